This is an optimization exercise on Yosys and OpenROAD, whose aim is small area, a short achievable clock period and few clock cycles per item, not a production implementation.
The RTL was checked by simulation tests, not by an equivalence proof against the original design.
Order is by start time. A run may have started before the one above it ended, and the first run may already hold edits.
Some runs may be left out. An edit can pass the tests and still lose a function that they never use.

==> design/flow/design.v <==
`timescale 1ns / 1ps
package nmpt_pkg;
   localparam int PAGE_W     = 11;
   localparam int WAIT_W     = 16;
   localparam int RETRY_W    = 8;
   localparam int TOTAL_W    = 32;
   localparam int CMP_W      = 17;   
   localparam int CSR_IDX_W  = 2;
   localparam int CSR_DATA_W = 16;
   localparam logic [PAGE_W-1:0]  PAGE_COUNT_RST  = 11'd1024;
   localparam logic [WAIT_W-1:0]  WAIT_TICKS_RST  = 16'd1000;
   localparam logic [RETRY_W-1:0] RETRY_LIMIT_RST = 8'd5;
   typedef enum logic [2:0] {
      OP_COMPLAINT   = 3'd0,
      OP_PAGE_RESENT = 3'd1,
      OP_QUERY_PAGE  = 3'd2,
      OP_TICK        = 3'd3,
      OP_ARM_WAIT    = 3'd4,
      OP_CLEAR_ALL   = 3'd5
   } op_type;
   typedef enum logic [2:0] {
      CC_PAGE_RECEIVED = 3'd0,
      CC_START_OK      = 3'd1,
      CC_EOF_OK        = 3'd2,
      CC_MISSING_PAGE  = 3'd3,
      CC_LAST_MISSING  = 3'd4
   } complaint_type;
   typedef enum logic [CSR_IDX_W-1:0] {
      CSR_PAGE_COUNT  = 2'd0,
      CSR_WAIT_TICKS  = 2'd1,
      CSR_RETRY_LIMIT = 2'd2
   } csr_index_type;
   typedef enum logic [1:0] {
      ST_SWEEP,
      ST_IDLE,
      ST_EXEC
   } state_type;
   typedef struct packed {
      logic [2:0]        operation;
      logic [2:0]        complaint_code;
      logic              frame_ok;
      logic [PAGE_W-1:0] page;
   } req_type;
   typedef struct packed {
      logic               handled;
      logic               page_missing;
      logic               any_missing;
      logic [TOTAL_W-1:0] missing_reports;
      logic               peer_ready;
      logic               resend;
      logic               timed_out;
   } rsp_type;
endpackage
`timescale 1ns / 1ps
module nmpt_ram #(
   parameter int WIDTH = 1,
   parameter int DEPTH = 1024
) (
   input  logic                     clock,
   input  logic                     wr_en,
   input  logic [$clog2(DEPTH)-1:0] wr_addr,
   input  logic [WIDTH-1:0]         wr_data,
   input  logic [$clog2(DEPTH)-1:0] rd_addr,
   output logic [WIDTH-1:0]         rd_data
);
   logic [WIDTH-1:0] mem [DEPTH];
   always_ff @(posedge clock) begin
      if (wr_en) begin
         mem[wr_addr] <= wr_data;
      end
      rd_data <= mem[rd_addr];
   end
endmodule
`timescale 1ns / 1ps
import nmpt_pkg::*;
module nak_missing_page_tracker #(
   parameter int MAX_PAGES = 1024
) (
   input  logic                  clock,
   input  logic                  reset,
   input  logic                  req_valid,
   output logic                  req_stall,
   input  nmpt_pkg::req_type               req_data,
   output logic                  rsp_valid,
   input  logic                  rsp_stall,
   output nmpt_pkg::rsp_type               rsp_data,
   input  logic                  csr_wr_en,
   input  logic [CSR_IDX_W-1:0]  csr_index,
   input  logic [CSR_DATA_W-1:0] csr_wr_data
);
   localparam int AW = $clog2(MAX_PAGES);        
   localparam int CW = $clog2(MAX_PAGES + 1);    
   localparam logic [CMP_W-1:0] MAX_PAGES_W = CMP_W'(MAX_PAGES);
   localparam logic [AW-1:0]    LAST_ADDR   = AW'(MAX_PAGES - 1);
   nmpt_pkg::state_type            state_ff,        state_in;
   logic [AW-1:0]        sweep_addr_ff,   sweep_addr_in;
   nmpt_pkg::req_type              item_ff;
   logic [AW-1:0]        item_addr_ff;
   logic                 rsp_valid_ff,    rsp_valid_in;
   nmpt_pkg::rsp_type              rsp_ff,          rsp_in;
   logic [PAGE_W-1:0]    page_count_ff;
   logic [WAIT_W-1:0]    wait_ticks_ff;
   logic [RETRY_W-1:0]   retry_limit_ff;
   logic [CW-1:0]        marked_count_ff, marked_count_in;
   logic [TOTAL_W-1:0]   report_total_ff, report_total_in;
   logic                 ready_ff,        ready_in;
   logic                 waiting_ff,      waiting_in;
   logic [WAIT_W-1:0]    elapsed_ff,      elapsed_in;
   logic [RETRY_W-1:0]   expiry_ff,       expiry_in;
   logic                 out_free;
   logic                 req_accept;
   logic                 exec_fire;
   logic                 sweep_last;
   logic                 ram_wr_en;
   logic [AW-1:0]        ram_wr_addr;
   logic                 ram_wr_data;
   logic [AW-1:0]        ram_rd_addr;
   logic                 ram_rd_data;
   logic [AW-1:0]        req_addr;
   logic [CMP_W-1:0]     item_page_w;
   logic [CMP_W-1:0]     page_limit;
   logic                 report_in_range;
   logic                 page_in_store;
   logic                 bit_wr;
   logic                 bit_value;
   logic                 handled;
   logic                 page_missing;
   logic                 resend;
   logic                 timed_out;
   logic [WAIT_W-1:0]    elapsed_inc;
   logic [RETRY_W-1:0]   expiry_inc;
   nmpt_ram #(
      .WIDTH (1),
      .DEPTH (MAX_PAGES)
   ) u_bitmap (
      .clock   (clock),
      .wr_en   (ram_wr_en),
      .wr_addr (ram_wr_addr),
      .wr_data (ram_wr_data),
      .rd_addr (ram_rd_addr),
      .rd_data (ram_rd_data)
   );
   assign req_addr = (req_data.operation == OP_COMPLAINT)
                   ? AW'(CMP_W'(req_data.page) - CMP_W'(1))
                   : AW'(CMP_W'(req_data.page));
   assign item_page_w     = CMP_W'(item_ff.page);
   assign page_limit      = (CMP_W'(page_count_ff) > MAX_PAGES_W)
                          ? MAX_PAGES_W : CMP_W'(page_count_ff);
   assign report_in_range = (item_page_w != '0) && (item_page_w <= page_limit);
   assign page_in_store   = item_page_w < MAX_PAGES_W;
   assign out_free   = !rsp_valid_ff || !rsp_stall;
   assign req_accept = req_valid && !req_stall;
   assign exec_fire  = (state_ff == ST_EXEC) && out_free;
   assign sweep_last = sweep_addr_ff == LAST_ADDR;
   assign rsp_valid  = rsp_valid_ff;
   assign rsp_data   = rsp_ff;
   always_comb begin : next_state
      state_in = state_ff;
      unique case (state_ff)
         ST_SWEEP: begin
            if (sweep_last) begin
               state_in = ST_IDLE;
            end
         end
         ST_IDLE: begin
            if (req_accept) begin
               state_in = ST_EXEC;
            end
         end
         ST_EXEC: begin
            if (exec_fire) begin
               state_in = (item_ff.operation == OP_CLEAR_ALL) ? ST_SWEEP : ST_IDLE;
            end
         end
         default: state_in = ST_SWEEP;
      endcase
   end
   always_comb begin : seq_outputs
      req_stall     = 1'b1;
      sweep_addr_in = sweep_addr_ff;
      ram_wr_en     = 1'b0;
      ram_wr_addr   = item_addr_ff;
      ram_wr_data   = bit_value;
      ram_rd_addr   = item_addr_ff;
      unique case (state_ff)
         ST_SWEEP: begin
            ram_wr_en     = 1'b1;
            ram_wr_addr   = sweep_addr_ff;
            ram_wr_data   = 1'b0;
            sweep_addr_in = sweep_last ? '0 : sweep_addr_ff + AW'(1);
         end
         ST_IDLE: begin
            req_stall   = 1'b0;
            ram_rd_addr = req_addr;
         end
         ST_EXEC: begin
            ram_wr_en = exec_fire && bit_wr;
         end
         default: ;
      endcase
   end
   assign elapsed_inc = (elapsed_ff != '1) ? elapsed_ff + WAIT_W'(1) : elapsed_ff;
   always_comb begin : word_update
      marked_count_in = marked_count_ff;
      report_total_in = report_total_ff;
      ready_in        = ready_ff;
      waiting_in      = waiting_ff;
      elapsed_in      = elapsed_ff;
      expiry_in       = expiry_ff;
      expiry_inc      = expiry_ff;
      bit_wr          = 1'b0;
      bit_value       = 1'b0;
      handled         = 1'b0;
      page_missing    = 1'b0;
      resend          = 1'b0;
      timed_out       = 1'b0;
      if (exec_fire) begin
         unique case (item_ff.operation)
            OP_COMPLAINT: begin
               if (item_ff.frame_ok) begin
                  unique case (item_ff.complaint_code)
                     CC_PAGE_RECEIVED: begin
                        handled = 1'b1;
                     end
                     CC_START_OK, CC_EOF_OK: begin
                        handled    = 1'b1;
                        ready_in   = 1'b1;
                        waiting_in = 1'b0;
                     end
                     CC_MISSING_PAGE, CC_LAST_MISSING: begin
                        handled = 1'b1;
                        if (report_in_range) begin
                           if (!ram_rd_data) begin
                              bit_wr          = 1'b1;
                              bit_value       = 1'b1;
                              marked_count_in = marked_count_ff + CW'(1);
                           end
                           if (report_total_ff != '1) begin
                              report_total_in = report_total_ff + TOTAL_W'(1);
                           end
                           if (item_ff.complaint_code == CC_LAST_MISSING) begin
                              ready_in   = 1'b1;
                              waiting_in = 1'b0;
                           end
                        end
                     end
                     default: ;
                  endcase
                  if (handled && waiting_in) begin
                     elapsed_in = '0;
                  end
               end
            end
            OP_PAGE_RESENT: begin
               if (page_in_store && ram_rd_data) begin
                  bit_wr          = 1'b1;
                  bit_value       = 1'b0;
                  marked_count_in = marked_count_ff - CW'(1);
               end
            end
            OP_QUERY_PAGE: begin
               page_missing = page_in_store && ram_rd_data;
            end
            OP_TICK: begin
               if (waiting_ff && !ready_ff) begin
                  elapsed_in = elapsed_inc;
                  if (elapsed_inc >= wait_ticks_ff) begin
                     expiry_inc = (expiry_ff != '1) ? expiry_ff + RETRY_W'(1) : expiry_ff;
                     expiry_in  = expiry_inc;
                     if (expiry_inc < retry_limit_ff) begin
                        resend     = 1'b1;
                        elapsed_in = '0;
                     end else begin
                        timed_out  = 1'b1;
                        waiting_in = 1'b0;
                     end
                  end
               end
            end
            OP_ARM_WAIT: begin
               ready_in   = 1'b0;
               waiting_in = 1'b1;
               elapsed_in = '0;
               expiry_in  = '0;
            end
            OP_CLEAR_ALL: begin
               marked_count_in = '0;
            end
            default: ;
         endcase
      end
      rsp_in.handled         = handled;
      rsp_in.page_missing    = page_missing;
      rsp_in.any_missing     = marked_count_in != '0;
      rsp_in.missing_reports = report_total_in;
      rsp_in.peer_ready      = ready_in;
      rsp_in.resend          = resend;
      rsp_in.timed_out       = timed_out;
      rsp_valid_in = exec_fire ? 1'b1 : (rsp_valid_ff && rsp_stall);
   end
   always_ff @(posedge clock) begin
      if (reset) begin
         state_ff        <= ST_SWEEP;
         sweep_addr_ff   <= '0;
         rsp_valid_ff    <= 1'b0;
         page_count_ff   <= PAGE_COUNT_RST;
         wait_ticks_ff   <= WAIT_TICKS_RST;
         retry_limit_ff  <= RETRY_LIMIT_RST;
         marked_count_ff <= '0;
         report_total_ff <= '0;
         ready_ff        <= 1'b0;
         waiting_ff      <= 1'b0;
         elapsed_ff      <= '0;
         expiry_ff       <= '0;
      end else begin
         state_ff        <= state_in;
         sweep_addr_ff   <= sweep_addr_in;
         rsp_valid_ff    <= rsp_valid_in;
         marked_count_ff <= marked_count_in;
         report_total_ff <= report_total_in;
         ready_ff        <= ready_in;
         waiting_ff      <= waiting_in;
         elapsed_ff      <= elapsed_in;
         expiry_ff       <= expiry_in;
         if (csr_wr_en) begin
            case (csr_index)
               CSR_PAGE_COUNT:  page_count_ff  <= csr_wr_data[PAGE_W-1:0];
               CSR_WAIT_TICKS:  wait_ticks_ff  <= csr_wr_data[WAIT_W-1:0];
               CSR_RETRY_LIMIT: retry_limit_ff <= csr_wr_data[RETRY_W-1:0];
               default: ;
            endcase
         end
      end
   end
   always_ff @(posedge clock) begin
      if (req_accept) begin
         item_ff      <= req_data;
         item_addr_ff <= req_addr;
      end
      if (exec_fire) begin
         rsp_ff <= rsp_in;
      end
   end
endmodule
`timescale 1ns / 1ps
module nmpt_top (
   input  logic        clock,
   input  logic        reset,
   input  logic        req_valid,
   output logic        req_stall,
   input  logic [2:0]  req_op,
   input  logic [2:0]  req_code,
   input  logic        req_frame_ok,
   input  logic [10:0] req_page,
   output logic        rsp_valid,
   input  logic        rsp_stall,
   output logic        rsp_handled,
   output logic        rsp_page_missing,
   output logic        rsp_any_missing,
   output logic [31:0] rsp_missing_reports,
   output logic        rsp_peer_ready,
   output logic        rsp_resend,
   output logic        rsp_timed_out,
   input  logic        csr_wr_en,
   input  logic [1:0]  csr_index,
   input  logic [15:0] csr_wr_data
);
   nmpt_pkg::req_type req_word;
   nmpt_pkg::rsp_type rsp_word;
   assign req_word.operation      = req_op;
   assign req_word.complaint_code = req_code;
   assign req_word.frame_ok       = req_frame_ok;
   assign req_word.page           = req_page;
   assign rsp_handled         = rsp_word.handled;
   assign rsp_page_missing    = rsp_word.page_missing;
   assign rsp_any_missing     = rsp_word.any_missing;
   assign rsp_missing_reports = rsp_word.missing_reports;
   assign rsp_peer_ready      = rsp_word.peer_ready;
   assign rsp_resend          = rsp_word.resend;
   assign rsp_timed_out       = rsp_word.timed_out;
   nak_missing_page_tracker #(
      .MAX_PAGES (1024)
   ) u_tracker (
      .clock       (clock),
      .reset       (reset),
      .req_valid   (req_valid),
      .req_stall   (req_stall),
      .req_data    (req_word),
      .rsp_valid   (rsp_valid),
      .rsp_stall   (rsp_stall),
      .rsp_data    (rsp_word),
      .csr_wr_en   (csr_wr_en),
      .csr_index   (csr_index),
      .csr_wr_data (csr_wr_data)
   );
endmodule
==> design/flow/run.sh <==
#!/bin/bash
# synth_recipe.tcl (not shown) runs the flow's synth.tcl, then flattens the netlist and writes it again
# the make line also repeats each setting of config.mk as NAME=value (left out here)
make -C /OpenROAD-flow-scripts/flow DESIGN_CONFIG=/design/flow/config.mk WORK_HOME=/design/flow/orfs CLKGATE_MAP_FILE= SYNTH_SCRIPT=/design/flow/synth_recipe.tcl finish
==> design/flow/config.mk <==
export PLATFORM = sky130hd
export DESIGN_NAME = nmpt_top
export DESIGN_NICKNAME = nmpt_top
export VERILOG_FILES = /design/flow/design.v
export SDC_FILE = /design/flow/constraint.sdc
export NUM_CORES = 4
export LEC_CHECK = 0
export CAP_MARGIN = 20
export CORE_MARGIN = 2
export CORE_UTILIZATION = 40
export SLEW_MARGIN = 20
==> design/flow/constraint.sdc <==
create_clock -name core_clock -period 8.0 [get_ports {clock}]
set_input_delay 1.6000 -clock core_clock [delete_from_list [all_inputs] [get_ports {clock}]]
set_output_delay 1.6000 -clock core_clock [all_outputs]
set_load 0.01 [all_outputs]
==> flow_summary.yaml, run 1 <==
routing:
  drc_errors: 0
  drtAntennaViolNets: 0
  wire_per_inst_um: 26.16
  dr.pass1.iters: 8
  drtIter0Drc: 5234
  routed_wl_um: 170200
  vias: 39337
  via_per_inst: 6.045
clock_tree:
  cts_resized: 0
  post-cts-setup-buffer-count: 0
  cts_tree: "built"
  clock_latency_ns: 0.76
  clkTransAtPathRegs_ns: 0.06
  postCtsHoldBufs: 0
  cts_root_buf: "clkbuf_16"
  cts_sinks: 1208
  ctsLongestPathBuffers: 3
  htree_num_levels: 4
  cts_buffers: 133
global_route:
  grt_pass1_vias: 37584
  grt_pass1_wl_um: 250500
  grt_max_degree: 241
  overflow: 0
  track_usage_pct: 23.76
  grt_antenna_before_repair: 2
floorplan:
  core_um2: 137200
  dieArea_um2: 140900
  ios: 81
  std_cell_rows: 136
  fp.dieW_um: 375.4
  initial_core_util_pct: 40.23
  die_h_um: 375.4
worst_setup_path:
  cp-end-kind: "register"
  critPathKind: "in -> reg"
  regToRegSetupSlack_ns: 2.64
  endpoint: "u_tracker.u_bitmap.rd_data"
  cp_data_arrival_time_ns: 6.98
  r2r-end: "u_tracker.u_bitmap.rd_data"
  path_max_fanout: 19
  critPathLaunch: "req_page[1]"
  ff2ff_path_depth: 15
  worstPathRequired_ns: 8.66
  cp-start-kind: "input pin"
  worstReg2RegStart: "u_tracker.state_ff[0]"
sta:
  layout_setup_ws_ns: 1.680
  skew_ns: 0.03496
  hold_ws_ns: 0.4590
  tightest_slew_ns: 1.237
  finalSetupTns_ns: 0
  hold_viol: 0
  slew_headroom_pct: 17.52
  min_period_ns: 6.320
  rsz0062_at_grt: "no"
  finalSetupViolations: 0
  fin_crit_sh_pct: 79.00
  fmaxAchievable_mhz: 158.2
  slew_violations: 0
place:
  port_buffers: 80
  preCtsSetupSlack_ns: 1.015
  finalWeightedCongestion: 0.9009
  dp_hpwl_um: 95430
yosys:
  syn_area_um2: 55180
  synthTopCellsByArea: "edfxtp_1 (59%), mux4_2 (5.5%), nor2_1 (5.3%)"
  avgSynthCellArea_um2: 11.78
  synth-edff-count: 1090
  synth_seq_area_share_pct: 63.60
  synth_top_area_share_pct: 59.32
  ys_dominant_reg_cell: "edfxtp_1"
  synthArstFlopShare_pct: 0
  yosysTopAreaCell: "edfxtp_1"
  yosys_register_bits: 1208
  synth_nets: 4765
  synth_cell_type_count: 87
  ys_warn_count: 2
  synth_cells: 4683
worst_hold_path:
  hp-class: "reg -> reg"
final_layout:
  drive_gt1_share_pct: 10.82
  fin_nets: 4687
  syn2layout_area_growth_pct: 12.24
  utilization_pct: 45.16
outcome:
  status: "complete, no violations"
flow_run:
  maxCapViolations: 0
-- synthesized netlist by cell type, types with 20 or more instances --
cell type and number:
edfxtp_1 1090, nor2_1 777, nand2_1 591, nor3_1 438
clkbuf_1 251, nand3_1 223, mux4_2 134, dfxtp_1 118
buf_2 79, mux2i_1 65, and3_1 62, a21oi_1 60
a22oi_1 58, inv_1 49, nand4_1 48, nor2b_1 48
a31oi_1 43, xnor2_1 43, buf_1 41, ha_1 41
o21ai_0 32, a211oi_1 27, o21a_1 21, a311oi_1 20
-- state kept, by name, indices dropped and copies added (netlist names) --
register and cells:
u_tracker.elapsed_ff 16, u_tracker.expiry_ff 8, u_tracker.item_addr_ff 10, u_tracker.item_ff 18
u_tracker.marked_count_ff 11, u_tracker.page_count_ff 11, u_tracker.ready_ff 1, u_tracker.report_total_ff 32
u_tracker.retry_limit_ff 8, u_tracker.rsp_ff 38, u_tracker.rsp_valid_ff 1, u_tracker.state_ff 2
u_tracker.sweep_addr_ff 10, u_tracker.u_bitmap.mem 1024, u_tracker.u_bitmap.rd_data 1, u_tracker.wait_ticks_ff 16
u_tracker.waiting_ff 1
-- worst min-delay path by stage --
stage                                 from                     endpoint  slack, ns  cells after the start
6_report        u_tracker.wait_ticks_ff[2]   u_tracker.wait_ticks_ff[2]       0.46                      2
5_1_grt        u_tracker.wait_ticks_ff[13]  u_tracker.wait_ticks_ff[13]       0.49                      2
4_1_cts         u_tracker.wait_ticks_ff[2]   u_tracker.wait_ticks_ff[2]       0.46                      2
3_5_place_dp    u_tracker.wait_ticks_ff[2]   u_tracker.wait_ticks_ff[2]       0.45                      2
3_3_place_gp   u_tracker.wait_ticks_ff[11]  u_tracker.wait_ticks_ff[11]       0.45                      2
2_1_floorplan  u_tracker.retry_limit_ff[0]  u_tracker.retry_limit_ff[0]       0.43                      1
-- worst max-delay path, cell delays in order --
cell	delay [ns]
clkdlybuf4s50_1	0.50
inv_1	0.10
ha_1	0.19
or4b_1	0.62
mux2i_4	0.30
or2_2	0.56
buf_4	0.34
nor2_2	0.51
buf_4	0.38
nand3_1	0.15
o2111ai_1	0.21
nand3_1	0.11
nor4_1	0.77
o22ai_1	0.32
a41o_1	0.29
-- metal layers --
metal  wire length, um  global-route usage [%]  up-vias  share of wire [%]
li1                  -                       -    17020                  -
met2             78770                   37.40     2090                 46
met4              6215                   8.850        2                3.7
met3             17100                   4.566      346                 10
met5                13                       0        -             0.0076
met1             68110                   32.71    19879                 40
-- layout by cell type (no fill, tap or decap), types with 12 or more instances in the layout --
master / n
dfxtp_1: 118
xor2_1: 19
inv_1: 48
a21oi_1: 60
nand3_1: 211
a22oi_1: 58
or3_1: 13
nor3_1: 436
a32oi_1: 13
clkbuf_16: 135
ha_1: 41
a311oi_1: 20
nor2b_1: 48
a31oi_1: 43
o21a_1: 21
and3_1: 61
mux2i_1: 65
edfxtp_1: 1090
buf_12: 15
mux4_2: 134
nand4_1: 48
xnor2_1: 43
o21ai_0: 32
a211oi_1: 27
and2_1: 12
clkinv_2: 18
buf_4: 88
nand2_1: 573
nor2_1: 766
clkdlybuf4s50_1: 79
a21o_1: 13
clkbuf_1: 36
clkinv_1: 24
nand2b_1: 15
a22o_1: 19
-- per-stage QoR --
step / cells / area [um^2]
after floorplan: 4683 / 55240
after global placement: 6264 / 57780
after detailed placement: 6264 / 57800
after CTS: 6506 / 61920
after global routing: 6506 / 61930
final: 6507 / 61930
-- kinds of logic (layout without fill, tap and decap cells) --
kind of cell	Yosys count	after routing	share of synthesized area [%]
compound gates	425	425	5.660
mux	209	209	6.900
other cells	0	1	0
buf+inv	445	474	3.404
flops	1208	1208	63.60
xor+xnor	62	62	0.9841
simple gates	2293	2293	18.52
fa+ha+maj	41	41	0.9297
-- cell type report --
| type | instances | area [um^2] |
|---|---|---|
| clock inverters | 67 | 563.0 |
| well taps | 1794 | 2245 |
| flip-flops and latches | 1208 | 35090 |
| inverters | 50 | 191.4 |
| multi-input cells | 3030 | 18520 |
| repair buffers | 182 | 1752 |
| clock buffers | 175 | 3562 |
| fillers | 12479 | 75220 |
| diodes | 1 | 2.502 |
Testbench counts, summed over its fixed seeds: cycles 73,592, items 16,320.
Power of run 1 is not shown: the default activity estimate is doubtful for this run.
==> run 2: changes to the inputs <==
==> design/flow/design.v (replaced) <==
`timescale 1ns / 1ps
package nmpt_pkg;
   localparam int PAGE_W     = 11;
   localparam int WAIT_W     = 16;
   localparam int RETRY_W    = 8;
   localparam int TOTAL_W    = 32;
   localparam int CMP_W      = 17;   
   localparam int CSR_IDX_W  = 2;
   localparam int CSR_DATA_W = 16;
   localparam logic [PAGE_W-1:0]  PAGE_COUNT_RST  = 11'd1024;
   localparam logic [WAIT_W-1:0]  WAIT_TICKS_RST  = 16'd1000;
   localparam logic [RETRY_W-1:0] RETRY_LIMIT_RST = 8'd5;
   typedef enum logic [2:0] {
      OP_COMPLAINT   = 3'd0,
      OP_PAGE_RESENT = 3'd1,
      OP_QUERY_PAGE  = 3'd2,
      OP_TICK        = 3'd3,
      OP_ARM_WAIT    = 3'd4,
      OP_CLEAR_ALL   = 3'd5
   } op_type;
   typedef enum logic [2:0] {
      CC_PAGE_RECEIVED = 3'd0,
      CC_START_OK      = 3'd1,
      CC_EOF_OK        = 3'd2,
      CC_MISSING_PAGE  = 3'd3,
      CC_LAST_MISSING  = 3'd4
   } complaint_type;
   typedef enum logic [CSR_IDX_W-1:0] {
      CSR_PAGE_COUNT  = 2'd0,
      CSR_WAIT_TICKS  = 2'd1,
      CSR_RETRY_LIMIT = 2'd2
   } csr_index_type;
   typedef enum logic [1:0] {
      ST_SWEEP,
      ST_IDLE,
      ST_EXEC
   } state_type;
   typedef struct packed {
      logic [2:0]        operation;
      logic [2:0]        complaint_code;
      logic              frame_ok;
      logic [PAGE_W-1:0] page;
   } req_type;
   typedef struct packed {
      logic               handled;
      logic               page_missing;
      logic               any_missing;
      logic [TOTAL_W-1:0] missing_reports;
      logic               peer_ready;
      logic               resend;
      logic               timed_out;
   } rsp_type;
endpackage
`timescale 1ns / 1ps
module nmpt_ram (
   input  logic        clock,
   input  logic        clr_all,    
   input  logic        set_en,     
   input  logic        clr_en,     
   input  logic [9:0]  addr,       
   output logic [31:0] col_bits    
);
   logic [31:0] row_hot, col_hot;
   logic [31:0] row_set, row_clr, col_wr;
   always_comb begin
      row_hot = 32'b1 << addr[9:5];
      col_hot = 32'b1 << addr[4:0];
   end
   assign row_set = row_hot & {32{set_en}};
   assign row_clr = (row_hot & {32{clr_en}}) | {32{clr_all}};
   assign col_wr  = col_hot | {32{clr_all}};
   for (genvar r = 0; r < 32; r++) begin : g_row
      logic [31:0] bits;
      always_ff @(posedge clock) begin
         bits <= ({32{row_set[r]}} & col_wr)
               | (bits & ~({32{row_clr[r]}} & col_wr));
      end
      assign col_bits[r] = |(bits & col_hot);
   end
endmodule
`timescale 1ns / 1ps
import nmpt_pkg::*;
module nak_missing_page_tracker #(
   parameter int MAX_PAGES = 1024
) (
   input  logic                  clock,
   input  logic                  reset,
   input  logic                  req_valid,
   output logic                  req_stall,
   input  nmpt_pkg::req_type     req_data,
   output logic                  rsp_valid,
   input  logic                  rsp_stall,
   output nmpt_pkg::rsp_type     rsp_data,
   input  logic                  csr_wr_en,
   input  logic [CSR_IDX_W-1:0]  csr_index,
   input  logic [CSR_DATA_W-1:0] csr_wr_data
);
   logic [PAGE_W-1:0]    page_count_ff;
   logic [WAIT_W-1:0]    wait_ticks_ff;
   logic [RETRY_W-1:0]   retry_limit_ff;
   logic                 reset_q;
   logic [2:0]           owed_ff,   owed_in;
   logic                 stall_ff;
   logic                 b_valid, b_set, b_clr, b_clrall, b_qry;
   logic                 b_handled, b_ready, b_tick, b_arm;
   logic [9:0]           b_addr;
   logic                 c_valid, c_set, c_clr, c_clrall, c_qry;
   logic                 c_handled, c_ready, c_tick, c_arm;
   logic [4:0]           c_row;
   logic [31:0]          c_bits;
   logic [10:0]          marked_ff;
   logic                 ready_ff,  waiting_ff;
   logic [WAIT_W-1:0]    e1_ff;      
   logic [RETRY_W-1:0]   x1_ff;      
   typedef struct packed {
      logic handled;
      logic page_missing;
      logic any_missing;
      logic report;
      logic peer_ready;
      logic resend;
      logic timed_out;
   } res_type;
   logic                 r_valid;
   res_type              r_res;
   logic [TOTAL_W-1:0]   r_total;
   res_type              q0, q1, q2;    
   logic [1:0]           q_head, q_tail, q_cnt;
   logic              accept;
   logic              is_cmp, in_range, is_report;
   logic [PAGE_W-1:0] page;
   assign req_stall = stall_ff;
   assign accept    = req_valid && !stall_ff;
   assign page      = req_data.page;
   assign is_cmp    = req_data.operation == 3'd0;
   assign in_range  = (page != '0) && (page <= page_count_ff)
                   && (!page[10] || (page[9:0] == '0));
   assign is_report = is_cmp && req_data.frame_ok
                   && (req_data.complaint_code == 3'd3 || req_data.complaint_code == 3'd4);
   always_ff @(posedge clock) begin
      b_valid   <= accept && !reset;
      b_set     <= accept && !reset && is_report && in_range;
      b_clr     <= accept && !reset && req_data.operation == 3'd1 && !page[10];
      b_clrall  <= accept && !reset && req_data.operation == 3'd5;
      b_qry     <= accept && !reset && req_data.operation == 3'd2 && !page[10];
      b_handled <= accept && !reset && is_cmp && req_data.frame_ok
                && (req_data.complaint_code <= 3'd4);
      b_ready   <= accept && !reset && is_cmp && req_data.frame_ok
                && (req_data.complaint_code == 3'd1 || req_data.complaint_code == 3'd2
                    || (req_data.complaint_code == 3'd4 && in_range));
      b_tick    <= accept && !reset && req_data.operation == 3'd3;
      b_arm     <= accept && !reset && req_data.operation == 3'd4;
      b_addr    <= is_cmp ? page[9:0] - 10'd1 : page[9:0];
   end
   logic [31:0] col_bits;
   nmpt_ram u_bitmap (
      .clock    (clock),
      .clr_all  (b_clrall || reset_q),
      .set_en   (b_set),
      .clr_en   (b_clr),
      .addr     (b_addr),
      .col_bits (col_bits)
   );
   always_ff @(posedge clock) begin
      c_valid   <= b_valid   && !reset;
      c_set     <= b_set     && !reset;
      c_clr     <= b_clr     && !reset;
      c_clrall  <= b_clrall  && !reset;
      c_qry     <= b_qry     && !reset;
      c_handled <= b_handled && !reset;
      c_ready   <= b_ready   && !reset;
      c_tick    <= b_tick    && !reset;
      c_arm     <= b_arm     && !reset;
      c_row     <= b_addr[9:5];
      c_bits    <= col_bits;
   end
   logic              old_bit, mark, unmark;
   logic [10:0]       marked_in;
   logic              any_in;
   logic              ready_in, waiting_in;
   logic [WAIT_W-1:0] e1_in, e1_inc;
   logic [RETRY_W-1:0] x1_in, x1_inc;
   logic              ticking, expired, retry_left;
   res_type           res;
   assign old_bit = c_bits[c_row];
   assign mark    = c_set && !old_bit;
   assign unmark  = c_clr && old_bit;
   always_comb begin
      if (c_clrall) begin
         marked_in = '0;
         any_in    = 1'b0;
      end else if (mark) begin
         marked_in = marked_ff + 11'd1;
         any_in    = 1'b1;
      end else if (unmark) begin
         marked_in = marked_ff - 11'd1;
         any_in    = marked_ff != 11'd1;
      end else begin
         marked_in = marked_ff;
         any_in    = marked_ff != 11'd0;
      end
   end
   assign e1_inc     = (e1_ff != '1) ? e1_ff + WAIT_W'(1) : e1_ff;
   assign x1_inc     = (x1_ff != '1) ? x1_ff + RETRY_W'(1) : x1_ff;
   assign ticking    = c_tick && waiting_ff && !ready_ff;
   assign expired    = e1_ff >= wait_ticks_ff;
   assign retry_left = x1_ff < retry_limit_ff;
   always_comb begin
      ready_in   = ready_ff;
      waiting_in = waiting_ff;
      e1_in      = e1_ff;
      x1_in      = x1_ff;
      if (c_ready) begin
         ready_in   = 1'b1;
         waiting_in = 1'b0;
      end
      if (c_handled && waiting_in) begin
         e1_in = WAIT_W'(1);
      end
      if (ticking) begin
         e1_in = e1_inc;
         if (expired) begin
            x1_in = x1_inc;
            if (retry_left) begin
               e1_in = WAIT_W'(1);
            end else begin
               waiting_in = 1'b0;
            end
         end
      end
      if (c_arm) begin
         ready_in   = 1'b0;
         waiting_in = 1'b1;
         e1_in      = WAIT_W'(1);
         x1_in      = RETRY_W'(1);
      end
   end
   assign res.handled      = c_handled;
   assign res.page_missing = c_qry && old_bit;
   assign res.any_missing  = any_in;
   assign res.report       = c_set;
   assign res.peer_ready   = ready_in;
   assign res.resend       = ticking && expired && retry_left;
   assign res.timed_out    = ticking && expired && !retry_left;
   logic    r_free, take, from_q, from_res, push;
   res_type ld_res;
   logic [1:0] q_head_nx, q_tail_nx;
   assign r_free   = !r_valid || !rsp_stall;
   assign take     = r_valid && !rsp_stall;
   assign from_q   = r_free && (q_cnt != 2'd0);
   assign from_res = r_free && (q_cnt == 2'd0) && c_valid;
   assign push     = c_valid && !from_res;
   always_comb begin
      if (q_cnt == 2'd0) begin
         ld_res = res;
      end else begin
         case (q_head)
            2'd0:    ld_res = q0;
            2'd1:    ld_res = q1;
            default: ld_res = q2;
         endcase
      end
   end
   assign q_head_nx = (q_head == 2'd2) ? 2'd0 : q_head + 2'd1;
   assign q_tail_nx = (q_tail == 2'd2) ? 2'd0 : q_tail + 2'd1;
   assign rsp_valid               = r_valid;
   assign rsp_data.handled        = r_res.handled;
   assign rsp_data.page_missing   = r_res.page_missing;
   assign rsp_data.any_missing    = r_res.any_missing;
   assign rsp_data.missing_reports = r_total;
   assign rsp_data.peer_ready     = r_res.peer_ready;
   assign rsp_data.resend         = r_res.resend;
   assign rsp_data.timed_out      = r_res.timed_out;
   always_comb begin
      owed_in = owed_ff + 3'(accept) - 3'(take);
   end
   always_ff @(posedge clock) begin
      if (reset) begin
         r_valid  <= 1'b0;
         q_head   <= '0;
         q_tail   <= '0;
         q_cnt    <= '0;
         r_total  <= '0;
         owed_ff  <= '0;
         stall_ff <= 1'b0;
      end else begin
         owed_ff  <= owed_in;
         stall_ff <= owed_in >= 3'd4;
         if (r_free) begin
            r_valid <= (q_cnt != 2'd0) || c_valid;
         end
         if (from_q || from_res) begin
            if (ld_res.report && r_total != '1) begin
               r_total <= r_total + TOTAL_W'(1);
            end
         end
         if (from_q) begin
            q_head <= q_head_nx;
         end
         if (push) begin
            q_tail <= q_tail_nx;
         end
         q_cnt <= q_cnt + 2'(push) - 2'(from_q);
      end
   end
   always_ff @(posedge clock) begin
      if (from_q || from_res) begin
         r_res <= ld_res;
      end
      if (push && q_tail == 2'd0) q0 <= res;
      if (push && q_tail == 2'd1) q1 <= res;
      if (push && q_tail == 2'd2) q2 <= res;
   end
   always_ff @(posedge clock) begin
      reset_q <= reset;
      if (reset) begin
         page_count_ff  <= PAGE_COUNT_RST;
         wait_ticks_ff  <= WAIT_TICKS_RST;
         retry_limit_ff <= RETRY_LIMIT_RST;
         marked_ff      <= '0;
         ready_ff       <= 1'b0;
         waiting_ff     <= 1'b0;
         e1_ff          <= WAIT_W'(1);
         x1_ff          <= RETRY_W'(1);
      end else begin
         marked_ff  <= marked_in;
         ready_ff   <= ready_in;
         waiting_ff <= waiting_in;
         e1_ff      <= e1_in;
         x1_ff      <= x1_in;
         if (csr_wr_en) begin
            case (csr_index)
               CSR_PAGE_COUNT:  page_count_ff  <= csr_wr_data[PAGE_W-1:0];
               CSR_WAIT_TICKS:  wait_ticks_ff  <= csr_wr_data[WAIT_W-1:0];
               CSR_RETRY_LIMIT: retry_limit_ff <= csr_wr_data[RETRY_W-1:0];
               default: ;
            endcase
         end
      end
   end
endmodule
`timescale 1ns / 1ps
module nmpt_top (
   input  logic        clock,
   input  logic        reset,
   input  logic        req_valid,
   output logic        req_stall,
   input  logic [2:0]  req_op,
   input  logic [2:0]  req_code,
   input  logic        req_frame_ok,
   input  logic [10:0] req_page,
   output logic        rsp_valid,
   input  logic        rsp_stall,
   output logic        rsp_handled,
   output logic        rsp_page_missing,
   output logic        rsp_any_missing,
   output logic [31:0] rsp_missing_reports,
   output logic        rsp_peer_ready,
   output logic        rsp_resend,
   output logic        rsp_timed_out,
   input  logic        csr_wr_en,
   input  logic [1:0]  csr_index,
   input  logic [15:0] csr_wr_data
);
   nmpt_pkg::req_type req_word;
   nmpt_pkg::rsp_type rsp_word;
   assign req_word.operation      = req_op;
   assign req_word.complaint_code = req_code;
   assign req_word.frame_ok       = req_frame_ok;
   assign req_word.page           = req_page;
   assign rsp_handled         = rsp_word.handled;
   assign rsp_page_missing    = rsp_word.page_missing;
   assign rsp_any_missing     = rsp_word.any_missing;
   assign rsp_missing_reports = rsp_word.missing_reports;
   assign rsp_peer_ready      = rsp_word.peer_ready;
   assign rsp_resend          = rsp_word.resend;
   assign rsp_timed_out       = rsp_word.timed_out;
   nak_missing_page_tracker #(
      .MAX_PAGES (1024)
   ) u_tracker (
      .clock       (clock),
      .reset       (reset),
      .req_valid   (req_valid),
      .req_stall   (req_stall),
      .req_data    (req_word),
      .rsp_valid   (rsp_valid),
      .rsp_stall   (rsp_stall),
      .rsp_data    (rsp_word),
      .csr_wr_en   (csr_wr_en),
      .csr_index   (csr_index),
      .csr_wr_data (csr_wr_data)
   );
endmodule
==> run 2 against run 1 <==
Global-route usage grew 5.4 points. Worst hold slack lost 0.020 ns. Sequential cell count grew 23. Still clean. Design area shrank 13%. Setup slack gained 2.5 ns. Core utilization grew 0.69 points. Synthesized area shrank 14%. Critical path type is now reg -> reg. Synthesized cell count grew 15%.
==> flow_summary.yaml, run 2 <==
floorplan:
  initial_core_util_pct: 40.34
  dieArea_um2: 121900
  fp.dieW_um: 349.1
  std_cell_rows: 126
  die_h_um: 349.1
  ios: 81
  core_um2: 118100
sta:
  slew_violations: 0
  rsz0062_at_grt: "no"
  tightest_slew_ns: 1.277
  fmaxAchievable_mhz: 259.8
  skew_ns: 0.04216
  hold_viol: 0
  min_period_ns: 3.849
  finalSetupViolations: 0
  finalSetupTns_ns: 0
  slew_headroom_pct: 14.69
  fin_crit_sh_pct: 48.11
yosys:
  ys_dominant_reg_cell: "dfxtp_1"
  ys_warn_count: 2
  synth_cell_type_count: 72
  synth_seq_area_share_pct: 52.31
  yosys_register_bits: 1231
  synth_nets: 5494
  synth_top_area_share_pct: 50.61
  synthArstFlopShare_pct: 0
  synth-edff-count: 27
  syn_area_um2: 47630
  avgSynthCellArea_um2: 8.810
  synthTopCellsByArea: "dfxtp_1 (51%), o21ai_0 (22%), a22oi_1 (5.8%)"
  yosysTopAreaCell: "dfxtp_1"
  synth_cells: 5406
  netlist_top_cells_count: "o21ai_0 (2056), dfxtp_1 (1204), clkbuf_1 (511)"
  synth.most_common_cell: "o21ai_0"
routing:
  vias: 43239
  drc_errors: 0
  wire_per_inst_um: 26.95
  drtIter0Drc: 6308
  routed_wl_um: 183600
  dr.pass1.iters: 7
  drtAntennaViolNets: 0
  via_per_inst: 6.346
global_route:
  grt_antenna_before_repair: 1
  track_usage_pct: 29.15
  overflow: 0
  grt_pass1_wl_um: 264100
  grt_max_degree: 68
  grt_pass1_vias: 38191
clock_tree:
  cts_buffers: 132
  cts_resized: 0
  postCtsHoldBufs: 0
  clkTransAtPathRegs_ns: 0.06
  htree_num_levels: 4
  post-cts-setup-buffer-count: 0
  cts_sinks: 1231
  cts_root_buf: "clkbuf_16"
  clock_latency_ns: 0.76
  ctsLongestPathBuffers: 3
  cts_tree: "built"
final_layout:
  drive_gt1_share_pct: 8.261
  fill_cells: 11149
  syn2layout_area_growth_pct: 13.65
  final_cell_mix: "o21ai_0 (2056), dfxtp_1 (1204), a22oi_1 (367)"
  n_antenna_cell: 0
  largest-register: "u_tracker.u_bitmap.g_row.bits"
  layout_commonest_cell: "o21ai_0"
  largest_registers: "u_tracker.u_bitmap.g_row.bits: 1024 flops, u_tracker.c_bits: 32 flops, u_tracker.r_total: 32 flops"
  fin_nets: 5265
  largest_reg_flops: 1024
worst_setup_path:
  worstReg2RegStart: "u_tracker.b_addr[1]"
  cp-end-kind: "register"
  path_buf_inv: 3
  critPathLaunch: "u_tracker.b_addr[1]"
  critPathKind: "reg -> reg"
  slowest_stage: "nor2_4"
  cp_num_cells: 8
  cp_data_arrival_time_ns: 4.47
  crit_chain: "inv_1 > nand2_1 > nor2_4 > buf_4 > nor2_4 > buf_4 > o21ai_0 > o21ai_0"
  worstPathRequired_ns: 8.62
  max_stage_delay_ns: 0.85
  cp-start-kind: "register"
  path_max_fanout: 38
  critPathTopFamily: "simple AND/OR/NAND/NOR gates"
  ff2ff_path_depth: 8
worst_hold_path:
  hp-class: "reg -> reg"
  hold_depth: 1
  worstHoldStart: "u_tracker.b_tick"
place:
  finalWeightedCongestion: 0.8571
  port_buffers: 80
  dp_hpwl_um: 101900
flow_run:
  maxCapViolations: 0
outcome:
  status: "complete, no violations"
run 2: cell type report:
class | instances | area (um^2) | share of cell area [%]
tap | 1536 | 1922 | 3.550
clock inverter | 42 | 499.2 | 0.9222
inverter | 59 | 221.5 | 0.4091
sequential | 1231 | 24910 | 46.02
multi-input combinational | 3578 | 21250 | 39.26
timing repair buffer | 175 | 1511 | 2.792
clock buffer | 193 | 3814 | 7.045
run 2: cell families after synthesis:
family	count (synthesis)	share of synthesized area, %
compound gates	2738	32.17
flops	1231	52.31
simple gates	696	7.400
buf+inv	597	4.757
xor+xnor	55	1.011
fa+ha+maj	47	1.250
mux	42	1.098
run 2: path summary, 6_finish.rpt:
check | endpoint | slack [ns]
setup reg to reg | u_tracker.u_bitmap.g_row[7].bits[24] | 4.15
setup / recovery | u_tracker.u_bitmap.g_row[7].bits[24] | 4.15
hold reg to reg | u_tracker.c_tick | 0.44
hold / removal | u_tracker.c_tick | 0.44
run 2: stage by stage:
stage	cells	area, um^2	utilization [%]	worst slack [ns]	hold slack [ns]
floorplan	5406	47630	-	5.001	0.3290
global placement	6579	49630	42.03	4.085	0.4232
detailed placement	6579	49700	42.09	4.093	0.4227
CTS	6814	54020	45.74	4.340	0.4426
global route	6814	54130	45.84	4.158	0.4637
finish	6814	54130	45.84	4.151	0.4385
run 2: worst reg2reg max path: stages (launching register included):
cell     delay [ns]
dfxtp_1        0.67
inv_1          0.26
nand2_1        0.35
nor2_4         0.18
buf_4          0.45
nor2_4         0.86
buf_4          0.65
o21ai_0        0.19
o21ai_0        0.09
run 2: layer usage:
layer | vias to the layer above | part of all wire [%] | track usage [%]
li1 | 19359 | - | -
met1 | 21003 | 42 | 40.77
met2 | 2368 | 43 | 43.54
met3 | 509 | 11 | 5.493
met4 | 0 | 4.7 | 12.99
met5 | - | 0 | 0
Testbench counts for the RTL of run 2, summed over its fixed seeds: cycles 16,352, items 16,320.
Power of run 2 is not shown: the default activity estimate is doubtful for this run.
==> run 3: changes to the inputs <==
--- a/design/flow/design.v
+++ b/design/flow/design.v
@@ -54,21 +54,21 @@
 `timescale 1ns / 1ps
 module nmpt_ram (
    input  logic        clock,
-   input  logic        clr_all,    
-   input  logic        set_en,     
-   input  logic        clr_en,     
-   input  logic [9:0]  addr,       
-   output logic [31:0] col_bits    
+   input  logic        clr_all,      
+   input  logic [3:0]  row_lo,       
+   input  logic [7:0]  row_hi_set,   
+   input  logic [7:0]  row_hi_clr,   
+   input  logic [3:0]  col_lo,       
+   input  logic [7:0]  col_hi,       
+   output logic [31:0] col_bits      
 );
-   logic [31:0] row_hot, col_hot;
-   logic [31:0] row_set, row_clr, col_wr;
-   always_comb begin
-      row_hot = 32'b1 << addr[9:5];
-      col_hot = 32'b1 << addr[4:0];
+   logic [31:0] col_hot, row_set, row_clr, col_wr;
+   for (genvar i = 0; i < 32; i++) begin : g_line
+      assign col_hot[i] = col_lo[i % 4] && col_hi[i / 4];
+      assign row_set[i] = row_lo[i % 4] && row_hi_set[i / 4];
+      assign row_clr[i] = (row_lo[i % 4] && row_hi_clr[i / 4]) || clr_all;
+      assign col_wr[i]  = col_hot[i] || clr_all;
    end
-   assign row_set = row_hot & {32{set_en}};
-   assign row_clr = (row_hot & {32{clr_en}}) | {32{clr_all}};
-   assign col_wr  = col_hot | {32{clr_all}};
    for (genvar r = 0; r < 32; r++) begin : g_row
       logic [31:0] bits;
       always_ff @(posedge clock) begin
@@ -103,7 +103,9 @@
    logic                 stall_ff;
    logic                 b_valid, b_set, b_clr, b_clrall, b_qry;
    logic                 b_handled, b_ready, b_tick, b_arm;
-   logic [9:0]           b_addr;
+   logic [4:0]           b_row;
+   logic [3:0]           b_col_lo, b_row_lo;
+   logic [7:0]           b_col_hi, b_row_hs, b_row_hc;
    logic                 c_valid, c_set, c_clr, c_clrall, c_qry;
    logic                 c_handled, c_ready, c_tick, c_arm;
    logic [4:0]           c_row;
@@ -137,10 +139,15 @@
                    && (!page[10] || (page[9:0] == '0));
    assign is_report = is_cmp && req_data.frame_ok
                    && (req_data.complaint_code == 3'd3 || req_data.complaint_code == 3'd4);
+   logic [9:0] entry;
+   logic       set_w, clr_w;
+   assign entry = is_cmp ? page[9:0] - 10'd1 : page[9:0];
+   assign set_w = accept && !reset && is_report && in_range;
+   assign clr_w = accept && !reset && req_data.operation == 3'd1 && !page[10];
    always_ff @(posedge clock) begin
       b_valid   <= accept && !reset;
-      b_set     <= accept && !reset && is_report && in_range;
-      b_clr     <= accept && !reset && req_data.operation == 3'd1 && !page[10];
+      b_set     <= set_w;
+      b_clr     <= clr_w;
       b_clrall  <= accept && !reset && req_data.operation == 3'd5;
       b_qry     <= accept && !reset && req_data.operation == 3'd2 && !page[10];
       b_handled <= accept && !reset && is_cmp && req_data.frame_ok
@@ -150,15 +157,22 @@
                     || (req_data.complaint_code == 3'd4 && in_range));
       b_tick    <= accept && !reset && req_data.operation == 3'd3;
       b_arm     <= accept && !reset && req_data.operation == 3'd4;
-      b_addr    <= is_cmp ? page[9:0] - 10'd1 : page[9:0];
+      b_row     <= entry[9:5];
+      b_col_lo  <= 4'b1 << entry[1:0];
+      b_col_hi  <= 8'b1 << entry[4:2];
+      b_row_lo  <= 4'b1 << entry[6:5];
+      b_row_hs  <= (8'b1 << entry[9:7]) & {8{set_w}};
+      b_row_hc  <= (8'b1 << entry[9:7]) & {8{clr_w}};
    end
    logic [31:0] col_bits;
    nmpt_ram u_bitmap (
       .clock    (clock),
-      .clr_all  (b_clrall || reset_q),
-      .set_en   (b_set),
-      .clr_en   (b_clr),
-      .addr     (b_addr),
+      .clr_all    (b_clrall || reset_q),
+      .row_lo     (b_row_lo),
+      .row_hi_set (b_row_hs),
+      .row_hi_clr (b_row_hc),
+      .col_lo     (b_col_lo),
+      .col_hi     (b_col_hi),
       .col_bits (col_bits)
    );
    always_ff @(posedge clock) begin
@@ -171,7 +185,7 @@
       c_ready   <= b_ready   && !reset;
       c_tick    <= b_tick    && !reset;
       c_arm     <= b_arm     && !reset;
-      c_row     <= b_addr[9:5];
+      c_row     <= b_row;
       c_bits    <= col_bits;
    end
    logic              old_bit, mark, unmark;
--- a/design/flow/config.mk
+++ b/design/flow/config.mk
@@ -7,5 +7,6 @@
 export LEC_CHECK = 0
 export CAP_MARGIN = 20
 export CORE_MARGIN = 2
-export CORE_UTILIZATION = 40
+export CORE_UTILIZATION = 55
+export SETUP_SLACK_MARGIN = 4.6
 export SLEW_MARGIN = 20
==> run 3 against run 2 <==
Still clean on timing, DRC and antenna. Maximum frequency increased by 13%. Worst hold slack got worse by 0.11 ns. Global-route usage increased by 12 points. Via count increased by 2.8%. Wire length increased by 3.3%. Largest cell class unchanged. Highest routed layer is now met5.
==> flow_summary.yaml, run 3 <==
outcome:
  status: "complete, no violations"
clock_tree:
  postCtsHoldBufs: 0
  cts_sinks: 1258
  clock_latency_ns: 0.76
  ctsLongestPathBuffers: 3
  clkTransAtPathRegs_ns: 0.06
  cts_buffers: 134
  htree_num_levels: 4
  cts_root_buf: "clkbuf_16"
  cts_tree: "built"
worst_setup_path:
  worstPathRequired_ns: 8.59
  max_stage_delay_ns: 0.69
  path_max_fanout: 44
  cp-start-kind: "register"
  crit_top_cell: "buf_4"
  critPathKind: "reg -> reg"
  critPathTopFamily: "buffers and inverters"
  slowest_stage: "dfxtp_4"
  cp_data_arrival_time_ns: 3.99
  crit_chain: "buf_4 > and2_2 > buf_4 > nor2_4 > buf_4 > o21ai_0 > o21ai_0"
  path_buf_inv: 3
  cp-end-kind: "register"
routing:
  via_per_inst: 6.849
  drtIter0Drc: 7029
  wl_met1_um: 76090
  drtAntennaViolNets: 0
  dr.pass1.iters: 6
  drc_errors: 0
  top_layer_used: "met5"
  met3WireLength_um: 22630
  wl_met2_um: 80350
  vias: 44457
  wire_per_inst_um: 29.23
  routed_wl_um: 189800
final_layout:
  largest_reg_flops: 1024
  syn2layout_area_growth_pct: 12.52
  largest-register: "u_tracker.u_bitmap.g_row.bits"
  drive_gt1_share_pct: 8.704
  utilization_pct: 62.65
  fill_cells: 7445
  largest_registers: "u_tracker.u_bitmap.g_row.bits: 1024 flops, u_tracker.c_bits: 32 flops, u_tracker.r_total: 32 flops"
  fin_nets: 5323
  final_cell_mix: "o21ai_0 (2098), dfxtp_1 (1213), a22oi_1 (185)"
  layout_commonest_cell: "o21ai_0"
  design_area_um2: 54610
sta:
  rsz0062_at_grt: "yes"
  slew_headroom_pct: 8.162
  slew_violations: 0
  fin_crit_sh_pct: 42.55
  tightest_slew_ns: 1.376
  finalSetupTns_ns: 0
  layout_setup_ws_ns: 4.596
  finalSetupViolations: 0
  fmaxAchievable_mhz: 293.8
  min_period_ns: 3.404
  hold_viol: 0
  skew_ns: 0.02772
floorplan:
  fp.dieW_um: 301.0
  die_h_um: 301.0
  ios: 81
  core_um2: 87160
  initial_core_util_pct: 55.68
  dieArea_um2: 90630
  std_cell_rows: 108
flow_run:
  maxCapViolations: 0
yosys:
  syn_area_um2: 48530
  yosysTopAreaCell: "dfxtp_1"
  synth.most_common_cell: "o21ai_0"
  yosys_register_bits: 1258
  synth_cell_type_count: 74
  synth_nets: 5557
  ys_dominant_reg_cell: "dfxtp_1"
  synth_seq_area_share_pct: 52.45
  netlist_top_cells_count: "o21ai_0 (2099), dfxtp_1 (1231), clkbuf_1 (528)"
  synthTopCellsByArea: "dfxtp_1 (51%), o21ai_0 (22%), clkbuf_1 (4.1%)"
  avgSynthCellArea_um2: 8.874
  synth_cells: 5469
  ys_warn_count: 2
  synth_top_area_share_pct: 50.78
  synthArstFlopShare_pct: 0
  synth-edff-count: 27
place:
  preCtsSetupSlack_ns: 3.619
  finalWeightedCongestion: 0.8681
  port_buffers: 80
  placed_area_um2: 50040
  dp_hpwl_um: 106100
global_route:
  grt_pass1_vias: 39610
  grt_pass1_wl_um: 272400
  grt_antenna_before_repair: 11
  overflow: 0
  track_usage_pct: 40.73
  grt_max_degree: 73
worst_hold_path:
  hp-class: "reg -> reg"
## run 3: metrics by stage
step / hold slack [ns] / instances
finish: 0.3263 / 6491
global route: 0.3339 / 6487
CTS: 0.3265 / 6479
detailed placement: 0.3121 / 6247
global placement: 0.3122 / 6245
floorplan: 0.3096 / 5469
## run 3: cells by family (layout without fill, tap and decap cells)
family | after synthesis | in the layout | share of synthesized area, %
DFF | 1258 | 1258 | 52.45
muxes | 39 | 39 | 0.9488
and+or+nand+nor | 655 | 657 | 6.714
xor gates and xnor gates | 53 | 53 | 0.9720
buffers and inverters | 625 | 485 | 4.896
adders and majority gates | 47 | 47 | 1.227
other | 0 | 5 | 0
AOI/OAI and AO/OA | 2792 | 2792 | 32.79
## run 3: worst paths after layout
kind                              start  cells after the start  slack, ns                                  end
setup / recovery  u_tracker.b_col_hi[1]                      7       4.60  u_tracker.u_bitmap.g_row[4].bits[7]
hold / removal       u_tracker.b_row[0]                      0       0.33                   u_tracker.c_row[0]
setup reg to reg  u_tracker.b_col_hi[1]                      7       4.60  u_tracker.u_bitmap.g_row[4].bits[7]
hold reg to reg      u_tracker.b_row[0]                      0       0.33                   u_tracker.c_row[0]
## run 3: metal layers
metal / track usage, % / vias up
li1: - / 19662
met1: 56.18 / 21471
met2: 60.70 / 2727
met3: 8.102 / 587
met4: 20.56 / 10
met5: 0 / -
## run 3: layout make-up
type / instances / area (um^2) / area share, %
Clock inverter: 28 / 227.7 / 0.4170
Inverter: 64 / 249.0 / 0.4560
Timing Repair Buffer: 189 / 1659 / 3.038
Antenna cell: 5 / 12.51 / 0.02291
Clock buffer: 204 / 4118 / 7.541
Sequential cell: 1258 / 25480 / 46.66
Multi-Input combinational cell: 3588 / 21410 / 39.21
Tap cell: 1155 / 1445 / 2.646
## run 3: what timing repair did
item / in CTS / in global routing
gates cloned: 0 / 2
setup buffers: 0 / 5
pin swaps: 0 / 5
endpoints found under the setup margin: 182 / 114
gates resized for setup: 11 / 16
Testbench counts for the RTL of run 3, summed over its fixed seeds: cycles 16,352, items 16,320.
Power of run 3 is not shown: the default activity estimate is doubtful for this run.
==> run 4: changes to the inputs <==
--- a/design/flow/design.v
+++ b/design/flow/design.v
@@ -108,8 +108,8 @@
    logic [7:0]           b_col_hi, b_row_hs, b_row_hc;
    logic                 c_valid, c_set, c_clr, c_clrall, c_qry;
    logic                 c_handled, c_ready, c_tick, c_arm;
-   logic [4:0]           c_row;
-   logic [31:0]          c_bits;
+   logic [2:0]           c_row_hi;
+   logic [7:0]           c_bits;     
    logic [10:0]          marked_ff;
    logic                 ready_ff,  waiting_ff;
    logic [WAIT_W-1:0]    e1_ff;      
@@ -165,6 +165,10 @@
       b_row_hc  <= (8'b1 << entry[9:7]) & {8{clr_w}};
    end
    logic [31:0] col_bits;
+   logic [7:0]  row_pick;
+   for (genvar j = 0; j < 8; j++) begin : g_pick
+      assign row_pick[j] = |(col_bits[4*j +: 4] & b_row_lo);
+   end
    nmpt_ram u_bitmap (
       .clock    (clock),
       .clr_all    (b_clrall || reset_q),
@@ -185,8 +189,8 @@
       c_ready   <= b_ready   && !reset;
       c_tick    <= b_tick    && !reset;
       c_arm     <= b_arm     && !reset;
-      c_row     <= b_row;
-      c_bits    <= col_bits;
+      c_row_hi  <= b_row[4:2];
+      c_bits    <= row_pick;
    end
    logic              old_bit, mark, unmark;
    logic [10:0]       marked_in;
@@ -196,7 +200,7 @@
    logic [RETRY_W-1:0] x1_in, x1_inc;
    logic              ticking, expired, retry_left;
    res_type           res;
-   assign old_bit = c_bits[c_row];
+   assign old_bit = c_bits[c_row_hi];
    assign mark    = c_set && !old_bit;
    assign unmark  = c_clr && old_bit;
    always_comb begin
--- a/design/flow/config.mk
+++ b/design/flow/config.mk
@@ -8,5 +8,5 @@
 export CAP_MARGIN = 20
 export CORE_MARGIN = 2
 export CORE_UTILIZATION = 55
-export SETUP_SLACK_MARGIN = 4.6
+export SETUP_SLACK_MARGIN = 5.0
 export SLEW_MARGIN = 20
==> run 4 against run 3 <==
Synthesized cell count is 2.1% higher. Cell count is 1.6% higher. Sequential cell count is 28 lower. Clock skew is 0.00052 ns higher. Highest routed layer unchanged. Synthesized area hardly changed. Core utilization is 0.43 points higher. Design area is 0.68% higher. Worst hold slack hardly changed. Critical endpoint is now u_tracker.u_bitmap.g_row[31].bits[4]. Register-to-register slack better by 0.34 ns. First-iteration DRC count is 0.41% lower. Wire length is 3.9% lower.
==> flow_summary.yaml, run 4 <==
final_layout:
  utilization_pct: 63.08
  largest-register: "u_tracker.u_bitmap.g_row.bits"
  largest_reg_flops: 1024
  layout_commonest_cell: "o21ai_0"
  largest_registers: "u_tracker.u_bitmap.g_row.bits: 1024 flops, u_tracker.r_total: 32 flops"
  drive_gt1_share_pct: 8.927
  final_cell_mix: "o21ai_0 (2086), dfxtp_1 (1165), a22oi_1 (327)"
  syn2layout_area_growth_pct: 13.32
  fin_nets: 5421
routing:
  via_per_inst: 6.828
  dr.pass1.iters: 8
  drc_errors: 0
  wire_per_inst_um: 27.66
  vias: 45012
  routed_wl_um: 182400
  drtIter0Drc: 7000
  drtAntennaViolNets: 0
worst_setup_path:
  cp_data_arrival_time_ns: 3.65
  worstPathRequired_ns: 8.59
  path_max_fanout: 54
  cp-start-kind: "register"
  cp-end-kind: "register"
  ff2ff_path_depth: 6
  critPathKind: "reg -> reg"
yosys:
  yosysTopAreaCell: "dfxtp_1"
  synthTopCellsByArea: "dfxtp_1 (50%), o21ai_0 (22%), a22oi_1 (5.1%)"
  avgSynthCellArea_um2: 8.687
  synth-edff-count: 27
  netlist_top_cells_count: "o21ai_0 (2087), dfxtp_1 (1203), clkbuf_1 (536)"
  ys_dominant_reg_cell: "dfxtp_1"
  synth.most_common_cell: "o21ai_0"
  synth_cell_type_count: 80
  synthArstFlopShare_pct: 0
  synth_top_area_share_pct: 49.64
  synth_nets: 5673
  syn_area_um2: 48520
  yosys_register_bits: 1230
  synth_cells: 5585
  ys_warn_count: 2
  synth_seq_area_share_pct: 51.31
floorplan:
  std_cell_rows: 108
  fp.dieW_um: 301.0
  ios: 81
  core_um2: 87160
  die_h_um: 301.0
  initial_core_util_pct: 55.66
  dieArea_um2: 90600
clock_tree:
  cts_sinks: 1230
  postCtsHoldBufs: 0
  cts_root_buf: "clkbuf_16"
  htree_num_levels: 4
  cts_buffers: 132
  clock_latency_ns: 0.75
  ctsLongestPathBuffers: 3
  cts_tree: "built"
  clkTransAtPathRegs_ns: 0.06
sta:
  slew_headroom_pct: 14.69
  layout_setup_ws_ns: 4.937
  fmaxAchievable_mhz: 326.5
  tightest_slew_ns: 1.280
  hold_viol: 0
  hold_ws_ns: 0.3267
  finalSetupViolations: 0
  min_period_ns: 3.063
  rsz0062_at_grt: "yes"
  fin_crit_sh_pct: 38.29
  finalSetupTns_ns: 0
  skew_ns: 0.02824
  slew_violations: 0
worst_hold_path:
  hp-class: "reg -> reg"
  hold_depth: 0
global_route:
  grt_pass1_vias: 40338
  grt_antenna_before_repair: 4
  overflow: 0
  grt_pass1_wl_um: 266900
  grt_max_degree: 100
  track_usage_pct: 39.09
place:
  dp_hpwl_um: 95200
  preCtsSetupSlack_ns: 4.066
  port_buffers: 80
  finalWeightedCongestion: 0.8411
outcome:
  status: "complete, no violations"
flow_run:
  maxCapViolations: 0
-- run 4: stage by stage --
step / std cells / area, um^2
final: 6592 / 54980
after global routing: 6588 / 54970
after CTS: 6567 / 54570
after detailed placement: 6314 / 50030
after global placement: 6310 / 49780
after floorplan: 5585 / 48570
-- run 4: critical path, stage by stage (launching register included) --
cell and delay [ns]:
dfxtp_4 0.71, buf_4 0.62, and2_1 0.55, nor2_4 0.16, buf_4 0.40, o21ai_0 0.27
o21ai_0 0.11
-- run 4: final cells by class --
type	instances	area, um^2
Fill cell	7484	32180
Sequential cell	1230	24970
Multi-Input combinational cell	3707	22140
Clock buffer	199	3976
Timing Repair Buffer	190	1848
Tap cell	1155	1445
Clock inverter	35	301.5
Inverter	72	279.0
Antenna cell	4	10.01
-- run 4: timing repair --
item	in CTS	in global routing
pin swaps	6	6
setup endpoints to repair	580	226
cloned	12	1
setup buffers	7	17
hold endpoints to repair	0	0
resized for setup	122	51
-- run 4: cell families after synthesis --
group | after synthesis | synth area share [%]
AO/OA/AOI/OAI | 2936 | 34.33
flip-flops | 1230 | 51.31
buffers and inverters | 661 | 5.153
AND/OR/NAND/NOR | 632 | 6.434
XOR/XNOR | 56 | 1.011
adder cells (fa/ha/maj) | 47 | 1.228
multiplexers | 23 | 0.5338
-- run 4: path summary, 6_finish.rpt --
path	endpoint	startpoint	slack (ns)
worst max register to register	u_tracker.u_bitmap.g_row[31].bits[4]	u_tracker.b_col_lo[0]	4.94
worst max-delay path	u_tracker.u_bitmap.g_row[31].bits[4]	u_tracker.b_col_lo[0]	4.94
worst min register to register	u_tracker.c_row_hi[2]	u_tracker.b_row[4]	0.33
worst min-delay path	u_tracker.c_row_hi[2]	u_tracker.b_row[4]	0.33
-- run 4: routing by layer --
layer / global-route usage, % / part of all wire, % / up-vias / wire length [um]
li1: - / - / 20132 / -
met1: 54.94 / 41 / 21932 / 75460
met2: 58.87 / 44 / 2499 / 79700
met3: 7.446 / 11 / 445 / 19750
met4: 16.25 / 4.1 / 4 / 7415
met5: 0 / 0.017 / - / 31
Testbench counts for the RTL of run 4, summed over its fixed seeds: cycles 16,352, items 16,320.
Power of run 4 is not shown: the default activity estimate is doubtful for this run.
==> run 5: changes to the inputs <==
--- a/design/flow/config.mk
+++ b/design/flow/config.mk
@@ -7,6 +7,6 @@
 export LEC_CHECK = 0
 export CAP_MARGIN = 20
 export CORE_MARGIN = 2
-export CORE_UTILIZATION = 55
+export CORE_UTILIZATION = 65
 export SETUP_SLACK_MARGIN = 5.0
 export SLEW_MARGIN = 20
==> run 5 against run 4 <==
Cell count fell by 3.0%. Critical endpoint is now u_tracker.u_bitmap.g_row[14].bits[31]. Synthesized cell count stayed put. Sequential cell count unchanged. Register-to-register slack is essentially flat. Non-clock buffer count is 9 lower. Synthesized area unchanged. The layout now fails its checks (capacitance limit, slew limit). Setup slack worse by 0.014 ns.
==> flow_summary.yaml, run 5 <==
final_layout:
  fill_cells: 5693
  syn2layout_area_growth_pct: 12.67
  largest_registers: "u_tracker.u_bitmap.g_row.bits: 1024 flops, u_tracker.r_total: 32 flops"
  layout_commonest_cell: "o21ai_0"
  seq_area_um2: 24970
  drive_gt1_share_pct: 8.655
  fin_nets: 5415
  final_cell_mix: "o21ai_0 (2084), dfxtp_1 (1166), a22oi_1 (327)"
  multiInputGateArea_um2: 22200
  largest_reg_flops: 1024
  largest-register: "u_tracker.u_bitmap.g_row.bits"
global_route:
  track_usage_pct: 43.47
  overflow: 0
  grt_pass1_wl_um: 256500
  grt_antenna_before_repair: 7
  grt_pass1_vias: 40843
  grt_max_degree: 92
sta:
  finalSetupViolations: 0
  slew_violations: 15
  min_period_ns: 3.077
  fmaxAchievable_mhz: 325.0
  finalSetupTns_ns: 0
  slew_headroom_pct: -4.760
  tightest_slew_ns: 1.571
  hold_viol: 0
  rsz0062_at_grt: "yes"
  fin_crit_sh_pct: 38.46
  skew_ns: 0.03196
worst_setup_path:
  cp-end-kind: "register"
  worstReg2RegStart: "u_tracker.reset_q"
  cp_data_arrival_time_ns: 3.72
  ff2ff_path_depth: 6
  r2r-end: "u_tracker.u_bitmap.g_row[14].bits[31]"
  cp-start-kind: "register"
  critPathKind: "reg -> reg"
  regToRegSetupSlack_ns: 4.92
  worstPathRequired_ns: 8.64
  path_max_fanout: 38
clock_tree:
  htree_num_levels: 4
  cts_sinks: 1230
  cts_buffers: 130
  ctsLongestPathBuffers: 3
  cts_root_buf: "clkbuf_16"
  clkTransAtPathRegs_ns: 0.06
  clock_latency_ns: 0.73
  postCtsHoldBufs: 0
  cts_tree: "built"
yosys:
  synth_cells: 5585
  synth.most_common_cell: "o21ai_0"
  ys_warn_count: 2
  synth_nets: 5673
  synth-edff-count: 27
  synthTopCellsByArea: "dfxtp_1 (50%), o21ai_0 (22%), a22oi_1 (5.1%)"
  syn_area_um2: 48520
  synth_cell_type_count: 80
  synth_comb_area_leader: "compound AO/OA/AOI/OAI gates"
  avgSynthCellArea_um2: 8.687
  synthXorXnorAreaFrac_pct: 1.011
  yosys_register_bits: 1230
  synth-compound-area-share_pct: 34.33
  synthArstFlopShare_pct: 0
  synth_top_area_share_pct: 49.64
  synth_mux_area_share_pct: 0.5338
  synth_simple_gate_area_share_pct: 6.434
  ys_dominant_reg_cell: "dfxtp_1"
  synthAdderAreaFrac_pct: 1.228
  yosysTopAreaCell: "dfxtp_1"
  netlist_top_cells_count: "o21ai_0 (2087), dfxtp_1 (1203), clkbuf_1 (536)"
  synth_seq_area_share_pct: 51.31
routing:
  wire_per_inst_um: 27.92
  drc_errors: 0
  dr.pass1.iters: 10
  routed_wl_um: 178500
  drtAntennaViolNets: 0
  drtIter0Drc: 7899
  vias: 46229
  via_per_inst: 7.229
worst_hold_path:
  worstHoldStart: "u_tracker.b_row[4]"
  hold_depth: 0
  hp-class: "reg -> reg"
  min_to: "u_tracker.c_row_hi[2]"
floorplan:
  dieArea_um2: 76840
  die_h_um: 277.2
  fp.dieW_um: 277.2
  ios: 81
  initial_core_util_pct: 65.39
  std_cell_rows: 100
  core_um2: 74200
outcome:
  so_faults: "capacitance limit, slew limit"
  status: "failed layout checks"
flow_run:
  maxCapViolations: 1
place:
  finalWeightedCongestion: 0.8663
  port_buffers: 80
  dp_hpwl_um: 91500
## run 5: cell counts after synthesis
No cell type changed its count.
## run 5: cells by family (layout without fill, tap and decap cells)
kind of cell,after synthesis,after routing
AOI/OAI and AO/OA,2936,2952
xor gates and xnor gates,56,56
adders and majority gates,47,47
buffers and inverters,661,477
DFF,1230,1230
muxes,23,23
other,0,7
and+or+nand+nor,632,634
## run 5: metal layers
layer / wire length [um] / GRT usage (%)
met1: 66650 / 58.35
met5: 82 / 0
met2: 75260 / 64.71
met4: 11300 / 22.52
met3: 25250 / 11.25
## run 5: timing repair
item	CTS	global route
setup endpoints to repair	281	515
pin swaps	4	4
cloned	7	12
setup buffers	5	20
resized for setup	105	41
## run 5: through the flow
stage	hold WS, ns	setup WS [ns]	cell area, um^2	utilization [%]	std cells
floorplan	0.3096	4.870	48570	-	5585
global placement	0.3392	4.143	49490	66.70	6120
detailed placement	0.3198	4.070	49500	66.72	6120
CTS	0.3332	4.874	53970	72.75	6356
global route	0.3391	4.968	54650	73.65	6388
finish	0.3312	4.923	54660	73.67	6395
## run 5: how the worst max path moves through the flow
stage,startpoint,endpoint,slack (ns),depth (start not counted)
4_1_cts,u_tracker.reset_q,u_tracker.u_bitmap.g_row[14].bits[31],4.87,6
6_report,u_tracker.reset_q,u_tracker.u_bitmap.g_row[14].bits[31],4.92,6
3_5_place_dp,req_op[1],u_tracker.b_row_hs[2],4.07,8
3_3_place_gp,req_op[1],u_tracker.b_row_hs[3],4.14,8
2_1_floorplan,rsp_stall,u_tracker.q2[0],4.87,4
5_1_grt,u_tracker.reset_q,u_tracker.u_bitmap.g_row[11].bits[8],4.97,6
## run 5: critical path, stage by stage, from the launching register on
cell and delay [ns]:
dfxtp_1 0.30, or2_4 0.48, buf_6 0.41, a21oi_4 0.78, buf_4 0.68, o21ai_0 0.20
o21ai_0 0.12
## run 5: cell type report
class | count | share of cell area [%]
Clock inverter | 38 | 0.8972
Tap cell | 969 | 2.218
Timing Repair Buffer | 181 | 3.191
Clock buffer | 186 | 6.853
Multi-Input combinational cell | 3712 | 40.61
Sequential cell | 1230 | 45.68
Antenna cell | 7 | 0.03204
Inverter | 72 | 0.5150
Power of run 5 is not shown: the default activity estimate is doubtful for this run.
==> run 6: changes to the inputs <==
--- a/design/flow/config.mk
+++ b/design/flow/config.mk
@@ -7,6 +7,8 @@
 export LEC_CHECK = 0
 export CAP_MARGIN = 20
 export CORE_MARGIN = 2
-export CORE_UTILIZATION = 65
+export CORE_UTILIZATION = 55
+export CTS_CLUSTER_DIAMETER = 120
+export CTS_CLUSTER_SIZE = 24
 export SETUP_SLACK_MARGIN = 5.0
 export SLEW_MARGIN = 20
==> run 6 against run 5 <==
The run now finishes clean. Design area is 4.4% lower. Critical endpoint is now u_tracker.c_bits[3]. Cell count is 0.47% higher. Sequential cell count stayed put. Wire length is 0.67% higher. Die area is 18% higher. Sequential share of layout area is 2.2 points higher. Maximum frequency is 2.6% lower. Synthesized area stayed put.
==> flow_summary.yaml, run 6 <==
yosys:
  synthAdderAreaFrac_pct: 1.228
  ys_dominant_reg_cell: "dfxtp_1"
  yosys_register_bits: 1230
  synth-compound-area-share_pct: 34.33
  synth-edff-count: 27
  synthArstFlopShare_pct: 0
  synthTopCellsByArea: "dfxtp_1 (50%), o21ai_0 (22%), a22oi_1 (5.1%)"
  synth.most_common_cell: "o21ai_0"
  synth_nets: 5673
  netlist_top_cells_count: "o21ai_0 (2087), dfxtp_1 (1203), clkbuf_1 (536)"
  syn_area_um2: 48520
  avgSynthCellArea_um2: 8.687
  yosysTopAreaCell: "dfxtp_1"
  synth_simple_gate_area_share_pct: 6.434
  ys_warn_count: 2
  synth_cell_type_count: 80
  synth_comb_area_leader: "compound AO/OA/AOI/OAI gates"
  synth_cells: 5585
  synth_seq_area_share_pct: 51.31
  synth_top_area_share_pct: 49.64
  synth_mux_area_share_pct: 0.5338
  synthXorXnorAreaFrac_pct: 1.011
global_route:
  track_usage_pct: 38.38
  grt_pass1_wl_um: 263200
  grt_antenna_before_repair: 6
  grt_pass1_vias: 39316
  overflow: 0
  grt_max_degree: 100
routing:
  drc_errors: 0
  dr.pass1.iters: 7
  vias: 44052
  via_per_inst: 6.856
  drtIter0Drc: 6756
  drtAntennaViolNets: 0
  routed_wl_um: 179700
  wire_per_inst_um: 27.97
floorplan:
  initial_core_util_pct: 55.66
  std_cell_rows: 108
  fp.dieW_um: 301.0
  ios: 81
  die_h_um: 301.0
  dieArea_um2: 90600
  core_um2: 87160
worst_setup_path:
  worstPathRequired_ns: 8.56
  path_max_fanout: 77
  cp-start-kind: "register"
  cp_data_arrival_time_ns: 3.72
  slowest_stage: "inv_1"
  crit_chain: "buf_12 > inv_1 > o22a_1 > o221ai_1 > or4_1 > o41ai_1 > nand4_1"
  regToRegSetupSlack_ns: 4.84
  worstReg2RegStart: "u_tracker.b_col_hi[5]"
  max_stage_delay_ns: 0.55
  ff2ff_path_depth: 7
  r2r-end: "u_tracker.c_bits[3]"
  cp-end-kind: "register"
  critPathKind: "reg -> reg"
clock_tree:
  cts_sinks: 1230
  htree_num_levels: 2
  clkTransAtPathRegs_ns: 0.10
  cts_tree: "built"
  postCtsHoldBufs: 0
  cts_buffers: 57
  clock_latency_ns: 0.71
  ctsLongestPathBuffers: 3
  cts_root_buf: "clkbuf_16"
outcome:
  status: "complete, no violations"
place:
  port_buffers: 80
  dpl.cell_count: 6314
  dp_hpwl_um: 95200
  finalWeightedCongestion: 0.8411
  placed_area_um2: 50030
final_layout:
  drive_gt1_share_pct: 6.549
  fin_nets: 5346
  final_cell_mix: "o21ai_0 (2085), dfxtp_1 (1161), a22oi_1 (327)"
  largest-register: "u_tracker.u_bitmap.g_row.bits"
  syn2layout_area_growth_pct: 7.659
  layout_commonest_cell: "o21ai_0"
  largest_registers: "u_tracker.u_bitmap.g_row.bits: 1024 flops, u_tracker.r_total: 32 flops"
  largest_reg_flops: 1024
  stdcell_count: 6425
  design_area_um2: 52230
sta:
  hold_viol: 0
  min_period_ns: 3.160
  finalSetupTns_ns: 0
  tightest_slew_ns: 1.320
  slew_headroom_pct: 11.99
  fin_crit_sh_pct: 39.50
  slew_violations: 0
  finalSetupViolations: 0
  rsz0062_at_grt: "yes"
  fmaxAchievable_mhz: 316.5
  skew_ns: 0.03001
worst_hold_path:
  hp-class: "reg -> reg"
  hold_depth: 0
  min_to: "u_tracker.c_row_hi[2]"
  worstHoldStart: "u_tracker.b_row[4]"
flow_run:
  maxCapViolations: 0
==> run 6: cell counts after synthesis <==
Identical to the previous run, type by type.
==> run 6: worst max path at each step <==
stage	startpoint	end	slack (ns)	depth (start not counted)
floorplan	rsp_stall	u_tracker.q2[0]	4.87	4
global placement	req_op[1]	u_tracker.b_row_hs[3]	4.10	8
detailed placement	req_op[1]	u_tracker.b_row_hs[2]	4.07	8
CTS	u_tracker.stall_ff	req_stall	5.00	1
global route	u_tracker.b_col_hi[5]	u_tracker.c_bits[7]	4.91	7
finish	u_tracker.b_col_hi[5]	u_tracker.c_bits[3]	4.84	7
==> run 6: routing by layer <==
metal | GRT usage [%] | vias to the layer above | wire length [um]
met5 | 0 | - | 13
met4 | 14.11 | 2 | 7300
met2 | 58.41 | 2360 | 78390
li1 | - | 19877 | -
met3 | 6.703 | 409 | 19840
met1 | 54.53 | 21404 | 74190
==> run 6: logic make-up after synthesis <==
family	after synthesis
AO/OA/AOI/OAI	2936
flip-flops	1230
buffers and inverters	661
AND/OR/NAND/NOR	632
XOR/XNOR	56
adder cells (fa/ha/maj)	47
multiplexers	23
==> run 6: final cells by class <==
cell class,instances,area [um^2]
Clock inverter,2,28.78
Multi-Input combinational cell,3707,22150
Timing Repair Buffer,190,1822
Fill cell,7774,34930
Tap cell,1155,1445
Antenna cell,2,5.005
Inverter,72,284.0
Clock buffer,67,1506
Sequential cell,1230,24990
==> run 6: critical path, delay by kind of cell, from the launching register on <==
family,cells,cell delay (ns)
AND/OR/NAND/NOR,2,0.67
flip-flops,1,0.54
buffers and inverters,2,0.84
AO/OA/AOI/OAI,3,0.74
==> run 6: metrics by stage <==
stage	hold slack, ns	utilization [%]	setup slack (ns)
after detailed placement	0.3295	57.40	4.066
after global placement	0.3313	57.11	4.099
after global routing	0.3556	59.92	4.912
final	0.3561	59.93	4.840
after CTS	0.3508	59.49	5.002
after floorplan	0.3096	-	4.870
==> run 6: repair_timing <==
| item | CTS | global route |
|---|---|---|
| endpoints found under the setup margin | 593 | 211 |
| setup buffers | 9 | 16 |
| pin swaps | 7 | 6 |
| gates cloned | 12 | 1 |
| resized for setup | 104 | 39 |
Power of run 6 is not shown: the default activity estimate is doubtful for this run.
==> run 7: changes to the inputs <==
--- a/design/flow/design.v
+++ b/design/flow/design.v
@@ -54,26 +54,26 @@
 `timescale 1ns / 1ps
 module nmpt_ram (
    input  logic        clock,
-   input  logic        clr_all,      
-   input  logic [3:0]  row_lo,       
-   input  logic [7:0]  row_hi_set,   
-   input  logic [7:0]  row_hi_clr,   
-   input  logic [3:0]  col_lo,       
-   input  logic [7:0]  col_hi,       
+   input  logic [3:0]  row_set_lo,
+   input  logic [7:0]  row_set_hi,
+   input  logic [3:0]  row_clr_lo,
+   input  logic [7:0]  row_clr_hi,
+   input  logic [31:0] col_wr_n,     
+   input  logic [3:0]  col_rd_lo,
+   input  logic [7:0]  col_rd_hi,
    output logic [31:0] col_bits      
 );
-   logic [31:0] col_hot, row_set, row_clr, col_wr;
+   logic [31:0] col_hot, row_set_n, row_clr_n;
    for (genvar i = 0; i < 32; i++) begin : g_line
-      assign col_hot[i] = col_lo[i % 4] && col_hi[i / 4];
-      assign row_set[i] = row_lo[i % 4] && row_hi_set[i / 4];
-      assign row_clr[i] = (row_lo[i % 4] && row_hi_clr[i / 4]) || clr_all;
-      assign col_wr[i]  = col_hot[i] || clr_all;
+      assign col_hot[i] = col_rd_lo[i % 4] && col_rd_hi[i / 4];
+      assign row_set_n[i] = !(row_set_lo[i % 4] && row_set_hi[i / 4]);
+      assign row_clr_n[i] = !(row_clr_lo[i % 4] && row_clr_hi[i / 4]);
    end
    for (genvar r = 0; r < 32; r++) begin : g_row
-      logic [31:0] bits;
+      logic [31:0] bits, kept;
+      assign kept = ~(bits & ({32{row_clr_n[r]}} | col_wr_n));
       always_ff @(posedge clock) begin
-         bits <= ({32{row_set[r]}} & col_wr)
-               | (bits & ~({32{row_clr[r]}} & col_wr));
+         bits <= ~(kept & ({32{row_set_n[r]}} | col_wr_n));
       end
       assign col_bits[r] = |(bits & col_hot);
    end
@@ -98,14 +98,16 @@
    logic [PAGE_W-1:0]    page_count_ff;
    logic [WAIT_W-1:0]    wait_ticks_ff;
    logic [RETRY_W-1:0]   retry_limit_ff;
-   logic                 reset_q;
    logic [2:0]           owed_ff,   owed_in;
    logic                 stall_ff;
    logic                 b_valid, b_set, b_clr, b_clrall, b_qry;
    logic                 b_handled, b_ready, b_tick, b_arm;
    logic [4:0]           b_row;
    logic [3:0]           b_col_lo, b_row_lo;
-   logic [7:0]           b_col_hi, b_row_hs, b_row_hc;
+   logic [7:0]           b_col_hi;
+   logic [31:0]          b_col_wr_n;
+   logic [3:0]           b_row_slo, b_row_clo;
+   logic [7:0]           b_row_shi, b_row_chi;
    logic                 c_valid, c_set, c_clr, c_clrall, c_qry;
    logic                 c_handled, c_ready, c_tick, c_arm;
    logic [2:0]           c_row_hi;
@@ -140,10 +142,11 @@
    assign is_report = is_cmp && req_data.frame_ok
                    && (req_data.complaint_code == 3'd3 || req_data.complaint_code == 3'd4);
    logic [9:0] entry;
-   logic       set_w, clr_w;
+   logic       set_w, clr_w, wipe;
    assign entry = is_cmp ? page[9:0] - 10'd1 : page[9:0];
    assign set_w = accept && !reset && is_report && in_range;
    assign clr_w = accept && !reset && req_data.operation == 3'd1 && !page[10];
+   assign wipe  = reset || (accept && req_data.operation == 3'd5);
    always_ff @(posedge clock) begin
       b_valid   <= accept && !reset;
       b_set     <= set_w;
@@ -158,11 +161,14 @@
       b_tick    <= accept && !reset && req_data.operation == 3'd3;
       b_arm     <= accept && !reset && req_data.operation == 3'd4;
       b_row     <= entry[9:5];
+      b_col_wr_n <= ~((32'b1 << entry[4:0]) | {32{wipe}});
+      b_row_slo <= 4'b1 << entry[6:5];
+      b_row_shi <= (8'b1 << entry[9:7]) & {8{set_w}};
+      b_row_clo <= (4'b1 << entry[6:5]) | {4{wipe}};
+      b_row_chi <= ((8'b1 << entry[9:7]) & {8{clr_w}}) | {8{wipe}};
       b_col_lo  <= 4'b1 << entry[1:0];
       b_col_hi  <= 8'b1 << entry[4:2];
       b_row_lo  <= 4'b1 << entry[6:5];
-      b_row_hs  <= (8'b1 << entry[9:7]) & {8{set_w}};
-      b_row_hc  <= (8'b1 << entry[9:7]) & {8{clr_w}};
    end
    logic [31:0] col_bits;
    logic [7:0]  row_pick;
@@ -171,12 +177,13 @@
    end
    nmpt_ram u_bitmap (
       .clock    (clock),
-      .clr_all    (b_clrall || reset_q),
-      .row_lo     (b_row_lo),
-      .row_hi_set (b_row_hs),
-      .row_hi_clr (b_row_hc),
-      .col_lo     (b_col_lo),
-      .col_hi     (b_col_hi),
+      .row_set_lo (b_row_slo),
+      .row_set_hi (b_row_shi),
+      .row_clr_lo (b_row_clo),
+      .row_clr_hi (b_row_chi),
+      .col_wr_n   (b_col_wr_n),
+      .col_rd_lo  (b_col_lo),
+      .col_rd_hi  (b_col_hi),
       .col_bits (col_bits)
    );
    always_ff @(posedge clock) begin
@@ -330,7 +337,6 @@
       if (push && q_tail == 2'd2) q2 <= res;
    end
    always_ff @(posedge clock) begin
-      reset_q <= reset;
       if (reset) begin
          page_count_ff  <= PAGE_COUNT_RST;
          wait_ticks_ff  <= WAIT_TICKS_RST;
==> run 7 against run 6 <==
Via count is 2.7% lower. Setup slack better by 0.13 ns. Clock-buffer cell count stayed put. Global-route usage is 2.0 points lower. Cell count is 0.26% lower. Maximum frequency is 4.3% higher.
==> flow_summary.yaml, run 7 <==
outcome:
  status: "complete, no violations"
clock_tree:
  ctsLongestPathBuffers: 3
  cts_tree: "built"
  postCtsHoldBufs: 0
  cts_sinks: 1265
  cts_buffers: 58
  htree_num_levels: 2
  clkTransAtPathRegs_ns: 0.10
  cts_root_buf: "clkbuf_16"
  clock_latency_ns: 0.69
yosys:
  synth_simple_gate_area_share_pct: 6.346
  synthXorXnorAreaFrac_pct: 1.068
  yosysTopAreaCell: "dfxtp_1"
  yosys_register_bits: 1265
  synth-compound-area-share_pct: 33.55
  synth_nets: 5723
  ys_warn_count: 2
  synth-edff-count: 27
  synthTopCellsByArea: "dfxtp_1 (50%), o21ai_0 (21%), a22oi_1 (4.4%)"
  synth_seq_area_share_pct: 52.03
  synth_mux_area_share_pct: 0.4680
  synth_cell_type_count: 86
  netlist_top_cells_count: "o21ai_0 (2111), dfxtp_1 (1238), clkbuf_1 (500)"
  avgSynthCellArea_um2: 8.729
  syn_area_um2: 49190
  synth_cells: 5635
  ys_dominant_reg_cell: "dfxtp_1"
  synth.most_common_cell: "o21ai_0"
  synth_comb_area_leader: "compound AO/OA/AOI/OAI gates"
  synthArstFlopShare_pct: 0
  synthAdderAreaFrac_pct: 1.211
  synth_top_area_share_pct: 50.38
worst_setup_path:
  cp-start-kind: "register"
  max_stage_delay_ns: 0.65
  cp-end-kind: "register"
  worstReg2RegStart: "u_tracker.b_col_hi[7]"
  ff2ff_path_depth: 6
  critPathLaunch: "u_tracker.b_col_hi[7]"
  path_buf_inv: 2
  cp_num_cells: 6
  endpoint: "u_tracker.c_bits[2]"
  regToRegSetupSlack_ns: 4.97
  path_max_fanout: 92
  r2r-end: "u_tracker.c_bits[2]"
  critPathKind: "reg -> reg"
  cp_data_arrival_time_ns: 3.56
  crit_chain: "buf_12 > inv_1 > o22ai_1 > or4_1 > o31ai_1 > nand4_1"
  critPathTopFamily: "compound AO/OA/AOI/OAI gates"
  worstPathRequired_ns: 8.53
  slowest_stage: "o31ai_1"
floorplan:
  die_h_um: 303.1
  initial_core_util_pct: 55.57
  fp.dieW_um: 303.1
  ios: 81
  core_um2: 88510
  std_cell_rows: 109
  dieArea_um2: 91850
final_layout:
  largest_reg_flops: 1024
  layout_commonest_cell: "o21ai_0"
  largest_registers: "u_tracker.u_bitmap.g_row.bits: 1024 flops, u_tracker.b_col_wr_n: 32 flops, u_tracker.r_total: 32 flops"
  largest-register: "u_tracker.u_bitmap.g_row.bits"
  syn2layout_area_growth_pct: 5.202
  fin_nets: 5322
  fill_cells: 7953
  drive_gt1_share_pct: 5.569
  final_cell_mix: "o21ai_0 (2109), dfxtp_1 (1162), a22oi_1 (286)"
  design_area_um2: 51750
  n_antenna_cell: 0
sta:
  min_period_ns: 3.031
  layout_setup_ws_ns: 4.969
  fin_crit_sh_pct: 37.88
  fmaxAchievable_mhz: 330.0
  finalSetupTns_ns: 0
  tightest_slew_ns: 1.113
  slew_violations: 0
  hold_viol: 0
  skew_ns: 0.02968
  slew_headroom_pct: 25.79
  rsz0062_at_grt: "no"
  finalSetupViolations: 0
flow_run:
  maxCapViolations: 0
place:
  placed_area_um2: 49750
  dp_hpwl_um: 89770
  port_buffers: 80
  preCtsSetupSlack_ns: 3.910
  finalWeightedCongestion: 0.8410
routing:
  drc_errors: 0
  routed_wl_um: 174200
  dr.pass1.iters: 7
  vias: 42843
  drtIter0Drc: 6228
  via_per_inst: 6.686
  wire_per_inst_um: 27.19
  drtAntennaViolNets: 0
worst_hold_path:
  hp-class: "reg -> reg"
global_route:
  track_usage_pct: 36.39
  overflow: 0
  grt_antenna_before_repair: 5
  grt_max_degree: 98
  grt_pass1_wl_um: 251700
  grt_pass1_vias: 37475
run 7: final cells by class:
class / count / area (um^2) / area share [%]
flip-flops and latches: 1265 / 25740 / 49.75
multi-input cells: 3687 / 21270 / 41.10
clock buffers: 67 / 1516 / 2.930
well taps: 1165 / 1458 / 2.817
repair buffers: 148 / 1448 / 2.797
inverters: 74 / 295.3 / 0.5706
clock inverters: 2 / 16.27 / 0.03143
run 7: worst min-delay path by stage:
stage	start	end	slack (ns)	cells after the start
finish	u_tracker.b_row[3]	u_tracker.c_row_hi[1]	0.36	0
global route	u_tracker.b_row[3]	u_tracker.c_row_hi[1]	0.38	0
CTS	u_tracker.b_row[3]	u_tracker.c_row_hi[1]	0.37	0
detailed placement	u_tracker.b_row[3]	u_tracker.c_row_hi[1]	0.35	0
global placement	u_tracker.b_row[3]	u_tracker.c_row_hi[1]	0.35	0
floorplan	u_tracker.b_row[2]	u_tracker.c_row_hi[0]	0.31	0
run 7: timing repair:
item / CTS / global route
endpoints found under the setup margin: 131 / 76
pin swaps: 2 / 2
gates resized for setup: 134 / 49
setup buffers: 5 / 2
gates cloned: 0 / 1
endpoints found under the hold margin: 0 / 0
run 7: routing by layer:
layer	track usage, %	part of all wire (%)	up-vias
met2	56.84	44	1963
met4	11.48	3.7	4
li1	-	-	19729
met5	0	0.015	-
met1	52.21	43	20811
met3	4.869	9.3	336
run 7: cells by family (layout without fill, tap and decap cells):
family | after synthesis | in the layout
flops | 1265 | 1265
mux | 20 | 20
simple gates | 648 | 648
compound gates | 2912 | 2912
buf+inv | 683 | 291
fa+ha+maj | 47 | 47
xor+xnor | 60 | 60
run 7: metrics by stage:
step / hold WS [ns] / utilization [%] / std cells
finish: 0.3634 / 58.47 / 6408
global route: 0.3797 / 58.47 / 6408
CTS: 0.3657 / 58.22 / 6404
detailed placement: 0.3514 / 56.21 / 6330
global placement: 0.3521 / 56.21 / 6330
floorplan: 0.3096 / - / 5635
Testbench counts for the RTL of run 7, summed over its fixed seeds: cycles 16,352, items 16,320.
Power of run 7 is not shown: the default activity estimate is doubtful for this run.
==> run 8: changes to the inputs <==
--- a/design/flow/design.v
+++ b/design/flow/design.v
@@ -59,13 +59,11 @@
    input  logic [3:0]  row_clr_lo,
    input  logic [7:0]  row_clr_hi,
    input  logic [31:0] col_wr_n,     
-   input  logic [3:0]  col_rd_lo,
-   input  logic [7:0]  col_rd_hi,
+   input  logic [31:0] col_rd,       
    output logic [31:0] col_bits      
 );
-   logic [31:0] col_hot, row_set_n, row_clr_n;
+   logic [31:0] row_set_n, row_clr_n;
    for (genvar i = 0; i < 32; i++) begin : g_line
-      assign col_hot[i] = col_rd_lo[i % 4] && col_rd_hi[i / 4];
       assign row_set_n[i] = !(row_set_lo[i % 4] && row_set_hi[i / 4]);
       assign row_clr_n[i] = !(row_clr_lo[i % 4] && row_clr_hi[i / 4]);
    end
@@ -75,7 +73,7 @@
       always_ff @(posedge clock) begin
          bits <= ~(kept & ({32{row_set_n[r]}} | col_wr_n));
       end
-      assign col_bits[r] = |(bits & col_hot);
+      assign col_bits[r] = |(bits & col_rd);
    end
 endmodule
 `timescale 1ns / 1ps
@@ -103,8 +101,8 @@
    logic                 b_valid, b_set, b_clr, b_clrall, b_qry;
    logic                 b_handled, b_ready, b_tick, b_arm;
    logic [4:0]           b_row;
-   logic [3:0]           b_col_lo, b_row_lo;
-   logic [7:0]           b_col_hi;
+   logic [3:0]           b_row_lo;
+   logic [31:0]          b_col_rd;
    logic [31:0]          b_col_wr_n;
    logic [3:0]           b_row_slo, b_row_clo;
    logic [7:0]           b_row_shi, b_row_chi;
@@ -166,8 +164,7 @@
       b_row_shi <= (8'b1 << entry[9:7]) & {8{set_w}};
       b_row_clo <= (4'b1 << entry[6:5]) | {4{wipe}};
       b_row_chi <= ((8'b1 << entry[9:7]) & {8{clr_w}}) | {8{wipe}};
-      b_col_lo  <= 4'b1 << entry[1:0];
-      b_col_hi  <= 8'b1 << entry[4:2];
+      b_col_rd  <= 32'b1 << entry[4:0];
       b_row_lo  <= 4'b1 << entry[6:5];
    end
    logic [31:0] col_bits;
@@ -182,8 +179,7 @@
       .row_clr_lo (b_row_clo),
       .row_clr_hi (b_row_chi),
       .col_wr_n   (b_col_wr_n),
-      .col_rd_lo  (b_col_lo),
-      .col_rd_hi  (b_col_hi),
+      .col_rd     (b_col_rd),
       .col_bits (col_bits)
    );
    always_ff @(posedge clock) begin
==> run 8 against run 7 <==
Design area is 0.64% lower. Clock skew grew 0.0069 ns. Non-clock buffer count up 6. Largest cell class unchanged. Worst hold slack worse by 0.019 ns. Wire length increased by 6.9%. Clock-buffer cell count rose by 3. Die area down 0.89%. Sequential cell count grew 20. Core utilization decreased by 0.10 points. Synthesized area shrank 0.90%. Global-route usage increased by 3.4 points.
==> flow_summary.yaml, run 8 <==
clock_tree:
  cts_root_buf: "clkbuf_16"
  cts_tree: "built"
  clock_latency_ns: 0.71
  ctsLongestPathBuffers: 3
  htree_num_levels: 2
  clkTransAtPathRegs_ns: 0.09
  cts_buffers: 59
  cts_sinks: 1285
worst_setup_path:
  slowest_stage: "clkdlybuf4s50_1"
  critPathKind: "in -> reg"
  max_stage_delay_ns: 0.63
  worstReg2RegStart: "u_tracker.b_col_rd[31]"
  crit_chain: "clkdlybuf4s50_1 > ha_1 > a21o_1 > a2111oi_4 > buf_4 > o211ai_1 > buf_4 > nor2_1"
  ff2ff_path_depth: 5
  critPathTopFamily: "buffers and inverters"
  r2r-end: "u_tracker.c_bits[3]"
  path_buf_inv: 3
  cp_data_arrival_time_ns: 3.59
  worstPathRequired_ns: 8.61
  regToRegSetupSlack_ns: 5.10
  path_max_fanout: 4
  cp-start-kind: "input pin"
  crit_top_cell: "buf_4"
  cp-end-kind: "register"
floorplan:
  std_cell_rows: 109
  fp.dieW_um: 301.7
  initial_core_util_pct: 55.33
  die_h_um: 301.7
  core_um2: 88100
  dieArea_um2: 91030
  ios: 81
final_layout:
  largest_reg_flops: 1024
  drive_gt1_share_pct: 6.012
  layout_commonest_cell: "o21ai_0"
  syn2layout_area_growth_pct: 5.483
  largest-register: "u_tracker.u_bitmap.g_row.bits"
  utilization_pct: 58.36
  final_cell_mix: "o21ai_0 (2088), dfxtp_1 (1163), a22oi_1 (513)"
  fin_nets: 5234
yosys:
  ys_dominant_reg_cell: "dfxtp_1"
  synth.most_common_cell: "o21ai_0"
  yosysTopAreaCell: "dfxtp_1"
  synth_mux_area_share_pct: 0.6083
  synth_comb_area_leader: "compound AO/OA/AOI/OAI gates"
  synth_seq_area_share_pct: 53.33
  synthArstFlopShare_pct: 0
  synth_simple_gate_area_share_pct: 7.015
  syn_area_um2: 48750
  yosys_register_bits: 1285
  netlist_top_cells_count: "o21ai_0 (2088), dfxtp_1 (1258), clkbuf_1 (537)"
  synth_top_area_share_pct: 51.66
  synth-edff-count: 27
  synth-compound-area-share_pct: 32.06
  synth_cells: 5500
  synthTopCellsByArea: "dfxtp_1 (52%), o21ai_0 (21%), a22oi_1 (7.9%)"
  avgSynthCellArea_um2: 8.863
  synth_nets: 5588
  synthXorXnorAreaFrac_pct: 0.8804
  ys_warn_count: 2
  synthAdderAreaFrac_pct: 1.222
  synth_cell_type_count: 71
place:
  preCtsSetupSlack_ns: 3.792
  dp_hpwl_um: 97570
  port_buffers: 80
  finalWeightedCongestion: 0.8452
sta:
  tightest_slew_ns: 1.181
  hold_viol: 0
  fmaxAchievable_mhz: 335.6
  skew_ns: 0.03656
  finalSetupViolations: 0
  finalSetupTns_ns: 0
  slew_headroom_pct: 20.21
  fin_crit_sh_pct: 37.24
  layout_setup_ws_ns: 5.020
  slew_violations: 0
  rsz0062_at_grt: "yes"
  min_period_ns: 2.980
global_route:
  grt_antenna_before_repair: 1
  track_usage_pct: 39.78
  overflow: 0
  grt_pass1_vias: 37723
  grt_pass1_wl_um: 266200
  grt_max_degree: 65
routing:
  drtIter0Drc: 6603
  wire_per_inst_um: 29.45
  vias: 42878
  routed_wl_um: 186200
  drc_errors: 0
  via_per_inst: 6.782
  drtAntennaViolNets: 0
  dr.pass1.iters: 8
worst_hold_path:
  hp-class: "reg -> reg"
  hold_depth: 0
  min_to: "u_tracker.c_row_hi[0]"
  worstHoldStart: "u_tracker.b_row[2]"
flow_run:
  maxCapViolations: 0
outcome:
  status: "complete, no violations"
==> run 8: changes by cell type in the layout (fill, tap and decap cells not counted), sizes merged, moves of 29 or more <==
cell	previous run	this run
nand3	102	27
o22ai	31	2
a222oi	84	0
a22o	57	0
a22oi	287	513
nand4	29	149
a21oi	162	63
==> run 8: logic make-up (layout without fill, tap and decap cells) <==
family,Yosys count,in the layout
flip-flops,1285,1285
AND/OR/NAND/NOR,673,673
XOR/XNOR,49,49
buffers and inverters,633,289
adder cells (fa/ha/maj),47,47
other,0,1
multiplexers,26,26
AO/OA/AOI/OAI,2787,2787
==> run 8: worst max path at each step <==
stage | startpoint | to | slack, ns | cells past startpoint
2_1_floorplan | rsp_stall | u_tracker.r_total[23] | 4.83 | 6
3_3_place_gp | req_op[1] | u_tracker.b_col_wr_n[23] | 3.80 | 7
3_5_place_dp | req_op[0] | u_tracker.b_row_chi[5] | 3.79 | 7
4_1_cts | u_tracker.r_res[0] | rsp_timed_out | 5.00 | 1
5_1_grt | req_page[10] | u_tracker.b_row_shi[0] | 4.96 | 8
6_report | req_page[10] | u_tracker.b_row_shi[1] | 5.02 | 8
==> run 8: area by class of cell <==
| cell class | instances | area (um^2) |
|---|---|---|
| timing repair buffer | 154 | 1299 |
| antenna | 1 | 2.502 |
| clock inverter | 1 | 16.27 |
| tap | 1165 | 1458 |
| inverter | 64 | 244.0 |
| multi-input combinational | 3582 | 20650 |
| clock buffer | 70 | 1560 |
| sequential | 1285 | 26190 |
| fill | 7991 | 36680 |
==> run 8: stage by stage <==
step	cell area (um^2)	std cells	hold slack [ns]
3_3_place_gp	49600	6239	0.3202
2_1_floorplan	48870	5500	0.3096
6_report	51420	6322	0.3441
5_1_grt	51420	6321	0.3457
4_1_cts	51310	6315	0.3501
3_5_place_dp	49610	6239	0.3249
==> run 8: repair_timing <==
action,CTS,global route
endpoints found under the setup margin,171,69
hold buffers,0,0
setup buffers,5,5
cloned,0,0
resized for setup,109,37
pin swaps,6,7
==> run 8: per-layer routing <==
| layer | routed length [um] | vias up | global-route usage (%) | part of all wire (%) |
|---|---|---|---|---|
| met5 | 13 | - | 0 | 0.0070 |
| met4 | 10770 | 2 | 19.46 | 5.8 |
| met3 | 19330 | 509 | 6.368 | 10 |
| met2 | 79610 | 2305 | 59.99 | 43 |
| met1 | 76500 | 20738 | 55.60 | 41 |
| li1 | - | 19324 | - | - |
Testbench counts for the RTL of run 8, summed over its fixed seeds: cycles 16,352, items 16,320.
Power of run 8 is not shown: the default activity estimate is doubtful for this run.
==> run 9: changes to the inputs <==
==> design/flow/flow/run.sh (new file) <==
#!/bin/bash
export SETUP_SLACK_MARGIN=5.3
bash standard.sh > standard.log 2>&1
status=$?
cp -r orfs/logs/sky130hd/nmpt_top/base orfs_logs 2>/dev/null
exit $status
==> design/flow/standard.sh (new file) <==
#!/bin/bash
# synth_recipe.tcl (not shown) runs the flow's synth.tcl, then flattens the netlist and writes it again
# the make line also repeats each setting of config.mk as NAME=value (left out here)
make -C /OpenROAD-flow-scripts/flow DESIGN_CONFIG=/design/flow/config.mk WORK_HOME=/design/flow/orfs CLKGATE_MAP_FILE= SYNTH_SCRIPT=/design/flow/synth_recipe.tcl "${@:-finish}"
--- a/design/flow/config.mk
+++ b/design/flow/config.mk
@@ -10,5 +10,4 @@
 export CORE_UTILIZATION = 55
 export CTS_CLUSTER_DIAMETER = 120
 export CTS_CLUSTER_SIZE = 24
-export SETUP_SLACK_MARGIN = 5.0
 export SLEW_MARGIN = 20
removed: design/flow/run.sh
==> run 9 against run 8 <==
Sequential share of layout area is 0.93 points lower. Die area stayed put. Non-clock buffer count is 45 higher. Via count is 0.56% higher. Critical path depth is 3 lower. Global-route usage is 0.66 points lower. Largest cell class unchanged.
==> flow_summary.yaml, run 9 <==
outcome:
  status: "complete, no violations"
worst_setup_path:
  critPathLaunch: "u_tracker.b_col_rd[11]"
  cp_data_arrival_time_ns: 3.28
  ff2ff_path_depth: 5
  worstReg2RegStart: "u_tracker.b_col_rd[11]"
  regToRegSetupSlack_ns: 5.16
  slowest_stage: "o41ai_1"
  crit_top_cell: "nand4_1"
  worstPathRequired_ns: 8.44
  max_stage_delay_ns: 0.73
  r2r-end: "u_tracker.c_bits[4]"
  critPathKind: "reg -> reg"
  cp-end-kind: "register"
  path_max_fanout: 18
  crit_chain: "buf_4 > a22oi_1 > nand4_1 > o41ai_1 > nand4_1"
  cp-start-kind: "register"
yosys:
  synth-edff-count: 27
  synth_seq_area_share_pct: 53.33
  avgSynthCellArea_um2: 8.863
  synth.most_common_cell: "o21ai_0"
  yosysTopAreaCell: "dfxtp_1"
  synthTopCellsByArea: "dfxtp_1 (52%), o21ai_0 (21%), a22oi_1 (7.9%)"
  synth_top_area_share_pct: 51.66
  ys_warn_count: 2
  yosys_register_bits: 1285
  syn_area_um2: 48750
  synth_cell_type_count: 71
  ys_dominant_reg_cell: "dfxtp_1"
  synthArstFlopShare_pct: 0
  netlist_top_cells_count: "o21ai_0 (2088), dfxtp_1 (1258), clkbuf_1 (537)"
  synth_nets: 5588
  synth_cells: 5500
final_layout:
  layout_commonest_cell: "o21ai_0"
  multiInputGateArea_um2: 21220
  largest-register: "u_tracker.u_bitmap.g_row.bits"
  drive_gt1_share_pct: 9.056
  final_cell_mix: "o21ai_0 (2076), dfxtp_1 (1158), a22oi_1 (513)"
  fin_nets: 5279
  fill_cells: 7848
  largest_reg_flops: 1024
  syn2layout_area_growth_pct: 7.598
  seq_area_um2: 26230
routing:
  drtIter0Drc: 6187
  wire_per_inst_um: 29.05
  routed_wl_um: 184900
  via_per_inst: 6.772
  vias: 43119
  drc_errors: 0
  drtAntennaViolNets: 0
  dr.pass1.iters: 6
sta:
  hold_viol: 0
  slew_violations: 0
  finalSetupTns_ns: 0
  tightest_slew_ns: 1.119
  fmaxAchievable_mhz: 351.5
  fin_crit_sh_pct: 35.56
  rsz0062_at_grt: "yes"
  finalSetupViolations: 0
  skew_ns: 0.02906
  slew_headroom_pct: 25.41
  min_period_ns: 2.845
clock_tree:
  clock_latency_ns: 0.69
  cts_sinks: 1285
  htree_num_levels: 2
  ctsLongestPathBuffers: 3
  cts_tree: "built"
  cts_root_buf: "clkbuf_16"
  cts_buffers: 59
  clkTransAtPathRegs_ns: 0.10
  postCtsHoldBufs: 0
floorplan:
  std_cell_rows: 109
  core_um2: 88100
  ios: 81
  initial_core_util_pct: 55.33
  die_h_um: 301.7
  dieArea_um2: 91030
  fp.dieW_um: 301.7
place:
  port_buffers: 80
  dp_hpwl_um: 95950
  finalWeightedCongestion: 0.8394
flow_run:
  maxCapViolations: 0
worst_hold_path:
  min_to: "u_tracker.c_row_hi[2]"
  hold_depth: 0
  hp-class: "reg -> reg"
  worstHoldStart: "u_tracker.b_row[4]"
global_route:
  overflow: 0
  grt_max_degree: 71
  grt_pass1_wl_um: 263000
  track_usage_pct: 39.12
  grt_antenna_before_repair: 3
  grt_pass1_vias: 37443
[run 9: cell counts after synthesis]
Identical to the previous run, type by type.
[run 9: repair_timing]
action / CTS / global route
endpoints found under the setup margin: 204 / 117
gates cloned: 1 / 1
resized for setup: 339 / 73
setup buffers: 41 / 20
endpoints found under the hold margin: 0 / 0
pin swaps: 17 / 26
[run 9: area by class of cell]
| class | count | share of cell area (%) |
|---|---|---|
| inverters | 64 | 0.4652 |
| flip-flops and latches | 1285 | 50.01 |
| clock buffers | 70 | 2.975 |
| well taps | 1165 | 2.779 |
| multi-input cells | 3582 | 40.45 |
| diodes | 1 | 0.004771 |
| repair buffers | 199 | 3.280 |
| clock inverters | 1 | 0.03101 |
[run 9: cells by family after synthesis]
logic type / Yosys count / synth area share, %
compound gates: 2787 / 32.06
xor+xnor: 49 / 0.8804
fa+ha+maj: 47 / 1.222
buf+inv: 633 / 4.887
flops: 1285 / 53.33
mux: 26 / 0.6083
simple gates: 673 / 7.015
[run 9: layer usage]
metal / up-vias / track usage (%) / part of all wire, %
li1: 19426 / - / -
met1: 20961 / 54.01 / 41
met2: 2231 / 60.51 / 44
met3: 495 / 6.289 / 10
met4: 6 / 17.44 / 5.2
met5: - / 0 / 0.018
[run 9: stage by stage]
step / util (%) / setup slack [ns] / instances / hold slack, ns / cell area, um^2
global route: 59.53 / 5.136 / 6366 / 0.4026 / 52450
detailed placement: 56.55 / 3.805 / 6232 / 0.3968 / 49820
global placement: 56.55 / 3.800 / 6232 / 0.4044 / 49820
floorplan: - / 4.830 / 5500 / 0.3096 / 49170
finish: 59.53 / 5.155 / 6367 / 0.3916 / 52450
CTS: 59.00 / 5.137 / 6345 / 0.4094 / 51980
[run 9: worst max-delay path by stage]
stage,endpoint,cells after the start
finish,u_tracker.c_bits[4],5
global placement,u_tracker.b_row_shi[2],8
floorplan,u_tracker.r_total[23],6
detailed placement,u_tracker.b_row_shi[2],8
CTS,rsp_peer_ready,1
global route,rsp_timed_out,1
[run 9: critical path, delay by kind of cell, from the launching register on]
| family | cells | cell delay (ns) |
|---|---|---|
| AO/OA/AOI/OAI | 2 | 0.98 |
| AND/OR/NAND/NOR | 2 | 0.51 |
| buffers and inverters | 1 | 0.44 |
| flip-flops | 1 | 0.67 |
Power of run 9 is not shown: the default activity estimate is doubtful for this run.
==> run 10: changes to the inputs <==
==> design/flow/run.sh (new file) <==
#!/bin/bash
# synth_recipe.tcl (not shown) runs the flow's synth.tcl, then flattens the netlist and writes it again
# the make line also repeats each setting of config.mk as NAME=value (left out here)
make -C /OpenROAD-flow-scripts/flow DESIGN_CONFIG=/design/flow/config.mk WORK_HOME=/design/flow/orfs CLKGATE_MAP_FILE= SYNTH_SCRIPT=/design/flow/synth_recipe.tcl finish
--- a/design/flow/config.mk
+++ b/design/flow/config.mk
@@ -7,7 +7,8 @@
 export LEC_CHECK = 0
 export CAP_MARGIN = 20
 export CORE_MARGIN = 2
-export CORE_UTILIZATION = 55
+export CORE_UTILIZATION = 60
 export CTS_CLUSTER_DIAMETER = 120
-export CTS_CLUSTER_SIZE = 24
+export CTS_CLUSTER_SIZE = 26
+export SETUP_SLACK_MARGIN = 5.0
 export SLEW_MARGIN = 20
removed: design/flow/flow/run.sh
removed: design/flow/standard.sh
==> run 10 against run 9 <==
Global-route usage grew 2.0 points. Cell count shrank 2.3%. Clock-buffer cell count shrank 5. Setup slack lost 0.21 ns. Sequential cell count is the same. Wire length shrank 4.6%. Synthesized area is the same. Die area shrank 8.2%. Worst hold slack lost 0.0061 ns. Core utilization grew 4.1 points. Largest cell class unchanged. Sequential share of layout area grew 1.1 points. Design area shrank 2.5%.
==> flow_summary.yaml, run 10 <==
outcome:
  status: "complete, no violations"
worst_setup_path:
  cp_data_arrival_time_ns: 3.46
  slowest_stage: "o41ai_1"
  crit_chain: "buf_4 > a22oi_1 > nand4_1 > o41ai_1 > nand4_1"
  cp-start-kind: "register"
  worstPathRequired_ns: 8.41
  worstReg2RegStart: "u_tracker.b_col_rd[9]"
  critPathKind: "reg -> reg"
  regToRegSetupSlack_ns: 4.95
  critPathLaunch: "u_tracker.b_col_rd[9]"
  cp-end-kind: "register"
  max_stage_delay_ns: 0.93
  crit_top_cell: "nand4_1"
  path_buf_inv: 1
  r2r-end: "u_tracker.c_bits[4]"
  ff2ff_path_depth: 5
  critPathTopFamily: "compound AO/OA/AOI/OAI gates"
  path_max_fanout: 19
sta:
  finalSetupViolations: 0
  skew_ns: 0.03990
  layout_setup_ws_ns: 4.950
  min_period_ns: 3.050
  rsz0062_at_grt: "yes"
  slew_headroom_pct: 21.66
  hold_ws_ns: 0.3855
  tightest_slew_ns: 1.175
  fmaxAchievable_mhz: 327.9
  hold_viol: 0
  slew_violations: 0
  finalSetupTns_ns: 0
  fin_crit_sh_pct: 38.13
worst_hold_path:
  min_to: "u_tracker.c_row_hi[1]"
  hp-class: "reg -> reg"
  hold_depth: 0
  worstHoldStart: "u_tracker.b_row[3]"
yosys:
  synth.most_common_cell: "o21ai_0"
  synth-compound-area-share_pct: 32.06
  synth_comb_area_leader: "compound AO/OA/AOI/OAI gates"
  synthXorXnorAreaFrac_pct: 0.8804
  yosysTopAreaCell: "dfxtp_1"
  syn_area_um2: 48750
  synth_nets: 5588
  synth_mux_area_share_pct: 0.6083
  ys_warn_count: 2
  synth_cells: 5500
  synth_cell_type_count: 71
  synthAdderAreaFrac_pct: 1.222
  yosys_register_bits: 1285
  synth_simple_gate_area_share_pct: 7.015
  synth_top_area_share_pct: 51.66
  avgSynthCellArea_um2: 8.863
  synth_seq_area_share_pct: 53.33
  synthTopCellsByArea: "dfxtp_1 (52%), o21ai_0 (21%), a22oi_1 (7.9%)"
  synth-edff-count: 27
  ys_dominant_reg_cell: "dfxtp_1"
  synthArstFlopShare_pct: 0
  netlist_top_cells_count: "o21ai_0 (2088), dfxtp_1 (1258), clkbuf_1 (537)"
clock_tree:
  htree_num_levels: 2
  cts_buffers: 55
  clkTransAtPathRegs_ns: 0.11
  postCtsHoldBufs: 0
  cts_root_buf: "clkbuf_16"
  clock_latency_ns: 0.69
  cts_sinks: 1285
  ctsLongestPathBuffers: 3
  cts_tree: "built"
final_layout:
  utilization_pct: 63.61
  largest_reg_flops: 1024
  layout_commonest_cell: "o21ai_0"
  final_cell_mix: "o21ai_0 (2088), dfxtp_1 (1164), a22oi_1 (513)"
  drive_gt1_share_pct: 5.837
  fin_nets: 5234
  syn2layout_area_growth_pct: 4.941
  largest-register: "u_tracker.u_bitmap.g_row.bits"
floorplan:
  initial_core_util_pct: 60.62
  core_um2: 80420
  fp.dieW_um: 289.0
  ios: 81
  die_h_um: 289.0
  std_cell_rows: 104
  dieArea_um2: 83540
routing:
  wl_met2_um: 75080
  via_per_inst: 6.885
  met3WireLength_um: 20210
  drtIter0Drc: 6181
  wl_met1_um: 69510
  drc_errors: 0
  drtAntennaViolNets: 0
  top_layer_used: "met5"
  routed_wl_um: 176400
  wire_per_inst_um: 28.36
  vias: 42826
  dr.pass1.iters: 6
place:
  dp_hpwl_um: 91470
  finalWeightedCongestion: 0.8414
  port_buffers: 80
  preCtsSetupSlack_ns: 3.709
global_route:
  grt_pass1_vias: 37471
  grt_antenna_before_repair: 5
  grt_pass1_wl_um: 254500
  grt_max_degree: 77
  overflow: 0
  track_usage_pct: 41.12
flow_run:
  maxCapViolations: 0
-- run 10: cell type report --
| class | count | area, um^2 |
|---|---|---|
| clock inverter | 3 | 41.29 |
| antenna | 3 | 7.507 |
| tap | 1060 | 1326 |
| clock buffer | 65 | 1435 |
| timing repair buffer | 158 | 1315 |
| multi-input combinational | 3582 | 20630 |
| sequential | 1285 | 26160 |
| inverter | 64 | 244.0 |
| fill | 6920 | 29260 |
-- run 10: per-layer routing --
layer  vias up  GRT usage [%]
met5         -              0
met4         2          23.23
met3       600          7.504
met2      2460          61.65
met1     20426          56.07
li1      19338              -
-- run 10: worst max path at each step --
stage / slack, ns / depth (start not counted) / end
after floorplan: 4.83 / 6 / u_tracker.r_total[23]
after global placement: 3.81 / 8 / u_tracker.b_row_shi[2]
after detailed placement: 3.71 / 8 / u_tracker.b_row_chi[7]
after CTS: 5.00 / 1 / rsp_timed_out
after global routing: 4.98 / 10 / u_tracker.b_row_shi[4]
final: 4.95 / 5 / u_tracker.c_bits[4]
-- run 10: logic make-up (layout without fill, tap and decap cells) --
group           Yosys count  in the layout
flops                  1285           1285
buf+inv                 633            290
other cells               0              3
fa+ha+maj                47             47
mux                      26             26
xor+xnor                 49             49
simple gates            673            673
compound gates         2787           2787
-- run 10: what timing repair did --
action                                  in CTS  in global routing
setup buffers                                4                  5
gates resized for setup                     91                 35
pin swaps                                    6                  4
gates cloned                                 0                  0
endpoints found under the setup margin     170                 55
-- run 10: through the flow --
| stage | cell area [um^2] | std cells |
|---|---|---|
| floorplan | 48870 | 5500 |
| global placement | 49480 | 6140 |
| detailed placement | 49490 | 6140 |
| CTS | 51030 | 6212 |
| global route | 51150 | 6217 |
| finish | 51160 | 6220 |
Power of run 10 is not shown: the default activity estimate is doubtful for this run.
==> run 11: changes to the inputs <==
--- a/design/flow/design.v
+++ b/design/flow/design.v
@@ -325,7 +325,9 @@
       end
    end
    always_ff @(posedge clock) begin
-      if (from_q || from_res) begin
+      if (reset) begin
+         r_res <= '0;
+      end else if (from_q || from_res) begin
          r_res <= ld_res;
       end
       if (push && q_tail == 2'd0) q0 <= res;
==> design/flow/flow/run.sh (new file) <==
#!/bin/bash
export SETUP_SLACK_MARGIN=5.5
bash standard.sh > standard.log 2>&1
status=$?
cp -r orfs/logs/sky130hd/nmpt_top/base orfs_logs 2>/dev/null
exit $status
==> design/flow/standard.sh (new file) <==
#!/bin/bash
# synth_recipe.tcl (not shown) runs the flow's synth.tcl, then flattens the netlist and writes it again
# the make line also repeats each setting of config.mk as NAME=value (left out here)
make -C /OpenROAD-flow-scripts/flow DESIGN_CONFIG=/design/flow/config.mk WORK_HOME=/design/flow/orfs CLKGATE_MAP_FILE= SYNTH_SCRIPT=/design/flow/synth_recipe.tcl "${@:-finish}"
--- a/design/flow/config.mk
+++ b/design/flow/config.mk
@@ -7,8 +7,7 @@
 export LEC_CHECK = 0
 export CAP_MARGIN = 20
 export CORE_MARGIN = 2
-export CORE_UTILIZATION = 60
+export CORE_UTILIZATION = 55
 export CTS_CLUSTER_DIAMETER = 120
-export CTS_CLUSTER_SIZE = 26
-export SETUP_SLACK_MARGIN = 5.0
+export CTS_CLUSTER_SIZE = 24
 export SLEW_MARGIN = 20
removed: design/flow/run.sh
==> run 11 against run 10 <==
Still clean. Critical path depth shrank 4. Core utilization decreased by 2.8 points. Global-route usage fell by 1.2 points. Register-to-register slack better by 0.29 ns. Wire length up 6.4%. Via count increased by 1.1%. Maximum frequency rose by 9.6%. Worst hold slack worse by 0.044 ns. Clock skew down 0.019 ns. Cell count is 2.7% higher. Critical endpoint is now rsp_missing_reports[3]. Largest cell class unchanged.
==> flow_summary.yaml, run 11 <==
yosys:
  synth-compound-area-share_pct: 32.09
  synth_top_area_share_pct: 52.10
  synth_comb_area_leader: "compound AO/OA/AOI/OAI gates"
  synthAdderAreaFrac_pct: 1.226
  synth_seq_area_share_pct: 53.39
  synthArstFlopShare_pct: 0
  synth_cells: 5498
  synth_cell_type_count: 61
  synth-edff-count: 21
  yosysTopAreaCell: "dfxtp_1"
  synthXorXnorAreaFrac_pct: 0.9737
  synthTopCellsByArea: "dfxtp_1 (52%), o21ai_0 (21%), a22oi_1 (7.9%)"
  ys_warn_count: 2
  synth_mux_area_share_pct: 0.5332
  synth.most_common_cell: "o21ai_0"
  avgSynthCellArea_um2: 8.835
  yosys_register_bits: 1285
  syn_area_um2: 48570
  synth_nets: 5586
  ys_dominant_reg_cell: "dfxtp_1"
  netlist_top_cells_count: "o21ai_0 (2081), dfxtp_1 (1264), clkbuf_1 (530)"
  synth_simple_gate_area_share_pct: 6.878
global_route:
  grt_pass1_vias: 37954
  grt_max_degree: 65
  track_usage_pct: 39.92
  overflow: 0
  grt_pass1_wl_um: 266300
  grt_antenna_before_repair: 4
worst_setup_path:
  critPathKind: "reg -> out"
  path_max_fanout: 2
  crit_chain: "buf_6"
  slowest_stage: "dfxtp_4"
  cp_data_arrival_time_ns: 1.18
  cp-end-kind: "primary output"
  cp-start-kind: "register"
  max_stage_delay_ns: 0.38
  path_buf_inv: 1
  critPathLaunch: "u_tracker.r_total[3]"
  worstPathRequired_ns: 6.40
  worstReg2RegStart: "u_tracker.b_row_clo[2]"
  critPathTopFamily: "flip-flops"
final_layout:
  syn2layout_area_growth_pct: 9.052
  layout_commonest_cell: "o21ai_0"
  drive_gt1_share_pct: 10.50
  largest-register: "u_tracker.u_bitmap.g_row.bits"
  n_antenna_cell: 0
  fill_cells: 7771
  final_cell_mix: "o21ai_0 (2066), dfxtp_1 (1156), a22oi_1 (512)"
  largest_reg_flops: 1024
  fin_nets: 5306
routing:
  drc_errors: 0
  top_layer_used: "met5"
  met3WireLength_um: 21220
  drtIter0Drc: 6285
  via_per_inst: 6.782
  wl_met2_um: 81460
  routed_wl_um: 187600
  drtAntennaViolNets: 0
  vias: 43300
  dr.pass1.iters: 6
  wl_met1_um: 75470
  wire_per_inst_um: 29.39
outcome:
  status: "complete, no violations"
sta:
  finalSetupTns_ns: 0
  fin_crit_sh_pct: 34.77
  finalSetupViolations: 0
  skew_ns: 0.02120
  tightest_slew_ns: 1.194
  slew_headroom_pct: 20.40
  slew_violations: 0
  min_period_ns: 2.782
  rsz0062_at_grt: "yes"
  hold_viol: 0
  fmaxAchievable_mhz: 359.5
floorplan:
  fp.dieW_um: 301.2
  core_um2: 87160
  initial_core_util_pct: 55.73
  die_h_um: 301.2
  dieArea_um2: 90710
  ios: 81
  std_cell_rows: 108
clock_tree:
  cts_buffers: 59
  cts_sinks: 1285
  cts_root_buf: "clkbuf_16"
  clkTransAtPathRegs_ns: 0.10
  cts_tree: "built"
  clock_latency_ns: 0.70
  ctsLongestPathBuffers: 3
  htree_num_levels: 2
place:
  port_buffers: 80
  finalWeightedCongestion: 0.8317
  dp_hpwl_um: 97950
flow_run:
  maxCapViolations: 0
worst_hold_path:
  hp-class: "reg -> reg"
  worstHoldStart: "u_tracker.b_row[3]"
## run 11: cell types whose count changed in the layout (fill, tap and decap cells not counted), sizes merged, moves of 11 or more
cell / previous run / this run
nand3: 27 / 45
a31oi: 16 / 28
buf: 79 / 196
dlygate4sd2: 40 / 1
and3: 13 / 24
nand4: 149 / 166
xor2: 20 / 33
## run 11: cells by family (layout without fill, tap and decap cells)
| family | Yosys count | count (layout) |
|---|---|---|
| AO/OA/AOI/OAI | 2785 | 2787 |
| flip-flops | 1285 | 1285 |
| AND/OR/NAND/NOR | 672 | 672 |
| buffers and inverters | 632 | 362 |
| XOR/XNOR | 54 | 54 |
| adder cells (fa/ha/maj) | 47 | 47 |
| multiplexers | 23 | 23 |
## run 11: per-stage QoR
step	setup WS (ns)	util, %	hold WS (ns)	instances	cell area (um^2)
after global routing	5.191	60.77	0.3447	6385	52970
final	5.218	60.77	0.3414	6385	52970
after CTS	5.193	59.97	0.3448	6360	52270
after detailed placement	3.904	56.98	0.3226	6238	49660
after floorplan	5.007	-	0.3096	5498	48970
after global placement	3.943	56.97	0.3110	6238	49650
## run 11: repair_timing
action / 4_1_cts / 5_1_grt
pin swaps: 23 / 34
setup buffers: 49 / 22
gates resized for setup: 428 / 138
hold buffers: 0 / 0
cloned: 0 / 3
endpoints found under the setup margin: 246 / 795
## run 11: final timing paths
check	end	slack (ns)	cells after the start
worst min-delay path	u_tracker.c_row_hi[1]	0.34	0
worst max register to register	u_tracker.u_bitmap.g_row[18].bits[24]	5.24	3
worst max-delay path	rsp_missing_reports[3]	5.22	1
worst min register to register	u_tracker.c_row_hi[1]	0.34	0
## run 11: final cells by class
class                   count  area (um^2)  area share [%]
inverters                  68        261.5          0.4937
clock inverters             2        38.79         0.07323
flip-flops and latches   1285        26180           49.43
well taps                1155         1445           2.728
multi-input cells        3583        21460           40.51
clock buffers              71         1564           2.953
repair buffers            221         2017           3.808
## run 11: per-layer routing
metal	GRT usage [%]	up-vias
met3	7.182	493
met2	60.68	2379
met4	17.69	4
li1	-	19456
met1	55.42	20968
met5	1.058	-
Testbench counts for the RTL of run 11, summed over its fixed seeds: cycles 16,352, items 16,320.
Power of run 11 is not shown: the default activity estimate is doubtful for this run.
==> run 12: changes to the inputs <==
==> design/flow/flow/run.sh (replaced) <==
#!/bin/bash
export SETUP_SLACK_MARGIN=5.7
bash standard.sh > standard.log 2>&1
status=$?
cp -r orfs/logs/sky130hd/nmpt_top/base orfs_logs 2>/dev/null
exit $status
==> run 12 against run 11 <==
Clock-buffer cell count is the same. Design area grew 3.4%. Register-to-register slack gained 0.28 ns. Core utilization grew 2.1 points. Synthesized area is the same. Largest cell class unchanged. Highest routed layer unchanged.
==> flow_summary.yaml, run 12 <==
floorplan:
  ios: 81
  dieArea_um2: 90710
  initial_core_util_pct: 55.73
  die_h_um: 301.2
  std_cell_rows: 108
  fp.dieW_um: 301.2
  core_um2: 87160
routing:
  wire_per_inst_um: 29.59
  routed_wl_um: 191000
  wl_met2_um: 82910
  wl_met1_um: 76790
  met3WireLength_um: 21340
  top_layer_used: "met5"
  drc_errors: 0
  vias: 43936
  drtAntennaViolNets: 0
  dr.pass1.iters: 6
  via_per_inst: 6.808
  drtIter0Drc: 6050
worst_setup_path:
  max_stage_delay_ns: 0.37
  path_max_fanout: 3
  worstPathRequired_ns: 6.40
  cp-end-kind: "primary output"
  critPathTopFamily: "flip-flops"
  cp_data_arrival_time_ns: 1.16
  cp-start-kind: "register"
  critPathKind: "reg -> out"
  slowest_stage: "dfxtp_4"
  path_buf_inv: 1
  crit_chain: "buf_6"
final_layout:
  largest-register: "u_tracker.u_bitmap.g_row.bits"
  drive_gt1_share_pct: 13.65
  fin_nets: 5373
  largest_reg_flops: 1024
  fill_cells: 7439
  layout_commonest_cell: "o21ai_0"
  final_cell_mix: "o21ai_0 (2061), dfxtp_1 (1142), a22oi_1 (512)"
  syn2layout_area_growth_pct: 12.76
sta:
  slew_headroom_pct: 21.50
  tightest_slew_ns: 1.178
  rsz0062_at_grt: "yes"
  finalSetupTns_ns: 0
  skew_ns: 0.02674
  min_period_ns: 2.762
  slew_violations: 0
  hold_viol: 0
  fin_crit_sh_pct: 34.53
  finalSetupViolations: 0
  fmaxAchievable_mhz: 362.0
place:
  finalWeightedCongestion: 0.8322
  dp_hpwl_um: 96630
  port_buffers: 80
yosys:
  synth_cell_type_count: 61
  synth_seq_area_share_pct: 53.39
  yosysTopAreaCell: "dfxtp_1"
  synth_top_area_share_pct: 52.10
  syn_area_um2: 48570
  netlist_top_cells_count: "o21ai_0 (2081), dfxtp_1 (1264), clkbuf_1 (530)"
  synth.most_common_cell: "o21ai_0"
  synth-edff-count: 21
  synthArstFlopShare_pct: 0
  synth_cells: 5498
  synth_nets: 5586
  ys_dominant_reg_cell: "dfxtp_1"
  ys_warn_count: 2
  avgSynthCellArea_um2: 8.835
  synthTopCellsByArea: "dfxtp_1 (52%), o21ai_0 (21%), a22oi_1 (7.9%)"
  yosys_register_bits: 1285
global_route:
  grt_pass1_wl_um: 269800
  track_usage_pct: 40.17
  grt_pass1_vias: 38752
  grt_max_degree: 65
  overflow: 0
  grt_antenna_before_repair: 3
outcome:
  status: "complete, no violations"
clock_tree:
  cts_buffers: 59
  clkTransAtPathRegs_ns: 0.11
  ctsLongestPathBuffers: 3
  cts_root_buf: "clkbuf_16"
  clock_latency_ns: 0.69
  htree_num_levels: 2
  cts_sinks: 1285
  cts_tree: "built"
worst_hold_path:
  hp-class: "reg -> reg"
flow_run:
  maxCapViolations: 0
## run 12: cell counts after synthesis
No cell type changed its count.
## run 12: cells by family after synthesis
family | synth area share (%)
AOI/OAI and AO/OA | 32.09
DFF | 53.39
and+or+nand+nor | 6.878
buffers and inverters | 4.910
xor gates and xnor gates | 0.9737
adders and majority gates | 1.226
muxes | 0.5332
## run 12: final timing paths
kind	startpoint	to	slack, ns	cells past startpoint
max	u_tracker.r_total[22]	rsp_missing_reports[22]	5.24	1
min	u_tracker.b_row[3]	u_tracker.c_row_hi[1]	0.37	0
max reg2reg	u_tracker.e1_ff[0]	u_tracker.e1_ff[0]	5.52	10
min reg2reg	u_tracker.b_row[3]	u_tracker.c_row_hi[1]	0.37	0
## run 12: per-layer routing
layer  vias up  track usage [%]
met3       531            7.989
met5         -                0
li1      19610                -
met1     21348            55.28
met4         2            18.27
met2      2445            60.97
## run 12: cell type report
cell class              count  area, um^2  area share (%)
clock inverters             1       16.27         0.02970
well taps                1155        1445           2.638
multi-input cells        3586       22380           40.86
inverters                  68       259.0          0.4729
clock buffers              71        1564           2.855
flip-flops and latches   1285       26230           47.88
diodes                      3       7.507         0.01371
repair buffers            285        2874           5.247
## run 12: timing repair
action	CTS	global route
setup buffers	106	34
pin swaps	86	90
resized for setup	640	165
gates cloned	3	3
endpoints found under the setup margin	781	854
hold buffers	0	0
hold endpoints to repair	0	0
## run 12: per-stage QoR
step | hold slack, ns | utilization [%] | instances | area (um^2) | setup slack [ns]
floorplan | 0.3096 | - | 5498 | 49130 | 5.007
global placement | 0.3327 | 57.04 | 6233 | 49720 | 3.952
detailed placement | 0.3400 | 57.05 | 6233 | 49720 | 3.892
CTS | 0.3701 | 61.62 | 6414 | 53710 | 5.205
global route | 0.3747 | 62.84 | 6452 | 54770 | 5.210
finish | 0.3724 | 62.84 | 6454 | 54770 | 5.238
Power of run 12 is not shown: the default activity estimate is doubtful for this run.
==> run 13: changes to the inputs <==
==> design/flow/flow/run.sh (replaced) <==
#!/bin/bash
export SETUP_SLACK_MARGIN=5.5
bash standard.sh > standard.log 2>&1
status=$?
cp -r orfs/logs/sky130hd/nmpt_top/base orfs_logs 2>/dev/null
exit $status
--- a/design/flow/config.mk
+++ b/design/flow/config.mk
@@ -8,6 +8,6 @@
 export CAP_MARGIN = 20
 export CORE_MARGIN = 2
 export CORE_UTILIZATION = 55
-export CTS_CLUSTER_DIAMETER = 120
-export CTS_CLUSTER_SIZE = 24
+export CTS_CLUSTER_DIAMETER = 100
+export CTS_CLUSTER_SIZE = 28
 export SLEW_MARGIN = 20
==> run 13 against run 12 <==
Sequential share of layout area increased by 1.8 points. First-iteration DRC count increased by 5.9%. Global-route usage decreased by 0.35 points. Synthesized cell count unchanged. Setup slack improved by 0.0075 ns. Critical path depth unchanged. Non-clock buffer count fell by 62. Via count decreased by 1.7%. Maximum frequency rose by 0.27%.
==> flow_summary.yaml, run 13 <==
outcome:
  status: "complete, no violations"
place:
  port_buffers: 80
  dp_hpwl_um: 97950
  preCtsSetupSlack_ns: 3.904
  finalWeightedCongestion: 0.8317
  placed_area_um2: 49660
final_layout:
  largest-register: "u_tracker.u_bitmap.g_row.bits"
  drive_gt1_share_pct: 10.40
  layout_commonest_cell: "o21ai_0"
  fin_nets: 5299
  seq_area_um2: 26180
  design_area_um2: 52730
  syn2layout_area_growth_pct: 8.550
  final_cell_mix: "o21ai_0 (2071), dfxtp_1 (1154), a22oi_1 (512)"
  multiInputGateArea_um2: 21470
  largest_reg_flops: 1024
  utilization_pct: 60.49
  fill_cells: 7753
sta:
  finalSetupViolations: 0
  hold_viol: 0
  finalSetupTns_ns: 0
  rsz0062_at_grt: "yes"
  layout_setup_ws_ns: 5.245
  skew_ns: 0.04317
  min_period_ns: 2.755
  slew_headroom_pct: 19.03
  slew_violations: 0
  fmaxAchievable_mhz: 363.0
  tightest_slew_ns: 1.213
  fin_crit_sh_pct: 34.44
routing:
  vias: 43199
  wire_per_inst_um: 29.38
  drtIter0Drc: 6408
  dr.pass1.iters: 6
  via_per_inst: 6.773
  routed_wl_um: 187400
  drc_errors: 0
  drtAntennaViolNets: 0
worst_setup_path:
  max_stage_delay_ns: 0.38
  worstPathRequired_ns: 6.40
  critPathTopFamily: "flip-flops"
  crit_chain: "buf_6"
  cp_data_arrival_time_ns: 1.15
  slowest_stage: "dfxtp_4"
  cp-start-kind: "register"
  path_buf_inv: 1
  cp-end-kind: "primary output"
  critPathKind: "reg -> out"
  path_max_fanout: 2
clock_tree:
  htree_num_levels: 2
  clkTransAtPathRegs_ns: 0.11
  ctsLongestPathBuffers: 3
  clock_latency_ns: 0.70
  cts_tree: "built"
  cts_sinks: 1285
  cts_root_buf: "clkbuf_16"
  cts_buffers: 51
floorplan:
  core_um2: 87160
  die_h_um: 301.2
  initial_core_util_pct: 55.73
  dieArea_um2: 90710
  std_cell_rows: 108
  ios: 81
  fp.dieW_um: 301.2
flow_run:
  maxCapViolations: 0
yosys:
  synth_seq_area_share_pct: 53.39
  avgSynthCellArea_um2: 8.835
  yosysTopAreaCell: "dfxtp_1"
  synth-edff-count: 21
  synthArstFlopShare_pct: 0
  netlist_top_cells_count: "o21ai_0 (2081), dfxtp_1 (1264), clkbuf_1 (530)"
  synth_top_area_share_pct: 52.10
  ys_warn_count: 2
  synthTopCellsByArea: "dfxtp_1 (52%), o21ai_0 (21%), a22oi_1 (7.9%)"
  synth_cell_type_count: 61
  synth.most_common_cell: "o21ai_0"
  ys_dominant_reg_cell: "dfxtp_1"
  synth_nets: 5586
  yosys_register_bits: 1285
  syn_area_um2: 48570
  synth_cells: 5498
global_route:
  overflow: 0
  grt_max_degree: 65
  track_usage_pct: 39.83
  grt_pass1_vias: 37893
  grt_pass1_wl_um: 266100
  grt_antenna_before_repair: 5
worst_hold_path:
  hp-class: "reg -> reg"
[run 13: cell types whose count changed in the layout (fill, tap and decap cells not counted), moves of 9 or more]
| cell | before | now |
|---|---|---|
| clkbuf_16 | 62 | 53 |
| buf_6 | 106 | 60 |
| dfxtp_1 | 1142 | 1154 |
| buf_12 | 16 | 3 |
| nand2_1 | 89 | 103 |
| nor2_1 | 154 | 172 |
| o21ai_0 | 2061 | 2071 |
| dfxtp_4 | 55 | 41 |
| nor3_4 | 14 | 5 |
| nor2_4 | 29 | 5 |
[run 13: stage by stage]
step                instances  hold WS [ns]
CTS                      6356        0.3415
detailed placement       6238        0.3226
floorplan                5498        0.3096
global route             6377        0.3524
finish                   6378        0.3459
global placement         6238        0.3110
[run 13: area by class of cell]
class	instances	area share, %
Sequential cell	1285	49.64
Multi-Input combinational cell	3582	40.71
Timing Repair Buffer	223	3.787
Tap cell	1155	2.741
Clock buffer	64	2.613
Inverter	68	0.4960
Antenna cell	1	0.004746
[run 13: cell families (layout without fill, tap and decap cells)]
family | count (synthesis) | in the layout | share of synthesized area, %
xor+xnor | 54 | 54 | 0.9737
simple gates | 672 | 672 | 6.878
mux | 23 | 23 | 0.5332
fa+ha+maj | 47 | 47 | 1.226
flops | 1285 | 1285 | 53.39
compound gates | 2785 | 2786 | 32.09
other cells | 0 | 1 | 0
buf+inv | 632 | 355 | 4.910
[run 13: final timing paths]
path	startpoint	to	slack, ns	cells after the start
max	u_tracker.r_total[3]	rsp_missing_reports[3]	5.25	1
min	u_tracker.b_row[3]	u_tracker.c_row_hi[1]	0.35	0
max reg2reg	u_tracker.b_col_rd[24]	u_tracker.c_bits[1]	5.33	5
min reg2reg	u_tracker.b_row[3]	u_tracker.c_row_hi[1]	0.35	0
[run 13: repair_timing]
item	CTS	global route
gates cloned	0	1
setup endpoints to repair	293	669
hold buffers	0	0
pin swaps	21	29
setup buffers	54	20
resized for setup	443	105
[run 13: per-layer routing]
metal	up-vias	wire length, um	global-route usage [%]
li1	19453	-	-
met1	20961	76380	55.24
met2	2267	81060	60.58
met3	512	20310	7.399
met4	6	9487	17.24
met5	-	161	1.111
Power of run 13 is not shown: the default activity estimate is doubtful for this run.
==> run 14: changes to the inputs <==
==> design/flow/flow/run.sh (replaced) <==
#!/bin/bash
export SETUP_SLACK_MARGIN=5.6
bash standard.sh > standard.log 2>&1
status=$?
cp -r orfs/logs/sky130hd/nmpt_top/base orfs_logs 2>/dev/null
exit $status
--- a/design/flow/config.mk
+++ b/design/flow/config.mk
@@ -8,6 +8,6 @@
 export CAP_MARGIN = 20
 export CORE_MARGIN = 2
 export CORE_UTILIZATION = 55
-export CTS_CLUSTER_DIAMETER = 100
-export CTS_CLUSTER_SIZE = 28
+export CTS_CLUSTER_DIAMETER = 120
+export CTS_CLUSTER_SIZE = 24
 export SLEW_MARGIN = 20
==> run 14 against run 13 <==
Die area is the same. Critical endpoint is now rsp_missing_reports[0]. Critical path depth is the same. Sequential cell count is the same. Critical path type unchanged. Register-to-register slack gained 0.10 ns. First-iteration DRC count shrank 1.7%. Core utilization grew 1.5 points. Largest cell class unchanged.
==> flow_summary.yaml, run 14 <==
final_layout:
  largest_reg_flops: 1024
  stdcell_count: 6428
  fin_nets: 5351
  layout_commonest_cell: "o21ai_0"
  final_cell_mix: "o21ai_0 (2064), dfxtp_1 (1148), a22oi_1 (512)"
  largest-register: "u_tracker.u_bitmap.g_row.bits"
  drive_gt1_share_pct: 12.27
  syn2layout_area_growth_pct: 11.32
outcome:
  status: "complete, no violations"
routing:
  via_per_inst: 6.789
  drtAntennaViolNets: 0
  routed_wl_um: 189600
  drtIter0Drc: 6297
  dr.pass1.iters: 7
  wire_per_inst_um: 29.50
  vias: 43637
  drc_errors: 0
yosys:
  ys_dominant_reg_cell: "dfxtp_1"
  syn_area_um2: 48570
  synthArstFlopShare_pct: 0
  synth_nets: 5586
  synth_mux_area_share_pct: 0.5332
  yosysTopAreaCell: "dfxtp_1"
  netlist_top_cells_count: "o21ai_0 (2081), dfxtp_1 (1264), clkbuf_1 (530)"
  synth-edff-count: 21
  synth_simple_gate_area_share_pct: 6.878
  avgSynthCellArea_um2: 8.835
  synth.most_common_cell: "o21ai_0"
  synthXorXnorAreaFrac_pct: 0.9737
  synth_seq_area_share_pct: 53.39
  synthAdderAreaFrac_pct: 1.226
  synth_cell_type_count: 61
  yosys_register_bits: 1285
  ys_warn_count: 2
  synth_top_area_share_pct: 52.10
  synthTopCellsByArea: "dfxtp_1 (52%), o21ai_0 (21%), a22oi_1 (7.9%)"
  synth-compound-area-share_pct: 32.09
  synth_comb_area_leader: "compound AO/OA/AOI/OAI gates"
  synth_cells: 5498
place:
  dp_hpwl_um: 99320
  port_buffers: 80
  finalWeightedCongestion: 0.8392
  dpl.cell_count: 6251
worst_setup_path:
  worstPathRequired_ns: 6.40
  path_buf_inv: 1
  max_stage_delay_ns: 0.37
  cp_data_arrival_time_ns: 1.17
  crit_chain: "buf_6"
  cp-end-kind: "primary output"
  critPathTopFamily: "flip-flops"
  slowest_stage: "dfxtp_4"
  path_max_fanout: 2
  cp-start-kind: "register"
  critPathKind: "reg -> out"
clock_tree:
  clock_latency_ns: 0.70
  cts_tree: "built"
  htree_num_levels: 2
  cts_buffers: 59
  cts_root_buf: "clkbuf_16"
  ctsLongestPathBuffers: 3
  clkTransAtPathRegs_ns: 0.10
  cts_sinks: 1285
floorplan:
  std_cell_rows: 108
  ios: 81
  die_h_um: 301.2
  initial_core_util_pct: 55.73
  fp.dieW_um: 301.2
  dieArea_um2: 90710
  core_um2: 87160
flow_run:
  maxCapViolations: 0
global_route:
  grt_pass1_wl_um: 265800
  grt_antenna_before_repair: 5
  grt_max_degree: 65
  track_usage_pct: 39.81
  overflow: 0
  grt_pass1_vias: 37554
sta:
  hold_viol: 0
  skew_ns: 0.02588
  finalSetupTns_ns: 0
  rsz0062_at_grt: "yes"
  slew_headroom_pct: 21.08
  fin_crit_sh_pct: 34.63
  slew_violations: 0
  fmaxAchievable_mhz: 360.9
  finalSetupViolations: 0
  tightest_slew_ns: 1.184
  min_period_ns: 2.770
worst_hold_path:
  hp-class: "reg -> reg"
run 14: stage by stage:
step | util [%] | hold slack (ns) | cell area [um^2] | worst slack (ns)
4_1_cts | 60.66 | 0.3486 | 52870 | 5.210
3_3_place_gp | 57.12 | 0.3453 | 49780 | 3.898
6_report | 62.04 | 0.3502 | 54070 | 5.230
2_1_floorplan | - | 0.3096 | 49050 | 5.007
5_1_grt | 62.03 | 0.3581 | 54070 | 5.208
3_5_place_dp | 57.13 | 0.3247 | 49800 | 3.919
run 14: area by class of cell:
cell class | instances | area, um^2
Fill cell | 7535 | 33090
Sequential cell | 1285 | 26180
Multi-Input combinational cell | 3584 | 22010
Timing Repair Buffer | 265 | 2604
Clock buffer | 69 | 1556
Tap cell | 1155 | 1445
Inverter | 68 | 259.0
Clock inverter | 1 | 16.27
Antenna cell | 1 | 2.502
run 14: per-layer routing:
| layer | share of wire [%] | global-route usage (%) |
|---|---|---|
| met1 | 41 | 55.90 |
| met2 | 43 | 60.67 |
| met3 | 11 | 7.463 |
| met4 | 4.8 | 15.38 |
| met5 | 0.032 | 0 |
run 14: repair_timing:
item / CTS / global route
resized for setup: 499 / 210
hold buffers: 0 / 0
cloned: 1 / 3
setup buffers: 67 / 35
endpoints found under the setup margin: 264 / 841
pin swaps: 50 / 77
run 14: kinds of logic after synthesis:
family / after synthesis
simple gates: 672
compound gates: 2785
flops: 1285
buf+inv: 632
fa+ha+maj: 47
xor+xnor: 54
mux: 23
run 14: path summary, 6_finish.rpt:
kind,from,to,slack [ns],cells after the start
worst min-delay path,u_tracker.b_row[3],u_tracker.c_row_hi[1],0.35,0
worst min register to register,u_tracker.b_row[3],u_tracker.c_row_hi[1],0.35,0
worst max-delay path,u_tracker.r_total[0],rsp_missing_reports[0],5.23,1
worst max register to register,u_tracker.e1_ff[0],u_tracker.e1_ff[0],5.43,10
Power of run 14 is not shown: the default activity estimate is doubtful for this run.
==> run 15: changes to the inputs <==
==> design/flow/flow/run.sh (replaced) <==
#!/bin/bash
export SETUP_SLACK_MARGIN=5.5
bash standard.sh > standard.log 2>&1
status=$?
cp -r orfs/logs/sky130hd/nmpt_top/base orfs_logs 2>/dev/null
exit $status
--- a/design/flow/config.mk
+++ b/design/flow/config.mk
@@ -8,6 +8,6 @@
 export CAP_MARGIN = 20
 export CORE_MARGIN = 2
 export CORE_UTILIZATION = 55
-export CTS_CLUSTER_DIAMETER = 120
-export CTS_CLUSTER_SIZE = 24
+export CTS_CLUSTER_DIAMETER = 100
+export CTS_CLUSTER_SIZE = 26
 export SLEW_MARGIN = 20
==> run 15 against run 14 <==
First-iteration DRC count up 8.6%. Sequential share of layout area up 1.1 points. Core utilization down 1.4 points. Synthesized cell count unchanged. Worst hold slack worse by 0.0089 ns. Setup slack worse by 0.039 ns. Cell count down 0.73%.
==> flow_summary.yaml, run 15 <==
sta:
  rsz0062_at_grt: "yes"
  hold_viol: 0
  fin_crit_sh_pct: 35.11
  fmaxAchievable_mhz: 356.0
  layout_setup_ws_ns: 5.191
  min_period_ns: 2.809
  slew_violations: 0
  hold_ws_ns: 0.3412
  finalSetupViolations: 0
  tightest_slew_ns: 1.258
  finalSetupTns_ns: 0
  slew_headroom_pct: 16.02
  skew_ns: 0.02818
final_layout:
  layout_commonest_cell: "o21ai_0"
  syn2layout_area_growth_pct: 8.784
  fill_cells: 7753
  drive_gt1_share_pct: 10.35
  fin_nets: 5301
  largest_reg_flops: 1024
  n_antenna_cell: 0
  final_cell_mix: "o21ai_0 (2071), dfxtp_1 (1156), a22oi_1 (512)"
  largest-register: "u_tracker.u_bitmap.g_row.bits"
clock_tree:
  clkTransAtPathRegs_ns: 0.10
  htree_num_levels: 2
  cts_buffers: 56
  clock_latency_ns: 0.68
  postCtsHoldBufs: 0
  cts_sinks: 1285
  cts_root_buf: "clkbuf_16"
  ctsLongestPathBuffers: 3
  cts_tree: "built"
yosys:
  synth_top_area_share_pct: 52.10
  synth_nets: 5586
  avgSynthCellArea_um2: 8.835
  synthArstFlopShare_pct: 0
  netlist_top_cells_count: "o21ai_0 (2081), dfxtp_1 (1264), clkbuf_1 (530)"
  synth_comb_area_leader: "compound AO/OA/AOI/OAI gates"
  synthTopCellsByArea: "dfxtp_1 (52%), o21ai_0 (21%), a22oi_1 (7.9%)"
  synth_mux_area_share_pct: 0.5332
  synth_cell_type_count: 61
  yosys_register_bits: 1285
  synthXorXnorAreaFrac_pct: 0.9737
  ys_warn_count: 2
  synthAdderAreaFrac_pct: 1.226
  ys_dominant_reg_cell: "dfxtp_1"
  synth_cells: 5498
  yosysTopAreaCell: "dfxtp_1"
  synth.most_common_cell: "o21ai_0"
  synth-compound-area-share_pct: 32.09
  synth_simple_gate_area_share_pct: 6.878
  synth_seq_area_share_pct: 53.39
  syn_area_um2: 48570
  synth-edff-count: 21
worst_setup_path:
  critPathTopFamily: "flip-flops"
  critPathKind: "reg -> reg"
  cp-start-kind: "register"
  critPathLaunch: "u_tracker.b_row_clo[2]"
  ff2ff_path_depth: 3
  endpoint: "u_tracker.u_bitmap.g_row[2].bits[31]"
  cp_data_arrival_time_ns: 3.36
  crit_top_cell: "o21ai_0"
  worstPathRequired_ns: 8.55
  regToRegSetupSlack_ns: 5.19
  max_stage_delay_ns: 1.17
  cp-end-kind: "register"
  path_buf_inv: 0
  slowest_stage: "dfxtp_1"
  r2r-end: "u_tracker.u_bitmap.g_row[2].bits[31]"
  worstReg2RegStart: "u_tracker.b_row_clo[2]"
  crit_chain: "nand2_1 > o21ai_0 > o21ai_0"
  path_max_fanout: 32
  cp_num_cells: 3
floorplan:
  initial_core_util_pct: 55.73
  std_cell_rows: 108
  die_h_um: 301.2
  dieArea_um2: 90710
  fp.dieW_um: 301.2
  ios: 81
  core_um2: 87160
global_route:
  track_usage_pct: 39.81
  grt_antenna_before_repair: 5
  grt_max_degree: 65
  overflow: 0
  grt_pass1_wl_um: 266000
  grt_pass1_vias: 37761
place:
  finalWeightedCongestion: 0.8317
  dp_hpwl_um: 97950
  port_buffers: 80
  preCtsSetupSlack_ns: 3.904
routing:
  via_per_inst: 6.788
  vias: 43316
  drtAntennaViolNets: 0
  drtIter0Drc: 6838
  routed_wl_um: 187400
  dr.pass1.iters: 9
  wire_per_inst_um: 29.36
  drc_errors: 0
outcome:
  status: "complete, no violations"
flow_run:
  maxCapViolations: 0
worst_hold_path:
  hp-class: "reg -> reg"
-- run 15: final cells by class --
cell class                 instances  area [um^2]  area share (%)
clock buffer                      66         1460           2.763
tap                             1155         1445           2.735
sequential                      1285        26180           49.54
clock inverter                     5        72.57          0.1373
inverter                          68        259.0          0.4902
multi-input combinational       3582        21460           40.61
timing repair buffer             220         1969           3.727
-- run 15: worst min-delay path by stage --
stage / start / endpoint / slack (ns) / cells after the start
floorplan: u_tracker.b_row[2] / u_tracker.c_row_hi[0] / 0.31 / 0
global placement: u_tracker.b_row[2] / u_tracker.c_row_hi[0] / 0.31 / 0
detailed placement: u_tracker.b_row[3] / u_tracker.c_row_hi[1] / 0.32 / 0
CTS: u_tracker.b_row[3] / u_tracker.c_row_hi[1] / 0.35 / 0
global route: u_tracker.b_row[2] / u_tracker.c_row_hi[0] / 0.35 / 0
finish: u_tracker.b_row[3] / u_tracker.c_row_hi[1] / 0.34 / 0
-- run 15: metal layers --
metal	global-route usage (%)	routed length [um]	share of wire, %	vias to the layer above
met4	17.24	9631	5.1	4
met3	6.909	20390	11	488
met2	60.51	80910	43	2290
li1	-	-	-	19460
met5	0.5291	79	0.042	-
met1	55.63	76340	41	21074
-- run 15: what timing repair did --
item / CTS / global route
resized for setup: 444 / 97
pin swaps: 21 / 25
setup buffers: 55 / 16
endpoints found under the hold margin: 0 / 0
cloned: 0 / 1
endpoints found under the setup margin: 262 / 769
-- run 15: through the flow --
| stage | instance area, um^2 | util, % | instances |
|---|---|---|---|
| 2_1_floorplan | 48970 | - | 5498 |
| 3_3_place_gp | 49650 | 56.97 | 6238 |
| 3_5_place_dp | 49660 | 56.98 | 6238 |
| 4_1_cts | 52290 | 60.00 | 6364 |
| 5_1_grt | 52840 | 60.62 | 6381 |
| 6_report | 52840 | 60.62 | 6381 |
-- run 15: kinds of logic after synthesis --
logic type,count (synthesis)
AO/OA/AOI/OAI,2785
flip-flops,1285
AND/OR/NAND/NOR,672
buffers and inverters,632
XOR/XNOR,54
adder cells (fa/ha/maj),47
multiplexers,23
Power of run 15 is not shown: the default activity estimate is doubtful for this run.
==> run 16: changes to the inputs <==
--- a/design/flow/config.mk
+++ b/design/flow/config.mk
@@ -8,6 +8,6 @@
 export CAP_MARGIN = 20
 export CORE_MARGIN = 2
 export CORE_UTILIZATION = 55
-export CTS_CLUSTER_DIAMETER = 100
-export CTS_CLUSTER_SIZE = 26
+export CTS_CLUSTER_DIAMETER = 70
+export CTS_CLUSTER_SIZE = 28
 export SLEW_MARGIN = 20
==> run 16 against run 15 <==
Setup slack better by 0.018 ns. Synthesized area is the same. Worst hold slack improved by 0.0012 ns. Sequential share of layout area is 0.42 points lower. Register-to-register slack better by 0.21 ns. Synthesized cell count unchanged.
==> flow_summary.yaml, run 16 <==
global_route:
  track_usage_pct: 39.94
  overflow: 0
  met2_usage_pct: 60.39
  grt_max_degree: 65
  grt_antenna_before_repair: 4
  busiest_layer: "met2"
  met3_usage_pct: 7.348
  gr-usage-met1_pct: 55.37
  grt_pass1_vias: 37993
  grt_pass1_wl_um: 266700
yosys:
  synth.most_common_cell: "o21ai_0"
  yosys_register_bits: 1285
  synthTopCellsByArea: "dfxtp_1 (52%), o21ai_0 (21%), a22oi_1 (7.9%)"
  synth_seq_area_share_pct: 53.39
  synth_cell_type_count: 61
  yosysTopAreaCell: "dfxtp_1"
  synth_top_area_share_pct: 52.10
  avgSynthCellArea_um2: 8.835
  syn_area_um2: 48570
  synth_nets: 5586
  synth_cells: 5498
  ys_warn_count: 2
  synth-edff-count: 21
  netlist_top_cells_count: "o21ai_0 (2081), dfxtp_1 (1264), clkbuf_1 (530)"
  ys_dominant_reg_cell: "dfxtp_1"
  synthArstFlopShare_pct: 0
flow_run:
  maxCapViolations: 0
routing:
  drtAntennaViolNets: 0
  wire_per_inst_um: 29.24
  drc_errors: 0
  vias: 43401
  via_per_inst: 6.768
  dr.pass1.iters: 7
  drtIter0Drc: 6506
  routed_wl_um: 187500
sta:
  finalSetupTns_ns: 0
  fin_crit_sh_pct: 34.89
  finalSetupViolations: 0
  hold_viol: 0
  slew_headroom_pct: 10.11
  slew_violations: 0
  fmaxAchievable_mhz: 358.3
  rsz0062_at_grt: "yes"
  tightest_slew_ns: 1.346
  min_period_ns: 2.791
  skew_ns: 0.03824
floorplan:
  core_um2: 87160
  die_h_um: 301.2
  dieArea_um2: 90710
  fp.dieW_um: 301.2
  initial_core_util_pct: 55.73
  std_cell_rows: 108
  ios: 81
clock_tree:
  cts_buffers: 61
  htree_num_levels: 2
  clock_latency_ns: 0.72
  cts_sinks: 1285
  ctsLongestPathBuffers: 3
  cts_root_buf: "clkbuf_16"
  clkTransAtPathRegs_ns: 0.10
  cts_tree: "built"
worst_setup_path:
  cp-end-kind: "primary output"
  path_buf_inv: 1
  worstPathRequired_ns: 6.40
  cp_data_arrival_time_ns: 1.19
  regToRegSetupSlack_ns: 5.40
  critPathTopFamily: "flip-flops"
  crit_chain: "buf_6"
  endpoint: "rsp_missing_reports[3]"
  path_max_fanout: 2
  max_stage_delay_ns: 0.38
  critPathLaunch: "u_tracker.r_total[3]"
  cp-start-kind: "register"
  ff2ff_path_depth: 5
  critPathKind: "reg -> out"
  r2r-end: "u_tracker.c_bits[1]"
  slowest_stage: "dfxtp_4"
  cp_num_cells: 1
  worstReg2RegStart: "u_tracker.b_col_rd[28]"
final_layout:
  layout_commonest_cell: "o21ai_0"
  final_cell_mix: "o21ai_0 (2073), dfxtp_1 (1156), a22oi_1 (512)"
  largest_reg_flops: 1024
  drive_gt1_share_pct: 10.84
  largest-register: "u_tracker.u_bitmap.g_row.bits"
  design_area_um2: 53300
  fin_nets: 5301
  utilization_pct: 61.15
  syn2layout_area_growth_pct: 9.732
place:
  placed_area_um2: 49660
  finalWeightedCongestion: 0.8317
  dp_hpwl_um: 97950
  port_buffers: 80
outcome:
  status: "complete, no violations"
worst_hold_path:
  hp-class: "reg -> reg"
-- run 16: cell counts after synthesis --
Identical to the previous run, type by type.
-- run 16: worst min path at each step --
stage,start,endpoint,depth (start not counted)
after floorplan,u_tracker.b_row[2],u_tracker.c_row_hi[0],0
after global placement,u_tracker.b_row[2],u_tracker.c_row_hi[0],0
after detailed placement,u_tracker.b_row[3],u_tracker.c_row_hi[1],0
after CTS,u_tracker.b_row[3],u_tracker.c_row_hi[1],0
after global routing,u_tracker.b_row[2],u_tracker.c_row_hi[0],0
final,u_tracker.b_row[3],u_tracker.c_row_hi[1],0
-- run 16: worst reg2reg max path, cell delays in order (launching register included) --
cell and delay [ns]:
dfxtp_2 0.58, buf_4 0.44, a22oi_1 0.23, nand4_1 0.20, o41ai_4 0.57, nand4_1 0.36
-- run 16: logic make-up after synthesis --
group	synth area share [%]
flip-flops	53.39
AND/OR/NAND/NOR	6.878
adder cells (fa/ha/maj)	1.226
multiplexers	0.5332
buffers and inverters	4.910
AO/OA/AOI/OAI	32.09
XOR/XNOR	0.9737
-- run 16: stage by stage --
step / hold slack (ns) / std cells / setup slack (ns)
6_report: 0.3424 / 6413 / 5.209
5_1_grt: 0.3455 / 6412 / 5.185
4_1_cts: 0.3477 / 6392 / 5.187
3_5_place_dp: 0.3226 / 6238 / 3.904
3_3_place_gp: 0.3110 / 6238 / 3.943
2_1_floorplan: 0.3096 / 5498 / 5.007
-- run 16: what timing repair did --
action	in CTS	in global routing
pin swaps	18	25
cloned	0	1
setup buffers	47	19
setup endpoints to repair	236	790
hold buffers	0	0
resized for setup	419	112
-- run 16: cell type report --
type,instances,area [um^2]
Clock buffer,74,1669
Inverter,68,264.0
Fill cell,7725,33860
Multi-Input combinational cell,3582,21370
Sequential cell,1285,26180
Antenna cell,1,2.502
Tap cell,1155,1445
Clock inverter,33,412.9
Timing Repair Buffer,215,1961
-- run 16: layer usage --
metal / wire length, um / vias to the layer above / share of wire (%)
met5: 153 / - / 0.082
met4: 10380 / 4 / 5.5
met3: 20850 / 534 / 11
met1: 75630 / 20938 / 40
met2: 80510 / 2427 / 43
li1: - / 19498 / -
Power of run 16 is not shown: the default activity estimate is doubtful for this run.

==> what the ideal ports hide <==
The results above use ideal ports. As a check the final layouts listed here were re-extracted and re-timed, cells and wires unchanged. Step 1 sets driving cells, clkbuf_16 on the clock port and buf_2 on the other inputs (assumed; they add their load-dependent delay and slew). Step 2, shift: input delay + t, output delay - t, t = (earliest + latest rising clock arrival at the registers) / 2. This alone moves slack from input paths to output paths. Three values: ideal ports, drivers, drivers and shift; two values: the first two.
run | shift t [ns] | slack for setup (ns) | worst slew at a driven data input, ns
run 1 | 0.822 | 1.680 / 1.711 / 0.889 | 0.06
run 2 | 0.823 | 4.151 / 4.151 / 4.141 | 0.06
run 3 | 0.817 | 4.596 / 4.584 / 3.946 | 0.08
run 4 | 0.810 | 4.937 / 4.937 / 4.294 | 0.06
run 5 | 0.790 | 4.923 / 4.923 / 4.354 | 0.06
run 6 | 0.764 | 4.840 / 4.840 / 4.376 | 0.06
run 7 | 0.755 | 4.969 / 4.946 / 4.395 | 0.05
run 8 | 0.758 | 5.020 / 4.964 / 4.312 | 0.05
run 9 | 0.744 | 5.155 / 5.112 / 4.570 | 0.06
run 10 | 0.739 | 4.950 / 4.950 / 4.395 | 0.04
run 11 | 0.764 | 5.218 / 5.144 / 4.664 | 0.09
run 12 | 0.754 | 5.238 / 5.162 / 4.655 | 0.08
run 13 | 0.742 | 5.245 / 5.173 / 4.766 | 0.09
run 14 | 0.763 | 5.230 / 5.153 / 4.733 | 0.10
run 15 | 0.745 | 5.191 / 5.154 / 4.764 | 0.09
run 16 | 0.780 | 5.209 / 5.137 / 4.778 | 0.09
The setup slack of run 1, which loses most, moves by +0.031 ns with the drivers and by -0.791 ns with both steps.
